Background: an optimization exercise with open tools, aiming at small area. Do not read the settings as production practice. At most, simulation tests tie the RTL to the original design; equivalence was not proved. Runs are listed by start time; runs that overlapped did not see each other's results, and the first one shown may already differ from the original design. Not every run is shown, and edits may drop behaviour that the tests do not exercise. No functional check of the RTL was part of runs 3, 4 and 15.

--- design/flow/constraint.sdc ---
create_clock -name core_clock -period 10.0 [get_ports {clk}]
set_input_delay 2.0000 -clock core_clock [delete_from_list [all_inputs] [get_ports {clk}]]
set_output_delay 2.0000 -clock core_clock [all_outputs]
set_load 0.01 [all_outputs]
--- design/flow/run.sh ---
#!/bin/bash
# synth_recipe.tcl (not shown) runs the flow's synth.tcl, then flattens the netlist and writes it again
# the make line also repeats each setting of config.mk as NAME=value (left out here)
make -C /OpenROAD-flow-scripts/flow DESIGN_CONFIG=/design/flow/config.mk WORK_HOME=/design/flow/orfs CLKGATE_MAP_FILE= SYNTH_SCRIPT=/design/flow/synth_recipe.tcl finish
--- design/flow/config.mk ---
export PLATFORM = sky130hd
export DESIGN_NAME = bubble_pool
export DESIGN_NICKNAME = bubble_pool
export VERILOG_FILES = /design/flow/design.v
export SDC_FILE = /design/flow/constraint.sdc
export NUM_CORES = 4
export LEC_CHECK = 0
export CAP_MARGIN = 20
export CORE_MARGIN = 2
export CORE_UTILIZATION = 40
export SLEW_MARGIN = 20
--- design/flow/design.v ---
module bubble_hit_test
#(
   parameter int NUM_SLOTS = 8,
   parameter int BASE_DIAM = 8
)(
   input  logic [NUM_SLOTS-1:0]           act,
   input  logic [NUM_SLOTS*3-1:0]         sizes,
   input  logic [NUM_SLOTS*11-1:0]        xs,
   input  logic [NUM_SLOTS*11-1:0]        ys,
   input  logic [10:0]                    px,
   input  logic [10:0]                    py,
   output logic                           hit,
   output logic [$clog2(NUM_SLOTS)-1:0]   slot,
   output logic [2:0]                     size,
   output logic [10:0]                    off_x,
   output logic [10:0]                    off_y
);
   localparam int SW = $clog2(NUM_SLOTS);
   function automatic logic [11:0] diam(input logic [2:0] sz);
      diam = 12'(BASE_DIAM << sz);
   endfunction
   logic [2:0]  s_sz;
   logic [10:0] s_x, s_y;
   always_comb begin
      hit   = 1'b0;
      slot  = '0;
      size  = '0;
      off_x = '0;
      off_y = '0;
      s_sz  = '0;
      s_x   = '0;
      s_y   = '0;
      for (int i = NUM_SLOTS - 1; i >= 0; i--) begin
         s_sz = sizes[i*3 +: 3];
         s_x  = xs[i*11 +: 11];
         s_y  = ys[i*11 +: 11];
         if (act[i] &&
             px >= s_x &&
             py >= s_y &&
             {1'b0, px} < {1'b0, s_x} + diam(s_sz) &&
             {1'b0, py} < {1'b0, s_y} + diam(s_sz)) begin
            hit   = 1'b1;
            slot  = SW'(i);
            size  = s_sz;
            off_x = px - s_x;
            off_y = py - s_y;
         end
      end
   end
endmodule
module bubble_pool
#(
   parameter int NUM_SLOTS = 8,
   parameter int MAX_SIZE  = 3,
   parameter int BASE_DIAM = 8,
   parameter int SCREEN_W  = 640,
   parameter int FLOOR_Y   = 440,
   parameter int X_SPEED   = 2,
   parameter int GRAVITY   = 1
)(
   input  logic                          clk,
   input  logic                          reset,
   input  logic                          startOfFrame,
   input  logic                          spawn_valid,
   output logic                          spawn_ready,
   input  logic [2:0]                    spawn_size,
   input  logic [10:0]                   spawn_x,
   input  logic [10:0]                   spawn_y,
   input  logic                          spawn_dir,
   input  logic                          hit_valid,
   input  logic [$clog2(NUM_SLOTS)-1:0]  hit_slot,
   input  logic [10:0]                   pixelX,
   input  logic [10:0]                   pixelY,
   output logic                          drawingRequest,
   output logic [$clog2(NUM_SLOTS)-1:0]  drawSlot,
   output logic [2:0]                    drawSize,
   output logic [10:0]                   offsetX,
   output logic [10:0]                   offsetY,
   output logic [$clog2(NUM_SLOTS):0]    activeCount,
   output logic                          split,
   output logic                          allCleared
);
   localparam int SW = $clog2(NUM_SLOTS);
   localparam logic [SW-1:0] LAST = SW'(NUM_SLOTS - 1);
   localparam logic signed [12:0] XS    = 13'(X_SPEED);
   localparam logic signed [12:0] WALL  = 13'(SCREEN_W);
   localparam logic signed [12:0] FLOOR = 13'(FLOOR_Y);
   localparam logic signed [8:0]  GR    = 9'(GRAVITY);
   localparam logic signed [7:0]  SPLIT_VY = -8'sd16;
   localparam logic [1:0] S_IDLE   = 2'd0;
   localparam logic [1:0] S_UPDATE = 2'd1;
   localparam logic [1:0] S_SPLIT  = 2'd2;
   localparam logic [1:0] S_DONE   = 2'd3;
   function automatic logic [11:0] diam(input logic [2:0] sz);
      diam = 12'(BASE_DIAM << sz);
   endfunction
   function automatic logic signed [7:0] bounce_vy(input logic [2:0] sz);
      bounce_vy = -(8'sd12 + $signed({3'b000, sz, 2'b00}));
   endfunction
   logic [NUM_SLOTS-1:0]      s_act,  n_act;
   logic [NUM_SLOTS-1:0]      s_pend, n_pend;
   logic [NUM_SLOTS-1:0]      s_dir,  n_dir;
   logic [NUM_SLOTS*3-1:0]    s_size, n_size;
   logic [NUM_SLOTS*11-1:0]   s_x,    n_x;
   logic [NUM_SLOTS*11-1:0]   s_y,    n_y;
   logic [NUM_SLOTS*8-1:0]    s_vy,   n_vy;
   logic [NUM_SLOTS-1:0] fresh, fresh_nxt;
   logic [1:0]        state, state_nxt;
   logic [SW-1:0]     idx, idx_nxt;
   logic [SW:0]       cnt, cnt_nxt;
   logic [SW-1:0]     free_idx;
   logic              free_any;
   logic              frozen, busy, hit_ok, advance, spawn_fire;
   logic              c_act, c_pend, c_dir;
   logic [2:0]        c_size, c_size_m1, sp_size;
   logic [10:0]       c_x, c_y;
   logic signed [7:0] c_vy;
   logic              m_dir;
   logic [10:0]       m_x, m_y;
   logic signed [7:0] m_vy;
   logic              do_move, do_pop, do_split;
   logic signed [12:0] dm, nx, ny;
   logic signed [8:0] vs;
   logic signed [7:0] vn;
   logic              h_hit;
   logic [SW-1:0]     h_slot;
   logic [2:0]        h_size;
   logic [10:0]       h_ox, h_oy;
   assign frozen = 1'b0;
   always_comb begin
      free_any = 1'b0;
      free_idx = '0;
      for (int i = NUM_SLOTS - 1; i >= 0; i--) begin
         if (!s_act[i]) begin
            free_any = 1'b1;
            free_idx = SW'(i);
         end
      end
   end
   always_comb begin
      cnt = '0;
      for (int i = 0; i < NUM_SLOTS; i++)
         cnt = cnt + {{SW{1'b0}}, s_act[i]};
   end
   always_comb begin
      c_act  = s_act[idx];
      c_pend = s_pend[idx];
      c_dir  = s_dir[idx];
      c_size = s_size[idx*3 +: 3];
      c_x    = s_x[idx*11 +: 11];
      c_y    = s_y[idx*11 +: 11];
      c_vy   = s_vy[idx*8 +: 8];
   end
   assign c_size_m1   = c_size - 3'd1;
   assign busy        = (state == S_UPDATE) || (state == S_SPLIT);
   assign spawn_ready = !reset && (state == S_IDLE) && free_any;
   assign spawn_fire  = spawn_valid && spawn_ready;
   assign sp_size     = (spawn_size > 3'(MAX_SIZE)) ? 3'(MAX_SIZE) : spawn_size;
   assign hit_ok      = hit_valid &&
                        int'(hit_slot) < NUM_SLOTS &&
                        s_act[hit_slot] &&
                        !s_pend[hit_slot] &&
                        !(busy && hit_slot == idx);
   always_comb begin
      m_dir = c_dir;
      dm = $signed({1'b0, diam(c_size)});
      nx = c_dir ? $signed({2'b00, c_x}) + XS
                 : $signed({2'b00, c_x}) - XS;
      if (nx <= 13'sd0) begin
         m_x   = '0;
         m_dir = 1'b1;
      end else if (nx + dm >= WALL) begin
         m_x   = 11'(WALL - dm);
         m_dir = 1'b0;
      end else begin
         m_x = nx[10:0];
      end
      vs = $signed({c_vy[7], c_vy}) + GR;
      if (vs > 9'sd127)
         vn = 8'sd127;
      else if (vs < -9'sd127)
         vn = -8'sd127;
      else
         vn = vs[7:0];
      m_vy = vn;
      ny = $signed({2'b00, c_y}) + $signed({{5{vn[7]}}, vn});
      if (ny + dm >= FLOOR) begin
         m_y  = 11'(FLOOR - dm);
         m_vy = bounce_vy(c_size);
      end else if (ny < 13'sd0) begin
         m_y = '0;
      end else begin
         m_y = ny[10:0];
      end
   end
   always_comb begin
      state_nxt  = state;
      idx_nxt    = idx;
      cnt_nxt    = activeCount;
      split      = 1'b0;
      allCleared = 1'b0;
      advance    = 1'b0;
      do_move    = 1'b0;
      do_pop     = 1'b0;
      do_split   = 1'b0;
      case (state)
         S_IDLE: begin
            if (startOfFrame) begin
               state_nxt = S_UPDATE;
               idx_nxt   = '0;
            end
         end
         S_UPDATE: begin
            advance = 1'b1;
            if (c_act && !fresh[idx]) begin
               if (c_pend && c_size != 3'd0) begin
                  state_nxt = S_SPLIT;
                  advance   = 1'b0;
               end else if (c_pend) begin
                  do_pop = 1'b1;
                  split  = 1'b1;
               end else if (!frozen) begin
                  do_move = 1'b1;
               end
            end
         end
         S_SPLIT: begin
            advance  = 1'b1;
            split    = 1'b1;
            do_split = 1'b1;
         end
         default: begin
            cnt_nxt    = cnt;
            allCleared = (cnt == '0) && (activeCount != '0);
            state_nxt  = S_IDLE;
         end
      endcase
      if (advance) begin
         if (idx == LAST) begin
            state_nxt = S_DONE;
         end else begin
            state_nxt = S_UPDATE;
            idx_nxt   = idx + 1'b1;
         end
      end
   end
   always_comb begin
      n_act     = s_act;
      n_pend    = s_pend;
      n_dir     = s_dir;
      n_size    = s_size;
      n_x       = s_x;
      n_y       = s_y;
      n_vy      = s_vy;
      fresh_nxt = (state == S_DONE) ? '0 : fresh;
      for (int i = 0; i < NUM_SLOTS; i++) begin
         if (idx == SW'(i)) begin
            if (do_pop) begin
               n_act[i]          = 1'b0;
               n_pend[i]         = 1'b0;
               n_dir[i]          = 1'b0;
               n_size[i*3 +: 3]  = '0;
               n_x[i*11 +: 11]   = '0;
               n_y[i*11 +: 11]   = '0;
               n_vy[i*8 +: 8]    = '0;
            end
            if (do_move) begin
               n_dir[i]          = m_dir;
               n_x[i*11 +: 11]   = m_x;
               n_y[i*11 +: 11]   = m_y;
               n_vy[i*8 +: 8]    = m_vy;
            end
            if (do_split) begin
               n_size[i*3 +: 3]  = c_size_m1;
               n_dir[i]          = 1'b0;
               n_vy[i*8 +: 8]    = SPLIT_VY;
               n_pend[i]         = 1'b0;
            end
         end
         if (free_idx == SW'(i)) begin
            if (do_split && free_any) begin
               n_act[i]          = 1'b1;
               n_pend[i]         = 1'b0;
               n_size[i*3 +: 3]  = c_size_m1;
               n_x[i*11 +: 11]   = c_x;
               n_y[i*11 +: 11]   = c_y;
               n_dir[i]          = 1'b1;
               n_vy[i*8 +: 8]    = SPLIT_VY;
               fresh_nxt[i]      = 1'b1;
            end
            if (spawn_fire) begin
               n_act[i]          = 1'b1;
               n_pend[i]         = 1'b0;
               n_size[i*3 +: 3]  = sp_size;
               n_x[i*11 +: 11]   = spawn_x;
               n_y[i*11 +: 11]   = spawn_y;
               n_dir[i]          = spawn_dir;
               n_vy[i*8 +: 8]    = 8'sd0;
            end
         end
         if (hit_ok && hit_slot == SW'(i))
            n_pend[i] = 1'b1;
      end
   end
   bubble_hit_test #(
      .NUM_SLOTS (NUM_SLOTS),
      .BASE_DIAM (BASE_DIAM)
   ) u_hit (
      .act   (s_act),
      .sizes (s_size),
      .xs    (s_x),
      .ys    (s_y),
      .px    (pixelX),
      .py    (pixelY),
      .hit   (h_hit),
      .slot  (h_slot),
      .size  (h_size),
      .off_x (h_ox),
      .off_y (h_oy)
   );
   always_ff @(posedge clk or posedge reset) begin
      if (reset) begin
         state          <= S_IDLE;
         idx            <= '0;
         fresh          <= '0;
         activeCount    <= '0;
         drawingRequest <= 1'b0;
         drawSlot       <= '0;
         drawSize       <= '0;
         offsetX        <= '0;
         offsetY        <= '0;
         s_act          <= '0;
         s_pend         <= '0;
         s_dir          <= '0;
         s_size         <= '0;
         s_x            <= '0;
         s_y            <= '0;
         s_vy           <= '0;
      end else begin
         state          <= state_nxt;
         idx            <= idx_nxt;
         fresh          <= fresh_nxt;
         activeCount    <= cnt_nxt;
         drawingRequest <= h_hit;
         drawSlot       <= h_slot;
         drawSize       <= h_size;
         offsetX        <= h_ox;
         offsetY        <= h_oy;
         s_act          <= n_act;
         s_pend         <= n_pend;
         s_dir          <= n_dir;
         s_size         <= n_size;
         s_x            <= n_x;
         s_y            <= n_y;
         s_vy           <= n_vy;
      end
   end
endmodule
==> summary.md, run 1 <==
| Metric | Value |
|---|---|
| CP max stage cell | `dfrtp_4` |
| Area Overhead vs Synth | `9.90%` |
| Cell Area, Synth | `39,600 um2` |
| Port-buffer cells | `91` |
| Full die area | `102,000 um2` |
| Root Buffer | `clkbuf_16` |
| Max cap viols | `0` |
| Buf/Inv on CP | `3` |
| Measured slew at the worst slew-check pin | `1.21 ns` |
| Synth cell types | `98` |
| Startpoint Class | `register` |
| Min-Delay Path Class | `register to register` |
| Ys async rst share | `1.00` |
| CP peak stage delay | `0.95 ns` |
| Fillcell total | `9,864` |
| Cts bufs inserted | `41` |
| Register area share after synthesis | `0.211` |
| Skew final | `0.0487 ns` |
| Outcome | `timing/DRC/antenna clean` |
| Antenna Violating Nets Remaining | `0` |
| CTS tree | `done` |
| Die H | `319 um` |
| CP delay by family, top | `compound AO/OA/AOI/OAI gates` |
| Initial antenna violation count | `17` |
| Initial core utilization | `0.403` |
| Largest net degree at the start of global routing | `75` |
| M1 GR Usage | `0.502` |
| Mean routed wirelength per cell | `32.5 um` |
| Global-route wire length before repair | `287,000 um` |
| Detailed-route wire length | `203,000 um` |
| Crit end category | `register` |
| Hold Violations, Final | `0` |
| Worst path required time | `10.47 ns` |
| Final worst path period share | `0.838` |
| Number of synthesized flops with an enable pin | `0` |
| Htree depth | `2` |
| FF+latch count, synth | `334` |
| Post-synth top flop | `dfrtp_1` |
| Vias in the first global route | `39.5k` |
| I/O pin count | `92` |
| M2 GR Usage | `0.562` |
| Avg Cell Area, Syn | `8.06 um2` |
| Total core area | `98,300 um2` |
| Fin crit period | `8.38 ns` |
| Fmax achieved | `119 MHz` |
| Final Setup Violations | `0` |
| GRT Residual Overflow | `0` |
| RSZ-0062 raised after global routing | `false` |
| Gr busiest metal | `met2` |
| Layout cell share with drive strength beyond 1 | `0.0661` |
| Sink Count | `334` |
| Yosys warning count | `2` |
| Post-cts resize count | `0` |
| CP Class | `register to register` |
| Hold_buf cts | `0` |
| Total GRT Usage | `0.389` |
| Reg clk slew, reported paths | `0.06 ns` |
| RePlAce Congestion | `1.07` |
| Fin Setup TNS | `0 ns` |
| CP Max Fanout | `43` |
| Vias post-DR | `42.4k` |
| Initial DRC count | `6,677` |
| Met3 usage | `0.107` |
| Avg Vias per Cell | `6.78` |
| Register Area | `8370 um2` |
| Final Max Tran Viols | `0` |
| Crit-path most repeated cell | `o21ai_0` |
| DIE WIDTH | `319 um` |
| DR pass1 iterations | `6` |
| Slew HR | `0.190` |
| Row count | `115` |
| Crit path DAT | `8.86 ns` |
| Max Root-Sink Buffers | `3` |
| Clock Latency Late Sink | `0.64 ns` |
| Gate Count Post-Synth | `4,916` |
| # DRC | `0` |
| Area occupied by multi-input gates | `29,100 um2` |
| Final nets | `5,511` |
| DPL Wire Length | `157,000 um` |
| Post-CTS setup repair buffer count | `0` |
-- layout make-up --
| class | instances | area share |
|---|---|---|
| diodes | 8 | 0.000460 |
| inverters | 365 | 0.0316 |
| flip-flops and latches | 334 | 0.192 |
| well taps | 1287 | 0.0370 |
| clock inverters | 11 | 0.00492 |
| clock buffers | 61 | 0.0267 |
| repair buffers | 190 | 0.0381 |
| multi-input cells | 4000 | 0.669 |
-- layout by cell type, fill, tap and decap left out, types with 16 or more instances in the layout --
cell,Yosys,final
nor3b_1,36,34
xnor2_1,136,136
dfrtp_1,334,331
o21ai_0,263,262
o211ai_1,55,55
ha_1,484,484
or3_1,23,23
nor4_1,35,35
mux2i_1,57,57
nand2b_1,91,91
a22oi_1,71,71
a211oi_1,59,59
nand4_1,39,39
and2_1,18,16
o31ai_1,39,39
mux4_2,66,66
a31o_2,16,16
o311ai_0,18,18
fa_1,39,39
o21a_1,90,90
a32oi_1,136,136
xor2_1,76,76
o21bai_1,47,47
a21oi_1,288,288
a31oi_1,43,43
a21o_1,87,87
nand3_1,105,104
buf_4,5,97
o2111ai_1,18,18
o22ai_1,51,51
o21ai_1,137,134
nand2_1,562,557
nor3_1,141,139
clkbuf_16,0,41
inv_1,361,360
nor2b_1,70,66
clkdlybuf4s50_1,0,90
and3_1,31,31
nor2_1,296,289
-- cells in the mapped netlist, types with 16 or more instances --
master       n  area [um2]
xor2_1      76         666
o21ai_0    263        1320
mux4_2      66        1490
a21o_1      87         653
nor3b_1     36         270
o21a_1      90         676
a32oi_1    136        1190
o22ai_1     51         319
nand4_1     39         244
nor2b_1     70         438
nor4_1      35         219
and3_1      31         194
nand2_1    562        2110
mux2i_1     57         571
o21bai_1    47         353
nand2b_1    91         569
buf_2       16        80.1
o211ai_1    55         413
xnor2_1    136        1190
nor2_1     296        1110
a31o_2      16         140
a31oi_1     43         269
fa_1        39         781
a211oi_1    59         443
and2_1      18         113
o2111ai_1   18         158
o21ai_1    137         686
nand3_1    105         526
ha_1       484        6060
a22oi_1     71         533
o31ai_1     39         293
dfrtp_1    334        8360
inv_1      361        1360
nor3_1     141         706
a21oi_1    288        1440
or3_1       23         144
clkbuf_1   176         661
o311ai_0    18         158
-- worst min-delay path: cells and delay by family, from the launching register on --
kind / cells / cell delay, ns
flops: 1 / 0.35
simple gates: 2 / 0.15
-- path summary, 6_finish.rpt --
path,start,endpoint,slack (ns),cells past startpoint
max,idx[0],s_y[18],1.62,25
min in group asynchronous,reset,activeCount[1],1.86,3
min,s_pend[3],s_pend[3],0.54,2
max reg2reg,idx[0],s_y[18],1.62,25
max in group asynchronous,reset,idx[0],5.98,5
min reg2reg,s_pend[3],s_pend[3],0.54,2
-- metal layers --
metal	wire length (um)	up-vias
met2	82500	3086
met1	77400	20200
li1	-	18300
met4	17100	10
met5	74	-
met3	26200	743
-- logic make-up after synthesis --
group | count (synthesis) | synth area share
adders and majority gates | 523 | 0.173
xor gates and xnor gates | 213 | 0.0473
DFF | 334 | 0.211
muxes | 140 | 0.0574
AOI/OAI and AO/OA | 1600 | 0.271
buffers and inverters | 582 | 0.0570
and+or+nand+nor | 1524 | 0.184
-- registers in the layout, summed over array words and instances (netlist names), 8 cells and up --
name     count
fresh        8
s_vy        64
s_x         88
s_act        8
s_size      24
s_y         88
offsetX     11
offsetY     11
s_pend       8
s_dir        8
-- metrics by stage --
stage                util  area [um2]  hold WS, ns  setup slack, ns  cells
floorplan               -       39600        0.475            0.172   4916
finish              0.443       43500        0.537             1.62   6256
global route        0.443       43500        0.559            0.912   6250
global placement    0.428       42100        0.505             1.82   6174
detailed placement  0.428       42100        0.515             1.79   6174
CTS                 0.442       43500        0.532             1.76   6246
Power of run 1 is not shown: the default activity estimate is doubtful for this run.
==> run 2: changes to the inputs <==
==> design/flow/design.v (replaced) <==
module bubble_hit_test
#(
   parameter int NUM_SLOTS = 8
)(
   input  logic [NUM_SLOTS-1:0]           act,
   input  logic [NUM_SLOTS*2-1:0]         sizes,
   input  logic [NUM_SLOTS*11-1:0]        xns,
   input  logic [NUM_SLOTS*11-1:0]        yns,
   input  logic [10:0]                    px,
   input  logic [10:0]                    py,
   output logic                           hit,
   output logic [$clog2(NUM_SLOTS)-1:0]   slot,
   output logic [1:0]                     size,
   output logic [5:0]                     off_x,
   output logic [5:0]                     off_y
);
   localparam int SW = $clog2(NUM_SLOTS);
   function automatic logic in_box(input logic [10:0] p, input logic [10:0] qn,
                                   input logic [1:0] s);
      logic [10:0] t;
      logic        c;
      c = 1'b1;
      for (int k = 0; k < 11; k++) begin
         t[k] = p[k] ^ qn[k] ^ c;
         c    = (p[k] && qn[k]) || (p[k] && c) || (qn[k] && c);
      end
      in_box = c && (t[10:6] == 5'd0) &&
               (s == 2'd3 || (!t[5] && (s == 2'd2 || (!t[4] && (s == 2'd1 || !t[3])))));
   endfunction
   logic [NUM_SLOTS-1:0] cov, win;
   logic [5:0] sxn, syn;
   always_comb begin
      for (int i = 0; i < NUM_SLOTS; i++)
         cov[i] = act[i] &&
                  in_box(px, xns[i*11 +: 11], sizes[i*2 +: 2]) &&
                  in_box(py, yns[i*11 +: 11], sizes[i*2 +: 2]);
   end
   always_comb begin
      hit  = 1'b0;
      slot = '0;
      size = '0;
      sxn  = '0;
      syn  = '0;
      for (int i = 0; i < NUM_SLOTS; i++) begin
         win[i] = cov[i] && !hit;
         if (cov[i]) hit = 1'b1;
         if (win[i]) slot = slot | SW'(i);
         size = size | (sizes[i*2 +: 2] & {2{win[i]}});
         sxn  = sxn | (xns[i*11 +: 6] & {6{win[i]}});
         syn  = syn | (yns[i*11 +: 6] & {6{win[i]}});
      end
      off_x = (px[5:0] + sxn + 6'd1) & {6{hit}};
      off_y = (py[5:0] + syn + 6'd1) & {6{hit}};
   end
endmodule
module bubble_pool
#(
   parameter int NUM_SLOTS = 8,
   parameter int MAX_SIZE  = 3,
   parameter int BASE_DIAM = 8,
   parameter int SCREEN_W  = 640,
   parameter int FLOOR_Y   = 440,
   parameter int X_SPEED   = 2,
   parameter int GRAVITY   = 1
)(
   input  logic                          clk,
   input  logic                          reset,
   input  logic                          startOfFrame,
   input  logic                          spawn_valid,
   output logic                          spawn_ready,
   input  logic [2:0]                    spawn_size,
   input  logic [10:0]                   spawn_x,
   input  logic [10:0]                   spawn_y,
   input  logic                          spawn_dir,
   input  logic                          hit_valid,
   input  logic [$clog2(NUM_SLOTS)-1:0]  hit_slot,
   input  logic [10:0]                   pixelX,
   input  logic [10:0]                   pixelY,
   output logic                          drawingRequest,
   output logic [$clog2(NUM_SLOTS)-1:0]  drawSlot,
   output logic [2:0]                    drawSize,
   output logic [10:0]                   offsetX,
   output logic [10:0]                   offsetY,
   output logic [$clog2(NUM_SLOTS):0]    activeCount,
   output logic                          split,
   output logic                          allCleared
);
   localparam int N  = 8;
   localparam int SW = 3;
   localparam logic [1:0] S_IDLE   = 2'd0;
   localparam logic [1:0] S_UPDATE = 2'd1;
   localparam logic [1:0] S_SPLIT  = 2'd2;
   localparam logic [1:0] S_DONE   = 2'd3;
   logic [N-1:0]    s_act, s_pend, s_dir, s_fresh;
   logic [N*2-1:0]  s_size;
   logic [N*11-1:0] s_xn, s_yn;    
   logic [N*6-1:0]  s_vy;
   logic [1:0]  state;
   logic [2:0]  idx;
   logic in_idle, in_upd, in_spl, in_done;
   assign in_idle = (state == S_IDLE);
   assign in_upd  = (state == S_UPDATE);
   assign in_spl  = (state == S_SPLIT);
   assign in_done = (state == S_DONE);
   logic [N-1:0] fsel;
   logic         below_full;
   always_comb begin
      below_full = 1'b1;
      for (int i = 0; i < N; i++) begin
         fsel[i]    = below_full && !s_act[i];
         below_full = below_full && s_act[i];
      end
   end
   logic [N-1:0] isel;
   always_comb begin
      for (int i = 0; i < N; i++)
         isel[i] = (idx == SW'(i));
   end
   logic              c_act, c_pend, c_dir, c_fresh;
   logic [1:0]        c_size;
   logic [10:0]       c_x, c_y;
   logic signed [5:0] c_vy;
   always_comb begin
      c_act   = s_act[idx];
      c_pend  = s_pend[idx];
      c_dir   = s_dir[idx];
      c_fresh = s_fresh[idx];
      c_size  = s_size[idx*2 +: 2];
      c_x     = ~s_xn[idx*11 +: 11];
      c_y     = ~s_yn[idx*11 +: 11];
      c_vy    = s_vy[idx*6 +: 6];
   end
   logic live, upd_split, do_pop, do_move, advance;
   assign live      = in_upd && c_act && !c_fresh;
   assign upd_split = live && c_pend && (c_size != 2'd0);
   assign do_pop    = live && c_pend && (c_size == 2'd0);
   assign do_move   = live && !c_pend;
   assign advance   = (in_upd && !upd_split) || in_spl;
   assign split       = do_pop || in_spl;
   assign allCleared  = in_done && (s_act == '0) && (activeCount != '0);
   assign spawn_ready = !reset && in_idle && !(&s_act);
   logic              m_dir;
   logic [10:0]       m_x, m_y;
   logic signed [5:0] m_vy, v;
   logic [11:0]       nx;
   logic signed [12:0] ny;
   logic [8:0]        xlim, ylim;
   always_comb begin
      xlim = 9'd80 - (9'd1 << c_size);
      ylim = 9'd55 - (9'd1 << c_size);
      nx = c_dir ? {1'b0, c_x} + 12'd2 : {1'b0, c_x} - 12'd2;
      if (!c_dir && c_x <= 11'd2) begin
         m_x   = '0;
         m_dir = 1'b1;
      end else if (nx[11:3] >= xlim) begin
         m_x   = {xlim[7:0], 3'b000};
         m_dir = 1'b0;
      end else begin
         m_x   = nx[10:0];
         m_dir = c_dir;
      end
      v  = c_vy + 6'sd1;
      ny = $signed({2'b00, c_y}) + 13'(v);
      if (!ny[12] && ny[11:3] >= ylim) begin
         m_y  = {ylim[7:0], 3'b000};
         m_vy = -6'sd12 - $signed({2'b00, c_size, 2'b00});
      end else if (ny[12]) begin
         m_y  = '0;
         m_vy = v;
      end else begin
         m_y  = ny[10:0];
         m_vy = v;
      end
   end
   logic [10:0] w_x, w_y;
   logic [1:0]  w_size;
   logic [5:0]  w_vy;
   logic [1:0]  sp_size;
   assign sp_size = spawn_size[2] ? 2'd3 : spawn_size[1:0];
   assign w_x    = in_idle ? spawn_x : (in_upd ? m_x : c_x);
   assign w_y    = in_idle ? spawn_y : (in_upd ? m_y : c_y);
   assign w_size = in_idle ? sp_size : (c_size - 2'd1);
   assign w_vy   = in_idle ? 6'd0 : (in_upd ? m_vy : -6'sd16);
   logic alloc_go;
   assign alloc_go = in_spl || (in_idle && spawn_valid);
   logic [N-1:0] n_act, n_pend, n_fresh;
   logic [3:0]   n_cnt;
   always_comb begin
      n_cnt = '0;
      for (int i = 0; i < N; i++)
         n_cnt = n_cnt + {3'd0, s_act[i]};
   end
   logic         hit_go;
   assign hit_go = hit_valid && !((in_upd || in_spl) && hit_slot == idx);
   always_comb begin
      for (int i = 0; i < N; i++) begin
         n_act[i]   = (fsel[i] && alloc_go) || (s_act[i] && !(isel[i] && do_pop));
         n_pend[i]  = !((fsel[i] && alloc_go) || (isel[i] && in_spl)) &&
                      (s_pend[i] || (hit_go && hit_slot == SW'(i)));
         n_fresh[i] = !in_idle && (s_fresh[i] || (fsel[i] && in_spl));
      end
   end
   always_ff @(posedge clk) begin
      s_fresh <= n_fresh;
      s_pend  <= n_pend;
      for (int i = 0; i < N; i++) begin
         if ((isel[i] && do_move) || (fsel[i] && alloc_go)) begin
            s_xn[i*11 +: 11] <= ~w_x;
            s_yn[i*11 +: 11] <= ~w_y;
         end
         if ((isel[i] && (do_move || in_spl)) || (fsel[i] && alloc_go)) begin
            s_vy[i*6 +: 6] <= w_vy;
            s_dir[i]       <= in_idle ? spawn_dir : (in_upd ? m_dir : fsel[i]);
         end
         if ((isel[i] && in_spl) || (fsel[i] && alloc_go))
            s_size[i*2 +: 2] <= w_size;
      end
   end
   logic       h_hit;
   logic [2:0] h_slot;
   logic [1:0] h_size;
   logic [5:0] h_ox, h_oy;
   bubble_hit_test #(
      .NUM_SLOTS (N)
   ) u_hit (
      .act   (s_act),
      .sizes (s_size),
      .xns   (s_xn),
      .yns   (s_yn),
      .px    (pixelX),
      .py    (pixelY),
      .hit   (h_hit),
      .slot  (h_slot),
      .size  (h_size),
      .off_x (h_ox),
      .off_y (h_oy)
   );
   logic [1:0] d_size;
   logic [5:0] d_ox, d_oy;
   assign drawSize = {1'b0, d_size};
   assign offsetX  = {5'd0, d_ox};
   assign offsetY  = {5'd0, d_oy};
   always_ff @(posedge clk or posedge reset) begin
      if (reset) begin
         state          <= S_IDLE;
         idx            <= '0;
         activeCount    <= '0;
         s_act          <= '0;
         drawingRequest <= 1'b0;
         drawSlot       <= '0;
         d_size         <= '0;
         d_ox           <= '0;
         d_oy           <= '0;
      end else begin
         case (state)
            S_IDLE:   if (startOfFrame) state <= S_UPDATE;
            S_UPDATE: if (upd_split) state <= S_SPLIT;
                      else if (idx == 3'd7) state <= S_DONE;
            S_SPLIT:  state <= (idx == 3'd7) ? S_DONE : S_UPDATE;
            default:  state <= S_IDLE;
         endcase
         if (advance) idx <= idx + 3'd1;
         if (in_done) activeCount <= n_cnt;
         s_act          <= n_act;
         drawingRequest <= h_hit;
         drawSlot       <= h_slot;
         d_size         <= h_size;
         d_ox           <= h_ox;
         d_oy           <= h_oy;
      end
   end
endmodule
==> summary.md, run 2 <==
| Metric | Value |
|---|---|
| Initial core utilization | `0.404 (was 0.403)` |
| Mean routed wirelength per cell | `26.6 um (was 32.5 um)` |
| Antenna Violating Nets Remaining | `0 (unchanged)` |
| Sink Count | `299 (was 334)` |
| DR pass1 iterations | `7 (was 6)` |
| CTS tree | `done (unchanged)` |
| Cts bufs inserted | `34 (was 41)` |
| Startpoint Class | `primary input (was register)` |
| Slew HR | `0.213 (was 0.190)` |
| Biggest regs | `s_xn (88), s_yn (88), s_vy (48) (was s_x (88), s_y (88), s_vy (64))` |
| Final nets | `1,803 (was 5,511)` |
| Avg Cell Area, Syn | `12.8 um2 (was 8.06 um2)` |
| Detailed-route wire length | `58,300 um (was 203,000 um)` |
| Max cap viols | `0 (unchanged)` |
| DIE WIDTH | `220 um (was 319 um)` |
| Layout cell share with drive strength beyond 1 | `0.124 (was 0.0661)` |
| Clock Latency Late Sink | `0.54 ns (was 0.64 ns)` |
| Avg Vias per Cell | `6.00 (was 6.78)` |
| Measured slew at the worst slew-check pin | `1.17 ns (was 1.21 ns)` |
| CP max stage cell | `clkdlybuf4s50_1 (was dfrtp_4)` |
| CP delay by family, top | `adder cells (was compound AO/OA/AOI/OAI gates)` |
| Final Setup Violations | `0 (unchanged)` |
| Htree depth | `2 (unchanged)` |
| Crit end category | `register (unchanged)` |
| GRT Residual Overflow | `0 (unchanged)` |
| I/O pin count | `92 (unchanged)` |
| Ys async rst share | `0.117 (was 1.00)` |
| Max Root-Sink Buffers | `3 (unchanged)` |
| Buf/Inv on CP | `2 (was 3)` |
| Final Max Tran Viols | `0 (unchanged)` |
| Outcome | `timing/DRC/antenna clean (unchanged)` |
| Initial antenna violation count | `2 (was 17)` |
| Area Overhead vs Synth | `14.9% (was 9.90%)` |
| RSZ-0062 raised after global routing | `false (unchanged)` |
| Top-count cell post-synth | `edfxtp_1 (was nand2_1)` |
| RePlAce Congestion | `0.980 (was 1.07)` |
| CP peak stage delay | `0.69 ns (was 0.95 ns)` |
| Reg clk slew, reported paths | `0.06 ns (about the same)` |
| CP Depth | `28 (was 25)` |
| Crit path DAT | `9.93 ns (was 8.86 ns)` |
| Final worst path period share | `0.950 (was 0.838)` |
| Crit-path most repeated cell | `fa_1 (was o21ai_0)` |
| Gate Count Post-Synth | `1,460 (was 4,916)` |
| Fillcell total | `4,096 (was 9,864)` |
| Min-Delay Path Class | `register to register (unchanged)` |
| Commonest cells after routing, fill and taps aside | `edfxtp_1 (248), fa_1 (135), inv_1 (109) (was nand2_1 (557), ha_1 (484), inv_1 (360))` |
| Vias post-DR | `13.1k (was 42.4k)` |
| Worst Setup SP | `pixelX[0] (was idx[0])` |
| Post-synth top cells | `edfxtp_1 (248), fa_1 (135), inv_1 (110), nand2_1 (109), a21oi_1 (100) (was nand2_1 (562), ha_1 (484), inv_1 (361), dfrtp_1 (334), nor2_1 (296))` |
| Vias in the first global route | `13.2k (was 39.5k)` |
| Fin Setup TNS | `0 ns (unchanged)` |
| Register area share after synthesis | `0.462 (was 0.211)` |
| FF+latch count, synth | `299 (was 334)` |
| Full die area | `48,500 um2 (was 102,000 um2)` |
| Fin crit period | `9.50 ns (was 8.38 ns)` |
| CP Class | `primary input to register (was register to register)` |
| # DRC | `0 (unchanged)` |
| Post-synth top area share | `0.398 (was 0.211)` |
| Reg-to-reg endpoint | `d_ox[5] (was s_y[18])` |
| Cell Area, Synth | `18,700 um2 (was 39,600 um2)` |
| Initial DRC count | `1,706 (was 6,677)` |
| Yosys warning count | `2 (unchanged)` |
| Root Buffer | `clkbuf_16 (unchanged)` |
| CP Max Fanout | `17 (was 43)` |
| Largest cells by area after synthesis | `edfxtp_1 (40%), fa_1 (14%), mux4_2 (7.8%), dfrtp_1 (4.7%), ha_1 (3.7%) (was dfrtp_1 (21%), ha_1 (15%), nand2_1 (5.3%), mux4_2 (3.8%), a21oi_1 (3.6%))` |
| Worst path required time | `10.43 ns (was 10.47 ns)` |
| Number of synthesized flops with an enable pin | `248 (was 0)` |
| Commonest non-fill, non-tap cell in the layout | `edfxtp_1 (was nand2_1)` |
| Diodes inserted | `0 (was 8)` |
| Post-synth top flop | `edfxtp_1 (was dfrtp_1)` |
| Hold Violations, Final | `0 (unchanged)` |
| Hold_buf cts | `0 (unchanged)` |
| Reg2Reg Setup Slack | `2.25 ns (was 1.62 ns)` |
| Port-buffer cells | `80 (was 91)` |
| WHS | `0.469 ns (was 0.537 ns)` |
| Largest net degree at the start of global routing | `36 (was 75)` |
| Post-cts resize count | `0 (unchanged)` |
| Global-route wire length before repair | `85,500 um (was 287,000 um)` |
| Synth cell types | `78 (was 98)` |
| Min-delay src | `s_pend[2] (was s_pend[3])` |
| Reg2reg path depth | `27 (was 25)` |
| Worst r2r src | `s_xn[45] (was idx[0])` |
| Row count | `79 (was 115)` |
| Post-CTS setup repair buffer count | `0 (unchanged)` |
| Total core area | `46,400 um2 (was 98,300 um2)` |
| Total GRT Usage | `0.244 (was 0.389)` |
| Die H | `220 um (was 319 um)` |
| DPL Wire Length | `44,200 um (was 157,000 um)` |
| Worst Setup EP | `d_ox[5] (was s_y[18])` |
| Fmax achieved | `105 MHz (was 119 MHz)` |
| Area leader, netlist | `edfxtp_1 (was dfrtp_1)` |
| Skew final | `0.0315 ns (was 0.0487 ns)` |
-- run 2: cell types whose count changed in the layout (fill, tap and decap cells not counted), moves of 229 or more --
cell | before | now
nand2_1 | 557 | 108
ha_1 | 484 | 55
dfrtp_1 | 331 | 33
inv_1 | 360 | 109
edfxtp_1 | 0 | 248
o21ai_0 | 262 | 33
-- run 2: final cells by class --
| type | count | area [um2] | share of cell area |
|---|---|---|---|
| clock buffers | 41 | 907 | 0.0422 |
| clock inverters | 21 | 285 | 0.0133 |
| inverters | 115 | 432 | 0.0201 |
| multi-input cells | 990 | 9410 | 0.437 |
| flip-flops and latches | 299 | 8650 | 0.402 |
| well taps | 607 | 759 | 0.0353 |
| repair buffers | 117 | 1080 | 0.0500 |
-- run 2: kinds of logic after synthesis --
kind of cell | after synthesis | share of synthesized area
AND/OR/NAND/NOR | 351 | 0.0918
flip-flops | 299 | 0.462
AO/OA/AOI/OAI | 296 | 0.105
adder cells (fa/ha/maj) | 190 | 0.181
buffers and inverters | 181 | 0.0407
multiplexers | 107 | 0.103
XOR/XNOR | 35 | 0.0164
other | 1 | 0.000200
-- run 2: stage by stage --
stage               setup WS [ns]  utilization  instances  instance area, um2
finish                      0.499        0.464       2190               21500
global route                0.113        0.464       2190               21500
CTS                         0.583        0.464       2189               21500
detailed placement         0.0162        0.438       2127               20300
global placement            0.239        0.438       2126               20300
floorplan                    1.24            -       1470               18800
-- run 2: worst min path at each step --
| stage | end | slack, ns | depth (start not counted) |
|---|---|---|---|
| 5_1_grt | s_pend[6] | 0.50 | 2 |
| 2_1_floorplan | s_pend[2] | 0.43 | 2 |
| 6_report | s_pend[2] | 0.47 | 2 |
| 4_1_cts | s_pend[0] | 0.47 | 2 |
| 3_5_place_dp | s_pend[0] | 0.46 | 2 |
| 3_3_place_gp | s_pend[4] | 0.44 | 2 |
-- run 2: tightest hold or removal path, stage by stage, from the launching register on --
cell	delay [ns]
dfxtp_1	0.32
a21oi_1	0.04
nor2_1	0.07
-- run 2: metal layers --
layer / up-vias / GRT usage / wire length [um]
li1: 5598 / - / -
met1: 6650 / 0.333 / 23000
met2: 761 / 0.383 / 26900
met3: 115 / 0.0558 / 6110
met4: 6 / 0.0877 / 2100
met5: - / 0.0182 / 154
Power of run 2 is not shown: the default activity estimate is doubtful for this run.
==> run 3: changes to the inputs <==
--- a/design/flow/design.v
+++ b/design/flow/design.v
@@ -121,14 +121,24 @@
    logic [10:0]       c_x, c_y;
    logic signed [5:0] c_vy;
    always_comb begin
-      c_act   = s_act[idx];
-      c_pend  = s_pend[idx];
-      c_dir   = s_dir[idx];
-      c_fresh = s_fresh[idx];
-      c_size  = s_size[idx*2 +: 2];
-      c_x     = ~s_xn[idx*11 +: 11];
-      c_y     = ~s_yn[idx*11 +: 11];
-      c_vy    = s_vy[idx*6 +: 6];
+      c_act   = 1'b0;
+      c_pend  = 1'b0;
+      c_dir   = 1'b0;
+      c_fresh = 1'b0;
+      c_size  = '0;
+      c_x     = '0;
+      c_y     = '0;
+      c_vy    = '0;
+      for (int i = 0; i < N; i++) begin
+         c_act   = c_act   | (s_act[i]   & isel[i]);
+         c_pend  = c_pend  | (s_pend[i]  & isel[i]);
+         c_dir   = c_dir   | (s_dir[i]   & isel[i]);
+         c_fresh = c_fresh | (s_fresh[i] & isel[i]);
+         c_size  = c_size  | (s_size[i*2 +: 2] & {2{isel[i]}});
+         c_x     = c_x     | (~s_xn[i*11 +: 11] & {11{isel[i]}});
+         c_y     = c_y     | (~s_yn[i*11 +: 11] & {11{isel[i]}});
+         c_vy    = c_vy    | (s_vy[i*6 +: 6] & {6{isel[i]}});
+      end
    end
    logic live, upd_split, do_pop, do_move, advance;
    assign live      = in_upd && c_act && !c_fresh;
@@ -141,15 +151,22 @@
    assign spawn_ready = !reset && in_idle && !(&s_act);
    logic              m_dir;
    logic [10:0]       m_x, m_y;
-   logic signed [5:0] m_vy, v;
+   logic [5:0]        m_vy, v;
    logic [11:0]       nx;
-   logic signed [12:0] ny;
+   logic [12:0]       ny;
    logic [8:0]        xlim, ylim;
+   logic              tx, cv, cy, ya, vb;
    always_comb begin
       xlim = 9'd80 - (9'd1 << c_size);
       ylim = 9'd55 - (9'd1 << c_size);
-      nx = c_dir ? {1'b0, c_x} + 12'd2 : {1'b0, c_x} - 12'd2;
-      if (!c_dir && c_x <= 11'd2) begin
+      nx[0] = c_x[0];
+      tx    = 1'b1;
+      for (int k = 1; k < 11; k++) begin
+         nx[k] = c_x[k] ^ tx;
+         tx    = tx & (c_x[k] ~^ c_dir);
+      end
+      nx[11] = tx & c_dir;
+      if (!c_dir && c_x[10:2] == 9'd0 && c_x[1:0] != 2'd3) begin
          m_x   = '0;
          m_dir = 1'b1;
       end else if (nx[11:3] >= xlim) begin
@@ -159,11 +176,21 @@
          m_x   = nx[10:0];
          m_dir = c_dir;
       end
-      v  = c_vy + 6'sd1;
-      ny = $signed({2'b00, c_y}) + 13'(v);
+      cv = 1'b1;
+      for (int k = 0; k < 6; k++) begin
+         v[k] = c_vy[k] ^ cv;
+         cv   = cv & c_vy[k];
+      end
+      cy = 1'b0;
+      for (int k = 0; k < 13; k++) begin
+         ya    = (k < 11) ? c_y[k] : 1'b0;
+         vb    = (k < 6) ? v[k] : v[5];
+         ny[k] = ya ^ vb ^ cy;
+         cy    = (ya & vb) | (ya & cy) | (vb & cy);
+      end
       if (!ny[12] && ny[11:3] >= ylim) begin
          m_y  = {ylim[7:0], 3'b000};
-         m_vy = -6'sd12 - $signed({2'b00, c_size, 2'b00});
+         m_vy = 6'(-(6'd12 + {2'b00, c_size, 2'b00}));
       end else if (ny[12]) begin
          m_y  = '0;
          m_vy = v;
==> design/flow/config.mk (replaced) <==
export PLATFORM = sky130hd
export DESIGN_NAME = bubble_pool
export DESIGN_NICKNAME = bubble_pool
export VERILOG_FILES = /design/flow/design.v
export SDC_FILE = /design/flow/constraint.sdc
export NUM_CORES = 4
export LEC_CHECK = 0
export CAP_MARGIN = 5
export CORE_MARGIN = 2
export CORE_UTILIZATION = 60
export CTS_BUF_LIST = sky130_fd_sc_hd__clkbuf_2
export SLEW_MARGIN = 5
==> summary.md, run 3 <==
| Metric | Value |
|---|---|
| Outcome | `timing/DRC/antenna clean (unchanged)` |
| Final Max Tran Viols | `0 (unchanged)` |
| Global-route wire length before repair | `89,900 um (was 85,500 um)` |
| Full die area | `32,100 um2 (was 48,500 um2)` |
| Post-synth top flop | `edfxtp_1 (unchanged)` |
| Final Setup Violations | `0 (unchanged)` |
| Total GRT Usage | `0.398 (was 0.244)` |
| Crit-path most repeated cell | `fa_1 (unchanged)` |
| Port-buffer cells | `80 (unchanged)` |
| Worst path required time | `10.81 ns (was 10.43 ns)` |
| Post-synth top cells | `edfxtp_1 (248), fa_1 (144), inv_1 (122), nor2_1 (106), a21oi_1 (98) (was edfxtp_1 (248), fa_1 (135), inv_1 (110), nand2_1 (109), a21oi_1 (100))` |
| Cell Area, Synth | `18,400 um2 (was 18,700 um2)` |
| Htree depth | `3 (was 2)` |
| Register area share after synthesis | `0.470 (was 0.462)` |
| Max Root-Sink Buffers | `3 (unchanged)` |
| Synth cell types | `82 (was 78)` |
| CTS tree | `done (unchanged)` |
| Skew final | `0.0939 ns (was 0.0315 ns)` |
| DIE WIDTH | `179 um (was 220 um)` |
| Top-count cell post-synth | `edfxtp_1 (unchanged)` |
| Avg Cell Area, Syn | `11.9 um2 (was 12.8 um2)` |
| Area leader, netlist | `edfxtp_1 (unchanged)` |
| Fin Setup TNS | `0 ns (unchanged)` |
| CP Depth | `30 (was 28)` |
| GRT Residual Overflow | `0 (unchanged)` |
| Post-CTS setup repair buffer count | `0 (unchanged)` |
| Total core area | `30,400 um2 (was 46,400 um2)` |
| Die H | `179 um (was 220 um)` |
| Max cap viols | `0 (unchanged)` |
| DPL Wire Length | `44,800 um (was 44,200 um)` |
| CP Max Fanout | `17 (unchanged)` |
| CP Class | `primary input to register (unchanged)` |
| CP delay by family, top | `adder cells (unchanged)` |
| Final nets | `1,914 (was 1,803)` |
| Layout cell share with drive strength beyond 1 | `0.130 (was 0.124)` |
| Min-Delay Path Class | `register to register (unchanged)` |
| Hold Violations, Final | `0 (unchanged)` |
| Final worst path period share | `0.897 (was 0.950)` |
| Worst Setup EP | `d_oy[5] (was d_ox[5])` |
| RSZ-0062 raised after global routing | `false (unchanged)` |
| Non-filler cells, final | `2,123 (was 2,190)` |
| Biggest regs | `s_xn (88), s_yn (88), s_vy (48) (unchanged)` |
| Fmax achieved | `111 MHz (was 105 MHz)` |
| Root Buffer | `clkbuf_2 (was clkbuf_16)` |
| FF+latch count, synth | `299 (unchanged)` |
| Clock Latency Late Sink | `1.03 ns (was 0.54 ns)` |
| CP max stage cell | `clkdlybuf4s50_1 (unchanged)` |
| Detailed-route wire length | `62,200 um (was 58,300 um)` |
| Mean routed wirelength per cell | `29.3 um (was 26.6 um)` |
| Vias post-DR | `14.5k (was 13.1k)` |
| Vias in the first global route | `14.0k (was 13.2k)` |
| Reg2Reg Setup Slack | `1.45 ns (was 2.25 ns)` |
| Worst Setup SP | `pixelX[0] (unchanged)` |
| Placed Cells | `1,983 (was 2,127)` |
| Row count | `64 (was 79)` |
| Worst r2r src | `idx[1] (was s_xn[45])` |
| Measured slew at the worst slew-check pin | `1.25 ns (was 1.17 ns)` |
| Initial DRC count | `2,268 (was 1,706)` |
| Final Util | `0.671 (was 0.464)` |
| Slew HR | `0.167 (was 0.213)` |
| Buf/Inv on CP | `3 (was 2)` |
| Number of synthesized flops with an enable pin | `248 (unchanged)` |
| Largest cells by area after synthesis | `edfxtp_1 (40%), fa_1 (16%), dfrtp_1 (4.8%), ha_1 (3.2%), a21oi_1 (2.7%) (was edfxtp_1 (40%), fa_1 (14%), mux4_2 (7.8%), dfrtp_1 (4.7%), ha_1 (3.7%))` |
| Crit end category | `register (unchanged)` |
| Startpoint Class | `primary input (unchanged)` |
| Cts bufs inserted | `78 (was 34)` |
| Yosys warning count | `2 (unchanged)` |
| Reg clk slew, reported paths | `0.09 ns (was 0.06 ns)` |
| I/O pin count | `92 (unchanged)` |
| DR pass1 iterations | `9 (was 7)` |
| Antenna Violating Nets Remaining | `0 (unchanged)` |
| Post-cts resize count | `0 (unchanged)` |
| Sink Count | `299 (unchanged)` |
| Reg-to-reg endpoint | `s_vy[27] (was d_ox[5])` |
| Avg Vias per Cell | `6.81 (was 6.00)` |
| CP peak stage delay | `0.68 ns (was 0.69 ns)` |
| # DRC | `0 (unchanged)` |
| Initial antenna violation count | `3 (was 2)` |
| Largest net degree at the start of global routing | `47 (was 36)` |
| Crit path DAT | `9.78 ns (was 9.93 ns)` |
| Commonest non-fill, non-tap cell in the layout | `edfxtp_1 (unchanged)` |
| Post-synth top area share | `0.405 (was 0.398)` |
| Hold_buf cts | `0 (unchanged)` |
| Gate Count Post-Synth | `1,544 (was 1,460)` |
| Fin crit period | `8.97 ns (was 9.50 ns)` |
| Ys async rst share | `0.117 (unchanged)` |
| RePlAce Congestion | `1.00 (was 0.980)` |
| Commonest cells after routing, fill and taps aside | `edfxtp_1 (248), fa_1 (144), inv_1 (121) (was edfxtp_1 (248), fa_1 (135), inv_1 (109))` |
| Initial core utilization | `0.605 (was 0.404)` |
| Reg2reg path depth | `25 (was 27)` |
| Area Overhead vs Synth | `11.0% (was 14.9%)` |
## run 3: cell types whose count changed in the layout (fill, tap and decap cells not counted), moves of 17 or more
cell       delta
o21ai_0      +22
mux2i_1      -18
nand2b_1     +21
nand2_1      -27
clkbuf_2    +108
clkbuf_16    -34
o22ai_1      +17
mux4_2       -65
a222oi_1     +26
o21bai_1     +20
## run 3: worst min path at each step
| stage | endpoint | slack, ns | start | depth (start not counted) |
|---|---|---|---|---|
| floorplan | s_fresh[5] | 0.43 | s_fresh[5] | 2 |
| global placement | s_fresh[5] | 0.45 | s_fresh[5] | 2 |
| detailed placement | s_pend[6] | 0.46 | s_pend[6] | 2 |
| CTS | s_fresh[2] | 0.48 | s_fresh[2] | 2 |
| global route | s_pend[0] | 0.50 | s_pend[0] | 2 |
| finish | s_fresh[2] | 0.48 | s_fresh[2] | 2 |
## run 3: metal layers
metal  vias to the layer above  GRT usage  part of all wire
met5                         -          0           0.00098
met4                         2      0.214             0.058
met3                       221      0.103              0.12
met2                      1149      0.590              0.44
met1                      7061      0.542              0.38
li1                       6020          -                 -
## run 3: cells by family after synthesis
kind of cell    after synthesis  share of synthesized area
compound gates              435                      0.173
simple gates                355                     0.0942
flops                       299                      0.470
buf+inv                     217                     0.0496
fa+ha+maj                   191                      0.189
mux                          26                     0.0149
xor+xnor                     20                    0.00952
other cells                   1                   0.000204
## run 3: final cells by class
cell class                      count  area, um2
Multi-Input combinational cell   1038       8960
Inverter                          128        485
Antenna cell                        2       5.00
Fill cell                        2391      10000
Sequential cell                   299       8640
Clock inverter                     30        170
Clock buffer                      108        541
Timing Repair Buffer              122       1120
Tap cell                          396        495
## run 3: tightest hold or removal path, cell delays in order, from the launching register on
cell     delay [ns]
dfxtp_1        0.34
a21oi_1        0.04
nor2_1         0.07
## run 3: through the flow
| stage | hold WS [ns] | setup WS [ns] | area (um2) |
|---|---|---|---|
| 2_1_floorplan | 0.431 | 1.18 | 18400 |
| 3_5_place_dp | 0.459 | 0.201 | 19700 |
| 5_1_grt | 0.502 | 0.759 | 20400 |
| 6_report | 0.477 | 1.03 | 20400 |
| 3_3_place_gp | 0.448 | 0.292 | 19700 |
| 4_1_cts | 0.481 | 1.24 | 20400 |
Power of run 3 is not shown: the default activity estimate is doubtful for this run.
==> run 4: changes to the inputs <==
==> design/flow/config.mk (replaced) <==
export PLATFORM = sky130hd
export DESIGN_NAME = bubble_pool
export DESIGN_NICKNAME = bubble_pool
export VERILOG_FILES = /design/flow/design.v
export SDC_FILE = /design/flow/constraint.sdc
export NUM_CORES = 4
export LEC_CHECK = 0
export CAP_MARGIN = 20
export CORE_MARGIN = 2
export CORE_UTILIZATION = 40
export CTS_BUF_LIST = sky130_fd_sc_hd__clkbuf_4
export SLEW_MARGIN = 20
==> summary.md, run 4 <==
| Metric | Value |
|---|---|
| Outcome | `timing/DRC/antenna clean (unchanged)` |
| Full die area | `47,700 um2 (was 32,100 um2)` |
| Measured slew at the worst slew-check pin | `1.13 ns (was 1.25 ns)` |
| Total core area | `45,400 um2 (was 30,400 um2)` |
| RSZ-0062 raised after global routing | `false (unchanged)` |
| Initial DRC count | `1,785 (was 2,268)` |
| Crit-path most repeated cell | `fa_1 (unchanged)` |
| Row count | `78 (was 64)` |
| Gate Count Post-Synth | `1,544 (unchanged)` |
| Ys async rst share | `0.117 (unchanged)` |
| Post-synth top flop | `edfxtp_1 (unchanged)` |
| Yosys warning count | `2 (unchanged)` |
| Post-cts resize count | `0 (unchanged)` |
| Worst path required time | `10.65 ns (was 10.81 ns)` |
| Post-place setup slack | `0.235 ns (was 0.201 ns)` |
| GRT Residual Overflow | `0 (unchanged)` |
| Avg Cell Area, Syn | `11.9 um2 (unchanged)` |
| Post-synth top area share | `0.405 (unchanged)` |
| Clock Latency Late Sink | `0.83 ns (was 1.03 ns)` |
| Max Root-Sink Buffers | `3 (unchanged)` |
| Initial core utilization | `0.406 (was 0.605)` |
| Area Overhead vs Synth | `14.8% (was 11.0%)` |
| DR pass1 iterations | `8 (was 9)` |
| Layout cell share with drive strength beyond 1 | `0.135 (was 0.130)` |
| Worst r2r src | `idx[0] (was idx[1])` |
| Fmax achieved | `112 MHz (was 111 MHz)` |
| Cts bufs inserted | `81 (was 78)` |
| Startpoint Class | `primary input (unchanged)` |
| Die H | `219 um (was 179 um)` |
| Vias in the first global route | `14.0k (about the same)` |
| RePlAce Congestion | `0.987 (was 1.00)` |
| Detailed-route wire length | `63,800 um (was 62,200 um)` |
| Simple-gate share of the synthesized area | `0.0942 (unchanged)` |
| Reg2reg path depth | `23 (was 25)` |
| Cell Area, Synth | `18,400 um2 (unchanged)` |
| Vias post-DR | `14.1k (was 14.5k)` |
| Hold Violations, Final | `0 (unchanged)` |
| Crit end category | `register (unchanged)` |
| Port-buffer cells | `80 (unchanged)` |
| Fin crit period | `8.96 ns (was 8.97 ns)` |
| WHS | `0.466 ns (was 0.477 ns)` |
| Post-synthesis mux area share | `0.0149 (unchanged)` |
| Commonest non-fill, non-tap cell in the layout | `edfxtp_1 (unchanged)` |
| Final Max Tran Viols | `0 (unchanged)` |
| Skew final | `0.0567 ns (was 0.0939 ns)` |
| Mean routed wirelength per cell | `27.4 um (was 29.3 um)` |
| Root Buffer | `clkbuf_4 (was clkbuf_2)` |
| CP max stage cell | `clkdlybuf4s50_1 (unchanged)` |
| Combinational family with the most area after synthesis | `adder cells (unchanged)` |
| Reg-to-reg endpoint | `s_vy[15] (was s_vy[27])` |
| I/O pin count | `92 (unchanged)` |
| Min-Delay Path Class | `register to register (unchanged)` |
| Global-route wire length before repair | `93,100 um (was 89,900 um)` |
| CP delay by family, top | `adder cells (unchanged)` |
| DIE WIDTH | `219 um (was 179 um)` |
| Number of synthesized flops with an enable pin | `248 (unchanged)` |
| CP Class | `primary input to register (unchanged)` |
| Final worst setup slack | `1.04 ns (was 1.03 ns)` |
| Adder-cell share of the synthesized area | `0.189 (unchanged)` |
| Worst Hold Depth | `2 (unchanged)` |
| CP peak stage delay | `0.73 ns (was 0.68 ns)` |
| Reg2Reg Setup Slack | `1.42 ns (was 1.45 ns)` |
| CTS tree | `done (unchanged)` |
| XOR/XNOR share of the synthesized area | `0.00952 (unchanged)` |
| Synth cell types | `82 (unchanged)` |
| Largest cells by area after synthesis | `edfxtp_1 (40%), fa_1 (16%), dfrtp_1 (4.8%), ha_1 (3.2%), a21oi_1 (2.7%) (unchanged)` |
| Top-count cell post-synth | `edfxtp_1 (unchanged)` |
| Slew HR | `0.242 (was 0.167)` |
| Hold_buf cts | `0 (unchanged)` |
| Buf/Inv on CP | `3 (unchanged)` |
| Sink Count | `299 (unchanged)` |
| Fin Setup TNS | `0 ns (unchanged)` |
| Crit path DAT | `9.62 ns (was 9.78 ns)` |
| Min-delay src | `s_fresh[5] (was s_fresh[2])` |
| Commonest cells after routing, fill and taps aside | `edfxtp_1 (248), fa_1 (144), inv_1 (122) (was edfxtp_1 (248), fa_1 (144), inv_1 (121))` |
| Total GRT Usage | `0.272 (was 0.398)` |
| Compound-gate portion of the synthesized area | `0.173 (unchanged)` |
| Final worst path period share | `0.896 (was 0.897)` |
| DPL Wire Length | `47,400 um (was 44,800 um)` |
| # DRC | `0 (unchanged)` |
| Avg Vias per Cell | `6.04 (was 6.81)` |
| Area leader, netlist | `edfxtp_1 (unchanged)` |
| Post-CTS setup repair buffer count | `0 (unchanged)` |
| FF+latch count, synth | `299 (unchanged)` |
| Largest net degree at the start of global routing | `44 (was 47)` |
| Post-synth top cells | `edfxtp_1 (248), fa_1 (144), inv_1 (122), nor2_1 (106), a21oi_1 (98) (unchanged)` |
| Final nets | `1,919 (was 1,914)` |
| Antenna Violating Nets Remaining | `0 (unchanged)` |
| Htree depth | `3 (unchanged)` |
| Max cap viols | `0 (unchanged)` |
| Register area share after synthesis | `0.470 (unchanged)` |
| CP Max Fanout | `17 (unchanged)` |
| Worst hold path endpoint | `s_fresh[5] (was s_fresh[2])` |
| Initial antenna violation count | `3 (unchanged)` |
| Biggest regs | `s_xn (88), s_yn (88), s_vy (48) (unchanged)` |
| Final Setup Violations | `0 (unchanged)` |
| Reg clk slew, reported paths | `0.06 ns (was 0.09 ns)` |
[run 4: metrics by stage]
stage               instances   util  instance area (um2)
floorplan                1554      -                18400
global placement         2189  0.441                20000
detailed placement       2189  0.441                20000
CTS                      2326  0.465                21100
global route             2327  0.466                21100
finish                   2328  0.466                21100
[run 4: final cells by class]
| class | count | area [um2] |
|---|---|---|
| Sequential cell | 299 | 8640 |
| Fill cell | 4146 | 24300 |
| Multi-Input combinational cell | 1038 | 8980 |
| Antenna cell | 2 | 5.00 |
| Clock inverter | 19 | 236 |
| Inverter | 128 | 485 |
| Timing Repair Buffer | 124 | 1140 |
| Clock buffer | 118 | 886 |
| Tap cell | 600 | 751 |
[run 4: worst max-delay path by stage]
stage	slack, ns	cells past startpoint	end	from
floorplan	1.18	33	d_oy[5]	pixelX[0]
global route	0.69	30	d_ox[5]	pixelX[0]
global placement	0.39	30	d_oy[5]	pixelX[0]
CTS	1.12	28	d_ox[5]	pixelY[0]
finish	1.04	30	d_oy[5]	pixelX[0]
detailed placement	0.24	28	d_ox[5]	pixelY[0]
[run 4: worst min-delay path: stages, from the launching register on]
cell     delay (ns)
dfxtp_1        0.32
a21oi_1        0.04
nor2_1         0.07
[run 4: cell families (layout without fill, tap and decap cells)]
group,Yosys count,after routing
AO/OA/AOI/OAI,435,435
XOR/XNOR,20,20
adder cells (fa/ha/maj),191,191
buffers and inverters,217,389
flip-flops,299,299
multiplexers,26,26
other,1,13
AND/OR/NAND/NOR,355,355
[run 4: per-layer routing]
metal	GRT usage	share of wire	up-vias	routed length [um]
met2	0.417	0.46	886	29300
met1	0.363	0.40	6991	25500
li1	-	-	6034	-
met5	0	0	-	0
met3	0.0585	0.092	151	5870
met4	0.142	0.049	0	3140
Power of run 4 is not shown: the default activity estimate is doubtful for this run.
==> run 5: changes to the inputs <==
--- a/design/flow/design.v
+++ b/design/flow/design.v
@@ -15,25 +15,29 @@
    output logic [5:0]                     off_y
 );
    localparam int SW = $clog2(NUM_SLOTS);
-   function automatic logic in_box(input logic [10:0] p, input logic [10:0] qn,
-                                   input logic [1:0] s);
-      logic [10:0] t;
-      logic        c;
+   function automatic logic [11:0] sub(input logic [10:0] p, input logic [10:0] qn);
+      logic c;
       c = 1'b1;
       for (int k = 0; k < 11; k++) begin
-         t[k] = p[k] ^ qn[k] ^ c;
-         c    = (p[k] && qn[k]) || (p[k] && c) || (qn[k] && c);
+         sub[k] = p[k] ^ qn[k] ^ c;
+         c      = (p[k] && qn[k]) || (p[k] && c) || (qn[k] && c);
       end
-      in_box = c && (t[10:6] == 5'd0) &&
-               (s == 2'd3 || (!t[5] && (s == 2'd2 || (!t[4] && (s == 2'd1 || !t[3])))));
+      sub[11] = c;
+   endfunction
+   function automatic logic ok(input logic [11:0] t, input logic [1:0] s);
+      ok = t[11] && (t[10:6] == 5'd0) &&
+           (s == 2'd3 || (!t[5] && (s == 2'd2 || (!t[4] && (s == 2'd1 || !t[3])))));
    endfunction
    logic [NUM_SLOTS-1:0] cov, win;
-   logic [5:0] sxn, syn;
+   logic [11:0] tx [NUM_SLOTS];
+   logic [11:0] ty [NUM_SLOTS];
+   logic [2:0]  sxn, syn, hx, hy;
    always_comb begin
-      for (int i = 0; i < NUM_SLOTS; i++)
-         cov[i] = act[i] &&
-                  in_box(px, xns[i*11 +: 11], sizes[i*2 +: 2]) &&
-                  in_box(py, yns[i*11 +: 11], sizes[i*2 +: 2]);
+      for (int i = 0; i < NUM_SLOTS; i++) begin
+         tx[i]  = sub(px, xns[i*11 +: 11]);
+         ty[i]  = sub(py, yns[i*11 +: 11]);
+         cov[i] = act[i] && ok(tx[i], sizes[i*2 +: 2]) && ok(ty[i], sizes[i*2 +: 2]);
+      end
    end
    always_comb begin
       hit  = 1'b0;
@@ -41,16 +45,20 @@
       size = '0;
       sxn  = '0;
       syn  = '0;
+      hx   = '0;
+      hy   = '0;
       for (int i = 0; i < NUM_SLOTS; i++) begin
          win[i] = cov[i] && !hit;
          if (cov[i]) hit = 1'b1;
          if (win[i]) slot = slot | SW'(i);
          size = size | (sizes[i*2 +: 2] & {2{win[i]}});
-         sxn  = sxn | (xns[i*11 +: 6] & {6{win[i]}});
-         syn  = syn | (yns[i*11 +: 6] & {6{win[i]}});
+         sxn  = sxn | (xns[i*11 +: 3] & {3{win[i]}});
+         syn  = syn | (yns[i*11 +: 3] & {3{win[i]}});
+         hx   = hx | (tx[i][5:3] & {3{win[i]}});
+         hy   = hy | (ty[i][5:3] & {3{win[i]}});
       end
-      off_x = (px[5:0] + sxn + 6'd1) & {6{hit}};
-      off_y = (py[5:0] + syn + 6'd1) & {6{hit}};
+      off_x = {hx, (px[2:0] + sxn + 3'd1) & {3{hit}}};
+      off_y = {hy, (py[2:0] + syn + 3'd1) & {3{hit}}};
    end
 endmodule
 module bubble_pool
@@ -96,7 +104,7 @@
    logic [N*11-1:0] s_xn, s_yn;    
    logic [N*6-1:0]  s_vy;
    logic [1:0]  state;
-   logic [2:0]  idx;
+   logic [N-1:0] isel;    
    logic in_idle, in_upd, in_spl, in_done;
    assign in_idle = (state == S_IDLE);
    assign in_upd  = (state == S_UPDATE);
@@ -111,11 +119,6 @@
          below_full = below_full && s_act[i];
       end
    end
-   logic [N-1:0] isel;
-   always_comb begin
-      for (int i = 0; i < N; i++)
-         isel[i] = (idx == SW'(i));
-   end
    logic              c_act, c_pend, c_dir, c_fresh;
    logic [1:0]        c_size;
    logic [10:0]       c_x, c_y;
@@ -218,7 +221,7 @@
          n_cnt = n_cnt + {3'd0, s_act[i]};
    end
    logic         hit_go;
-   assign hit_go = hit_valid && !((in_upd || in_spl) && hit_slot == idx);
+   assign hit_go = hit_valid && !((in_upd || in_spl) && isel[hit_slot]);
    always_comb begin
       for (int i = 0; i < N; i++) begin
          n_act[i]   = (fsel[i] && alloc_go) || (s_act[i] && !(isel[i] && do_pop));
@@ -270,7 +273,7 @@
    always_ff @(posedge clk or posedge reset) begin
       if (reset) begin
          state          <= S_IDLE;
-         idx            <= '0;
+         isel           <= N'(1);
          activeCount    <= '0;
          s_act          <= '0;
          drawingRequest <= 1'b0;
@@ -282,11 +285,11 @@
          case (state)
             S_IDLE:   if (startOfFrame) state <= S_UPDATE;
             S_UPDATE: if (upd_split) state <= S_SPLIT;
-                      else if (idx == 3'd7) state <= S_DONE;
-            S_SPLIT:  state <= (idx == 3'd7) ? S_DONE : S_UPDATE;
+                      else if (isel[N-1]) state <= S_DONE;
+            S_SPLIT:  state <= isel[N-1] ? S_DONE : S_UPDATE;
             default:  state <= S_IDLE;
          endcase
-         if (advance) idx <= idx + 3'd1;
+         if (advance) isel <= {isel[N-2:0], isel[N-1]};
          if (in_done) activeCount <= n_cnt;
          s_act          <= n_act;
          drawingRequest <= h_hit;
==> design/flow/flow/run.sh (new file) <==
#!/bin/bash
# Layout flow: the standard ORFS flow (standard.sh), with two changes to how the layout
# is built: clock tree synthesis without dummy load cells, and the smallest buffer for the
# port buffers. Every tool's output goes to standard.log in this folder (ORFS also keeps its
# per-step logs under orfs/logs/).
set -euo pipefail
cat >> config.mk <<'EOC'
export CTS_ARGS = -sink_clustering_enable -repair_clock_nets -dont_use_dummy_load
export BUFFER_PORTS_ARGS = -buffer_cell sky130_fd_sc_hd__buf_1
EOC
bash standard.sh > standard.log 2>&1
==> design/flow/standard.sh (new file) <==
#!/bin/bash
# synth_recipe.tcl (not shown) runs the flow's synth.tcl, then flattens the netlist and writes it again
# the make line also repeats each setting of config.mk as NAME=value (left out here)
make -C /OpenROAD-flow-scripts/flow DESIGN_CONFIG=/design/flow/config.mk WORK_HOME=/design/flow/orfs CLKGATE_MAP_FILE= SYNTH_SCRIPT=/design/flow/synth_recipe.tcl "${@:-finish}"
--- a/design/flow/config.mk
+++ b/design/flow/config.mk
@@ -8,5 +8,6 @@
 export CAP_MARGIN = 20
 export CORE_MARGIN = 2
 export CORE_UTILIZATION = 40
-export CTS_BUF_LIST = sky130_fd_sc_hd__clkbuf_4
 export SLEW_MARGIN = 20
+export CTS_ARGS = -sink_clustering_enable -repair_clock_nets -dont_use_dummy_load
+export BUFFER_PORTS_ARGS = -buffer_cell sky130_fd_sc_hd__buf_1
removed: design/flow/run.sh
==> summary.md, run 5 <==
| Metric | Value |
|---|---|
| Outcome | `timing/DRC/antenna clean (unchanged)` |
| Simple-gate share of the synthesized area | `0.111 (was 0.0942)` |
| WHS | `0.470 ns (was 0.466 ns)` |
| Global-route wire length before repair | `88,700 um (was 93,100 um)` |
| Die H | `216 um (was 219 um)` |
| Met3 usage | `0.0461 (was 0.0585)` |
| Port-buffer cells | `80 (unchanged)` |
| Crit path DAT | `9.29 ns (was 9.62 ns)` |
| Fin crit period | `8.88 ns (was 8.96 ns)` |
| Fmax achieved | `113 MHz (was 112 MHz)` |
| Post-synth top area share | `0.415 (was 0.405)` |
| Reg clk slew, reported paths | `0.05 ns (was 0.06 ns)` |
| Combinational family with the most area after synthesis | `adder cells (unchanged)` |
| Final worst path period share | `0.888 (was 0.896)` |
| Avg Cell Area, Syn | `11.9 um2 (about the same)` |
| Final Max Tran Viols | `0 (unchanged)` |
| Commonest cells after routing, fill and taps aside | `edfxtp_1 (248), fa_1 (144), inv_1 (116) (was edfxtp_1 (248), fa_1 (144), inv_1 (122))` |
| Cell Area, Synth | `18,000 um2 (was 18,400 um2)` |
| Crit end category | `register (unchanged)` |
| Max cap viols | `0 (unchanged)` |
| Compound-gate portion of the synthesized area | `0.149 (was 0.173)` |
| Commonest non-fill, non-tap cell in the layout | `edfxtp_1 (unchanged)` |
| Antenna Violating Nets Remaining | `0 (unchanged)` |
| Ys async rst share | `0.132 (was 0.117)` |
| Vias post-DR | `13.5k (was 14.1k)` |
| Post-place setup slack | `0.777 ns (was 0.235 ns)` |
| Area Overhead vs Synth | `9.79% (was 14.8%)` |
| Fin Setup TNS | `0 ns (unchanged)` |
| Largest cells by area after synthesis | `edfxtp_1 (41%), fa_1 (16%), dfrtp_1 (5.4%), o22ai_1 (3.1%), a22oi_1 (2.5%) (was edfxtp_1 (40%), fa_1 (16%), dfrtp_1 (4.8%), ha_1 (3.2%), a21oi_1 (2.7%))` |
| Yosys warning count | `4 (was 2)` |
| Post-cts resize count | `0 (unchanged)` |
| Root Buffer | `clkbuf_16 (was clkbuf_4)` |
| Post-synth top flop | `edfxtp_1 (unchanged)` |
| I/O pin count | `92 (unchanged)` |
| Initial core utilization | `0.406 (about the same)` |
| Top-count cell post-synth | `edfxtp_1 (unchanged)` |
| Gate Count Post-Synth | `1,509 (was 1,544)` |
| Hold Violations, Final | `0 (unchanged)` |
| Final nets | `1,814 (was 1,919)` |
| XOR/XNOR share of the synthesized area | `0.00780 (was 0.00952)` |
| Post-synthesis mux area share | `0.00955 (was 0.0149)` |
| Startpoint Class | `primary input (unchanged)` |
| Mean routed wirelength per cell | `28.0 um (was 27.4 um)` |
| CTS tree | `done (unchanged)` |
| Initial DRC count | `1,779 (was 1,785)` |
| Initial antenna violation count | `1 (was 3)` |
| CP Class | `primary input to register (unchanged)` |
| Min-Delay Path Class | `register to register (unchanged)` |
| Post-synth top cells | `edfxtp_1 (248), fa_1 (144), inv_1 (117), nor2_1 (96), nand2_1 (92) (was edfxtp_1 (248), fa_1 (144), inv_1 (122), nor2_1 (106), a21oi_1 (98))` |
| GRT Residual Overflow | `0 (unchanged)` |
| Number of synthesized flops with an enable pin | `248 (unchanged)` |
| Register area share after synthesis | `0.488 (was 0.470)` |
| Final Util | `0.446 (was 0.466)` |
| Gr busiest metal | `met2 (unchanged)` |
| RSZ-0062 raised after global routing | `false (unchanged)` |
| Final worst setup slack | `1.12 ns (was 1.04 ns)` |
| Htree depth | `2 (was 3)` |
| Skew final | `0.0447 ns (was 0.0567 ns)` |
| Area leader, netlist | `edfxtp_1 (unchanged)` |
| Vias in the first global route | `13.3k (was 14.0k)` |
| Row count | `77 (was 78)` |
| Full die area | `46,600 um2 (was 47,700 um2)` |
| Slew HR | `0.270 (was 0.242)` |
| CP Max Fanout | `17 (unchanged)` |
| FF+latch count, synth | `304 (was 299)` |
| Cts bufs inserted | `35 (was 81)` |
| Post-CTS setup repair buffer count | `0 (unchanged)` |
| Biggest regs | `s_xn (88), s_yn (88), s_vy (48) (unchanged)` |
| Detailed-route wire length | `60,700 um (was 63,800 um)` |
| Hold_buf cts | `0 (unchanged)` |
| Measured slew at the worst slew-check pin | `1.09 ns (was 1.13 ns)` |
| Largest net degree at the start of global routing | `41 (was 44)` |
| Final Setup Violations | `0 (unchanged)` |
| Layout cell share with drive strength beyond 1 | `0.0646 (was 0.135)` |
| DR pass1 iterations | `6 (was 8)` |
| Total core area | `44,200 um2 (was 45,400 um2)` |
| Sink Count | `304 (was 299)` |
| Clock Latency Late Sink | `0.55 ns (was 0.83 ns)` |
| Adder-cell share of the synthesized area | `0.184 (was 0.189)` |
| # DRC | `0 (unchanged)` |
| DPL Wire Length | `45,000 um (was 47,400 um)` |
| DIE WIDTH | `216 um (was 219 um)` |
| Max Root-Sink Buffers | `3 (unchanged)` |
| Synth cell types | `70 (was 82)` |
| Diodes inserted | `0 (was 2)` |
| Total GRT Usage | `0.262 (was 0.272)` |
| M2 GR Usage | `0.405 (was 0.417)` |
| Avg Vias per Cell | `6.20 (was 6.04)` |
| RePlAce Congestion | `0.973 (was 0.987)` |
| M1 GR Usage | `0.357 (was 0.363)` |
| Worst path required time | `10.41 ns (was 10.65 ns)` |
==> run 5: worst paths after layout <==
| kind | endpoint | start | depth (start not counted) | slack, ns |
|---|---|---|---|---|
| max | d_oy[1] | pixelX[0] | 25 | 1.12 |
| min | s_pend[1] | s_pend[1] | 2 | 0.47 |
| min in group asynchronous | isel[5] | reset | 2 | 1.64 |
| max reg2reg | s_vy[33] | isel[0] | 20 | 1.49 |
| min reg2reg | s_pend[1] | s_pend[1] | 2 | 0.47 |
| max in group asynchronous | d_ox[5] | reset | 2 | 7.81 |
==> run 5: cell type report <==
class	count	area (um2)
multi-input cells	1008	8330
inverters	121	465
fillers	4065	24500
repair buffers	111	533
flip-flops and latches	304	8770
clock buffers	35	876
well taps	592	741
==> run 5: cell families after synthesis <==
logic type	after synthesis
AO/OA/AOI/OAI	407
AND/OR/NAND/NOR	383
flip-flops	304
buffers and inverters	207
adder cells (fa/ha/maj)	177
XOR/XNOR	16
multiplexers	14
other	1
==> run 5: metrics by stage <==
step / cell area [um2] / cells
6_report: 19700 / 2171
5_1_grt: 19700 / 2171
4_1_cts: 19700 / 2171
3_5_place_dp: 18800 / 2136
3_3_place_gp: 18800 / 2136
2_1_floorplan: 18000 / 1519
==> run 5: layer usage <==
layer,vias up,part of all wire
met1,6701,0.40
met2,871,0.45
met4,2,0.051
met5,-,0.00018
met3,181,0.097
li1,5712,-
==> run 5: critical path: stages <==
cell      delay [ns]
buf_1           0.27
o31ai_1         0.31
a21oi_1         0.10
a21oi_1         0.21
fa_1            0.23
fa_1            0.21
fa_1            0.20
inv_1           0.06
fa_1            0.37
fa_1            0.40
fa_1            0.39
fa_1            0.39
fa_1            0.43
nor4b_1         0.31
nand2_1         0.09
nor4_1          0.90
inv_1           0.21
nor3_1          0.93
a22oi_1         0.23
nand3_1         0.13
a221oi_1        0.06
ha_1            0.24
inv_1           0.06
fa_1            0.39
nor2b_1         0.14
Power of run 5 is not shown: the default activity estimate is doubtful for this run.
==> run 6: changes to the inputs <==
--- a/design/flow/flow/run.sh
+++ b/design/flow/flow/run.sh
@@ -5,7 +5,7 @@
 # per-step logs under orfs/logs/).
 set -euo pipefail
 cat >> config.mk <<'EOC'
-export CTS_ARGS = -sink_clustering_enable -repair_clock_nets -dont_use_dummy_load
+export CTS_ARGS = -sink_clustering_enable -repair_clock_nets -dont_use_dummy_load -buf_list sky130_fd_sc_hd__clkbuf_8 -sink_clustering_size 16 -sink_clustering_max_diameter 60
 export BUFFER_PORTS_ARGS = -buffer_cell sky130_fd_sc_hd__buf_1
 EOC
 bash standard.sh > standard.log 2>&1
--- a/design/flow/config.mk
+++ b/design/flow/config.mk
@@ -9,5 +9,5 @@
 export CORE_MARGIN = 2
 export CORE_UTILIZATION = 40
 export SLEW_MARGIN = 20
-export CTS_ARGS = -sink_clustering_enable -repair_clock_nets -dont_use_dummy_load
+export CTS_ARGS = -sink_clustering_enable -repair_clock_nets -dont_use_dummy_load -buf_list sky130_fd_sc_hd__clkbuf_8 -sink_clustering_size 16 -sink_clustering_max_diameter 60
 export BUFFER_PORTS_ARGS = -buffer_cell sky130_fd_sc_hd__buf_1
==> summary.md, run 6 <==
| Metric | Value |
|---|---|
| Outcome | `timing/DRC/antenna clean (unchanged)` |
| Ys async rst share | `0.132 (unchanged)` |
| GRT Residual Overflow | `0 (unchanged)` |
| Met2 wire len | `27,200 um (was 27,600 um)` |
| Crit path DAT | `9.30 ns (was 9.29 ns)` |
| Cts bufs inserted | `28 (was 35)` |
| Hold_buf cts | `0 (unchanged)` |
| Total GRT Usage | `0.259 (was 0.262)` |
| Fmax achieved | `114 MHz (was 113 MHz)` |
| Avg Cell Area, Syn | `11.9 um2 (unchanged)` |
| Fin Setup TNS | `0 ns (unchanged)` |
| CP delay by family, top | `adder cells (unchanged)` |
| Max cap viols | `0 (unchanged)` |
| # DRC | `0 (unchanged)` |
| Post-cts resize count | `0 (unchanged)` |
| RePlAce Congestion | `0.973 (unchanged)` |
| RSZ-0062 raised after global routing | `false (unchanged)` |
| Final Setup Violations | `0 (unchanged)` |
| Detailed-route wire length | `60,500 um (was 60,700 um)` |
| Hold Violations, Final | `0 (unchanged)` |
| Final nets | `1,807 (was 1,814)` |
| Measured slew at the worst slew-check pin | `1.11 ns (was 1.09 ns)` |
| Vias post-DR | `13.4k (was 13.5k)` |
| Reg2Reg Setup Slack | `1.43 ns (was 1.49 ns)` |
| I/O pin count | `92 (unchanged)` |
| Initial DRC count | `1,722 (was 1,779)` |
| Post-CTS setup repair buffer count | `0 (unchanged)` |
| FF+latch count, synth | `304 (unchanged)` |
| DIE WIDTH | `216 um (unchanged)` |
| CP Max Fanout | `17 (unchanged)` |
| Largest cells by area after synthesis | `edfxtp_1 (41%), fa_1 (16%), dfrtp_1 (5.4%), o22ai_1 (3.1%), a22oi_1 (2.5%) (unchanged)` |
| Fillcell total | `4,128 (was 4,065)` |
| Reg clk slew, reported paths | `0.06 ns (was 0.05 ns)` |
| Clock Latency Late Sink | `0.65 ns (was 0.55 ns)` |
| Register area share after synthesis | `0.488 (unchanged)` |
| CP peak stage delay | `0.95 ns (was 0.93 ns)` |
| WHS | `0.475 ns (was 0.470 ns)` |
| Slew HR | `0.252 (was 0.270)` |
| Mean routed wirelength per cell | `28.0 um (about the same)` |
| Worst path required time | `10.50 ns (was 10.41 ns)` |
| Startpoint Class | `primary input (unchanged)` |
| CP Class | `primary input to register (unchanged)` |
| Final Max Tran Viols | `0 (unchanged)` |
| Area leader, netlist | `edfxtp_1 (unchanged)` |
| Post-synth top area share | `0.415 (unchanged)` |
| Vias in the first global route | `13.2k (was 13.3k)` |
| Max Root-Sink Buffers | `3 (unchanged)` |
| Yosys warning count | `4 (unchanged)` |
| Gate Count Post-Synth | `1,509 (unchanged)` |
| Biggest regs | `s_xn (88), s_yn (88), s_vy (48) (unchanged)` |
| Commonest non-fill, non-tap cell in the layout | `edfxtp_1 (unchanged)` |
| Commonest cells after routing, fill and taps aside | `edfxtp_1 (248), fa_1 (144), inv_1 (116) (unchanged)` |
| Die H | `216 um (unchanged)` |
| Largest net degree at the start of global routing | `41 (unchanged)` |
| Initial core utilization | `0.406 (unchanged)` |
| Top-count cell post-synth | `edfxtp_1 (unchanged)` |
| Max layer used | `met5 (unchanged)` |
| Sink Count | `304 (unchanged)` |
| Cell Area, Synth | `18,000 um2 (unchanged)` |
| DPL Wire Length | `45,000 um (unchanged)` |
| Fin crit period | `8.80 ns (was 8.88 ns)` |
| Skew final | `0.0568 ns (was 0.0447 ns)` |
| Post-synth top flop | `edfxtp_1 (unchanged)` |
| Area Overhead vs Synth | `7.07% (was 9.79%)` |
| Full die area | `46,600 um2 (unchanged)` |
| Min-Delay Path Class | `register to register (unchanged)` |
| DR pass1 iterations | `5 (was 6)` |
| Htree depth | `1 (was 2)` |
| Root Buffer | `clkbuf_8 (was clkbuf_16)` |
| Crit end category | `register (unchanged)` |
| Layout cell share with drive strength beyond 1 | `0.0604 (was 0.0646)` |
| CTS tree | `done (unchanged)` |
| M1 wire length | `24,200 um (was 24,100 um)` |
| Post-synth top cells | `edfxtp_1 (248), fa_1 (144), inv_1 (117), nor2_1 (96), nand2_1 (92) (unchanged)` |
| Total core area | `44,200 um2 (unchanged)` |
| CP max stage cell | `nor3_1 (unchanged)` |
| Crit-path most repeated cell | `fa_1 (unchanged)` |
| Initial antenna violation count | `1 (unchanged)` |
| Metal3 WL | `5940 um (was 5920 um)` |
| Port-buffer cells | `80 (unchanged)` |
| Buf/Inv on CP | `4 (unchanged)` |
| Final worst path period share | `0.880 (was 0.888)` |
| Number of synthesized flops with an enable pin | `248 (unchanged)` |
| Synth cell types | `70 (unchanged)` |
| Antenna Violating Nets Remaining | `0 (unchanged)` |
| Row count | `77 (unchanged)` |
| Global-route wire length before repair | `88,400 um (was 88,700 um)` |
| Avg Vias per Cell | `6.20 (about the same)` |
## run 6: final timing paths
kind                       startpoint         to  cells after the start
max in group asynchronous       reset    d_ox[1]                      2
setup reg to reg              isel[0]   s_vy[10]                     20
setup / recovery            pixelX[0]    d_ox[1]                     25
min in group asynchronous       reset   s_act[2]                      2
hold / removal              s_pend[2]  s_pend[2]                      2
hold reg to reg             s_pend[2]  s_pend[2]                      2
## run 6: cell type report
| type | count | area [um2] | share of cell area |
|---|---|---|---|
| sequential | 304 | 8770 | 0.456 |
| inverter | 121 | 465 | 0.0242 |
| clock buffer | 28 | 385 | 0.0200 |
| tap | 592 | 741 | 0.0385 |
| antenna | 1 | 2.50 | 0.000130 |
| timing repair buffer | 111 | 533 | 0.0277 |
| multi-input combinational | 1008 | 8330 | 0.433 |
## run 6: cells by family (layout without fill, tap and decap cells)
logic type | Yosys count | count (layout) | synth area share
XOR/XNOR | 16 | 16 | 0.00780
adder cells (fa/ha/maj) | 177 | 177 | 0.184
multiplexers | 14 | 14 | 0.00954
AO/OA/AOI/OAI | 407 | 407 | 0.149
other | 1 | 12 | 0.000209
flip-flops | 304 | 304 | 0.488
AND/OR/NAND/NOR | 383 | 383 | 0.111
buffers and inverters | 207 | 260 | 0.0507
## run 6: worst register-to-register path, cell delays in order, from the launching register on
cell,delay [ns]
dfstp_2,0.90
inv_1,0.36
o22ai_1,0.23
or4_1,0.24
ha_1,0.18
inv_1,0.04
fa_1,0.37
fa_1,0.39
fa_1,0.39
fa_1,0.39
fa_1,0.40
fa_1,0.39
fa_1,0.40
fa_1,0.39
fa_1,0.39
fa_1,0.40
ha_1,0.30
o2111ai_1,0.35
nor2b_1,0.77
nor3_1,0.10
a311oi_1,0.84
## run 6: routing by layer
layer | GRT usage | vias to the layer above
met1 | 0.356 | 6708
met5 | 0.00104 | -
met3 | 0.0458 | 173
li1 | - | 5687
met2 | 0.399 | 861
met4 | 0.124 | 2
## run 6: through the flow
stage	instance area (um2)	utilization	worst slack (ns)	cells
floorplan	18000	-	1.48	1519
global placement	18800	0.426	0.938	2136
detailed placement	18800	0.426	0.777	2136
CTS	19200	0.435	1.48	2164
global route	19200	0.435	1.01	2164
finish	19200	0.435	1.20	2165
Power of run 6 is not shown: the default activity estimate is doubtful for this run.
==> run 7: changes to the inputs <==
--- a/design/flow/flow/run.sh
+++ b/design/flow/flow/run.sh
@@ -5,7 +5,7 @@
 # per-step logs under orfs/logs/).
 set -euo pipefail
 cat >> config.mk <<'EOC'
-export CTS_ARGS = -sink_clustering_enable -repair_clock_nets -dont_use_dummy_load -buf_list sky130_fd_sc_hd__clkbuf_8 -sink_clustering_size 16 -sink_clustering_max_diameter 60
+export CTS_ARGS = -sink_clustering_enable -repair_clock_nets -dont_use_dummy_load -buf_list sky130_fd_sc_hd__clkbuf_4 -sink_clustering_size 8 -sink_clustering_max_diameter 40
 export BUFFER_PORTS_ARGS = -buffer_cell sky130_fd_sc_hd__buf_1
 EOC
 bash standard.sh > standard.log 2>&1
==> design/flow/config.mk (replaced) <==
export PLATFORM = sky130hd
export DESIGN_NAME = bubble_pool
export DESIGN_NICKNAME = bubble_pool
export VERILOG_FILES = /design/flow/design.v
export SDC_FILE = /design/flow/constraint.sdc
export NUM_CORES = 4
export LEC_CHECK = 0
export CAP_MARGIN = 20
export CORE_MARGIN = 2
export CORE_UTILIZATION = 40
export SLEW_MARGIN = 20
export CTS_ARGS = -sink_clustering_enable -repair_clock_nets -dont_use_dummy_load -buf_list sky130_fd_sc_hd__clkbuf_4 -sink_clustering_size 8 -sink_clustering_max_diameter 40
export BUFFER_PORTS_ARGS = -buffer_cell sky130_fd_sc_hd__buf_1
==> summary.md, run 7 <==
| Metric | Value |
|---|---|
| Worst hold path endpoint | `s_pend[5] (was s_pend[2])` |
| Antenna Violating Nets Remaining | `0 (unchanged)` |
| Post-cts resize count | `0 (unchanged)` |
| Total GRT Usage | `0.262 (was 0.259)` |
| Worst Hold Depth | `2 (unchanged)` |
| Layout cell share with drive strength beyond 1 | `0.0757 (was 0.0604)` |
| Detailed-route wire length | `60,800 um (was 60,500 um)` |
| Vias in the first global route | `13.5k (was 13.2k)` |
| Largest cells by area after synthesis | `edfxtp_1 (41%), fa_1 (16%), dfrtp_1 (5.4%), o22ai_1 (3.1%), a22oi_1 (2.5%) (unchanged)` |
| Htree depth | `2 (was 1)` |
| Post-CTS setup repair buffer count | `0 (unchanged)` |
| Reg2reg path depth | `20 (unchanged)` |
| Worst Setup SP | `pixelX[0] (unchanged)` |
| Skew final | `0.101 ns (was 0.0568 ns)` |
| Initial DRC count | `1,755 (was 1,722)` |
| CP Class | `primary input to register (unchanged)` |
| Initial core utilization | `0.406 (unchanged)` |
| RePlAce Congestion | `0.973 (unchanged)` |
| Outcome | `timing/DRC/antenna clean (unchanged)` |
| Max Root-Sink Buffers | `3 (unchanged)` |
| Mean routed wirelength per cell | `27.8 um (was 28.0 um)` |
| Worst path required time | `10.64 ns (was 10.50 ns)` |
| Total core area | `44,200 um2 (unchanged)` |
| Row count | `77 (unchanged)` |
| DPL Wire Length | `45,000 um (unchanged)` |
| Final nets | `1,833 (was 1,807)` |
| Slew HR | `0.247 (was 0.252)` |
| Synth cell types | `70 (unchanged)` |
| Sink Count | `304 (unchanged)` |
| Vias post-DR | `13.5k (was 13.4k)` |
| CTS tree | `done (unchanged)` |
| Yosys warning count | `4 (unchanged)` |
| Register Area | `8770 um2 (unchanged)` |
| Area occupied by multi-input gates | `8330 um2 (unchanged)` |
| Area Overhead vs Synth | `7.18% (was 7.07%)` |
| CP Max Fanout | `17 (unchanged)` |
| Cell Area, Synth | `18,000 um2 (unchanged)` |
| DR pass1 iterations | `6 (was 5)` |
| Reg clk slew, reported paths | `0.08 ns (was 0.06 ns)` |
| Cts bufs inserted | `54 (was 28)` |
| Fin crit period | `8.67 ns (was 8.80 ns)` |
| Post-synth top cells | `edfxtp_1 (248), fa_1 (144), inv_1 (117), nor2_1 (96), nand2_1 (92) (unchanged)` |
| Number of synthesized flops with an enable pin | `248 (unchanged)` |
| Full die area | `46,600 um2 (unchanged)` |
| Final worst path period share | `0.867 (was 0.880)` |
| DIE WIDTH | `216 um (unchanged)` |
| Crit end category | `register (unchanged)` |
| Clock Latency Late Sink | `0.82 ns (was 0.65 ns)` |
| Ys async rst share | `0.132 (unchanged)` |
| Startpoint Class | `primary input (unchanged)` |
| Post-synth top area share | `0.415 (unchanged)` |
| Final Setup Violations | `0 (unchanged)` |
| FF+latch count, synth | `304 (unchanged)` |
| RSZ-0062 raised after global routing | `false (unchanged)` |
| Biggest regs | `s_xn (88), s_yn (88), s_vy (48) (unchanged)` |
| Final Max Tran Viols | `0 (unchanged)` |
| Max cap viols | `0 (unchanged)` |
| Initial antenna violation count | `2 (was 1)` |
| Global-route wire length before repair | `88,900 um (was 88,400 um)` |
| Hold_buf cts | `0 (unchanged)` |
| Fin Setup TNS | `0 ns (unchanged)` |
| Commonest non-fill, non-tap cell in the layout | `edfxtp_1 (unchanged)` |
| Root Buffer | `clkbuf_4 (was clkbuf_8)` |
| Top-count cell post-synth | `edfxtp_1 (unchanged)` |
| Reg-to-reg endpoint | `s_vy[10] (unchanged)` |
| Area leader, netlist | `edfxtp_1 (unchanged)` |
| GRT Residual Overflow | `0 (unchanged)` |
| Reg2Reg Setup Slack | `1.36 ns (was 1.43 ns)` |
| # DRC | `0 (unchanged)` |
| Avg Cell Area, Syn | `11.9 um2 (unchanged)` |
| Commonest cells after routing, fill and taps aside | `edfxtp_1 (248), fa_1 (144), inv_1 (116) (unchanged)` |
| Min-delay src | `s_pend[5] (was s_pend[2])` |
| Die H | `216 um (unchanged)` |
| Port-buffer cells | `80 (unchanged)` |
| Hold Violations, Final | `0 (unchanged)` |
| Register area share after synthesis | `0.488 (unchanged)` |
| Largest net degree at the start of global routing | `41 (unchanged)` |
| Measured slew at the worst slew-check pin | `1.12 ns (was 1.11 ns)` |
| I/O pin count | `92 (unchanged)` |
| Gate Count Post-Synth | `1,509 (unchanged)` |
| Crit path DAT | `9.31 ns (was 9.30 ns)` |
| Avg Vias per Cell | `6.15 (was 6.20)` |
| Min-Delay Path Class | `register to register (unchanged)` |
| Fillcell total | `4,132 (was 4,128)` |
| Fmax achieved | `115 MHz (was 114 MHz)` |
| Post-synth top flop | `edfxtp_1 (unchanged)` |
| Worst r2r src | `isel[0] (unchanged)` |
## run 7: cell counts after synthesis
Identical to the previous run, type by type.
## run 7: cell families after synthesis
group,after synthesis,synth area share
compound gates,407,0.149
xor+xnor,16,0.00780
fa+ha+maj,177,0.184
buf+inv,207,0.0507
flops,304,0.488
mux,14,0.00954
other cells,1,0.000209
simple gates,383,0.111
## run 7: metrics by stage
step	instances	util	area (um2)	worst slack [ns]	hold slack (ns)
2_1_floorplan	1519	-	18000	1.48	0.436
3_3_place_gp	2136	0.426	18800	0.938	0.447
3_5_place_dp	2136	0.426	18800	0.777	0.459
4_1_cts	2190	0.435	19200	1.51	0.477
5_1_grt	2191	0.435	19200	0.995	0.487
6_report	2191	0.435	19200	1.33	0.472
## run 7: layout make-up
| class | count | share of cell area |
|---|---|---|
| Antenna cell | 1 | 0.000130 |
| Clock buffer | 54 | 0.0211 |
| Inverter | 121 | 0.0242 |
| Multi-Input combinational cell | 1008 | 0.433 |
| Sequential cell | 304 | 0.456 |
| Tap cell | 592 | 0.0385 |
| Timing Repair Buffer | 111 | 0.0277 |
## run 7: how the worst max path moves through the flow
stage | cells after the start | slack [ns] | endpoint
after floorplan | 30 | 1.48 | d_ox[2]
after global placement | 28 | 0.94 | d_ox[2]
after CTS | 20 | 1.51 | s_vy[16]
final | 25 | 1.33 | d_oy[1]
after global routing | 20 | 0.99 | s_vy[10]
after detailed placement | 28 | 0.78 | d_oy[2]
## run 7: worst max-delay path, cell delays in order
cell,delay (ns)
buf_1,0.27
o31ai_1,0.33
a21oi_1,0.10
a21oi_1,0.21
fa_1,0.23
fa_1,0.21
fa_1,0.20
inv_1,0.06
fa_1,0.37
fa_1,0.40
fa_1,0.39
fa_1,0.39
fa_1,0.43
nor4b_1,0.30
nand2_1,0.09
nor4_1,0.88
inv_1,0.20
nor3_1,0.95
a22oi_1,0.24
nand3_1,0.13
a221oi_1,0.06
ha_1,0.25
inv_1,0.06
fa_1,0.39
nor2b_1,0.14
## run 7: metal layers
| metal | global-route usage | up-vias | wire length (um) |
|---|---|---|---|
| li1 | - | 5754 | - |
| met2 | 0.408 | 850 | 28000 |
| met3 | 0.0481 | 159 | 6040 |
| met4 | 0.127 | 2 | 2770 |
| met1 | 0.355 | 6706 | 24000 |
| met5 | 0 | - | 11 |
Power of run 7 is not shown: the default activity estimate is doubtful for this run.
==> run 8: changes to the inputs <==
==> design/flow/flow/run.sh (replaced) <==
#!/bin/bash
# Layout flow: the standard ORFS flow (standard.sh) with these changes to how the layout
# is built:
#  - synthesis is the standard one (synth_recipe.tcl), but ABC maps the logic with the
#    area-oriented script flow/abc_area.script (read through a scripts folder that is ORFS's
#    own, file for file, except for that script);
#  - clock tree synthesis without dummy load cells;
#  - the smallest buffer for the port buffers.
# Each tool's output goes to a log in this folder (synth.log, standard.log); ORFS also keeps
# its per-step logs under orfs/logs/.
set -euo pipefail
work=$(pwd)
mkdir -p scripts_abc
for f in "$FLOW_HOME"/scripts/*; do
  ln -s "$f" scripts_abc/
done
rm scripts_abc/abc_speed.script
cp flow/abc_area.script scripts_abc/abc_speed.script
cat >> config.mk <<'EOC'
export CTS_ARGS = -sink_clustering_enable -repair_clock_nets -dont_use_dummy_load
export BUFFER_PORTS_ARGS = -buffer_cell sky130_fd_sc_hd__buf_1
EOC
bash standard.sh SCRIPTS_DIR="$work/scripts_abc" synth > synth.log 2>&1
bash standard.sh > standard.log 2>&1
==> design/flow/flow/abc_area.script (new file) <==
strash
dch
amap
topo
stime -c
==> design/flow/config.mk (replaced) <==
export PLATFORM = sky130hd
export DESIGN_NAME = bubble_pool
export DESIGN_NICKNAME = bubble_pool
export VERILOG_FILES = /design/flow/design.v
export SDC_FILE = /design/flow/constraint.sdc
export NUM_CORES = 4
export LEC_CHECK = 0
export CAP_MARGIN = 20
export CORE_MARGIN = 2
export CORE_UTILIZATION = 40
export SLEW_MARGIN = 20
export CTS_ARGS = -sink_clustering_enable -repair_clock_nets -dont_use_dummy_load
export BUFFER_PORTS_ARGS = -buffer_cell sky130_fd_sc_hd__buf_1
==> summary.md, run 8 <==
| Metric | Value |
|---|---|
| Biggest regs | `s_xn (88), s_yn (88), s_vy (48) (unchanged)` |
| Avg Vias per Cell | `6.23 (was 6.15)` |
| Diodes inserted | `0 (was 1)` |
| Total core area | `42,000 um2 (was 44,200 um2)` |
| Final worst path period share | `0.898 (was 0.867)` |
| Commonest cells after routing, fill and taps aside | `edfxtp_1 (248), clkinv_1 (195), fa_1 (144) (was edfxtp_1 (248), fa_1 (144), inv_1 (116))` |
| Yosys warning count | `4 (unchanged)` |
| Initial antenna violation count | `0 (was 2)` |
| Skew final | `0.0451 ns (was 0.101 ns)` |
| Initial DRC count | `1,911 (was 1,755)` |
| Crit end category | `register (unchanged)` |
| Clock Latency Late Sink | `0.53 ns (was 0.82 ns)` |
| FF+latch count, synth | `304 (unchanged)` |
| GRT Residual Overflow | `0 (unchanged)` |
| Slew HR | `0.242 (was 0.247)` |
| Avg Cell Area, Syn | `12.3 um2 (was 11.9 um2)` |
| Hold_buf cts | `0 (unchanged)` |
| Final nets | `1,784 (was 1,833)` |
| Largest cells by area after synthesis | `edfxtp_1 (44%), fa_1 (17%), dfrtp_1 (5.7%), clkinv_1 (4.3%), o22ai_1 (4.2%) (was edfxtp_1 (41%), fa_1 (16%), dfrtp_1 (5.4%), o22ai_1 (3.1%), a22oi_1 (2.5%))` |
| Register area share after synthesis | `0.513 (was 0.488)` |
| Number of synthesized flops with an enable pin | `248 (unchanged)` |
| Min-Delay Path Class | `register to register (unchanged)` |
| Outcome | `timing/DRC/antenna clean (unchanged)` |
| Gate Count Post-Synth | `1,390 (was 1,509)` |
| Crit-path most repeated cell | `fa_1 (unchanged)` |
| Largest net degree at the start of global routing | `43 (was 41)` |
| Commonest non-fill, non-tap cell in the layout | `edfxtp_1 (unchanged)` |
| CTS tree | `done (unchanged)` |
| Synth cell types | `48 (was 70)` |
| Cts bufs inserted | `34 (was 54)` |
| Die H | `211 um (was 216 um)` |
| Post-cts resize count | `0 (unchanged)` |
| Crit path DAT | `9.18 ns (was 9.31 ns)` |
| Worst Hold Depth | `2 (unchanged)` |
| Max cap viols | `0 (unchanged)` |
| Measured slew at the worst slew-check pin | `1.13 ns (was 1.12 ns)` |
| Row count | `75 (was 77)` |
| Post-CTS setup repair buffer count | `0 (unchanged)` |
| Root Buffer | `clkbuf_16 (was clkbuf_4)` |
| Initial core utilization | `0.407 (was 0.406)` |
| Post-synth top cells | `edfxtp_1 (248), clkinv_1 (196), fa_1 (144), nor2_1 (115), o22ai_1 (114) (was edfxtp_1 (248), fa_1 (144), inv_1 (117), nor2_1 (96), nand2_1 (92))` |
| Fin Setup TNS | `0 ns (unchanged)` |
| Layout cell share with drive strength beyond 1 | `0.0600 (was 0.0757)` |
| Htree depth | `2 (unchanged)` |
| Detailed-route wire length | `57,200 um (was 60,800 um)` |
| DPL Wire Length | `41,700 um (was 45,000 um)` |
| Area Overhead vs Synth | `12.7% (was 7.18%)` |
| Final Max Tran Viols | `0 (unchanged)` |
| Mean routed wirelength per cell | `27.4 um (was 27.8 um)` |
| Min-delay src | `s_fresh[5] (was s_pend[5])` |
| Global-route wire length before repair | `84,000 um (was 88,900 um)` |
| CP peak stage delay | `0.95 ns (about the same)` |
| Crit path cell chain | `clkinv_1, buf_4, o22ai_1, or4_1, ha_1, clkinv_1, fa_1, fa_1, fa_1, fa_1, fa_1, fa_1, fa_1, fa_1, fa_1, fa_1, ha_1, o2111ai_1, nor2b_1, clkinv_1, a221oi_1` |
| CP delay by family, top | `adder cells (unchanged)` |
| I/O pin count | `92 (unchanged)` |
| Fin crit period | `8.98 ns (was 8.67 ns)` |
| Reg-to-reg endpoint | `s_vy[26] (was s_vy[10])` |
| Area leader, netlist | `edfxtp_1 (unchanged)` |
| Worst path required time | `10.20 ns (was 10.64 ns)` |
| RePlAce Congestion | `0.911 (was 0.973)` |
| Full die area | `44,400 um2 (was 46,600 um2)` |
| Final Setup Violations | `0 (unchanged)` |
| Post-synth top area share | `0.436 (was 0.415)` |
| CP Class | `register to register (was primary input to register)` |
| Reg2reg path depth | `21 (was 20)` |
| Worst r2r src | `isel[3] (was isel[0])` |
| DIE WIDTH | `211 um (was 216 um)` |
| # DRC | `0 (unchanged)` |
| Vias in the first global route | `12.8k (was 13.5k)` |
| DR pass1 iterations | `9 (was 6)` |
| Startpoint Class | `register (was primary input)` |
| Total GRT Usage | `0.260 (was 0.262)` |
| CP max stage cell | `a221oi_1 (was nor3_1)` |
| CP Max Fanout | `14 (was 17)` |
| Hold Violations, Final | `0 (unchanged)` |
| Worst hold path endpoint | `s_fresh[5] (was s_pend[5])` |
| Buf/Inv on CP | `4 (unchanged)` |
| Post-place setup slack | `0.600 ns (was 0.777 ns)` |
| Vias post-DR | `13.0k (was 13.5k)` |
| Cell Area, Synth | `17,100 um2 (was 18,000 um2)` |
| Reg clk slew, reported paths | `0.06 ns (was 0.08 ns)` |
| Reg2Reg Setup Slack | `1.02 ns (was 1.36 ns)` |
| Post-DP Area | `18,400 um2 (was 18,800 um2)` |
| Final worst setup slack | `1.02 ns (was 1.33 ns)` |
| Port-buffer cells | `80 (unchanged)` |
| Fmax achieved | `111 MHz (was 115 MHz)` |
| Sink Count | `304 (unchanged)` |
| Antenna Violating Nets Remaining | `0 (unchanged)` |
| Max Root-Sink Buffers | `3 (unchanged)` |
| RSZ-0062 raised after global routing | `false (unchanged)` |
| Ys async rst share | `0.132 (unchanged)` |
| Post-synth top flop | `edfxtp_1 (unchanged)` |
| Top-count cell post-synth | `edfxtp_1 (unchanged)` |
| Design area | `19,300 um2 (was 19,200 um2)` |
[run 8: cell count changes after synthesis, sizes merged, moves of 31 or more]
cell,previous run,this run
a22oi,61,18
a21oi,77,39
buf,42,11
a222oi,1,34
clkinv,0,196
inv,121,0
clkbuf,44,0
nand2,92,46
[run 8: metrics by stage]
step | instances | hold slack [ns] | util
after floorplan | 1400 | 0.436 | -
after global placement | 2054 | 0.454 | 0.438
after detailed placement | 2054 | 0.464 | 0.438
after CTS | 2088 | 0.476 | 0.458
after global routing | 2088 | 0.500 | 0.458
final | 2088 | 0.476 | 0.458
[run 8: worst reg2reg max path: stages (launching register included)]
cell and delay (ns):
dfrtp_1 0.75, clkinv_1 0.55, buf_4 0.37, o22ai_1 0.15
or4_1 0.21, ha_1 0.17, clkinv_1 0.07, fa_1 0.38
fa_1 0.40, fa_1 0.41, fa_1 0.41, fa_1 0.40
fa_1 0.38, fa_1 0.38, fa_1 0.38, fa_1 0.39
fa_1 0.39, ha_1 0.28, o2111ai_1 0.12, nor2b_1 0.55
clkinv_1 0.54, a221oi_1 0.96
[run 8: layout make-up]
cell class	instances	area [um2]
Clock buffer	34	851
Fill cell	3840	22800
Inverter	196	736
Multi-Input combinational cell	889	7590
Sequential cell	304	8770
Tap cell	539	674
Timing Repair Buffer	126	646
[run 8: how the worst max path moves through the flow]
stage / from / to / depth (start not counted)
2_1_floorplan: pixelY[0] / d_oy[2] / 28
3_3_place_gp: pixelX[1] / d_ox[2] / 28
3_5_place_dp: pixelY[1] / d_ox[2] / 28
4_1_cts: isel[3] / s_yn[14] / 23
5_1_grt: pixelY[1] / d_ox[2] / 28
6_report: isel[3] / s_vy[26] / 21
[run 8: logic make-up (layout without fill, tap and decap cells)]
group | Yosys count | count (layout) | synth area share
AO/OA/AOI/OAI | 405 | 405 | 0.161
XOR/XNOR | 1 | 1 | 0.000512
adder cells (fa/ha/maj) | 177 | 177 | 0.193
buffers and inverters | 207 | 356 | 0.0479
flip-flops | 304 | 304 | 0.513
other | 1 | 11 | 0.000219
AND/OR/NAND/NOR | 295 | 295 | 0.0852
[run 8: layer usage]
layer  track usage  vias up  part of all wire
met3        0.0415      121             0.098
met5             0        -                 0
met2         0.405      805              0.45
met4        0.0971        0             0.040
met1         0.370     6522              0.41
li1              -     5563                 -
Power of run 8 is not shown: the default activity estimate is doubtful for this run.
==> run 9: changes to the inputs <==
--- a/design/flow/flow/run.sh
+++ b/design/flow/flow/run.sh
@@ -17,7 +17,7 @@
 rm scripts_abc/abc_speed.script
 cp flow/abc_area.script scripts_abc/abc_speed.script
 cat >> config.mk <<'EOC'
-export CTS_ARGS = -sink_clustering_enable -repair_clock_nets -dont_use_dummy_load
+export CTS_ARGS = -sink_clustering_enable -repair_clock_nets -dont_use_dummy_load -buf_list sky130_fd_sc_hd__clkbuf_16 -sink_clustering_size 40 -sink_clustering_max_diameter 100
 export BUFFER_PORTS_ARGS = -buffer_cell sky130_fd_sc_hd__buf_1
 EOC
 bash standard.sh SCRIPTS_DIR="$work/scripts_abc" synth > synth.log 2>&1
==> design/flow/flow/abc_area.script (replaced) <==
strash
dch
amap
strash
dch
amap
topo
stime -c
--- a/design/flow/config.mk
+++ b/design/flow/config.mk
@@ -9,5 +9,5 @@
 export CORE_MARGIN = 2
 export CORE_UTILIZATION = 40
 export SLEW_MARGIN = 20
-export CTS_ARGS = -sink_clustering_enable -repair_clock_nets -dont_use_dummy_load
+export CTS_ARGS = -sink_clustering_enable -repair_clock_nets -dont_use_dummy_load -buf_list sky130_fd_sc_hd__clkbuf_16 -sink_clustering_size 40 -sink_clustering_max_diameter 100
 export BUFFER_PORTS_ARGS = -buffer_cell sky130_fd_sc_hd__buf_1
==> summary.md, run 9 <==
| Metric | Value |
|---|---|
| Outcome | `timing/DRC/antenna clean (unchanged)` |
| Fin crit period | `8.75 ns (was 8.98 ns)` |
| Hold_buf cts | `0 (unchanged)` |
| Crit end category | `register (unchanged)` |
| Antenna Violating Nets Remaining | `0 (unchanged)` |
| Post-synth top flop | `edfxtp_1 (unchanged)` |
| Reg2Reg Setup Slack | `1.30 ns (was 1.02 ns)` |
| Commonest non-fill, non-tap cell in the layout | `edfxtp_1 (unchanged)` |
| Layout cell share with drive strength beyond 1 | `0.0431 (was 0.0600)` |
| Min-Delay Path Class | `register to register (unchanged)` |
| Register area share after synthesis | `0.515 (was 0.513)` |
| Area leader, netlist | `edfxtp_1 (unchanged)` |
| Initial core utilization | `0.406 (was 0.407)` |
| Yosys warning count | `4 (unchanged)` |
| DR pass1 iterations | `8 (was 9)` |
| GRT Residual Overflow | `0 (unchanged)` |
| Fin Setup TNS | `0 ns (unchanged)` |
| Max Root-Sink Buffers | `3 (unchanged)` |
| Largest cells by area after synthesis | `edfxtp_1 (44%), fa_1 (17%), dfrtp_1 (5.7%), o22ai_1 (4.4%), clkinv_1 (4.2%) (was edfxtp_1 (44%), fa_1 (17%), dfrtp_1 (5.7%), clkinv_1 (4.3%), o22ai_1 (4.2%))` |
| Final Util | `0.445 (was 0.458)` |
| Area occupied by multi-input gates | `7560 um2 (was 7590 um2)` |
| Post-synth top cells | `edfxtp_1 (248), clkinv_1 (189), fa_1 (144), nor2_1 (140), o22ai_1 (121) (was edfxtp_1 (248), clkinv_1 (196), fa_1 (144), nor2_1 (115), o22ai_1 (114))` |
| Skew final | `0.0516 ns (was 0.0451 ns)` |
| Root Buffer | `clkbuf_16 (unchanged)` |
| CP Class | `primary input to register (was register to register)` |
| Worst path required time | `10.41 ns (was 10.20 ns)` |
| Area Overhead vs Synth | `9.62% (was 12.7%)` |
| Startpoint Class | `primary input (was register)` |
| Global-route wire length before repair | `83,600 um (was 84,000 um)` |
| Post-synth top area share | `0.437 (was 0.436)` |
| I/O pin count | `92 (unchanged)` |
| Post-CTS setup repair buffer count | `0 (unchanged)` |
| Reg clk slew, reported paths | `0.09 ns (was 0.06 ns)` |
| CP Max Fanout | `14 (unchanged)` |
| Final nets | `1,766 (was 1,784)` |
| Clock Latency Late Sink | `0.54 ns (was 0.53 ns)` |
| Cts bufs inserted | `15 (was 34)` |
| CP peak stage delay | `0.52 ns (was 0.95 ns)` |
| Fillcell total | `3,850 (was 3,840)` |
| Avg Vias per Cell | `6.27 (was 6.23)` |
| Vias post-DR | `13.0k (about the same)` |
| Port-buffer cells | `80 (unchanged)` |
| Htree depth | `1 (was 2)` |
| Fmax achieved | `114 MHz (was 111 MHz)` |
| Top-count cell post-synth | `edfxtp_1 (unchanged)` |
| Sink Count | `304 (unchanged)` |
| Number of synthesized flops with an enable pin | `248 (unchanged)` |
| Slew HR | `0.354 (was 0.242)` |
| Measured slew at the worst slew-check pin | `0.960 ns (was 1.13 ns)` |
| Crit-path most repeated cell | `fa_1 (unchanged)` |
| Mean routed wirelength per cell | `27.5 um (was 27.4 um)` |
| CP max stage cell | `nor4_1 (was a221oi_1)` |
| Max cap viols | `0 (unchanged)` |
| Full die area | `44,200 um2 (was 44,400 um2)` |
| Final Setup Violations | `0 (unchanged)` |
| Ys async rst share | `0.132 (unchanged)` |
| Synth cell types | `47 (was 48)` |
| Register Area | `8770 um2 (unchanged)` |
| Final worst path period share | `0.875 (was 0.898)` |
| RePlAce Congestion | `0.916 (was 0.911)` |
| Buf/Inv on CP | `4 (unchanged)` |
| Initial antenna violation count | `2 (was 0)` |
| Avg Cell Area, Syn | `12.2 um2 (was 12.3 um2)` |
| Detailed-route wire length | `57,000 um (was 57,200 um)` |
| Row count | `75 (unchanged)` |
| Gate Count Post-Synth | `1,400 (was 1,390)` |
| CP delay by family, top | `adder cells (unchanged)` |
| Cell Area, Synth | `17,000 um2 (was 17,100 um2)` |
| Vias in the first global route | `13.0k (was 12.8k)` |
| DPL Wire Length | `40,900 um (was 41,700 um)` |
| Diodes inserted | `0 (unchanged)` |
| Biggest regs | `s_xn (88), s_yn (88), s_vy (48) (unchanged)` |
| Final Max Tran Viols | `0 (unchanged)` |
| RSZ-0062 raised after global routing | `false (unchanged)` |
| Largest net degree at the start of global routing | `41 (was 43)` |
| FF+latch count, synth | `304 (unchanged)` |
| Crit path DAT | `9.15 ns (was 9.18 ns)` |
| Commonest cells after routing, fill and taps aside | `edfxtp_1 (248), clkinv_1 (188), fa_1 (144) (was edfxtp_1 (248), clkinv_1 (195), fa_1 (144))` |
| Initial DRC count | `1,695 (was 1,911)` |
| Die H | `210 um (was 211 um)` |
| Total GRT Usage | `0.259 (was 0.260)` |
| Post-cts resize count | `0 (unchanged)` |
| Total core area | `41,900 um2 (was 42,000 um2)` |
| # DRC | `0 (unchanged)` |
| CTS tree | `done (unchanged)` |
| Hold Violations, Final | `0 (unchanged)` |
| DIE WIDTH | `210 um (was 211 um)` |
[run 9: final timing paths]
path / cells past startpoint / endpoint / from
worst max-delay path: 29 / d_oy[2] / pixelY[1]
worst min-delay path: 2 / s_fresh[1] / s_fresh[1]
worst max register to register: 20 / s_vy[15] / isel[3]
worst min register to register: 2 / s_fresh[1] / s_fresh[1]
max in group asynchronous: 2 / d_size[1] / reset
min in group asynchronous: 2 / state[0] / reset
[run 9: cell families (layout without fill, tap and decap cells)]
group | count (synthesis) | after routing | synth area share
compound gates | 389 | 389 | 0.155
flops | 304 | 304 | 0.515
fa+ha+maj | 177 | 177 | 0.194
other cells | 1 | 11 | 0.000220
buf+inv | 200 | 321 | 0.0465
simple gates | 328 | 328 | 0.0892
xor+xnor | 1 | 1 | 0.000514
[run 9: metrics by stage]
| stage | std cells | cell area [um2] | setup WS [ns] | hold slack [ns] |
|---|---|---|---|---|
| after floorplan | 1410 | 17100 | 1.11 | 0.436 |
| after global placement | 2055 | 18300 | 1.06 | 0.450 |
| after detailed placement | 2055 | 18300 | 0.888 | 0.460 |
| after CTS | 2070 | 18700 | 1.41 | 0.489 |
| after global routing | 2070 | 18700 | 0.777 | 0.516 |
| final | 2070 | 18700 | 1.25 | 0.493 |
[run 9: layout make-up]
| cell class | count | area share |
|---|---|---|
| Timing Repair Buffer | 117 | 0.0310 |
| Sequential cell | 304 | 0.470 |
| Tap cell | 539 | 0.0361 |
| Multi-Input combinational cell | 906 | 0.405 |
| Clock buffer | 15 | 0.0201 |
| Inverter | 189 | 0.0380 |
[run 9: tightest hold or removal path, cell delays in order, from the launching register on]
cell     delay [ns]
dfxtp_1        0.35
a21oi_1        0.04
nor2_1         0.07
[run 9: metal layers]
layer	up-vias	GRT usage	wire length (um)
met2	799	0.414	25900
met4	2	0.109	2810
met1	6472	0.354	22800
li1	5529	-	-
met3	170	0.0429	5480
met5	-	0	8
Power of run 9 is not shown: the default activity estimate is doubtful for this run.
==> run 10: changes to the inputs <==
--- a/design/flow/flow/run.sh
+++ b/design/flow/flow/run.sh
@@ -17,7 +17,7 @@
 rm scripts_abc/abc_speed.script
 cp flow/abc_area.script scripts_abc/abc_speed.script
 cat >> config.mk <<'EOC'
-export CTS_ARGS = -sink_clustering_enable -repair_clock_nets -dont_use_dummy_load -buf_list sky130_fd_sc_hd__clkbuf_16 -sink_clustering_size 40 -sink_clustering_max_diameter 100
+export CTS_ARGS = -sink_clustering_enable -repair_clock_nets -dont_use_dummy_load -buf_list sky130_fd_sc_hd__clkbuf_8 -sink_clustering_size 20 -sink_clustering_max_diameter 50
 export BUFFER_PORTS_ARGS = -buffer_cell sky130_fd_sc_hd__buf_1
 EOC
 bash standard.sh SCRIPTS_DIR="$work/scripts_abc" synth > synth.log 2>&1
==> design/flow/config.mk (replaced) <==
export PLATFORM = sky130hd
export DESIGN_NAME = bubble_pool
export DESIGN_NICKNAME = bubble_pool
export VERILOG_FILES = /design/flow/design.v
export SDC_FILE = /design/flow/constraint.sdc
export NUM_CORES = 4
export LEC_CHECK = 0
export CAP_MARGIN = 20
export CORE_MARGIN = 2
export CORE_UTILIZATION = 65
export SLEW_MARGIN = 20
export CTS_ARGS = -sink_clustering_enable -repair_clock_nets -dont_use_dummy_load -buf_list sky130_fd_sc_hd__clkbuf_8 -sink_clustering_size 20 -sink_clustering_max_diameter 50
export BUFFER_PORTS_ARGS = -buffer_cell sky130_fd_sc_hd__buf_1
==> summary.md, run 10 <==
| Metric | Value |
|---|---|
| DPL Wire Length | `38,400 um (was 40,900 um)` |
| Outcome | `timing/DRC/antenna clean (unchanged)` |
| Reg clk slew, reported paths | `0.11 ns (was 0.09 ns)` |
| RePlAce Congestion | `0.977 (was 0.916)` |
| Initial antenna violation count | `0 (was 2)` |
| Avg Cell Area, Syn | `12.2 um2 (unchanged)` |
| Slew HR | `0.271 (was 0.354)` |
| RSZ-0062 raised after global routing | `false (unchanged)` |
| Crit path cell chain | `clkinv_1, o22ai_1, nor3_1, o221ai_1, ha_1, clkinv_1, fa_1, fa_1, fa_1, fa_1, fa_1, fa_1, fa_1, fa_1, fa_1, fa_1, ha_1, nand4_1, o31ai_1, nor2_1, clkinv_1, a221oi_1` |
| Synth cell types | `47 (unchanged)` |
| CP peak stage delay | `0.89 ns (was 0.52 ns)` |
| Total core area | `25,900 um2 (was 41,900 um2)` |
| Global-route wire length before repair | `80,200 um (was 83,600 um)` |
| Worst Hold Depth | `2 (unchanged)` |
| DIE WIDTH | `166 um (was 210 um)` |
| Crit-path most repeated cell | `fa_1 (unchanged)` |
| Post-synth top flop | `edfxtp_1 (unchanged)` |
| Reg-to-reg endpoint | `s_vy[8] (was s_vy[15])` |
| Antenna Violating Nets Remaining | `0 (unchanged)` |
| Area leader, netlist | `edfxtp_1 (unchanged)` |
| Mean routed wirelength per cell | `28.6 um (was 27.5 um)` |
| Commonest non-fill, non-tap cell in the layout | `edfxtp_1 (unchanged)` |
| Full die area | `27,500 um2 (was 44,200 um2)` |
| Die H | `166 um (was 210 um)` |
| Commonest cells after routing, fill and taps aside | `edfxtp_1 (248), clkinv_1 (188), fa_1 (144) (unchanged)` |
| Area occupied by multi-input gates | `7550 um2 (was 7560 um2)` |
| Port-buffer cells | `80 (unchanged)` |
| Row count | `59 (was 75)` |
| Final Setup Violations | `0 (unchanged)` |
| FF+latch count, synth | `304 (unchanged)` |
| Min-Delay Path Class | `register to register (unchanged)` |
| Reg2Reg Setup Slack | `1.33 ns (was 1.30 ns)` |
| Max Root-Sink Buffers | `3 (unchanged)` |
| Vias in the first global route | `13.1k (was 13.0k)` |
| Worst r2r src | `isel[6] (was isel[3])` |
| Area Overhead vs Synth | `8.28% (was 9.62%)` |
| Initial core utilization | `0.657 (was 0.406)` |
| Initial DRC count | `2,178 (was 1,695)` |
| CP max stage cell | `a221oi_1 (was nor4_1)` |
| Fillcell total | `1,910 (was 3,850)` |
| Hold Violations, Final | `0 (unchanged)` |
| Min-delay src | `s_pend[3] (was s_fresh[1])` |
| Worst hold path endpoint | `s_pend[3] (was s_fresh[1])` |
| Startpoint Class | `register (was primary input)` |
| Clock Latency Late Sink | `0.64 ns (was 0.54 ns)` |
| Fin crit period | `8.67 ns (was 8.75 ns)` |
| Reg2reg path depth | `22 (was 20)` |
| Total GRT Usage | `0.394 (was 0.259)` |
| Final nets | `1,780 (was 1,766)` |
| # DRC | `0 (unchanged)` |
| Fin Setup TNS | `0 ns (unchanged)` |
| Ys async rst share | `0.132 (unchanged)` |
| Detailed-route wire length | `53,800 um (was 57,000 um)` |
| CP Max Fanout | `11 (was 14)` |
| Layout cell share with drive strength beyond 1 | `0.0511 (was 0.0431)` |
| Crit path DAT | `8.92 ns (was 9.15 ns)` |
| GRT Residual Overflow | `0 (unchanged)` |
| Worst path required time | `10.26 ns (was 10.41 ns)` |
| Cts bufs inserted | `31 (was 15)` |
| Vias post-DR | `13.3k (was 13.0k)` |
| Biggest regs | `s_xn (88), s_yn (88), s_vy (48) (unchanged)` |
| Number of synthesized flops with an enable pin | `248 (unchanged)` |
| Yosys warning count | `4 (unchanged)` |
| Top-count cell post-synth | `edfxtp_1 (unchanged)` |
| Register area share after synthesis | `0.515 (unchanged)` |
| Htree depth | `1 (unchanged)` |
| Buf/Inv on CP | `3 (was 4)` |
| Largest cells by area after synthesis | `edfxtp_1 (44%), fa_1 (17%), dfrtp_1 (5.7%), o22ai_1 (4.4%), clkinv_1 (4.2%) (unchanged)` |
| Fmax achieved | `115 MHz (was 114 MHz)` |
| Register Area | `8770 um2 (unchanged)` |
| Sink Count | `304 (unchanged)` |
| Diodes inserted | `0 (unchanged)` |
| Skew final | `0.0590 ns (was 0.0516 ns)` |
| DR pass1 iterations | `8 (unchanged)` |
| Post-cts resize count | `0 (unchanged)` |
| Post-CTS setup repair buffer count | `0 (unchanged)` |
| CP delay by family, top | `adder cells (unchanged)` |
| Gate Count Post-Synth | `1,400 (unchanged)` |
| Post-synth top area share | `0.437 (unchanged)` |
| I/O pin count | `92 (unchanged)` |
| Final worst path period share | `0.867 (was 0.875)` |
| Avg Vias per Cell | `7.07 (was 6.27)` |
| Final Max Tran Viols | `0 (unchanged)` |
| Measured slew at the worst slew-check pin | `1.09 ns (was 0.960 ns)` |
| Hold_buf cts | `0 (unchanged)` |
| Root Buffer | `clkbuf_8 (was clkbuf_16)` |
| Post-synth top cells | `edfxtp_1 (248), clkinv_1 (189), fa_1 (144), nor2_1 (140), o22ai_1 (121) (unchanged)` |
| Largest net degree at the start of global routing | `41 (unchanged)` |
| CP Class | `register to register (was primary input to register)` |
| Max cap viols | `0 (unchanged)` |
| Cell Area, Synth | `17,000 um2 (unchanged)` |
| CTS tree | `done (unchanged)` |
| Crit end category | `register (unchanged)` |
## run 10: through the flow
stage,cell area (um2),hold WS [ns],instances,utilization,worst slack [ns]
finish,18400,0.476,1880,0.712,1.33
floorplan,17100,0.436,1410,-,1.11
detailed placement,18000,0.460,1849,0.695,0.989
global route,18400,0.500,1880,0.712,0.939
global placement,18000,0.451,1849,0.695,1.28
CTS,18400,0.479,1880,0.712,1.50
## run 10: area by class of cell
cell class	instances	area share
Sequential cell	304	0.476
Tap cell	335	0.0227
Inverter	189	0.0385
Clock buffer	31	0.0231
Timing Repair Buffer	115	0.0305
Multi-Input combinational cell	906	0.410
## run 10: per-layer routing
metal	share of wire	GRT usage	wire length [um]	vias to the layer above
met4	0.053	0.177	2850	0
met2	0.45	0.603	24300	1054
met3	0.12	0.0696	6680	172
met1	0.37	0.565	20000	6525
li1	-	-	-	5540
met5	0	0	0	-
## run 10: worst register-to-register path: stages (launching register included)
cell      delay [ns]
dfrtp_1         0.68
clkinv_1        0.55
o22ai_1         0.29
nor3_1          0.09
o221ai_1        0.11
ha_1            0.21
clkinv_1        0.07
fa_1            0.37
fa_1            0.39
fa_1            0.40
fa_1            0.42
fa_1            0.43
fa_1            0.40
fa_1            0.39
fa_1            0.39
fa_1            0.39
fa_1            0.40
ha_1            0.30
nand4_1         0.11
o31ai_1         0.10
nor2_1          0.55
clkinv_1        0.36
a221oi_1        0.89
## run 10: kinds of logic after synthesis
family                     count (synthesis)  share of synthesized area
AOI/OAI and AO/OA                        389                      0.155
xor gates and xnor gates                   1                   0.000514
buffers and inverters                    200                     0.0465
DFF                                      304                      0.515
adders and majority gates                177                      0.194
other                                      1                   0.000220
and+or+nand+nor                          328                     0.0892
## run 10: worst max path at each step
stage / start / end / slack (ns) / depth (start not counted)
5_1_grt: isel[6] / s_vy[8] / 0.94 / 22
2_1_floorplan: pixelX[1] / d_ox[2] / 1.11 / 27
4_1_cts: isel[6] / s_vy[8] / 1.50 / 22
6_report: isel[6] / s_vy[8] / 1.33 / 22
3_3_place_gp: pixelY[1] / d_oy[2] / 1.28 / 27
3_5_place_dp: pixelY[1] / d_oy[2] / 0.99 / 27
Power of run 10 is not shown: the default activity estimate is doubtful for this run.
==> run 11: changes to the inputs <==
--- a/design/flow/flow/run.sh
+++ b/design/flow/flow/run.sh
@@ -17,7 +17,7 @@
 rm scripts_abc/abc_speed.script
 cp flow/abc_area.script scripts_abc/abc_speed.script
 cat >> config.mk <<'EOC'
-export CTS_ARGS = -sink_clustering_enable -repair_clock_nets -dont_use_dummy_load -buf_list sky130_fd_sc_hd__clkbuf_8 -sink_clustering_size 20 -sink_clustering_max_diameter 50
+export CTS_ARGS = -sink_clustering_enable -repair_clock_nets -dont_use_dummy_load -buf_list sky130_fd_sc_hd__clkbuf_8 -sink_clustering_size 16 -sink_clustering_max_diameter 60
 export BUFFER_PORTS_ARGS = -buffer_cell sky130_fd_sc_hd__buf_1
 EOC
 bash standard.sh SCRIPTS_DIR="$work/scripts_abc" synth > synth.log 2>&1
==> design/flow/config.mk (replaced) <==
export PLATFORM = sky130hd
export DESIGN_NAME = bubble_pool
export DESIGN_NICKNAME = bubble_pool
export VERILOG_FILES = /design/flow/design.v
export SDC_FILE = /design/flow/constraint.sdc
export NUM_CORES = 4
export LEC_CHECK = 0
export CAP_MARGIN = 0
export CORE_MARGIN = 2
export CORE_UTILIZATION = 40
export SLEW_MARGIN = 0
export CTS_ARGS = -sink_clustering_enable -repair_clock_nets -dont_use_dummy_load -buf_list sky130_fd_sc_hd__clkbuf_8 -sink_clustering_size 16 -sink_clustering_max_diameter 60
export BUFFER_PORTS_ARGS = -buffer_cell sky130_fd_sc_hd__buf_1
==> summary.md, run 11 <==
| Metric | Value |
|---|---|
| Synth cell types | `47 (unchanged)` |
| Gr busiest metal | `met2 (unchanged)` |
| Gate Count Post-Synth | `1,400 (unchanged)` |
| Cts bufs inserted | `28 (was 31)` |
| Row count | `75 (was 59)` |
| Biggest regs | `s_xn (88), s_yn (88), s_vy (48) (unchanged)` |
| Yosys warning count | `4 (unchanged)` |
| Diodes inserted | `0 (unchanged)` |
| Final nets | `1,779 (was 1,780)` |
| Crit-path most repeated cell | `fa_1 (unchanged)` |
| Full die area | `44,200 um2 (was 27,500 um2)` |
| Largest cells by area after synthesis | `edfxtp_1 (44%), fa_1 (17%), dfrtp_1 (5.7%), o22ai_1 (4.4%), clkinv_1 (4.2%) (unchanged)` |
| Post-place setup slack | `0.888 ns (was 0.989 ns)` |
| DIE WIDTH | `210 um (was 166 um)` |
| CP Class | `register to register (unchanged)` |
| CP max stage cell | `a221oi_1 (unchanged)` |
| RSZ-0062 raised after global routing | `false (unchanged)` |
| Placed Cells | `2,055 (was 1,849)` |
| Measured slew at the worst slew-check pin | `1.10 ns (was 1.09 ns)` |
| Avg Vias per Cell | `6.18 (was 7.07)` |
| Fmax achieved | `114 MHz (was 115 MHz)` |
| Commonest non-fill, non-tap cell in the layout | `edfxtp_1 (unchanged)` |
| Post-synth top flop | `edfxtp_1 (unchanged)` |
| Initial DRC count | `1,576 (was 2,178)` |
| Post-cts resize count | `0 (unchanged)` |
| Initial core utilization | `0.406 (was 0.657)` |
| Slew HR | `0.251 (was 0.271)` |
| Ys async rst share | `0.132 (unchanged)` |
| Final Max Tran Viols | `0 (unchanged)` |
| Vias in the first global route | `13.1k (about the same)` |
| Die H | `210 um (was 166 um)` |
| Global-route wire length before repair | `83,900 um (was 80,200 um)` |
| Root Buffer | `clkbuf_8 (unchanged)` |
| DR pass1 iterations | `8 (unchanged)` |
| Area leader, netlist | `edfxtp_1 (unchanged)` |
| Max Root-Sink Buffers | `3 (unchanged)` |
| Reg clk slew, reported paths | `0.09 ns (was 0.11 ns)` |
| Layout cell share with drive strength beyond 1 | `0.0505 (was 0.0511)` |
| Final Util | `0.445 (was 0.712)` |
| Post-synth top cells | `edfxtp_1 (248), clkinv_1 (189), fa_1 (144), nor2_1 (140), o22ai_1 (121) (unchanged)` |
| Worst Hold Depth | `2 (unchanged)` |
| FF+latch count, synth | `304 (unchanged)` |
| Non-filler cells, final | `2,083 (was 1,880)` |
| CP peak stage delay | `0.89 ns (about the same)` |
| Antenna Violating Nets Remaining | `0 (unchanged)` |
| M2 GR Usage | `0.405 (was 0.603)` |
| Total GRT Usage | `0.261 (was 0.394)` |
| Vias post-DR | `12.9k (was 13.3k)` |
| Htree depth | `1 (unchanged)` |
| Max cap viols | `0 (unchanged)` |
| Commonest cells after routing, fill and taps aside | `edfxtp_1 (248), clkinv_1 (188), fa_1 (144) (unchanged)` |
| Initial antenna violation count | `2 (was 0)` |
| Final Setup Violations | `0 (unchanged)` |
| Hold_buf cts | `0 (unchanged)` |
| Fin crit period | `8.74 ns (was 8.67 ns)` |
| Final worst setup slack | `1.26 ns (was 1.33 ns)` |
| Area Overhead vs Synth | `9.63% (was 8.28%)` |
| Detailed-route wire length | `57,300 um (was 53,800 um)` |
| Register area share after synthesis | `0.515 (unchanged)` |
| Top-count cell post-synth | `edfxtp_1 (unchanged)` |
| Post-CTS setup repair buffer count | `0 (unchanged)` |
| Number of synthesized flops with an enable pin | `248 (unchanged)` |
| Fin Setup TNS | `0 ns (unchanged)` |
| Min-Delay Path Class | `register to register (unchanged)` |
| DPL Wire Length | `40,900 um (was 38,400 um)` |
| GRT Residual Overflow | `0 (unchanged)` |
| Reg2Reg Setup Slack | `1.26 ns (was 1.33 ns)` |
| Crit end category | `register (unchanged)` |
| I/O pin count | `92 (unchanged)` |
| Total core area | `41,900 um2 (was 25,900 um2)` |
| Skew final | `0.0890 ns (was 0.0590 ns)` |
| Min-delay src | `s_fresh[5] (was s_pend[3])` |
| Post-synth top area share | `0.437 (unchanged)` |
| M1 GR Usage | `0.355 (was 0.565)` |
| CTS tree | `done (unchanged)` |
| CP Max Fanout | `13 (was 11)` |
| Outcome | `timing/DRC/antenna clean (unchanged)` |
| Sink Count | `304 (unchanged)` |
| RePlAce Congestion | `0.916 (was 0.977)` |
| Crit path DAT | `9.04 ns (was 8.92 ns)` |
| Cell Area, Synth | `17,000 um2 (unchanged)` |
| Worst r2r src | `isel[3] (was isel[6])` |
| Port-buffer cells | `80 (unchanged)` |
| Reg2reg path depth | `20 (was 22)` |
| Mean routed wirelength per cell | `27.5 um (was 28.6 um)` |
| Worst hold path endpoint | `s_fresh[5] (was s_pend[3])` |
| Avg Cell Area, Syn | `12.2 um2 (unchanged)` |
| Crit path cell chain | `a222oi_1, nand3_1, ha_1, clkinv_1, fa_1, fa_1, fa_1, fa_1, fa_1, fa_1, fa_1, fa_1, fa_1, fa_1, ha_1, nand4_1, o31ai_1, nor2_1, clkinv_1, a221oi_1 (was clkinv_1, o22ai_1, nor3_1, o221ai_1, ha_1, clkinv_1, fa_1, fa_1, fa_1, fa_1, fa_1, fa_1, fa_1, fa_1, fa_1, fa_1, ha_1, nand4_1, o31ai_1, nor2_1, clkinv_1, a221oi_1)` |
| Met3 usage | `0.0428 (was 0.0696)` |
| # DRC | `0 (unchanged)` |
| Final worst path period share | `0.874 (was 0.867)` |
| Worst path required time | `10.30 ns (was 10.26 ns)` |
| Hold Violations, Final | `0 (unchanged)` |
| Largest net degree at the start of global routing | `41 (unchanged)` |
| Startpoint Class | `register (unchanged)` |
| Clock Latency Late Sink | `0.64 ns (about the same)` |
| Reg-to-reg endpoint | `s_vy[38] (was s_vy[8])` |
## run 11: cell counts after synthesis
Identical to the previous run, type by type.
## run 11: worst max-delay path: cells and delay by family, from the launching register on
| kind | cells | cell delay [ns] |
|---|---|---|
| AOI/OAI and AO/OA | 3 | 1.50 |
| adders and majority gates | 12 | 4.71 |
| buffers and inverters | 2 | 0.55 |
| DFF | 1 | 0.73 |
| and+or+nand+nor | 3 | 0.91 |
## run 11: worst max path at each step
stage	start	end	slack (ns)
5_1_grt	pixelY[1]	d_ox[2]	0.87
6_report	isel[3]	s_vy[38]	1.26
4_1_cts	isel[3]	s_vy[38]	1.46
2_1_floorplan	pixelX[1]	d_ox[2]	1.11
3_5_place_dp	pixelY[1]	d_oy[2]	0.89
3_3_place_gp	pixelX[1]	d_oy[2]	1.06
## run 11: layer usage
metal / vias up / wire length (um)
met4: 2 / 3160
met2: 777 / 25700
met5: - / 8
met3: 163 / 5320
li1: 5549 / -
met1: 6381 / 23100
## run 11: stage by stage
step | hold WS (ns) | cell area (um2)
final | 0.486 | 18700
after floorplan | 0.436 | 17100
after CTS | 0.485 | 18700
after detailed placement | 0.460 | 18300
after global routing | 0.511 | 18700
after global placement | 0.450 | 18300
## run 11: kinds of logic after synthesis
| kind of cell | synth area share |
|---|---|
| adder cells (fa/ha/maj) | 0.194 |
| AND/OR/NAND/NOR | 0.0892 |
| buffers and inverters | 0.0465 |
| flip-flops | 0.515 |
| XOR/XNOR | 0.000514 |
| AO/OA/AOI/OAI | 0.155 |
| other | 0.000220 |
## run 11: cell type report
class	instances	area, um2
sequential	304	8770
tap	539	674
multi-input combinational	906	7550
clock buffer	28	385
inverter	189	709
fill	3861	23300
timing repair buffer	117	578
Power of run 11 is not shown: the default activity estimate is doubtful for this run.
==> run 12: changes to the inputs <==
--- a/design/flow/flow/run.sh
+++ b/design/flow/flow/run.sh
@@ -17,7 +17,7 @@
 rm scripts_abc/abc_speed.script
 cp flow/abc_area.script scripts_abc/abc_speed.script
 cat >> config.mk <<'EOC'
-export CTS_ARGS = -sink_clustering_enable -repair_clock_nets -dont_use_dummy_load -buf_list sky130_fd_sc_hd__clkbuf_8 -sink_clustering_size 16 -sink_clustering_max_diameter 60
+export CTS_ARGS = -sink_clustering_enable -repair_clock_nets -dont_use_dummy_load -buf_list sky130_fd_sc_hd__clkbuf_4 -sink_clustering_size 10 -sink_clustering_max_diameter 45
 export BUFFER_PORTS_ARGS = -buffer_cell sky130_fd_sc_hd__buf_1
 EOC
 bash standard.sh SCRIPTS_DIR="$work/scripts_abc" synth > synth.log 2>&1
==> design/flow/config.mk (replaced) <==
export PLATFORM = sky130hd
export DESIGN_NAME = bubble_pool
export DESIGN_NICKNAME = bubble_pool
export VERILOG_FILES = /design/flow/design.v
export SDC_FILE = /design/flow/constraint.sdc
export NUM_CORES = 4
export LEC_CHECK = 0
export CAP_MARGIN = 20
export CORE_MARGIN = 2
export CORE_UTILIZATION = 40
export SLEW_MARGIN = 20
export CTS_ARGS = -sink_clustering_enable -repair_clock_nets -dont_use_dummy_load -buf_list sky130_fd_sc_hd__clkbuf_4 -sink_clustering_size 10 -sink_clustering_max_diameter 45
export BUFFER_PORTS_ARGS = -buffer_cell sky130_fd_sc_hd__buf_1
==> summary.md, run 12 <==
| Metric | Value |
|---|---|
| Vias post-DR | `13.0k (was 12.9k)` |
| CP Class | `register to register (unchanged)` |
| Register area share after synthesis | `0.515 (unchanged)` |
| GRT Residual Overflow | `0 (unchanged)` |
| Vias in the first global route | `13.1k (about the same)` |
| Biggest regs | `s_xn (88), s_yn (88), s_vy (48) (unchanged)` |
| Ys async rst share | `0.132 (unchanged)` |
| DIE WIDTH | `210 um (unchanged)` |
| CP peak stage delay | `0.81 ns (was 0.89 ns)` |
| Cell Area, Synth | `17,000 um2 (unchanged)` |
| Global-route wire length before repair | `84,200 um (was 83,900 um)` |
| Final nets | `1,794 (was 1,779)` |
| Root Buffer | `clkbuf_4 (was clkbuf_8)` |
| Max Root-Sink Buffers | `3 (unchanged)` |
| DPL Wire Length | `40,900 um (unchanged)` |
| I/O pin count | `92 (unchanged)` |
| Largest net degree at the start of global routing | `41 (unchanged)` |
| Htree depth | `2 (was 1)` |
| Crit-path most repeated cell | `fa_1 (unchanged)` |
| Commonest non-fill, non-tap cell in the layout | `edfxtp_1 (unchanged)` |
| Post-cts resize count | `0 (unchanged)` |
| CP delay by family, top | `adder cells (unchanged)` |
| Reg2Reg Setup Slack | `1.26 ns (about the same)` |
| Final Setup Violations | `0 (unchanged)` |
| Hold Violations, Final | `0 (unchanged)` |
| RePlAce Congestion | `0.916 (unchanged)` |
| Crit path cell chain | `clkinv_1, buf_4, o221ai_1, ha_1, clkinv_1, fa_1, fa_1, fa_1, fa_1, fa_1, fa_1, fa_1, fa_1, fa_1, fa_1, ha_1, nand4_1, o31ai_1, nor2_1, clkinv_1, or2_0, a32oi_1, o22ai_1 (was a222oi_1, nand3_1, ha_1, clkinv_1, fa_1, fa_1, fa_1, fa_1, fa_1, fa_1, fa_1, fa_1, fa_1, fa_1, ha_1, nand4_1, o31ai_1, nor2_1, clkinv_1, a221oi_1)` |
| CP Max Fanout | `21 (was 13)` |
| Detailed-route wire length | `57,400 um (was 57,300 um)` |
| Worst path required time | `10.32 ns (was 10.30 ns)` |
| Commonest cells after routing, fill and taps aside | `edfxtp_1 (248), clkinv_1 (188), fa_1 (144) (unchanged)` |
| Compound-gate portion of the synthesized area | `0.155 (unchanged)` |
| DR pass1 iterations | `6 (was 8)` |
| Port-buffer cells | `80 (unchanged)` |
| Post-synth top area share | `0.437 (unchanged)` |
| Initial antenna violation count | `2 (unchanged)` |
| Post-place setup slack | `0.888 ns (unchanged)` |
| Die H | `210 um (unchanged)` |
| # DRC | `0 (unchanged)` |
| Cts bufs inserted | `43 (was 28)` |
| Area Overhead vs Synth | `9.32% (was 9.63%)` |
| Buf/Inv on CP | `4 (was 2)` |
| Skew final | `0.141 ns (was 0.0890 ns)` |
| Initial core utilization | `0.406 (unchanged)` |
| Area leader, netlist | `edfxtp_1 (unchanged)` |
| Yosys warning count | `4 (unchanged)` |
| Avg Cell Area, Syn | `12.2 um2 (unchanged)` |
| Post-synthesis mux area share | `0 (unchanged)` |
| Avg Vias per Cell | `6.20 (was 6.18)` |
| Sink Count | `304 (unchanged)` |
| Total GRT Usage | `0.262 (was 0.261)` |
| Fin crit period | `8.74 ns (about the same)` |
| Post-synth top flop | `edfxtp_1 (unchanged)` |
| Crit end category | `register (unchanged)` |
| CP max stage cell | `dfrtp_1 (was a221oi_1)` |
| Largest cells by area after synthesis | `edfxtp_1 (44%), fa_1 (17%), dfrtp_1 (5.7%), o22ai_1 (4.4%), clkinv_1 (4.2%) (unchanged)` |
| Reg clk slew, reported paths | `0.09 ns (about the same)` |
| Row count | `75 (unchanged)` |
| Total core area | `41,900 um2 (unchanged)` |
| Full die area | `44,200 um2 (unchanged)` |
| Final Max Tran Viols | `0 (unchanged)` |
| Antenna Violating Nets Remaining | `0 (unchanged)` |
| Post-synth top cells | `edfxtp_1 (248), clkinv_1 (189), fa_1 (144), nor2_1 (140), o22ai_1 (121) (unchanged)` |
| CTS tree | `done (unchanged)` |
| RSZ-0062 raised after global routing | `false (unchanged)` |
| Hold_buf cts | `0 (unchanged)` |
| Initial DRC count | `1,526 (was 1,576)` |
| Mean routed wirelength per cell | `27.3 um (was 27.5 um)` |
| WHS | `0.482 ns (was 0.486 ns)` |
| Startpoint Class | `register (unchanged)` |
| Clock Latency Late Sink | `0.75 ns (was 0.64 ns)` |
| Combinational family with the most area after synthesis | `adder cells (unchanged)` |
| Slew HR | `0.351 (was 0.251)` |
| FF+latch count, synth | `304 (unchanged)` |
| Layout cell share with drive strength beyond 1 | `0.0603 (was 0.0505)` |
| Adder-cell share of the synthesized area | `0.194 (unchanged)` |
| Max cap viols | `0 (unchanged)` |
| Simple-gate share of the synthesized area | `0.0892 (unchanged)` |
| Post-CTS setup repair buffer count | `0 (unchanged)` |
| Top-count cell post-synth | `edfxtp_1 (unchanged)` |
| Gate Count Post-Synth | `1,400 (unchanged)` |
| Number of synthesized flops with an enable pin | `248 (unchanged)` |
| Min-Delay Path Class | `register to register (unchanged)` |
| Fmax achieved | `114 MHz (about the same)` |
| Fin Setup TNS | `0 ns (unchanged)` |
| Outcome | `timing/DRC/antenna clean (unchanged)` |
| Final worst setup slack | `1.26 ns (about the same)` |
| Crit path DAT | `9.06 ns (was 9.04 ns)` |
| Synth cell types | `47 (unchanged)` |
| Measured slew at the worst slew-check pin | `0.964 ns (was 1.10 ns)` |
| XOR/XNOR share of the synthesized area | `0.000514 (unchanged)` |
| Final worst path period share | `0.874 (about the same)` |
run 12: layer usage:
layer  global-route usage  wire length, um  vias up
met1                0.355            22700     6392
met3               0.0465             5620      161
met2                0.411            26000      858
met5                    0                0        -
met4                0.130             3020        0
li1                     -                -     5601
run 12: area by class of cell:
cell class,count,area [um2]
Fill cell,3878,23300
Tap cell,539,674
Timing Repair Buffer,117,578
Inverter,189,709
Antenna cell,1,2.50
Sequential cell,304,8770
Clock buffer,43,323
Multi-Input combinational cell,906,7560
run 12: worst paths after layout:
path	start	to	cells after the start
max	isel[1]	s_yn[5]	23
max in group asynchronous	reset	d_ox[1]	2
min reg2reg	s_pend[2]	s_pend[2]	2
min in group asynchronous	reset	state[0]	2
max reg2reg	isel[1]	s_yn[5]	23
min	s_pend[2]	s_pend[2]	2
run 12: tightest hold or removal path, stage by stage, from the launching register on:
cell	delay (ns)
dfxtp_1	0.34
nor2_1	0.05
nor2_1	0.07
run 12: cell families (layout without fill, tap and decap cells):
kind of cell	after synthesis	after routing
AOI/OAI and AO/OA	389	389
xor gates and xnor gates	1	1
adders and majority gates	177	177
buffers and inverters	200	349
DFF	304	304
other	1	12
and+or+nand+nor	328	328
run 12: stage by stage:
step	util	area, um2	instances
6_report	0.444	18600	2099
5_1_grt	0.444	18600	2099
4_1_cts	0.444	18600	2098
3_5_place_dp	0.436	18300	2055
3_3_place_gp	0.436	18300	2055
2_1_floorplan	-	17100	1410
Power of run 12 is not shown: the default activity estimate is doubtful for this run.
==> run 13: changes to the inputs <==
--- a/design/flow/flow/run.sh
+++ b/design/flow/flow/run.sh
@@ -17,7 +17,7 @@
 rm scripts_abc/abc_speed.script
 cp flow/abc_area.script scripts_abc/abc_speed.script
 cat >> config.mk <<'EOC'
-export CTS_ARGS = -sink_clustering_enable -repair_clock_nets -dont_use_dummy_load -buf_list sky130_fd_sc_hd__clkbuf_4 -sink_clustering_size 10 -sink_clustering_max_diameter 45
+export CTS_ARGS = -sink_clustering_enable -repair_clock_nets -dont_use_dummy_load -buf_list sky130_fd_sc_hd__clkbuf_16 -sink_clustering_size 30 -sink_clustering_max_diameter 60
 export BUFFER_PORTS_ARGS = -buffer_cell sky130_fd_sc_hd__buf_1
 EOC
 bash standard.sh SCRIPTS_DIR="$work/scripts_abc" synth > synth.log 2>&1
==> design/flow/config.mk (replaced) <==
export PLATFORM = sky130hd
export DESIGN_NAME = bubble_pool
export DESIGN_NICKNAME = bubble_pool
export VERILOG_FILES = /design/flow/design.v
export SDC_FILE = /design/flow/constraint.sdc
export NUM_CORES = 4
export LEC_CHECK = 0
export CAP_MARGIN = 20
export CORE_MARGIN = 2
export CORE_UTILIZATION = 40
export SLEW_MARGIN = 20
export CTS_ARGS = -sink_clustering_enable -repair_clock_nets -dont_use_dummy_load -buf_list sky130_fd_sc_hd__clkbuf_16 -sink_clustering_size 30 -sink_clustering_max_diameter 60
export BUFFER_PORTS_ARGS = -buffer_cell sky130_fd_sc_hd__buf_1
==> summary.md, run 13 <==
| Metric | Value |
|---|---|
| Outcome | `timing/DRC/antenna clean (unchanged)` |
| Largest cells by area after synthesis | `edfxtp_1 (44%), fa_1 (17%), dfrtp_1 (5.7%), o22ai_1 (4.4%), clkinv_1 (4.2%) (unchanged)` |
| Fmax achieved | `115 MHz (was 114 MHz)` |
| Buf/Inv on CP | `4 (unchanged)` |
| Sink Count | `304 (unchanged)` |
| Register area share after synthesis | `0.515 (unchanged)` |
| Total GRT Usage | `0.260 (was 0.262)` |
| CP peak stage delay | `0.85 ns (was 0.81 ns)` |
| Crit path cell chain | `clkinv_1, buf_4, o221ai_1, ha_1, clkinv_1, fa_1, fa_1, fa_1, fa_1, fa_1, fa_1, fa_1, fa_1, fa_1, fa_1, ha_1, nand4_1, o31ai_1, nor2_1, clkinv_1, a221oi_1 (was clkinv_1, buf_4, o221ai_1, ha_1, clkinv_1, fa_1, fa_1, fa_1, fa_1, fa_1, fa_1, fa_1, fa_1, fa_1, fa_1, ha_1, nand4_1, o31ai_1, nor2_1, clkinv_1, or2_0, a32oi_1, o22ai_1)` |
| Htree depth | `1 (was 2)` |
| Global-route wire length before repair | `83,600 um (was 84,200 um)` |
| Final worst path period share | `0.872 (was 0.874)` |
| CTS tree | `done (unchanged)` |
| Layout cell share with drive strength beyond 1 | `0.0499 (was 0.0603)` |
| Worst path required time | `10.24 ns (was 10.32 ns)` |
| Crit path DAT | `8.96 ns (was 9.06 ns)` |
| Startpoint Class | `register (unchanged)` |
| Cts bufs inserted | `26 (was 43)` |
| CP Class | `register to register (unchanged)` |
| Max cap viols | `0 (unchanged)` |
| Commonest non-fill, non-tap cell in the layout | `edfxtp_1 (unchanged)` |
| RSZ-0062 raised after global routing | `false (unchanged)` |
| Skew final | `0.0757 ns (was 0.141 ns)` |
| CP delay by family, top | `adder cells (unchanged)` |
| Mean routed wirelength per cell | `27.3 um (about the same)` |
| Post-place setup slack | `0.888 ns (unchanged)` |
| DPL Wire Length | `40,900 um (unchanged)` |
| CP max stage cell | `a221oi_1 (was dfrtp_1)` |
| Root Buffer | `clkbuf_16 (was clkbuf_4)` |
| I/O pin count | `92 (unchanged)` |
| Final Max Tran Viols | `0 (unchanged)` |
| Post-synth top area share | `0.437 (unchanged)` |
| Final Setup Violations | `0 (unchanged)` |
| Measured slew at the worst slew-check pin | `0.950 ns (was 0.964 ns)` |
| Area Overhead vs Synth | `11.2% (was 9.32%)` |
| Clock Latency Late Sink | `0.58 ns (was 0.75 ns)` |
| Vias post-DR | `12.8k (was 13.0k)` |
| Synth cell types | `47 (unchanged)` |
| Final worst setup slack | `1.28 ns (was 1.26 ns)` |
| Cell Area, Synth | `17,000 um2 (unchanged)` |
| Number of synthesized flops with an enable pin | `248 (unchanged)` |
| Initial DRC count | `1,586 (was 1,526)` |
| # DRC | `0 (unchanged)` |
| Gate Count Post-Synth | `1,400 (unchanged)` |
| Min-Delay Path Class | `register to register (unchanged)` |
| Vias in the first global route | `13.1k (about the same)` |
| Area leader, netlist | `edfxtp_1 (unchanged)` |
| Initial antenna violation count | `2 (unchanged)` |
| Final Util | `0.452 (was 0.444)` |
| Avg Cell Area, Syn | `12.2 um2 (unchanged)` |
| Crit-path most repeated cell | `fa_1 (unchanged)` |
| Biggest regs | `s_xn (88), s_yn (88), s_vy (48) (unchanged)` |
| Diodes inserted | `0 (was 1)` |
| Slew HR | `0.361 (was 0.351)` |
| DIE WIDTH | `210 um (unchanged)` |
| Post-cts resize count | `0 (unchanged)` |
| Avg Vias per Cell | `6.14 (was 6.20)` |
| Antenna Violating Nets Remaining | `0 (unchanged)` |
| Fin Setup TNS | `0 ns (unchanged)` |
| Reg clk slew, reported paths | `0.07 ns (was 0.09 ns)` |
| RePlAce Congestion | `0.916 (unchanged)` |
| Port-buffer cells | `80 (unchanged)` |
| Ys async rst share | `0.132 (unchanged)` |
| Post-synth top cells | `edfxtp_1 (248), clkinv_1 (189), fa_1 (144), nor2_1 (140), o22ai_1 (121) (unchanged)` |
| Post-synth top flop | `edfxtp_1 (unchanged)` |
| Initial core utilization | `0.406 (unchanged)` |
| Hold_buf cts | `0 (unchanged)` |
| Yosys warning count | `4 (unchanged)` |
| DR pass1 iterations | `5 (was 6)` |
| FF+latch count, synth | `304 (unchanged)` |
| Row count | `75 (unchanged)` |
| Final nets | `1,777 (was 1,794)` |
| Fin crit period | `8.72 ns (was 8.74 ns)` |
| Full die area | `44,200 um2 (unchanged)` |
| Top-count cell post-synth | `edfxtp_1 (unchanged)` |
| Crit end category | `register (unchanged)` |
| Die H | `210 um (unchanged)` |
| CP Max Fanout | `21 (unchanged)` |
| Detailed-route wire length | `56,800 um (was 57,400 um)` |
| Hold Violations, Final | `0 (unchanged)` |
| Total core area | `41,900 um2 (unchanged)` |
| Fillcell total | `3,830 (was 3,878)` |
| Post-CTS setup repair buffer count | `0 (unchanged)` |
| GRT Residual Overflow | `0 (unchanged)` |
| Commonest cells after routing, fill and taps aside | `edfxtp_1 (248), clkinv_1 (188), fa_1 (144) (unchanged)` |
| Max Root-Sink Buffers | `3 (unchanged)` |
| Largest net degree at the start of global routing | `41 (unchanged)` |
-- run 13: cell counts after synthesis --
No cell type changed its count.
-- run 13: tightest hold or removal path, delay by kind of cell (launching register included) --
| family | cells | cell delay (ns) |
|---|---|---|
| flops | 1 | 0.33 |
| simple gates | 2 | 0.12 |
-- run 13: logic make-up after synthesis --
kind of cell / after synthesis / share of synthesized area
compound gates: 389 / 0.155
simple gates: 328 / 0.0892
flops: 304 / 0.515
buf+inv: 200 / 0.0465
fa+ha+maj: 177 / 0.194
xor+xnor: 1 / 0.000514
other cells: 1 / 0.000220
-- run 13: layout make-up --
class | instances | area [um2] | area share
Sequential cell | 304 | 8770 | 0.463
Multi-Input combinational cell | 906 | 7560 | 0.399
Inverter | 189 | 709 | 0.0375
Timing Repair Buffer | 117 | 578 | 0.0305
Clock buffer | 26 | 651 | 0.0343
Tap cell | 539 | 674 | 0.0356
-- run 13: path summary, 6_finish.rpt --
kind,from,end,slack (ns),cells past startpoint
hold / removal,s_pend[3],s_pend[3],0.48,2
min in group asynchronous,reset,state[1],1.62,2
setup / recovery,isel[1],s_vy[14],1.28,21
max in group asynchronous,reset,d_ox[5],7.71,2
hold reg to reg,s_pend[3],s_pend[3],0.48,2
setup reg to reg,isel[1],s_vy[14],1.28,21
-- run 13: metrics by stage --
step / area (um2) / instances / hold WS (ns)
after floorplan: 17100 / 1410 / 0.436
after global placement: 18300 / 2055 / 0.450
after detailed placement: 18300 / 2055 / 0.460
after CTS: 18900 / 2081 / 0.477
after global routing: 18900 / 2081 / 0.503
final: 18900 / 2081 / 0.478
-- run 13: routing by layer --
metal / routed length, um / up-vias / GRT usage
met1: 22900 / 6313 / 0.354
li1: - / 5551 / -
met4: 2540 / 2 / 0.112
met3: 5280 / 150 / 0.0438
met5: 8 / - / 0
met2: 26100 / 766 / 0.414
Power of run 13 is not shown: the default activity estimate is doubtful for this run.
==> run 14: changes to the inputs <==
--- a/design/flow/flow/run.sh
+++ b/design/flow/flow/run.sh
@@ -17,7 +17,7 @@
 rm scripts_abc/abc_speed.script
 cp flow/abc_area.script scripts_abc/abc_speed.script
 cat >> config.mk <<'EOC'
-export CTS_ARGS = -sink_clustering_enable -repair_clock_nets -dont_use_dummy_load -buf_list sky130_fd_sc_hd__clkbuf_16 -sink_clustering_size 30 -sink_clustering_max_diameter 60
+export CTS_ARGS = -sink_clustering_enable -repair_clock_nets -dont_use_dummy_load -buf_list "sky130_fd_sc_hd__clkbuf_8 sky130_fd_sc_hd__clkbuf_16" -sink_clustering_size 24 -sink_clustering_max_diameter 60
 export BUFFER_PORTS_ARGS = -buffer_cell sky130_fd_sc_hd__buf_1
 EOC
 bash standard.sh SCRIPTS_DIR="$work/scripts_abc" synth > synth.log 2>&1
==> design/flow/config.mk (replaced) <==
export PLATFORM = sky130hd
export DESIGN_NAME = bubble_pool
export DESIGN_NICKNAME = bubble_pool
export VERILOG_FILES = /design/flow/design.v
export SDC_FILE = /design/flow/constraint.sdc
export NUM_CORES = 4
export LEC_CHECK = 0
export CAP_MARGIN = 20
export CORE_MARGIN = 2
export CORE_UTILIZATION = 40
export SLEW_MARGIN = 20
export CTS_ARGS = -sink_clustering_enable -repair_clock_nets -dont_use_dummy_load -buf_list "sky130_fd_sc_hd__clkbuf_8 sky130_fd_sc_hd__clkbuf_16" -sink_clustering_size 24 -sink_clustering_max_diameter 60
export BUFFER_PORTS_ARGS = -buffer_cell sky130_fd_sc_hd__buf_1
==> summary.md, run 14 <==
| Metric | Value |
|---|---|
| Outcome | `timing/DRC/antenna clean (unchanged)` |
| Port-buffer cells | `80 (unchanged)` |
| Post-synth top flop | `edfxtp_1 (unchanged)` |
| Post-DP Area | `18,300 um2 (unchanged)` |
| Post-place setup slack | `0.888 ns (unchanged)` |
| Reg2reg path depth | `21 (unchanged)` |
| Min-delay src | `s_pend[3] (unchanged)` |
| Min-Delay Path Class | `register to register (unchanged)` |
| Avg Cell Area, Syn | `12.2 um2 (unchanged)` |
| Cell Area, Synth | `17,000 um2 (unchanged)` |
| Layout cell share with drive strength beyond 1 | `0.0499 (unchanged)` |
| Root Buffer | `clkbuf_16 (unchanged)` |
| Area leader, netlist | `edfxtp_1 (unchanged)` |
| Final Max Tran Viols | `0 (unchanged)` |
| Max cap viols | `0 (unchanged)` |
| RSZ-0062 raised after global routing | `false (unchanged)` |
| Compound-gate portion of the synthesized area | `0.155 (unchanged)` |
| DIE WIDTH | `210 um (unchanged)` |
| Adder-cell share of the synthesized area | `0.194 (unchanged)` |
| Yosys warning count | `4 (unchanged)` |
| Synth cell types | `47 (unchanged)` |
| Max Root-Sink Buffers | `3 (unchanged)` |
| Initial DRC count | `1,586 (unchanged)` |
| Area Overhead vs Synth | `11.2% (unchanged)` |
| Skew final | `0.0757 ns (unchanged)` |
| GRT Residual Overflow | `0 (unchanged)` |
| Reg clk slew, reported paths | `0.07 ns (about the same)` |
| RePlAce Congestion | `0.916 (unchanged)` |
| Mean routed wirelength per cell | `27.3 um (unchanged)` |
| Initial core utilization | `0.406 (unchanged)` |
| Worst r2r src | `isel[1] (unchanged)` |
| Fin crit period | `8.72 ns (unchanged)` |
| Vias in the first global route | `13.1k (unchanged)` |
| Crit end category | `register (unchanged)` |
| Top-count cell post-synth | `edfxtp_1 (unchanged)` |
| Total core area | `41,900 um2 (unchanged)` |
| Slew HR | `0.361 (unchanged)` |
| Combinational family with the most area after synthesis | `adder cells (unchanged)` |
| Post-synth top cells | `edfxtp_1 (248), clkinv_1 (189), fa_1 (144), nor2_1 (140), o22ai_1 (121) (unchanged)` |
| I/O pin count | `92 (unchanged)` |
| Fmax achieved | `115 MHz (unchanged)` |
| Full die area | `44,200 um2 (unchanged)` |
| Avg Vias per Cell | `6.14 (unchanged)` |
| Commonest non-fill, non-tap cell in the layout | `edfxtp_1 (unchanged)` |
| Simple-gate share of the synthesized area | `0.0892 (unchanged)` |
| Final worst setup slack | `1.28 ns (unchanged)` |
| Ys async rst share | `0.132 (unchanged)` |
| Vias post-DR | `12.8k (unchanged)` |
| Global-route wire length before repair | `83,600 um (unchanged)` |
| Row count | `75 (unchanged)` |
| Htree depth | `1 (unchanged)` |
| Detailed-route wire length | `56,800 um (unchanged)` |
| Final Setup Violations | `0 (unchanged)` |
| Crit path DAT | `8.96 ns (about the same)` |
| Fin Setup TNS | `0 ns (unchanged)` |
| Number of synthesized flops with an enable pin | `248 (unchanged)` |
| Worst hold path endpoint | `s_pend[3] (unchanged)` |
| Final Util | `0.452 (unchanged)` |
| Largest net degree at the start of global routing | `41 (unchanged)` |
| Startpoint Class | `register (unchanged)` |
| Hold_buf cts | `0 (unchanged)` |
| Measured slew at the worst slew-check pin | `0.950 ns (unchanged)` |
| Cts bufs inserted | `26 (unchanged)` |
| Diodes inserted | `0 (unchanged)` |
| Total GRT Usage | `0.260 (unchanged)` |
| Register area share after synthesis | `0.515 (unchanged)` |
| CP Max Fanout | `21 (unchanged)` |
| # DRC | `0 (unchanged)` |
| Post-synth top area share | `0.437 (unchanged)` |
| Post-synthesis mux area share | `0 (unchanged)` |
| Final worst path period share | `0.872 (unchanged)` |
| Largest cells by area after synthesis | `edfxtp_1 (44%), fa_1 (17%), dfrtp_1 (5.7%), o22ai_1 (4.4%), clkinv_1 (4.2%) (unchanged)` |
| CTS tree | `done (unchanged)` |
| FF+latch count, synth | `304 (unchanged)` |
| Hold Violations, Final | `0 (unchanged)` |
| Initial antenna violation count | `2 (unchanged)` |
| Post-CTS setup repair buffer count | `0 (unchanged)` |
| Final nets | `1,777 (unchanged)` |
| DPL Wire Length | `40,900 um (unchanged)` |
| Worst Hold Depth | `2 (unchanged)` |
| Die H | `210 um (unchanged)` |
| Design area | `18,900 um2 (unchanged)` |
| Commonest cells after routing, fill and taps aside | `edfxtp_1 (248), clkinv_1 (188), fa_1 (144) (unchanged)` |
| Reg-to-reg endpoint | `s_vy[14] (unchanged)` |
| Biggest regs | `s_xn (88), s_yn (88), s_vy (48) (unchanged)` |
| Post-cts resize count | `0 (unchanged)` |
| DR pass1 iterations | `5 (unchanged)` |
| Reg2Reg Setup Slack | `1.28 ns (about the same)` |
| XOR/XNOR share of the synthesized area | `0.000514 (unchanged)` |
| Worst path required time | `10.24 ns (about the same)` |
| Antenna Violating Nets Remaining | `0 (unchanged)` |
| Gate Count Post-Synth | `1,400 (unchanged)` |
| CP Class | `register to register (unchanged)` |
| Clock Latency Late Sink | `0.58 ns (about the same)` |
| Sink Count | `304 (unchanged)` |
[run 14: area by class of cell]
| type | instances | area (um2) |
|---|---|---|
| clock buffer | 26 | 651 |
| fill | 3830 | 23000 |
| inverter | 189 | 709 |
| multi-input combinational | 906 | 7560 |
| sequential | 304 | 8770 |
| tap | 539 | 674 |
| timing repair buffer | 117 | 578 |
[run 14: stage by stage]
step	instances	hold WS (ns)
2_1_floorplan	1410	0.436
3_3_place_gp	2055	0.450
3_5_place_dp	2055	0.460
4_1_cts	2081	0.477
5_1_grt	2081	0.503
6_report	2081	0.478
[run 14: worst max-delay path, stage by stage (launching register included)]
cell,delay (ns)
dfrtp_1,0.82
clkinv_1,0.22
buf_4,0.35
o221ai_1,0.31
ha_1,0.21
clkinv_1,0.07
fa_1,0.38
fa_1,0.40
fa_1,0.39
fa_1,0.42
fa_1,0.44
fa_1,0.40
fa_1,0.40
fa_1,0.40
fa_1,0.39
fa_1,0.39
ha_1,0.30
nand4_1,0.14
o31ai_1,0.12
nor2_1,0.54
clkinv_1,0.43
a221oi_1,0.85
[run 14: kinds of logic after synthesis]
logic type | after synthesis
flip-flops | 304
other | 1
AND/OR/NAND/NOR | 328
buffers and inverters | 200
adder cells (fa/ha/maj) | 177
AO/OA/AOI/OAI | 389
XOR/XNOR | 1
[run 14: metal layers]
metal	wire length (um)	track usage	vias to the layer above
met5	8	0	-
met4	2540	0.112	2
met3	5280	0.0438	150
met2	26100	0.414	766
met1	22900	0.354	6313
li1	-	-	5551
[run 14: worst max path at each step]
stage                          from       end  slack (ns)  cells after the start
after detailed placement  pixelY[1]   d_oy[2]        0.89                     29
after global placement    pixelX[1]   d_oy[2]        1.06                     29
final                       isel[1]  s_vy[14]        1.28                     21
after floorplan           pixelX[1]   d_ox[2]        1.11                     27
after global routing      pixelY[1]   d_ox[2]        0.79                     29
after CTS                 pixelY[1]   d_ox[2]        1.45                     29
Power of run 14 is not shown: the default activity estimate is doubtful for this run.
==> run 15: changes to the inputs <==
--- a/design/flow/design.v
+++ b/design/flow/design.v
@@ -15,8 +15,10 @@
    output logic [5:0]                     off_y
 );
    localparam int SW = $clog2(NUM_SLOTS);
-   function automatic logic [11:0] sub(input logic [10:0] p, input logic [10:0] qn);
-      logic c;
+   function automatic logic [11:0] sub(input logic [10:0] p, input logic [10:0] qm);
+      logic [10:0] qn;
+      logic        c;
+      qn = {qm[10:6], ~qm[5:3], qm[2:0]};    
       c = 1'b1;
       for (int k = 0; k < 11; k++) begin
          sub[k] = p[k] ^ qn[k] ^ c;
@@ -101,7 +103,8 @@
    localparam logic [1:0] S_DONE   = 2'd3;
    logic [N-1:0]    s_act, s_pend, s_dir, s_fresh;
    logic [N*2-1:0]  s_size;
-   logic [N*11-1:0] s_xn, s_yn;    
+   localparam logic [10:0] CPOL = 11'b111_1100_0111;
+   logic [N*11-1:0] s_xn, s_yn;
    logic [N*6-1:0]  s_vy;
    logic [1:0]  state;
    logic [N-1:0] isel;    
@@ -138,8 +141,8 @@
          c_dir   = c_dir   | (s_dir[i]   & isel[i]);
          c_fresh = c_fresh | (s_fresh[i] & isel[i]);
          c_size  = c_size  | (s_size[i*2 +: 2] & {2{isel[i]}});
-         c_x     = c_x     | (~s_xn[i*11 +: 11] & {11{isel[i]}});
-         c_y     = c_y     | (~s_yn[i*11 +: 11] & {11{isel[i]}});
+         c_x     = c_x     | ((s_xn[i*11 +: 11] ^ CPOL) & {11{isel[i]}});
+         c_y     = c_y     | ((s_yn[i*11 +: 11] ^ CPOL) & {11{isel[i]}});
          c_vy    = c_vy    | (s_vy[i*6 +: 6] & {6{isel[i]}});
       end
    end
@@ -235,8 +238,8 @@
       s_pend  <= n_pend;
       for (int i = 0; i < N; i++) begin
          if ((isel[i] && do_move) || (fsel[i] && alloc_go)) begin
-            s_xn[i*11 +: 11] <= ~w_x;
-            s_yn[i*11 +: 11] <= ~w_y;
+            s_xn[i*11 +: 11] <= w_x ^ CPOL;
+            s_yn[i*11 +: 11] <= w_y ^ CPOL;
          end
          if ((isel[i] && (do_move || in_spl)) || (fsel[i] && alloc_go)) begin
             s_vy[i*6 +: 6] <= w_vy;
--- a/design/flow/flow/run.sh
+++ b/design/flow/flow/run.sh
@@ -17,7 +17,8 @@
 rm scripts_abc/abc_speed.script
 cp flow/abc_area.script scripts_abc/abc_speed.script
 cat >> config.mk <<'EOC'
-export CTS_ARGS = -sink_clustering_enable -repair_clock_nets -dont_use_dummy_load -buf_list "sky130_fd_sc_hd__clkbuf_8 sky130_fd_sc_hd__clkbuf_16" -sink_clustering_size 24 -sink_clustering_max_diameter 60
+export CTS_ARGS = -sink_clustering_enable -repair_clock_nets -dont_use_dummy_load -buf_list sky130_fd_sc_hd__clkbuf_8 -sink_clustering_size 16 -sink_clustering_max_diameter 60
+export SKIP_REPAIR_TIE_FANOUT = 1
 export BUFFER_PORTS_ARGS = -buffer_cell sky130_fd_sc_hd__buf_1
 EOC
 bash standard.sh SCRIPTS_DIR="$work/scripts_abc" synth > synth.log 2>&1
==> design/flow/flow/abc_area.script (replaced) <==
strash
dch
amap
strash
dch
amap
strash
dch
amap
topo
stime -c
==> design/flow/config.mk (replaced) <==
export PLATFORM = sky130hd
export DESIGN_NAME = bubble_pool
export DESIGN_NICKNAME = bubble_pool
export VERILOG_FILES = /design/flow/design.v
export SDC_FILE = /design/flow/constraint.sdc
export NUM_CORES = 4
export LEC_CHECK = 0
export CAP_MARGIN = 20
export CORE_MARGIN = 2
export CORE_UTILIZATION = 40
export SLEW_MARGIN = 20
export CTS_ARGS = -sink_clustering_enable -repair_clock_nets -dont_use_dummy_load -buf_list sky130_fd_sc_hd__clkbuf_8 -sink_clustering_size 16 -sink_clustering_max_diameter 60
export SKIP_REPAIR_TIE_FANOUT = 1
export BUFFER_PORTS_ARGS = -buffer_cell sky130_fd_sc_hd__buf_1
==> summary.md, run 15 <==
| Metric | Value |
|---|---|
| Outcome | `timing/DRC/antenna clean (unchanged)` |
| Initial core utilization | `0.405 (was 0.406)` |
| Global-route wire length before repair | `85,900 um (was 83,600 um)` |
| Clock Latency Late Sink | `0.66 ns (was 0.58 ns)` |
| Commonest non-fill, non-tap cell in the layout | `edfxtp_1 (unchanged)` |
| Avg Cell Area, Syn | `12.1 um2 (was 12.2 um2)` |
| Die H | `210 um (about the same)` |
| Largest cells by area after synthesis | `edfxtp_1 (44%), fa_1 (17%), dfrtp_1 (5.7%), o22ai_1 (4.8%), clkinv_1 (4.0%) (was edfxtp_1 (44%), fa_1 (17%), dfrtp_1 (5.7%), o22ai_1 (4.4%), clkinv_1 (4.2%))` |
| CP Class | `primary input to register (was register to register)` |
| Vias post-DR | `12.9k (was 12.8k)` |
| Total core area | `41,900 um2 (unchanged)` |
| CP max stage cell | `fa_1 (was a221oi_1)` |
| Final nets | `1,777 (unchanged)` |
| Fmax achieved | `112 MHz (was 115 MHz)` |
| Full die area | `44,100 um2 (was 44,200 um2)` |
| Worst path required time | `10.51 ns (was 10.24 ns)` |
| DR pass1 iterations | `9 (was 5)` |
| Ys async rst share | `0.132 (unchanged)` |
| CP Max Fanout | `17 (was 21)` |
| I/O pin count | `92 (unchanged)` |
| Max Root-Sink Buffers | `3 (unchanged)` |
| Hold_buf cts | `0 (unchanged)` |
| Total GRT Usage | `0.266 (was 0.260)` |
| Crit path DAT | `9.47 ns (was 8.96 ns)` |
| Fin crit period | `8.97 ns (was 8.72 ns)` |
| Max cap viols | `0 (unchanged)` |
| Synth cell types | `45 (was 47)` |
| GRT Residual Overflow | `0 (unchanged)` |
| Area leader, netlist | `edfxtp_1 (unchanged)` |
| Mean routed wirelength per cell | `28.0 um (was 27.3 um)` |
| Commonest cells after routing, fill and taps aside | `edfxtp_1 (248), clkinv_1 (180), fa_1 (143) (was edfxtp_1 (248), clkinv_1 (188), fa_1 (144))` |
| Reg2Reg Setup Slack | `1.99 ns (was 1.28 ns)` |
| RSZ-0062 raised after global routing | `false (unchanged)` |
| DPL Wire Length | `42,300 um (was 40,900 um)` |
| Largest net degree at the start of global routing | `41 (unchanged)` |
| Detailed-route wire length | `58,400 um (was 56,800 um)` |
| Number of synthesized flops with an enable pin | `248 (unchanged)` |
| Register area share after synthesis | `0.516 (was 0.515)` |
| RePlAce Congestion | `0.943 (was 0.916)` |
| CTS tree | `done (unchanged)` |
| FF+latch count, synth | `304 (unchanged)` |
| Final worst path period share | `0.897 (was 0.872)` |
| Post-synth top flop | `edfxtp_1 (unchanged)` |
| Top-count cell post-synth | `edfxtp_1 (unchanged)` |
| Root Buffer | `clkbuf_8 (was clkbuf_16)` |
| Row count | `75 (unchanged)` |
| Slew HR | `0.244 (was 0.361)` |
| Post-CTS setup repair buffer count | `0 (unchanged)` |
| Area Overhead vs Synth | `9.85% (was 11.2%)` |
| # DRC | `0 (unchanged)` |
| Initial antenna violation count | `3 (was 2)` |
| Cell Area, Synth | `17,000 um2 (about the same)` |
| Hold Violations, Final | `0 (unchanged)` |
| Antenna Violating Nets Remaining | `0 (unchanged)` |
| Min-Delay Path Class | `register to register (unchanged)` |
| Port-buffer cells | `80 (unchanged)` |
| Cts bufs inserted | `31 (was 26)` |
| Fin Setup TNS | `0 ns (unchanged)` |
| Measured slew at the worst slew-check pin | `1.13 ns (was 0.950 ns)` |
| CP peak stage delay | `0.44 ns (was 0.85 ns)` |
| Final Max Tran Viols | `0 (unchanged)` |
| Avg Vias per Cell | `6.21 (was 6.14)` |
| Gate Count Post-Synth | `1,402 (was 1,400)` |
| Biggest regs | `s_xn (88), s_yn (88), s_vy (48) (unchanged)` |
| Initial DRC count | `1,594 (was 1,586)` |
| Htree depth | `1 (unchanged)` |
| WHS | `0.485 ns (was 0.478 ns)` |
| Reg clk slew, reported paths | `0.08 ns (was 0.07 ns)` |
| Post-synth top cells | `edfxtp_1 (248), clkinv_1 (181), fa_1 (143), nor2_1 (140), o22ai_1 (130) (was edfxtp_1 (248), clkinv_1 (189), fa_1 (144), nor2_1 (140), o22ai_1 (121))` |
| Post-synth top area share | `0.438 (was 0.437)` |
| Layout cell share with drive strength beyond 1 | `0.0538 (was 0.0499)` |
| DIE WIDTH | `210 um (about the same)` |
| Yosys warning count | `4 (unchanged)` |
| Crit-path most repeated cell | `fa_1 (unchanged)` |
| Skew final | `0.0737 ns (was 0.0757 ns)` |
| Final Setup Violations | `0 (unchanged)` |
| Startpoint Class | `primary input (was register)` |
| Vias in the first global route | `13.3k (was 13.1k)` |
| Crit end category | `register (unchanged)` |
| Sink Count | `304 (unchanged)` |
| Post-cts resize count | `0 (unchanged)` |
[run 15: cell types whose count changed after synthesis, sizes merged, moves of 6 or more]
cell    previous run  this run
o21ai             62        98
nor3              36        21
nand2             54        40
a21oi             54        64
o22ai            121       130
clkinv           189       181
o221ai            20        13
a221oi            14         8
[run 15: critical path, delay by kind of cell]
family	cells	cell delay, ns
and+or+nand+nor	8	1.36
AOI/OAI and AO/OA	7	1.26
buffers and inverters	5	0.94
adders and majority gates	10	3.87
[run 15: cell families after synthesis]
logic type      Yosys count  share of synthesized area
other cells               1                   0.000221
buf+inv                 192                     0.0449
flops                   304                      0.516
fa+ha+maj               176                      0.193
compound gates          420                      0.160
simple gates            309                     0.0855
[run 15: metal layers]
| metal | up-vias | share of wire | global-route usage |
|---|---|---|---|
| met4 | 0 | 0.042 | 0.109 |
| li1 | 5569 | - | - |
| met2 | 758 | 0.46 | 0.425 |
| met1 | 6476 | 0.41 | 0.366 |
| met5 | - | 0 | 0 |
| met3 | 142 | 0.093 | 0.0398 |
[run 15: area by class of cell]
type	instances	area (um2)
antenna	3	7.51
tap	539	674
clock buffer	31	427
fill	3861	23300
sequential	304	8770
multi-input combinational	906	7500
timing repair buffer	121	608
inverter	181	679
[run 15: through the flow]
stage | setup slack [ns] | instance area (um2) | utilization | cells
final | 1.03 | 18700 | 0.445 | 2085
after global routing | 0.575 | 18700 | 0.445 | 2084
after CTS | 1.19 | 18700 | 0.445 | 2082
after detailed placement | 0.497 | 18200 | 0.435 | 2051
after global placement | 0.614 | 18200 | 0.435 | 2051
after floorplan | 0.304 | 17000 | - | 1402
[run 15: final timing paths]
| check | start | end | depth (start not counted) |
|---|---|---|---|
| setup / recovery | pixelY[1] | d_oy[2] | 30 |
| hold / removal | s_fresh[7] | s_fresh[7] | 2 |
| hold reg to reg | s_fresh[7] | s_fresh[7] | 2 |
| max in group asynchronous | reset | d_ox[0] | 2 |
| min in group asynchronous | reset | state[0] | 2 |
| setup reg to reg | isel[7] | s_yn[12] | 28 |
Power of run 15 is not shown: the default activity estimate is doubtful for this run.
==> run 16: changes to the inputs <==
--- a/design/flow/design.v
+++ b/design/flow/design.v
@@ -15,10 +15,8 @@
    output logic [5:0]                     off_y
 );
    localparam int SW = $clog2(NUM_SLOTS);
-   function automatic logic [11:0] sub(input logic [10:0] p, input logic [10:0] qm);
-      logic [10:0] qn;
-      logic        c;
-      qn = {qm[10:6], ~qm[5:3], qm[2:0]};    
+   function automatic logic [11:0] sub(input logic [10:0] p, input logic [10:0] qn);
+      logic c;
       c = 1'b1;
       for (int k = 0; k < 11; k++) begin
          sub[k] = p[k] ^ qn[k] ^ c;
@@ -103,8 +101,7 @@
    localparam logic [1:0] S_DONE   = 2'd3;
    logic [N-1:0]    s_act, s_pend, s_dir, s_fresh;
    logic [N*2-1:0]  s_size;
-   localparam logic [10:0] CPOL = 11'b111_1100_0111;
-   logic [N*11-1:0] s_xn, s_yn;
+   logic [N*11-1:0] s_xn, s_yn;    
    logic [N*6-1:0]  s_vy;
    logic [1:0]  state;
    logic [N-1:0] isel;    
@@ -141,8 +138,8 @@
          c_dir   = c_dir   | (s_dir[i]   & isel[i]);
          c_fresh = c_fresh | (s_fresh[i] & isel[i]);
          c_size  = c_size  | (s_size[i*2 +: 2] & {2{isel[i]}});
-         c_x     = c_x     | ((s_xn[i*11 +: 11] ^ CPOL) & {11{isel[i]}});
-         c_y     = c_y     | ((s_yn[i*11 +: 11] ^ CPOL) & {11{isel[i]}});
+         c_x     = c_x     | (~s_xn[i*11 +: 11] & {11{isel[i]}});
+         c_y     = c_y     | (~s_yn[i*11 +: 11] & {11{isel[i]}});
          c_vy    = c_vy    | (s_vy[i*6 +: 6] & {6{isel[i]}});
       end
    end
@@ -238,8 +235,8 @@
       s_pend  <= n_pend;
       for (int i = 0; i < N; i++) begin
          if ((isel[i] && do_move) || (fsel[i] && alloc_go)) begin
-            s_xn[i*11 +: 11] <= w_x ^ CPOL;
-            s_yn[i*11 +: 11] <= w_y ^ CPOL;
+            s_xn[i*11 +: 11] <= ~w_x;
+            s_yn[i*11 +: 11] <= ~w_y;
          end
          if ((isel[i] && (do_move || in_spl)) || (fsel[i] && alloc_go)) begin
             s_vy[i*6 +: 6] <= w_vy;
==> summary.md, run 16 <==
| Metric | Value |
|---|---|
| Port-buffer cells | `80 (unchanged)` |
| Largest net degree at the start of global routing | `41 (unchanged)` |
| Top-count cell post-synth | `edfxtp_1 (unchanged)` |
| Compound-gate portion of the synthesized area | `0.156 (was 0.160)` |
| FF+latch count, synth | `304 (unchanged)` |
| Root Buffer | `clkbuf_8 (unchanged)` |
| RSZ-0062 raised after global routing | `false (unchanged)` |
| Crit end category | `register (unchanged)` |
| Yosys warning count | `4 (unchanged)` |
| CP Max Fanout | `13 (was 17)` |
| Final worst path period share | `0.917 (was 0.897)` |
| Final Max Tran Viols | `0 (unchanged)` |
| CTS tree | `done (unchanged)` |
| Combinational family with the most area after synthesis | `adder cells (unchanged)` |
| Slew HR | `0.273 (was 0.244)` |
| Startpoint Class | `register (was primary input)` |
| Post-synth top flop | `edfxtp_1 (unchanged)` |
| Global-route wire length before repair | `83,100 um (was 85,900 um)` |
| Fin Setup TNS | `0 ns (unchanged)` |
| I/O pin count | `92 (unchanged)` |
| Number of synthesized flops with an enable pin | `248 (unchanged)` |
| Fmax achieved | `109 MHz (was 112 MHz)` |
| CP max stage cell | `dfstp_2 (was fa_1)` |
| # DRC | `0 (unchanged)` |
| XOR/XNOR share of the synthesized area | `0.000515 (was 0)` |
| Crit-path most repeated cell | `fa_1 (unchanged)` |
| Diodes inserted | `0 (was 3)` |
| Crit path DAT | `9.49 ns (was 9.47 ns)` |
| Post-synth top cells | `edfxtp_1 (248), clkinv_1 (189), fa_1 (144), nor2_1 (133), o22ai_1 (133) (was edfxtp_1 (248), clkinv_1 (181), fa_1 (143), nor2_1 (140), o22ai_1 (130))` |
| Avg Vias per Cell | `6.26 (was 6.21)` |
| Total core area | `41,900 um2 (unchanged)` |
| Hold Violations, Final | `0 (unchanged)` |
| Avg Cell Area, Syn | `12.2 um2 (was 12.1 um2)` |
| Skew final | `0.0632 ns (was 0.0737 ns)` |
| Buf/Inv on CP | `3 (was 5)` |
| Post-synthesis mux area share | `0 (unchanged)` |
| Fin crit period | `9.17 ns (was 8.97 ns)` |
| Vias post-DR | `12.9k (about the same)` |
| Min-Delay Path Class | `register to register (unchanged)` |
| Simple-gate share of the synthesized area | `0.0864 (was 0.0855)` |
| Biggest regs | `s_xn (88), s_yn (88), s_vy (48) (unchanged)` |
| Gate Count Post-Synth | `1,390 (was 1,402)` |
| Row count | `75 (unchanged)` |
| Adder-cell share of the synthesized area | `0.194 (was 0.193)` |
| DIE WIDTH | `210 um (about the same)` |
| Detailed-route wire length | `56,600 um (was 58,400 um)` |
| Hold_buf cts | `0 (unchanged)` |
| CP delay by family, top | `adder cells (unchanged)` |
| Worst path required time | `10.32 ns (was 10.51 ns)` |
| DR pass1 iterations | `8 (was 9)` |
| Max Root-Sink Buffers | `3 (unchanged)` |
| Reg clk slew, reported paths | `0.09 ns (was 0.08 ns)` |
| Final Setup Violations | `0 (unchanged)` |
| Cts bufs inserted | `29 (was 31)` |
| Outcome | `timing/DRC/antenna clean (unchanged)` |
| CP Class | `register to register (was primary input to register)` |
| Cell Area, Synth | `17,000 um2 (about the same)` |
| Commonest cells after routing, fill and taps aside | `edfxtp_1 (248), clkinv_1 (188), fa_1 (144) (was edfxtp_1 (248), clkinv_1 (180), fa_1 (143))` |
| Post-cts resize count | `0 (unchanged)` |
| Mean routed wirelength per cell | `27.4 um (was 28.0 um)` |
| Clock Latency Late Sink | `0.63 ns (was 0.66 ns)` |
| Synth cell types | `49 (was 45)` |
| GRT Residual Overflow | `0 (unchanged)` |
| Vias in the first global route | `12.8k (was 13.3k)` |
| Layout cell share with drive strength beyond 1 | `0.0544 (was 0.0538)` |
| Die H | `210 um (about the same)` |
| Htree depth | `1 (unchanged)` |
| CP peak stage delay | `0.79 ns (was 0.44 ns)` |
| Max cap viols | `0 (unchanged)` |
| Antenna Violating Nets Remaining | `0 (unchanged)` |
| Post-CTS setup repair buffer count | `0 (unchanged)` |
| Largest cells by area after synthesis | `edfxtp_1 (44%), fa_1 (17%), dfrtp_1 (5.7%), o22ai_1 (4.9%), clkinv_1 (4.2%) (was edfxtp_1 (44%), fa_1 (17%), dfrtp_1 (5.7%), o22ai_1 (4.8%), clkinv_1 (4.0%))` |
| Sink Count | `304 (unchanged)` |
| Post-synth top area share | `0.438 (about the same)` |
| Final nets | `1,762 (was 1,777)` |
| DPL Wire Length | `40,400 um (was 42,300 um)` |
| Ys async rst share | `0.132 (unchanged)` |
| Initial core utilization | `0.405 (about the same)` |
| Full die area | `44,200 um2 (was 44,100 um2)` |
| Area Overhead vs Synth | `9.74% (was 9.85%)` |
| Commonest non-fill, non-tap cell in the layout | `edfxtp_1 (unchanged)` |
| Initial antenna violation count | `0 (was 3)` |
| Total GRT Usage | `0.256 (was 0.266)` |
| Measured slew at the worst slew-check pin | `1.08 ns (was 1.13 ns)` |
| Area leader, netlist | `edfxtp_1 (unchanged)` |
| Register area share after synthesis | `0.516 (about the same)` |
| Initial DRC count | `1,645 (was 1,594)` |
| RePlAce Congestion | `0.944 (was 0.943)` |
-- run 16: cell count changes after synthesis, sizes merged, moves of 7 or more --
cell | before | now
a21oi | 64 | 35
o21ai | 98 | 74
nor3 | 21 | 32
nand2 | 40 | 49
clkinv | 181 | 189
nor2 | 140 | 133
-- run 16: path summary, 6_finish.rpt --
check,startpoint,end,slack (ns),cells past startpoint
worst min-delay path,s_pend[7],s_pend[7],0.48,2
worst max register to register,isel[0],s_yn[39],0.83,25
worst min register to register,s_pend[7],s_pend[7],0.48,2
worst max-delay path,isel[0],s_yn[39],0.83,25
min in group asynchronous,reset,s_act[5],1.34,2
max in group asynchronous,reset,isel[0],8.12,3
-- run 16: layout make-up --
| type | instances | area [um2] |
|---|---|---|
| Clock buffer | 29 | 399 |
| Fill cell | 3817 | 23300 |
| Inverter | 189 | 709 |
| Multi-Input combinational cell | 886 | 7490 |
| Sequential cell | 304 | 8770 |
| Tap cell | 539 | 674 |
| Timing Repair Buffer | 119 | 606 |
-- run 16: cells by family (layout without fill, tap and decap cells) --
kind of cell	count (synthesis)	in the layout
compound gates	392	392
simple gates	315	315
flops	304	304
buf+inv	200	337
fa+ha+maj	177	177
other cells	1	1
xor+xnor	1	1
-- run 16: worst reg2reg max path, delay by kind of cell, from the launching register on --
kind / cells / cell delay, ns
flops: 1 / 0.79
simple gates: 6 / 1.28
fa+ha+maj: 12 / 4.43
buf+inv: 3 / 1.07
compound gates: 4 / 1.30
-- run 16: stage by stage --
step	cell area [um2]	instances	utilization	hold WS [ns]	setup slack (ns)
detailed placement	18200	2036	0.435	0.464	0.682
global placement	18200	2036	0.435	0.451	0.682
CTS	18600	2065	0.444	0.485	0.945
floorplan	17000	1390	-	0.436	1.09
finish	18700	2066	0.445	0.484	0.830
global route	18700	2066	0.445	0.499	0.520
-- run 16: metal layers --
| layer | part of all wire | vias up | GRT usage |
|---|---|---|---|
| li1 | - | 5522 | - |
| met1 | 0.42 | 6492 | 0.367 |
| met2 | 0.45 | 776 | 0.397 |
| met3 | 0.091 | 135 | 0.0334 |
| met4 | 0.042 | 0 | 0.106 |
| met5 | 0 | - | 0 |
Power of run 16 is not shown: the default activity estimate is doubtful for this run.
==> run 17: changes to the inputs <==
--- a/design/flow/flow/run.sh
+++ b/design/flow/flow/run.sh
@@ -17,7 +17,7 @@
 rm scripts_abc/abc_speed.script
 cp flow/abc_area.script scripts_abc/abc_speed.script
 cat >> config.mk <<'EOC'
-export CTS_ARGS = -sink_clustering_enable -repair_clock_nets -dont_use_dummy_load -buf_list sky130_fd_sc_hd__clkbuf_8 -sink_clustering_size 16 -sink_clustering_max_diameter 60
+export CTS_ARGS = -sink_clustering_enable -repair_clock_nets -dont_use_dummy_load -root_buf sky130_fd_sc_hd__clkbuf_8 -buf_list sky130_fd_sc_hd__clkbuf_8 -sink_clustering_buffer sky130_fd_sc_hd__clkbuf_4 -sink_clustering_size 10 -sink_clustering_max_diameter 40
 export SKIP_REPAIR_TIE_FANOUT = 1
 export BUFFER_PORTS_ARGS = -buffer_cell sky130_fd_sc_hd__buf_1
 EOC
==> design/flow/config.mk (replaced) <==
export PLATFORM = sky130hd
export DESIGN_NAME = bubble_pool
export DESIGN_NICKNAME = bubble_pool
export VERILOG_FILES = /design/flow/design.v
export SDC_FILE = /design/flow/constraint.sdc
export NUM_CORES = 4
export LEC_CHECK = 0
export CAP_MARGIN = 20
export CORE_MARGIN = 2
export CORE_UTILIZATION = 40
export SLEW_MARGIN = 20
export CTS_ARGS = -sink_clustering_enable -repair_clock_nets -dont_use_dummy_load -root_buf sky130_fd_sc_hd__clkbuf_8 -buf_list sky130_fd_sc_hd__clkbuf_8 -sink_clustering_buffer sky130_fd_sc_hd__clkbuf_4 -sink_clustering_size 10 -sink_clustering_max_diameter 40
export SKIP_REPAIR_TIE_FANOUT = 1
export BUFFER_PORTS_ARGS = -buffer_cell sky130_fd_sc_hd__buf_1
==> summary.md, run 17 <==
| Metric | Value |
|---|---|
| Max cap viols | `0 (unchanged)` |
| Max layer used | `met4 (unchanged)` |
| Global-route wire length before repair | `83,700 um (was 83,100 um)` |
| Min-Delay Path Class | `register to register (unchanged)` |
| Skew final | `0.0661 ns (was 0.0632 ns)` |
| Avg Cell Area, Syn | `12.2 um2 (unchanged)` |
| CTS tree | `done (unchanged)` |
| CP Class | `register to register (unchanged)` |
| Crit end category | `register (unchanged)` |
| Final Max Tran Viols | `0 (unchanged)` |
| Port-buffer cells | `80 (unchanged)` |
| Mean routed wirelength per cell | `27.3 um (was 27.4 um)` |
| Cell Area, Synth | `17,000 um2 (unchanged)` |
| Initial core utilization | `0.405 (unchanged)` |
| Biggest regs | `s_xn (88), s_yn (88), s_vy (48) (unchanged)` |
| Measured slew at the worst slew-check pin | `1.10 ns (was 1.08 ns)` |
| Yosys warning count | `4 (unchanged)` |
| DR pass1 iterations | `6 (was 8)` |
| Worst path required time | `10.29 ns (was 10.32 ns)` |
| Synth cell types | `49 (unchanged)` |
| Clock Latency Late Sink | `0.63 ns (about the same)` |
| Fmax achieved | `108 MHz (was 109 MHz)` |
| Full die area | `44,200 um2 (unchanged)` |
| Commonest cells after routing, fill and taps aside | `edfxtp_1 (248), clkinv_1 (188), fa_1 (144) (unchanged)` |
| Total GRT Usage | `0.260 (was 0.256)` |
| Largest cells by area after synthesis | `edfxtp_1 (44%), fa_1 (17%), dfrtp_1 (5.7%), o22ai_1 (4.9%), clkinv_1 (4.2%) (unchanged)` |
| Ys async rst share | `0.132 (unchanged)` |
| Startpoint Class | `register (unchanged)` |
| Final worst path period share | `0.925 (was 0.917)` |
| Initial DRC count | `1,597 (was 1,645)` |
| CP Max Fanout | `13 (unchanged)` |
| Fin crit period | `9.25 ns (was 9.17 ns)` |
| Layout cell share with drive strength beyond 1 | `0.0660 (was 0.0544)` |
| Crit path DAT | `9.55 ns (was 9.49 ns)` |
| GRT Residual Overflow | `0 (unchanged)` |
| Area Overhead vs Synth | `9.69% (was 9.74%)` |
| Register area share after synthesis | `0.516 (unchanged)` |
| Gate Count Post-Synth | `1,390 (unchanged)` |
| Hold_buf cts | `0 (unchanged)` |
| Largest net degree at the start of global routing | `41 (unchanged)` |
| Design area | `18,600 um2 (was 18,700 um2)` |
| Diodes inserted | `0 (unchanged)` |
| Final Setup Violations | `0 (unchanged)` |
| Htree depth | `2 (was 1)` |
| Area leader, netlist | `edfxtp_1 (unchanged)` |
| Slew HR | `0.262 (was 0.273)` |
| Root Buffer | `clkbuf_8 (unchanged)` |
| Post-synth top flop | `edfxtp_1 (unchanged)` |
| DIE WIDTH | `210 um (unchanged)` |
| M1 wire length | `23,800 um (was 23,600 um)` |
| Row count | `75 (unchanged)` |
| Metal3 WL | `5070 um (was 5130 um)` |
| Detailed-route wire length | `56,900 um (was 56,600 um)` |
| DPL Wire Length | `40,400 um (unchanged)` |
| Met2 wire len | `25,600 um (was 25,500 um)` |
| Sink Count | `304 (unchanged)` |
| Commonest non-fill, non-tap cell in the layout | `edfxtp_1 (unchanged)` |
| FF+latch count, synth | `304 (unchanged)` |
| Max Root-Sink Buffers | `3 (unchanged)` |
| Antenna Violating Nets Remaining | `0 (unchanged)` |
| Outcome | `timing/DRC/antenna clean (unchanged)` |
| RSZ-0062 raised after global routing | `false (unchanged)` |
| RePlAce Congestion | `0.944 (unchanged)` |
| I/O pin count | `92 (unchanged)` |
| Number of synthesized flops with an enable pin | `248 (unchanged)` |
| Reg clk slew, reported paths | `0.10 ns (was 0.09 ns)` |
| Post-cts resize count | `0 (unchanged)` |
| Cts bufs inserted | `48 (was 29)` |
| Initial antenna violation count | `0 (unchanged)` |
| Avg Vias per Cell | `6.26 (about the same)` |
| Hold Violations, Final | `0 (unchanged)` |
| Post-synth top area share | `0.438 (unchanged)` |
| Final nets | `1,781 (was 1,762)` |
| # DRC | `0 (unchanged)` |
| Vias in the first global route | `13.0k (was 12.8k)` |
| Top-count cell post-synth | `edfxtp_1 (unchanged)` |
| Post-synth top cells | `edfxtp_1 (248), clkinv_1 (189), fa_1 (144), nor2_1 (133), o22ai_1 (133) (unchanged)` |
| Total core area | `41,900 um2 (unchanged)` |
| Post-CTS setup repair buffer count | `0 (unchanged)` |
| Die H | `210 um (unchanged)` |
| Fin Setup TNS | `0 ns (unchanged)` |
| Post-DP Area | `18,200 um2 (unchanged)` |
| Vias post-DR | `13.1k (was 12.9k)` |
[run 17: worst paths after layout]
| path | slack (ns) | cells after the start | from | to |
|---|---|---|---|---|
| min | 0.49 | 2 | s_pend[7] | s_pend[7] |
| min in group asynchronous | 1.32 | 2 | reset | s_act[1] |
| max in group asynchronous | 8.11 | 3 | reset | d_ox[5] |
| max | 0.75 | 25 | isel[0] | s_yn[61] |
| max reg2reg | 0.75 | 25 | isel[0] | s_yn[61] |
| min reg2reg | 0.49 | 2 | s_pend[7] | s_pend[7] |
[run 17: cell type report]
cell class,instances,area [um2]
fillers,3830,23300
clock buffers,48,392
repair buffers,119,606
inverters,189,709
flip-flops and latches,304,8770
multi-input cells,886,7490
well taps,539,674
[run 17: metrics by stage]
stage | cells | hold slack, ns | setup WS (ns) | utilization
after detailed placement | 2036 | 0.464 | 0.682 | 0.435
after CTS | 2084 | 0.481 | 0.929 | 0.444
final | 2085 | 0.485 | 0.747 | 0.445
after global placement | 2036 | 0.451 | 0.682 | 0.435
after global routing | 2085 | 0.498 | 0.519 | 0.445
after floorplan | 1390 | 0.436 | 1.09 | -
[run 17: worst max-delay path, stage by stage (launching register included)]
cell and delay, ns:
dfstp_2 0.79, clkinv_1 0.49, o22ai_1 0.29, nor3_1 0.08, o221ai_1 0.12, ha_1 0.21
clkinv_1 0.07, fa_1 0.37, fa_1 0.40, fa_1 0.39, fa_1 0.42, fa_1 0.40
fa_1 0.39, fa_1 0.39, fa_1 0.39, fa_1 0.39, fa_1 0.39, ha_1 0.28
nand3_1 0.12, nor2b_1 0.07, a21oi_1 0.20, nor2b_1 0.67, clkinv_1 0.51, nor2_1 0.28
nor3_1 0.09, a211oi_1 0.72
[run 17: cell families (layout without fill, tap and decap cells)]
group / Yosys count / after routing / share of synthesized area
AND/OR/NAND/NOR: 315 / 315 / 0.0864
adder cells (fa/ha/maj): 177 / 177 / 0.194
other: 1 / 1 / 0.000221
buffers and inverters: 200 / 356 / 0.0466
XOR/XNOR: 1 / 1 / 0.000515
flip-flops: 304 / 304 / 0.516
AO/OA/AOI/OAI: 392 / 392 / 0.156
[run 17: layer usage]
metal	GRT usage	vias up
met4	0.107	0
met1	0.366	6534
met2	0.399	789
met3	0.0471	156
met5	0	-
li1	-	5583
Power of run 17 is not shown: the default activity estimate is doubtful for this run.
==> run 18: changes to the inputs <==
--- a/design/flow/flow/run.sh
+++ b/design/flow/flow/run.sh
@@ -17,7 +17,7 @@
 rm scripts_abc/abc_speed.script
 cp flow/abc_area.script scripts_abc/abc_speed.script
 cat >> config.mk <<'EOC'
-export CTS_ARGS = -sink_clustering_enable -repair_clock_nets -dont_use_dummy_load -root_buf sky130_fd_sc_hd__clkbuf_8 -buf_list sky130_fd_sc_hd__clkbuf_8 -sink_clustering_buffer sky130_fd_sc_hd__clkbuf_4 -sink_clustering_size 10 -sink_clustering_max_diameter 40
+export CTS_ARGS = -sink_clustering_enable -repair_clock_nets -dont_use_dummy_load -root_buf sky130_fd_sc_hd__clkbuf_8 -buf_list sky130_fd_sc_hd__clkbuf_4 -sink_clustering_buffer sky130_fd_sc_hd__clkbuf_2 -sink_clustering_size 6 -sink_clustering_max_diameter 30
 export SKIP_REPAIR_TIE_FANOUT = 1
 export BUFFER_PORTS_ARGS = -buffer_cell sky130_fd_sc_hd__buf_1
 EOC
==> design/flow/config.mk (replaced) <==
export PLATFORM = sky130hd
export DESIGN_NAME = bubble_pool
export DESIGN_NICKNAME = bubble_pool
export VERILOG_FILES = /design/flow/design.v
export SDC_FILE = /design/flow/constraint.sdc
export NUM_CORES = 4
export LEC_CHECK = 0
export CAP_MARGIN = 20
export CORE_MARGIN = 2
export CORE_UTILIZATION = 40
export SLEW_MARGIN = 20
export CTS_ARGS = -sink_clustering_enable -repair_clock_nets -dont_use_dummy_load -root_buf sky130_fd_sc_hd__clkbuf_8 -buf_list sky130_fd_sc_hd__clkbuf_4 -sink_clustering_buffer sky130_fd_sc_hd__clkbuf_2 -sink_clustering_size 6 -sink_clustering_max_diameter 30
export SKIP_REPAIR_TIE_FANOUT = 1
export BUFFER_PORTS_ARGS = -buffer_cell sky130_fd_sc_hd__buf_1
==> summary.md, run 18 <==
| Metric | Value |
|---|---|
| Initial antenna violation count | `0 (unchanged)` |
| Hold Violations, Final | `0 (unchanged)` |
| Ys async rst share | `0.132 (unchanged)` |
| Full die area | `44,200 um2 (unchanged)` |
| I/O pin count | `92 (unchanged)` |
| Total core area | `41,900 um2 (unchanged)` |
| Avg Vias per Cell | `6.21 (was 6.26)` |
| Die H | `210 um (unchanged)` |
| FF+latch count, synth | `304 (unchanged)` |
| Skew final | `0.0971 ns (was 0.0661 ns)` |
| Worst path required time | `10.24 ns (was 10.29 ns)` |
| RePlAce Congestion | `0.944 (unchanged)` |
| Final nets | `1,808 (was 1,781)` |
| Final worst path period share | `0.913 (was 0.925)` |
| Fin Setup TNS | `0 ns (unchanged)` |
| Reg-to-reg endpoint | `s_yn[6] (was s_yn[61])` |
| Top-count cell post-synth | `edfxtp_1 (unchanged)` |
| Reg clk slew, reported paths | `0.08 ns (was 0.10 ns)` |
| Antenna Violating Nets Remaining | `0 (unchanged)` |
| Clock Latency Late Sink | `0.62 ns (was 0.63 ns)` |
| # DRC | `0 (unchanged)` |
| Root Buffer | `clkbuf_8 (unchanged)` |
| Fin crit period | `9.13 ns (was 9.25 ns)` |
| Global-route wire length before repair | `84,000 um (was 83,700 um)` |
| Sink Count | `304 (unchanged)` |
| Layout cell share with drive strength beyond 1 | `0.0820 (was 0.0660)` |
| Synth cell types | `49 (unchanged)` |
| GRT Residual Overflow | `0 (unchanged)` |
| Measured slew at the worst slew-check pin | `1.09 ns (was 1.10 ns)` |
| Outcome | `timing/DRC/antenna clean (unchanged)` |
| Cell Area, Synth | `17,000 um2 (unchanged)` |
| Post-CTS setup repair buffer count | `0 (unchanged)` |
| Worst Setup SP | `isel[0] (unchanged)` |
| Final Max Tran Viols | `0 (unchanged)` |
| Post-synth top flop | `edfxtp_1 (unchanged)` |
| Htree depth | `3 (was 2)` |
| Port-buffer cells | `80 (unchanged)` |
| Total GRT Usage | `0.261 (was 0.260)` |
| Number of synthesized flops with an enable pin | `248 (unchanged)` |
| Vias in the first global route | `13.3k (was 13.0k)` |
| Largest net degree at the start of global routing | `41 (unchanged)` |
| Slew HR | `0.267 (was 0.262)` |
| Initial DRC count | `1,652 (was 1,597)` |
| CP Max Fanout | `13 (unchanged)` |
| Final Setup Violations | `0 (unchanged)` |
| Commonest non-fill, non-tap cell in the layout | `edfxtp_1 (unchanged)` |
| DIE WIDTH | `210 um (unchanged)` |
| Post-synth top cells | `edfxtp_1 (248), clkinv_1 (189), fa_1 (144), nor2_1 (133), o22ai_1 (133) (unchanged)` |
| Crit end category | `register (unchanged)` |
| Commonest cells after routing, fill and taps aside | `edfxtp_1 (248), clkinv_1 (188), fa_1 (144) (unchanged)` |
| Biggest regs | `s_xn (88), s_yn (88), s_vy (48) (unchanged)` |
| RSZ-0062 raised after global routing | `false (unchanged)` |
| Fmax achieved | `110 MHz (was 108 MHz)` |
| Startpoint Class | `register (unchanged)` |
| Post-synth top area share | `0.438 (unchanged)` |
| Area leader, netlist | `edfxtp_1 (unchanged)` |
| Reg2Reg Setup Slack | `0.87 ns (was 0.75 ns)` |
| Avg Cell Area, Syn | `12.2 um2 (unchanged)` |
| Initial core utilization | `0.405 (unchanged)` |
| Reg2reg path depth | `25 (unchanged)` |
| Worst r2r src | `isel[0] (unchanged)` |
| Area Overhead vs Synth | `10.1% (was 9.69%)` |
| Worst Setup EP | `s_yn[6] (was s_yn[61])` |
| Largest cells by area after synthesis | `edfxtp_1 (44%), fa_1 (17%), dfrtp_1 (5.7%), o22ai_1 (4.9%), clkinv_1 (4.2%) (unchanged)` |
| Vias post-DR | `13.1k (about the same)` |
| Fillcell total | `3,842 (was 3,830)` |
| Min-Delay Path Class | `register to register (unchanged)` |
| Row count | `75 (unchanged)` |
| Post-cts resize count | `0 (unchanged)` |
| Yosys warning count | `4 (unchanged)` |
| Mean routed wirelength per cell | `27.0 um (was 27.3 um)` |
| Detailed-route wire length | `57,200 um (was 56,900 um)` |
| Hold_buf cts | `0 (unchanged)` |
| Gate Count Post-Synth | `1,390 (unchanged)` |
| DPL Wire Length | `40,400 um (unchanged)` |
| Max cap viols | `0 (unchanged)` |
| Cts bufs inserted | `75 (was 48)` |
| DR pass1 iterations | `7 (was 6)` |
| CTS tree | `done (unchanged)` |
| CP Class | `register to register (unchanged)` |
| Crit path DAT | `9.37 ns (was 9.55 ns)` |
| Max Root-Sink Buffers | `3 (unchanged)` |
| Register area share after synthesis | `0.516 (unchanged)` |
## run 18: cell types whose count changed in the layout (fill, tap and decap cells not counted), sizes merged
cell,delta
diode,+1
clkbuf,+27
## run 18: how the worst min path moves through the flow
stage / start / endpoint / slack [ns] / cells past startpoint
floorplan: s_fresh[1] / s_fresh[1] / 0.44 / 2
global placement: s_fresh[5] / s_fresh[5] / 0.45 / 2
detailed placement: s_pend[7] / s_pend[7] / 0.46 / 2
CTS: s_pend[2] / s_pend[2] / 0.48 / 2
global route: s_pend[6] / s_pend[6] / 0.50 / 2
finish: s_pend[7] / s_pend[7] / 0.48 / 2
## run 18: kinds of logic (layout without fill, tap and decap cells)
family | Yosys count | count (layout) | share of synthesized area
AOI/OAI and AO/OA | 392 | 392 | 0.156
and+or+nand+nor | 315 | 315 | 0.0864
DFF | 304 | 304 | 0.516
buffers and inverters | 200 | 383 | 0.0466
adders and majority gates | 177 | 177 | 0.194
other | 1 | 2 | 0.000221
xor gates and xnor gates | 1 | 1 | 0.000515
## run 18: stage by stage
stage | hold WS (ns) | cells | utilization | cell area [um2] | setup slack (ns)
after floorplan | 0.436 | 1390 | - | 17000 | 1.09
after global placement | 0.451 | 2036 | 0.435 | 18200 | 0.682
after detailed placement | 0.464 | 2036 | 0.435 | 18200 | 0.682
after CTS | 0.481 | 2111 | 0.445 | 18700 | 0.926
after global routing | 0.498 | 2112 | 0.446 | 18700 | 0.494
final | 0.480 | 2113 | 0.446 | 18700 | 0.871
## run 18: final cells by class
type | instances | area, um2 | area share
antenna | 1 | 2.50 | 0.000134
clock buffer | 75 | 454 | 0.0243
inverter | 189 | 709 | 0.0379
timing repair buffer | 119 | 606 | 0.0324
multi-input combinational | 886 | 7490 | 0.401
tap | 539 | 674 | 0.0360
sequential | 304 | 8770 | 0.469
## run 18: metal layers
metal  share of wire  GRT usage
met5               0          0
met2            0.45      0.402
met1            0.41      0.364
met4           0.040      0.117
met3            0.10     0.0481
## run 18: critical path: stages (launching register included)
cell and delay [ns]:
dfstp_2 0.77, clkinv_1 0.49, o22ai_1 0.29, nor3_1 0.08
o221ai_1 0.12, ha_1 0.21, clkinv_1 0.07, fa_1 0.37
fa_1 0.40, fa_1 0.39, fa_1 0.41, fa_1 0.40
fa_1 0.39, fa_1 0.39, fa_1 0.39, fa_1 0.39
fa_1 0.38, ha_1 0.28, nand3_1 0.12, nor2b_1 0.07
a21oi_1 0.20, nor2b_1 0.63, clkinv_1 0.49, nor2_1 0.27
nor3_1 0.09, a211oi_1 0.70
Power of run 18 is not shown: the default activity estimate is doubtful for this run.
==> run 19: changes to the inputs <==
--- a/design/flow/flow/run.sh
+++ b/design/flow/flow/run.sh
@@ -17,7 +17,7 @@
 rm scripts_abc/abc_speed.script
 cp flow/abc_area.script scripts_abc/abc_speed.script
 cat >> config.mk <<'EOC'
-export CTS_ARGS = -sink_clustering_enable -repair_clock_nets -dont_use_dummy_load -root_buf sky130_fd_sc_hd__clkbuf_8 -buf_list sky130_fd_sc_hd__clkbuf_4 -sink_clustering_buffer sky130_fd_sc_hd__clkbuf_2 -sink_clustering_size 6 -sink_clustering_max_diameter 30
+export CTS_ARGS = -sink_clustering_enable -repair_clock_nets -dont_use_dummy_load -buf_list sky130_fd_sc_hd__clkbuf_8 -sink_clustering_size 20 -sink_clustering_max_diameter 55
 export SKIP_REPAIR_TIE_FANOUT = 1
 export BUFFER_PORTS_ARGS = -buffer_cell sky130_fd_sc_hd__buf_1
 EOC
==> design/flow/config.mk (replaced) <==
export PLATFORM = sky130hd
export DESIGN_NAME = bubble_pool
export DESIGN_NICKNAME = bubble_pool
export VERILOG_FILES = /design/flow/design.v
export SDC_FILE = /design/flow/constraint.sdc
export NUM_CORES = 4
export LEC_CHECK = 0
export CAP_MARGIN = 20
export CORE_MARGIN = 2
export CORE_UTILIZATION = 55
export SLEW_MARGIN = 20
export CTS_ARGS = -sink_clustering_enable -repair_clock_nets -dont_use_dummy_load -buf_list sky130_fd_sc_hd__clkbuf_8 -sink_clustering_size 20 -sink_clustering_max_diameter 55
export SKIP_REPAIR_TIE_FANOUT = 1
export BUFFER_PORTS_ARGS = -buffer_cell sky130_fd_sc_hd__buf_1
==> summary.md, run 19 <==
| Metric | Value |
|---|---|
| Final Setup Violations | `0 (unchanged)` |
| Slew HR | `0.259 (was 0.267)` |
| Cts bufs inserted | `30 (was 75)` |
| Cell Area, Synth | `17,000 um2 (unchanged)` |
| Fillcell total | `2,476 (was 3,842)` |
| WHS | `0.479 ns (was 0.480 ns)` |
| Ys async rst share | `0.132 (unchanged)` |
| Min-Delay Path Class | `register to register (unchanged)` |
| Max Root-Sink Buffers | `3 (unchanged)` |
| Startpoint Class | `register (unchanged)` |
| Die H | `180 um (was 210 um)` |
| Worst r2r src | `isel[4] (was isel[0])` |
| Mean routed wirelength per cell | `29.2 um (was 27.0 um)` |
| Antenna Violating Nets Remaining | `0 (unchanged)` |
| Crit-path most repeated cell | `fa_1 (unchanged)` |
| Gate Count Post-Synth | `1,390 (unchanged)` |
| Total GRT Usage | `0.347 (was 0.261)` |
| Global-route wire length before repair | `82,700 um (was 84,000 um)` |
| DIE WIDTH | `180 um (was 210 um)` |
| Final worst path period share | `0.895 (was 0.913)` |
| CP delay by family, top | `adder cells (unchanged)` |
| Final Max Tran Viols | `0 (unchanged)` |
| Worst path required time | `10.30 ns (was 10.24 ns)` |
| Hold Violations, Final | `0 (unchanged)` |
| CP Class | `register to register (unchanged)` |
| I/O pin count | `92 (unchanged)` |
| Post-cts resize count | `0 (unchanged)` |
| Min-delay src | `s_fresh[7] (was s_pend[7])` |
| Root Buffer | `clkbuf_8 (unchanged)` |
| Fin crit period | `8.95 ns (was 9.13 ns)` |
| Total core area | `30,500 um2 (was 41,900 um2)` |
| RSZ-0062 raised after global routing | `false (unchanged)` |
| Sink Count | `304 (unchanged)` |
| Compound-gate portion of the synthesized area | `0.156 (unchanged)` |
| Area occupied by multi-input gates | `7500 um2 (was 7490 um2)` |
| Placed Cells | `1,896 (was 2,036)` |
| Crit path cell chain | `a222oi_1, nand3_1, ha_1, clkinv_1, fa_1, fa_1, fa_1, fa_1, fa_1, fa_1, fa_1, fa_1, fa_1, fa_1, ha_1, nand3_1, nor2b_1, a21oi_1, nor2b_1, clkinv_1, nor2_1, nor3_1, a211oi_1` |
| Vias in the first global route | `12.7k (was 13.3k)` |
| Skew final | `0.103 ns (was 0.0971 ns)` |
| Biggest regs | `s_xn (88), s_yn (88), s_vy (48) (unchanged)` |
| Row count | `64 (was 75)` |
| Final Util | `0.606 (was 0.446)` |
| Non-filler cells, final | `1,926 (was 2,113)` |
| Port-buffer cells | `80 (unchanged)` |
| Crit end category | `register (unchanged)` |
| Avg Vias per Cell | `6.77 (was 6.21)` |
| Fin Setup TNS | `0 ns (unchanged)` |
| Reg2reg path depth | `23 (was 25)` |
| Yosys warning count | `4 (unchanged)` |
| Post-synth top area share | `0.438 (unchanged)` |
| Layout cell share with drive strength beyond 1 | `0.0556 (was 0.0820)` |
| FF+latch count, synth | `304 (unchanged)` |
| DR pass1 iterations | `8 (was 7)` |
| Initial core utilization | `0.557 (was 0.405)` |
| GRT Residual Overflow | `0 (unchanged)` |
| Largest cells by area after synthesis | `edfxtp_1 (44%), fa_1 (17%), dfrtp_1 (5.7%), o22ai_1 (4.9%), clkinv_1 (4.2%) (unchanged)` |
| Area Overhead vs Synth | `8.80% (was 10.1%)` |
| Fmax achieved | `112 MHz (was 110 MHz)` |
| CP Depth | `23 (was 25)` |
| Hold_buf cts | `0 (unchanged)` |
| Measured slew at the worst slew-check pin | `1.10 ns (was 1.09 ns)` |
| Outcome | `timing/DRC/antenna clean (unchanged)` |
| Combinational family with the most area after synthesis | `adder cells (unchanged)` |
| Post-synth top cells | `edfxtp_1 (248), clkinv_1 (189), fa_1 (144), nor2_1 (133), o22ai_1 (133) (unchanged)` |
| Initial antenna violation count | `0 (unchanged)` |
| Reg clk slew, reported paths | `0.11 ns (was 0.08 ns)` |
| Area leader, netlist | `edfxtp_1 (unchanged)` |
| Vias post-DR | `13.0k (was 13.1k)` |
| Worst Setup EP | `s_yn[50] (was s_yn[6])` |
| Simple-gate share of the synthesized area | `0.0864 (unchanged)` |
| RePlAce Congestion | `0.978 (was 0.944)` |
| Number of synthesized flops with an enable pin | `248 (unchanged)` |
| Post-CTS setup repair buffer count | `0 (unchanged)` |
| Synth cell types | `49 (unchanged)` |
| CP Max Fanout | `12 (was 13)` |
| CP peak stage delay | `0.77 ns (about the same)` |
| Crit path DAT | `9.25 ns (was 9.37 ns)` |
| DPL Wire Length | `40,700 um (was 40,400 um)` |
| Buf/Inv on CP | `2 (was 3)` |
| Htree depth | `1 (was 3)` |
| Register Area | `8770 um2 (unchanged)` |
| Register area share after synthesis | `0.516 (unchanged)` |
| Max cap viols | `0 (unchanged)` |
| Full die area | `32,300 um2 (was 44,200 um2)` |
| Clock Latency Late Sink | `0.65 ns (was 0.62 ns)` |
| Worst Setup SP | `isel[4] (was isel[0])` |
| XOR/XNOR share of the synthesized area | `0.000515 (unchanged)` |
| Avg Cell Area, Syn | `12.2 um2 (unchanged)` |
| Reg2Reg Setup Slack | `1.05 ns (was 0.87 ns)` |
| CTS tree | `done (unchanged)` |
| Detailed-route wire length | `56,200 um (was 57,200 um)` |
| Commonest cells after routing, fill and taps aside | `edfxtp_1 (248), clkinv_1 (188), fa_1 (144) (unchanged)` |
| Top-count cell post-synth | `edfxtp_1 (unchanged)` |
| # DRC | `0 (unchanged)` |
| Reg-to-reg endpoint | `s_yn[50] (was s_yn[6])` |
| CP max stage cell | `a211oi_1 (was dfstp_2)` |
| Final nets | `1,765 (was 1,808)` |
| Post-synthesis mux area share | `0 (unchanged)` |
| Adder-cell share of the synthesized area | `0.194 (unchanged)` |
| Post-synth top flop | `edfxtp_1 (unchanged)` |
| Diodes inserted | `0 (was 1)` |
| Commonest non-fill, non-tap cell in the layout | `edfxtp_1 (unchanged)` |
| Initial DRC count | `1,877 (was 1,652)` |
| Largest net degree at the start of global routing | `41 (unchanged)` |
-- run 19: cell counts after synthesis --
Identical to the previous run, type by type.
-- run 19: tightest hold or removal path: cells and delay by family, from the launching register on --
kind | cells | cell delay (ns)
DFF | 1 | 0.33
and+or+nand+nor | 2 | 0.12
-- run 19: logic make-up (layout without fill, tap and decap cells) --
logic type	after synthesis	count (layout)
AO/OA/AOI/OAI	392	392
AND/OR/NAND/NOR	315	315
flip-flops	304	304
buffers and inverters	200	340
adder cells (fa/ha/maj)	177	177
other	1	1
XOR/XNOR	1	1
-- run 19: area by class of cell --
type	count	area share
clock buffers	30	0.0223
inverters	189	0.0384
multi-input cells	886	0.405
flip-flops and latches	304	0.474
well taps	396	0.0268
repair buffers	121	0.0329
-- run 19: worst min path at each step --
stage | depth (start not counted) | endpoint | slack, ns
final | 2 | s_fresh[7] | 0.48
after global routing | 2 | s_pend[3] | 0.50
after CTS | 2 | s_fresh[1] | 0.48
after detailed placement | 2 | s_fresh[1] | 0.45
after global placement | 2 | s_pend[3] | 0.45
after floorplan | 2 | s_fresh[1] | 0.44
-- run 19: per-stage QoR --
stage	setup WS (ns)	instance area (um2)
final	1.05	18500
after global routing	0.764	18500
after CTS	1.16	18500
after detailed placement	0.840	18100
after global placement	0.916	18100
after floorplan	1.09	17000
-- run 19: routing by layer --
metal	track usage	routed length [um]	vias up
met2	0.522	24700	859
met4	0.124	2150	0
met3	0.0628	5940	129
met5	0	0	-
li1	-	-	5503
met1	0.512	23400	6541
Power of run 19 is not shown: the default activity estimate is doubtful for this run.
==> run 20: changes to the inputs <==
--- a/design/flow/flow/run.sh
+++ b/design/flow/flow/run.sh
@@ -17,7 +17,7 @@
 rm scripts_abc/abc_speed.script
 cp flow/abc_area.script scripts_abc/abc_speed.script
 cat >> config.mk <<'EOC'
-export CTS_ARGS = -sink_clustering_enable -repair_clock_nets -dont_use_dummy_load -buf_list sky130_fd_sc_hd__clkbuf_8 -sink_clustering_size 20 -sink_clustering_max_diameter 55
+export CTS_ARGS = -sink_clustering_enable -repair_clock_nets -dont_use_dummy_load -buf_list sky130_fd_sc_hd__clkbuf_8 -sink_clustering_size 16 -sink_clustering_max_diameter 60
 export SKIP_REPAIR_TIE_FANOUT = 1
 export BUFFER_PORTS_ARGS = -buffer_cell sky130_fd_sc_hd__buf_1
 EOC
==> design/flow/config.mk (replaced) <==
export PLATFORM = sky130hd
export DESIGN_NAME = bubble_pool
export DESIGN_NICKNAME = bubble_pool
export VERILOG_FILES = /design/flow/design.v
export SDC_FILE = /design/flow/constraint.sdc
export NUM_CORES = 4
export LEC_CHECK = 0
export CAP_MARGIN = 20
export CORE_MARGIN = 2
export CORE_UTILIZATION = 55
export SLEW_MARGIN = 20
export CTS_ARGS = -sink_clustering_enable -repair_clock_nets -dont_use_dummy_load -buf_list sky130_fd_sc_hd__clkbuf_8 -sink_clustering_size 16 -sink_clustering_max_diameter 60
export SKIP_REPAIR_TIE_FANOUT = 1
export BUFFER_PORTS_ARGS = -buffer_cell sky130_fd_sc_hd__buf_1
==> summary.md, run 20 <==
| Metric | Value |
|---|---|
| CP max stage cell | `a211oi_1 (unchanged)` |
| CTS tree | `done (unchanged)` |
| Max cap viols | `0 (unchanged)` |
| Die H | `180 um (unchanged)` |
| Worst path required time | `10.26 ns (was 10.30 ns)` |
| Placed Cells | `1,896 (unchanged)` |
| Outcome | `timing/DRC/antenna clean (unchanged)` |
| Crit path cell chain | `a222oi_1, nand3_1, ha_1, clkinv_1, fa_1, fa_1, fa_1, fa_1, fa_1, fa_1, fa_1, fa_1, fa_1, fa_1, ha_1, nand3_1, nor2b_1, a21oi_1, nor2b_1, clkinv_1, nor2_1, nor3_1, a211oi_1 (unchanged)` |
| Row count | `64 (unchanged)` |
| Non-filler cells, final | `1,923 (was 1,926)` |
| Sink Count | `304 (unchanged)` |
| Fin Setup TNS | `0 ns (unchanged)` |
| Avg Cell Area, Syn | `12.2 um2 (unchanged)` |
| CP Max Fanout | `12 (unchanged)` |
| Design area | `18,500 um2 (about the same)` |
| Initial DRC count | `2,035 (was 1,877)` |
| Avg Vias per Cell | `6.76 (was 6.77)` |
| Cell Area, Synth | `17,000 um2 (unchanged)` |
| # DRC | `0 (unchanged)` |
| Crit-path most repeated cell | `fa_1 (unchanged)` |
| Skew final | `0.0635 ns (was 0.103 ns)` |
| Vias post-DR | `13.0k (about the same)` |
| Final Setup Violations | `0 (unchanged)` |
| Startpoint Class | `register (unchanged)` |
| Hold Violations, Final | `0 (unchanged)` |
| Area leader, netlist | `edfxtp_1 (unchanged)` |
| Hold_buf cts | `0 (unchanged)` |
| Fmax achieved | `113 MHz (was 112 MHz)` |
| Commonest cells after routing, fill and taps aside | `edfxtp_1 (248), clkinv_1 (188), fa_1 (144) (unchanged)` |
| Vias in the first global route | `12.7k (about the same)` |
| Detailed-route wire length | `56,500 um (was 56,200 um)` |
| Htree depth | `1 (unchanged)` |
| Final nets | `1,762 (was 1,765)` |
| Post-synth top cells | `edfxtp_1 (248), clkinv_1 (189), fa_1 (144), nor2_1 (133), o22ai_1 (133) (unchanged)` |
| Final Max Tran Viols | `0 (unchanged)` |
| Crit path DAT | `9.15 ns (was 9.25 ns)` |
| Cts bufs inserted | `27 (was 30)` |
| Measured slew at the worst slew-check pin | `1.09 ns (was 1.10 ns)` |
| Reg clk slew, reported paths | `0.09 ns (was 0.11 ns)` |
| Full die area | `32,300 um2 (unchanged)` |
| Final worst path period share | `0.888 (was 0.895)` |
| Top-count cell post-synth | `edfxtp_1 (unchanged)` |
| Clock Latency Late Sink | `0.63 ns (was 0.65 ns)` |
| Ys async rst share | `0.132 (unchanged)` |
| Number of synthesized flops with an enable pin | `248 (unchanged)` |
| GRT Residual Overflow | `0 (unchanged)` |
| Largest cells by area after synthesis | `edfxtp_1 (44%), fa_1 (17%), dfrtp_1 (5.7%), o22ai_1 (4.9%), clkinv_1 (4.2%) (unchanged)` |
| Total GRT Usage | `0.347 (about the same)` |
| Diodes inserted | `0 (unchanged)` |
| Total core area | `30,500 um2 (unchanged)` |
| Yosys warning count | `4 (unchanged)` |
| Commonest non-fill, non-tap cell in the layout | `edfxtp_1 (unchanged)` |
| Post-synth top area share | `0.438 (unchanged)` |
| Biggest regs | `s_xn (88), s_yn (88), s_vy (48) (unchanged)` |
| CP Class | `register to register (unchanged)` |
| FF+latch count, synth | `304 (unchanged)` |
| Post-synth top flop | `edfxtp_1 (unchanged)` |
| Port-buffer cells | `80 (unchanged)` |
| DIE WIDTH | `180 um (unchanged)` |
| Post-CTS setup repair buffer count | `0 (unchanged)` |
| RePlAce Congestion | `0.978 (unchanged)` |
| Buf/Inv on CP | `2 (unchanged)` |
| I/O pin count | `92 (unchanged)` |
| Synth cell types | `49 (unchanged)` |
| Register area share after synthesis | `0.516 (unchanged)` |
| Crit end category | `register (unchanged)` |
| WHS | `0.484 ns (was 0.479 ns)` |
| Initial antenna violation count | `0 (unchanged)` |
| CP delay by family, top | `adder cells (unchanged)` |
| Post-cts resize count | `0 (unchanged)` |
| Root Buffer | `clkbuf_8 (unchanged)` |
| Layout cell share with drive strength beyond 1 | `0.0537 (was 0.0556)` |
| Gate Count Post-Synth | `1,390 (unchanged)` |
| Antenna Violating Nets Remaining | `0 (unchanged)` |
| Largest net degree at the start of global routing | `41 (unchanged)` |
| DR pass1 iterations | `7 (was 8)` |
| Min-Delay Path Class | `register to register (unchanged)` |
| Area Overhead vs Synth | `8.55% (was 8.80%)` |
| Mean routed wirelength per cell | `29.4 um (was 29.2 um)` |
| DPL Wire Length | `40,700 um (unchanged)` |
| Global-route wire length before repair | `82,800 um (was 82,700 um)` |
| RSZ-0062 raised after global routing | `false (unchanged)` |
| Max Root-Sink Buffers | `3 (unchanged)` |
| Post-DP Area | `18,100 um2 (unchanged)` |
| Initial core utilization | `0.557 (unchanged)` |
| CP peak stage delay | `0.79 ns (was 0.77 ns)` |
| Fin crit period | `8.88 ns (was 8.95 ns)` |
| Slew HR | `0.265 (was 0.259)` |
[run 20: layer usage]
layer	track usage	vias up	routed length (um)
met2	0.529	903	25000
met3	0.0590	124	6100
met5	0	-	0
met1	0.513	6441	23200
met4	0.114	0	2180
li1	-	5522	-
[run 20: final timing paths]
check / slack (ns) / to / cells after the start / from
max: 1.12 / s_yn[6] / 23 / isel[1]
max in group asynchronous: 7.68 / d_oy[5] / 2 / reset
max reg2reg: 1.12 / s_yn[6] / 23 / isel[1]
min: 0.48 / s_pend[3] / 2 / s_pend[3]
min reg2reg: 0.48 / s_pend[3] / 2 / s_pend[3]
min in group asynchronous: 1.61 / s_act[2] / 2 / reset
[run 20: kinds of logic (layout without fill, tap and decap cells)]
kind of cell	after synthesis	after routing	share of synthesized area
AOI/OAI and AO/OA	392	392	0.156
xor gates and xnor gates	1	1	0.000515
adders and majority gates	177	177	0.194
buffers and inverters	200	337	0.0466
DFF	304	304	0.516
other	1	1	0.000221
and+or+nand+nor	315	315	0.0864
[run 20: cell type report]
| type | count | area (um2) |
|---|---|---|
| fillers | 2477 | 12100 |
| flip-flops and latches | 304 | 8770 |
| multi-input cells | 886 | 7500 |
| inverters | 189 | 709 |
| repair buffers | 121 | 608 |
| well taps | 396 | 495 |
| clock buffers | 27 | 372 |
[run 20: metrics by stage]
stage	utilization	setup slack, ns
after floorplan	-	1.09
after global placement	0.592	0.916
after detailed placement	0.592	0.840
after CTS	0.605	1.16
after global routing	0.605	0.697
final	0.605	1.12
[run 20: tightest hold or removal path, delay by kind of cell, from the launching register on]
family	cells	cell delay (ns)
flops	1	0.33
simple gates	2	0.12
Power of run 20 is not shown: the default activity estimate is doubtful for this run.
==> run 21: changes to the inputs <==
--- a/design/flow/design.v
+++ b/design/flow/design.v
@@ -99,7 +99,7 @@
    localparam logic [1:0] S_UPDATE = 2'd1;
    localparam logic [1:0] S_SPLIT  = 2'd2;
    localparam logic [1:0] S_DONE   = 2'd3;
-   logic [N-1:0]    s_act, s_pend, s_dir, s_fresh;
+   logic [N-1:0]    s_act, s_pend, s_dir;
    logic [N*2-1:0]  s_size;
    logic [N*11-1:0] s_xn, s_yn;    
    logic [N*6-1:0]  s_vy;
@@ -127,7 +127,6 @@
       c_act   = 1'b0;
       c_pend  = 1'b0;
       c_dir   = 1'b0;
-      c_fresh = 1'b0;
       c_size  = '0;
       c_x     = '0;
       c_y     = '0;
@@ -136,13 +135,14 @@
          c_act   = c_act   | (s_act[i]   & isel[i]);
          c_pend  = c_pend  | (s_pend[i]  & isel[i]);
          c_dir   = c_dir   | (s_dir[i]   & isel[i]);
-         c_fresh = c_fresh | (s_fresh[i] & isel[i]);
          c_size  = c_size  | (s_size[i*2 +: 2] & {2{isel[i]}});
          c_x     = c_x     | (~s_xn[i*11 +: 11] & {11{isel[i]}});
          c_y     = c_y     | (~s_yn[i*11 +: 11] & {11{isel[i]}});
          c_vy    = c_vy    | (s_vy[i*6 +: 6] & {6{isel[i]}});
       end
    end
+   logic s_par;
+   assign c_fresh = (c_vy[5:1] == 5'b10000) && (c_vy[0] == s_par);
    logic live, upd_split, do_pop, do_move, advance;
    assign live      = in_upd && c_act && !c_fresh;
    assign upd_split = live && c_pend && (c_size != 2'd0);
@@ -154,7 +154,7 @@
    assign spawn_ready = !reset && in_idle && !(&s_act);
    logic              m_dir;
    logic [10:0]       m_x, m_y;
-   logic [5:0]        m_vy, v;
+   logic [5:0]        m_vy, v, vy_e;
    logic [11:0]       nx;
    logic [12:0]       ny;
    logic [8:0]        xlim, ylim;
@@ -179,10 +179,11 @@
          m_x   = nx[10:0];
          m_dir = c_dir;
       end
+      vy_e = (c_vy[5:3] == 3'b100) ? 6'b110000 : c_vy;
       cv = 1'b1;
       for (int k = 0; k < 6; k++) begin
-         v[k] = c_vy[k] ^ cv;
-         cv   = cv & c_vy[k];
+         v[k] = vy_e[k] ^ cv;
+         cv   = cv & vy_e[k];
       end
       cy = 1'b0;
       for (int k = 0; k < 13; k++) begin
@@ -210,10 +211,10 @@
    assign w_x    = in_idle ? spawn_x : (in_upd ? m_x : c_x);
    assign w_y    = in_idle ? spawn_y : (in_upd ? m_y : c_y);
    assign w_size = in_idle ? sp_size : (c_size - 2'd1);
-   assign w_vy   = in_idle ? 6'd0 : (in_upd ? m_vy : -6'sd16);
+   assign w_vy   = in_idle ? 6'd0 : (in_upd ? m_vy : {5'b10000, s_par});
    logic alloc_go;
    assign alloc_go = in_spl || (in_idle && spawn_valid);
-   logic [N-1:0] n_act, n_pend, n_fresh;
+   logic [N-1:0] n_act, n_pend;
    logic [3:0]   n_cnt;
    always_comb begin
       n_cnt = '0;
@@ -227,11 +228,9 @@
          n_act[i]   = (fsel[i] && alloc_go) || (s_act[i] && !(isel[i] && do_pop));
          n_pend[i]  = !((fsel[i] && alloc_go) || (isel[i] && in_spl)) &&
                       (s_pend[i] || (hit_go && hit_slot == SW'(i)));
-         n_fresh[i] = !in_idle && (s_fresh[i] || (fsel[i] && in_spl));
       end
    end
    always_ff @(posedge clk) begin
-      s_fresh <= n_fresh;
       s_pend  <= n_pend;
       for (int i = 0; i < N; i++) begin
          if ((isel[i] && do_move) || (fsel[i] && alloc_go)) begin
@@ -274,6 +273,7 @@
       if (reset) begin
          state          <= S_IDLE;
          isel           <= N'(1);
+         s_par          <= 1'b0;
          activeCount    <= '0;
          s_act          <= '0;
          drawingRequest <= 1'b0;
@@ -291,6 +291,7 @@
          endcase
          if (advance) isel <= {isel[N-2:0], isel[N-1]};
          if (in_done) activeCount <= n_cnt;
+         if (in_done) s_par <= !s_par;
          s_act          <= n_act;
          drawingRequest <= h_hit;
          drawSlot       <= h_slot;
--- a/design/flow/config.mk
+++ b/design/flow/config.mk
@@ -7,7 +7,7 @@
 export LEC_CHECK = 0
 export CAP_MARGIN = 20
 export CORE_MARGIN = 2
-export CORE_UTILIZATION = 55
+export CORE_UTILIZATION = 40
 export SLEW_MARGIN = 20
 export CTS_ARGS = -sink_clustering_enable -repair_clock_nets -dont_use_dummy_load -buf_list sky130_fd_sc_hd__clkbuf_8 -sink_clustering_size 16 -sink_clustering_max_diameter 60
 export SKIP_REPAIR_TIE_FANOUT = 1
==> summary.md, run 21 <==
| Metric | Value |
|---|---|
| Total GRT Usage | `0.263 (was 0.347)` |
| Layout cell share with drive strength beyond 1 | `0.0575 (was 0.0537)` |
| Total core area | `41,800 um2 (was 30,500 um2)` |
| Post-cts resize count | `0 (unchanged)` |
| I/O pin count | `92 (unchanged)` |
| Ys async rst share | `0.138 (was 0.132)` |
| Detailed-route wire length | `57,200 um (was 56,500 um)` |
| Crit-path most repeated cell | `fa_1 (unchanged)` |
| Reg2Reg Setup Slack | `1.38 ns (was 1.12 ns)` |
| # DRC | `0 (unchanged)` |
| Crit path cell chain | `a22o_1, a221oi_1, nand4_1, nor3_1, nor3_1, a211o_1, fa_1, fa_1, fa_1, fa_1, fa_1, fa_1, fa_1, fa_1, clkinv_1, fa_1, clkinv_1, fa_1, ha_1, o2111ai_1, nor2b_1, clkinv_1, a221oi_1 (was a222oi_1, nand3_1, ha_1, clkinv_1, fa_1, fa_1, fa_1, fa_1, fa_1, fa_1, fa_1, fa_1, fa_1, fa_1, ha_1, nand3_1, nor2b_1, a21oi_1, nor2b_1, clkinv_1, nor2_1, nor3_1, a211oi_1)` |
| Final Setup Violations | `0 (unchanged)` |
| Post-CTS setup repair buffer count | `0 (unchanged)` |
| Post-synth top flop | `edfxtp_1 (unchanged)` |
| Max cap viols | `0 (unchanged)` |
| Initial DRC count | `1,789 (was 2,035)` |
| Area Overhead vs Synth | `10.0% (was 8.55%)` |
| Register Area | `8630 um2 (was 8770 um2)` |
| Fin crit period | `8.62 ns (was 8.88 ns)` |
| Port-buffer cells | `80 (unchanged)` |
| Worst path required time | `10.26 ns (about the same)` |
| Fillcell total | `3,822 (was 2,477)` |
| Vias in the first global route | `13.0k (was 12.7k)` |
| Measured slew at the worst slew-check pin | `1.14 ns (was 1.09 ns)` |
| CP max stage cell | `a221oi_1 (was a211oi_1)` |
| CP delay by family, top | `adder cells (unchanged)` |
| Vias post-DR | `12.9k (was 13.0k)` |
| Hold_buf cts | `0 (unchanged)` |
| Cts bufs inserted | `30 (was 27)` |
| Avg Cell Area, Syn | `12.3 um2 (was 12.2 um2)` |
| CP peak stage delay | `0.99 ns (was 0.79 ns)` |
| Skew final | `0.0658 ns (was 0.0635 ns)` |
| Gate Count Post-Synth | `1,368 (was 1,390)` |
| RSZ-0062 raised after global routing | `false (unchanged)` |
| Reg clk slew, reported paths | `0.08 ns (was 0.09 ns)` |
| Die H | `209 um (was 180 um)` |
| Clock Latency Late Sink | `0.64 ns (was 0.63 ns)` |
| Htree depth | `1 (unchanged)` |
| Largest net degree at the start of global routing | `42 (was 41)` |
| FF+latch count, synth | `297 (was 304)` |
| GRT Residual Overflow | `0 (unchanged)` |
| Fmax achieved | `116 MHz (was 113 MHz)` |
| DIE WIDTH | `209 um (was 180 um)` |
| Number of synthesized flops with an enable pin | `248 (unchanged)` |
| Cell Area, Synth | `16,800 um2 (was 17,000 um2)` |
| Startpoint Class | `register (unchanged)` |
| CP Class | `register to register (unchanged)` |
| Crit end category | `register (unchanged)` |
| Diodes inserted | `0 (unchanged)` |
| Largest cells by area after synthesis | `edfxtp_1 (44%), fa_1 (17%), dfrtp_1 (5.9%), o22ai_1 (4.6%), clkinv_1 (4.2%) (was edfxtp_1 (44%), fa_1 (17%), dfrtp_1 (5.7%), o22ai_1 (4.9%), clkinv_1 (4.2%))` |
| Commonest non-fill, non-tap cell in the layout | `edfxtp_1 (unchanged)` |
| Final Max Tran Viols | `0 (unchanged)` |
| Outcome | `timing/DRC/antenna clean (unchanged)` |
| DPL Wire Length | `41,000 um (was 40,700 um)` |
| Fin Setup TNS | `0 ns (unchanged)` |
| Max Root-Sink Buffers | `3 (unchanged)` |
| Row count | `75 (was 64)` |
| Global-route wire length before repair | `84,500 um (was 82,800 um)` |
| Avg Vias per Cell | `6.27 (was 6.76)` |
| Commonest cells after routing, fill and taps aside | `edfxtp_1 (248), clkinv_1 (187), fa_1 (144) (was edfxtp_1 (248), clkinv_1 (188), fa_1 (144))` |
| Area leader, netlist | `edfxtp_1 (unchanged)` |
| Hold Violations, Final | `0 (unchanged)` |
| Final worst path period share | `0.862 (was 0.888)` |
| Post-synth top area share | `0.442 (was 0.438)` |
| Top-count cell post-synth | `edfxtp_1 (unchanged)` |
| Yosys warning count | `4 (unchanged)` |
| Mean routed wirelength per cell | `27.9 um (was 29.4 um)` |
| Initial core utilization | `0.403 (was 0.557)` |
| Antenna Violating Nets Remaining | `0 (unchanged)` |
| Biggest regs | `s_xn (88), s_yn (88), s_vy (48) (unchanged)` |
| Crit path DAT | `8.87 ns (was 9.15 ns)` |
| Area occupied by multi-input gates | `7450 um2 (was 7500 um2)` |
| Final nets | `1,745 (was 1,762)` |
| Register area share after synthesis | `0.513 (was 0.516)` |
| Post-synth top cells | `edfxtp_1 (248), clkinv_1 (188), fa_1 (144), o22ai_1 (123), nor2_1 (119) (was edfxtp_1 (248), clkinv_1 (189), fa_1 (144), nor2_1 (133), o22ai_1 (133))` |
| Buf/Inv on CP | `3 (was 2)` |
| Min-Delay Path Class | `register to register (unchanged)` |
| Slew HR | `0.239 (was 0.265)` |
| Initial antenna violation count | `0 (unchanged)` |
| CP Max Fanout | `11 (was 12)` |
| CTS tree | `done (unchanged)` |
| Sink Count | `297 (was 304)` |
| RePlAce Congestion | `0.940 (was 0.978)` |
| DR pass1 iterations | `8 (was 7)` |
| Full die area | `43,700 um2 (was 32,300 um2)` |
| Synth cell types | `48 (was 49)` |
| Root Buffer | `clkbuf_8 (unchanged)` |
==> run 21: cell types whose count changed after synthesis, sizes merged, moves of 4 or more <==
cell	change
nand3	-4
a22o	+6
a222oi	-10
nor4	-4
o22ai	-10
dfxtp	-8
nor2	-14
a221o	+4
==> run 21: kinds of logic (layout without fill, tap and decap cells) <==
group / after synthesis / after routing / share of synthesized area
buffers and inverters: 199 / 343 / 0.0468
other: 1 / 1 / 0.000223
and+or+nand+nor: 294 / 294 / 0.0821
AOI/OAI and AO/OA: 402 / 402 / 0.164
adders and majority gates: 175 / 175 / 0.194
DFF: 297 / 297 / 0.513
==> run 21: final timing paths <==
| path | from | to | cells after the start |
|---|---|---|---|
| max in group asynchronous | reset | d_ox[5] | 3 |
| min | s_par | s_par | 1 |
| min in group asynchronous | reset | state[1] | 3 |
| max | isel[6] | s_vy[14] | 23 |
| max reg2reg | isel[6] | s_vy[14] | 23 |
| min reg2reg | s_par | s_par | 1 |
==> run 21: routing by layer <==
layer	up-vias	GRT usage	wire, um
li1	5449	-	-
met1	6429	0.361	23000
met2	812	0.420	26400
met3	167	0.0439	5420
met4	0	0.101	2390
met5	-	0	0
==> run 21: worst register-to-register path: stages, from the launching register on <==
cell and delay (ns):
dfrtp_1 0.60, a22o_1 0.28, a221oi_1 0.25, nand4_1 0.20
nor3_1 0.62, nor3_1 0.17, a211o_1 0.36, fa_1 0.43
fa_1 0.39, fa_1 0.40, fa_1 0.39, fa_1 0.39
fa_1 0.41, fa_1 0.40, fa_1 0.37, clkinv_1 0.06
fa_1 0.16, clkinv_1 0.08, fa_1 0.36, ha_1 0.28
o2111ai_1 0.19, nor2b_1 0.23, clkinv_1 0.25, a221oi_1 0.99
==> run 21: per-stage QoR <==
| stage | instance area (um2) | hold slack (ns) | instances | setup WS [ns] | util |
|---|---|---|---|---|---|
| after floorplan | 16800 | 0.440 | 1368 | 1.16 | - |
| after global placement | 18100 | 0.452 | 2021 | 1.19 | 0.434 |
| after detailed placement | 18100 | 0.458 | 2021 | 1.08 | 0.434 |
| after CTS | 18500 | 0.467 | 2051 | 1.47 | 0.443 |
| after global routing | 18500 | 0.484 | 2051 | 1.05 | 0.443 |
| final | 18500 | 0.470 | 2051 | 1.38 | 0.443 |
==> run 21: layout make-up <==
class / instances / area share
Multi-Input combinational cell: 872 / 0.402
Inverter: 188 / 0.0381
Tap cell: 539 / 0.0364
Sequential cell: 297 / 0.466
Timing Repair Buffer: 125 / 0.0345
Clock buffer: 30 / 0.0223
Power of run 21 is not shown: the default activity estimate is doubtful for this run.
==> run 22: changes to the inputs <==
--- a/design/flow/design.v
+++ b/design/flow/design.v
@@ -15,9 +15,11 @@
    output logic [5:0]                     off_y
 );
    localparam int SW = $clog2(NUM_SLOTS);
-   function automatic logic [11:0] sub(input logic [10:0] p, input logic [10:0] qn);
-      logic c;
-      c = 1'b1;
+   function automatic logic [11:0] sub(input logic [10:0] p, input logic [10:0] qm);
+      logic [10:0] qn;
+      logic        c;
+      qn = {qm[10:6], ~qm[5:3], qm[2:0]};    
+      c  = 1'b1;
       for (int k = 0; k < 11; k++) begin
          sub[k] = p[k] ^ qn[k] ^ c;
          c      = (p[k] && qn[k]) || (p[k] && c) || (qn[k] && c);
@@ -101,7 +103,8 @@
    localparam logic [1:0] S_DONE   = 2'd3;
    logic [N-1:0]    s_act, s_pend, s_dir;
    logic [N*2-1:0]  s_size;
-   logic [N*11-1:0] s_xn, s_yn;    
+   localparam logic [10:0] CPOL = 11'b111_1100_0111;
+   logic [N*11-1:0] s_xn, s_yn;
    logic [N*6-1:0]  s_vy;
    logic [1:0]  state;
    logic [N-1:0] isel;    
@@ -136,8 +139,8 @@
          c_pend  = c_pend  | (s_pend[i]  & isel[i]);
          c_dir   = c_dir   | (s_dir[i]   & isel[i]);
          c_size  = c_size  | (s_size[i*2 +: 2] & {2{isel[i]}});
-         c_x     = c_x     | (~s_xn[i*11 +: 11] & {11{isel[i]}});
-         c_y     = c_y     | (~s_yn[i*11 +: 11] & {11{isel[i]}});
+         c_x     = c_x     | ((s_xn[i*11 +: 11] ^ CPOL) & {11{isel[i]}});
+         c_y     = c_y     | ((s_yn[i*11 +: 11] ^ CPOL) & {11{isel[i]}});
          c_vy    = c_vy    | (s_vy[i*6 +: 6] & {6{isel[i]}});
       end
    end
@@ -234,8 +237,8 @@
       s_pend  <= n_pend;
       for (int i = 0; i < N; i++) begin
          if ((isel[i] && do_move) || (fsel[i] && alloc_go)) begin
-            s_xn[i*11 +: 11] <= ~w_x;
-            s_yn[i*11 +: 11] <= ~w_y;
+            s_xn[i*11 +: 11] <= w_x ^ CPOL;
+            s_yn[i*11 +: 11] <= w_y ^ CPOL;
          end
          if ((isel[i] && (do_move || in_spl)) || (fsel[i] && alloc_go)) begin
             s_vy[i*6 +: 6] <= w_vy;
==> summary.md, run 22 <==
| Metric | Value |
|---|---|
| Row count | `75 (unchanged)` |
| Die H | `209 um (about the same)` |
| Avg Vias per Cell | `6.26 (was 6.27)` |
| Yosys warning count | `4 (unchanged)` |
| DPL Wire Length | `44,200 um (was 41,000 um)` |
| Fmax achieved | `110 MHz (was 116 MHz)` |
| Area leader, netlist | `edfxtp_1 (unchanged)` |
| CP Max Fanout | `14 (was 11)` |
| Met3 usage | `0.0622 (was 0.0439)` |
| Port-buffer cells | `80 (unchanged)` |
| DIE WIDTH | `209 um (about the same)` |
| CTS tree | `done (unchanged)` |
| Initial core utilization | `0.403 (about the same)` |
| Ys async rst share | `0.138 (unchanged)` |
| Final Setup Violations | `0 (unchanged)` |
| Root Buffer | `clkbuf_8 (unchanged)` |
| Commonest cells after routing, fill and taps aside | `edfxtp_1 (248), clkinv_1 (179), fa_1 (144) (was edfxtp_1 (248), clkinv_1 (187), fa_1 (144))` |
| M2 GR Usage | `0.433 (was 0.420)` |
| Max Root-Sink Buffers | `3 (unchanged)` |
| Htree depth | `1 (unchanged)` |
| Total GRT Usage | `0.277 (was 0.263)` |
| Fin Setup TNS | `0 ns (unchanged)` |
| Min-Delay Path Class | `register to register (unchanged)` |
| Post-cts resize count | `0 (unchanged)` |
| Skew final | `0.0978 ns (was 0.0658 ns)` |
| Final nets | `1,736 (was 1,745)` |
| Vias post-DR | `12.8k (was 12.9k)` |
| GRT Residual Overflow | `0 (unchanged)` |
| Startpoint Class | `primary input (was register)` |
| Post-CTS setup repair buffer count | `0 (unchanged)` |
| Largest cells by area after synthesis | `edfxtp_1 (44%), fa_1 (17%), dfrtp_1 (6.0%), o22ai_1 (4.1%), clkinv_1 (4.0%) (was edfxtp_1 (44%), fa_1 (17%), dfrtp_1 (5.9%), o22ai_1 (4.6%), clkinv_1 (4.2%))` |
| Number of synthesized flops with an enable pin | `248 (unchanged)` |
| CP Class | `primary input to register (was register to register)` |
| Gate Count Post-Synth | `1,364 (was 1,368)` |
| Fillcell total | `3,901 (was 3,822)` |
| Gr busiest metal | `met2 (unchanged)` |
| Mean routed wirelength per cell | `29.5 um (was 27.9 um)` |
| Max cap viols | `0 (unchanged)` |
| Post-synth top flop | `edfxtp_1 (unchanged)` |
| Reg clk slew, reported paths | `0.10 ns (was 0.08 ns)` |
| Crit path DAT | `9.61 ns (was 8.87 ns)` |
| Post-synth top cells | `edfxtp_1 (248), clkinv_1 (180), fa_1 (144), nor2_1 (129), o22ai_1 (111) (was edfxtp_1 (248), clkinv_1 (188), fa_1 (144), o22ai_1 (123), nor2_1 (119))` |
| Synth cell types | `49 (was 48)` |
| Worst path required time | `10.52 ns (was 10.26 ns)` |
| RePlAce Congestion | `1.01 (was 0.940)` |
| Hold Violations, Final | `0 (unchanged)` |
| FF+latch count, synth | `297 (unchanged)` |
| Antenna Violating Nets Remaining | `0 (unchanged)` |
| Hold_buf cts | `0 (unchanged)` |
| I/O pin count | `92 (unchanged)` |
| Cts bufs inserted | `28 (was 30)` |
| # DRC | `0 (unchanged)` |
| Register area share after synthesis | `0.514 (was 0.513)` |
| Area Overhead vs Synth | `10.1% (was 10.0%)` |
| Global-route wire length before repair | `87,100 um (was 84,500 um)` |
| DR pass1 iterations | `8 (unchanged)` |
| Vias in the first global route | `13.0k (about the same)` |
| Clock Latency Late Sink | `0.64 ns (about the same)` |
| Final Max Tran Viols | `0 (unchanged)` |
| Crit end category | `register (unchanged)` |
| Layout cell share with drive strength beyond 1 | `0.0579 (was 0.0575)` |
| Outcome | `timing/DRC/antenna clean (unchanged)` |
| Diodes inserted | `0 (unchanged)` |
| Slew HR | `0.246 (was 0.239)` |
| Post-synth top area share | `0.443 (was 0.442)` |
| Largest net degree at the start of global routing | `42 (unchanged)` |
| Commonest non-fill, non-tap cell in the layout | `edfxtp_1 (unchanged)` |
| RSZ-0062 raised after global routing | `false (unchanged)` |
| Final worst path period share | `0.909 (was 0.862)` |
| Full die area | `43,700 um2 (about the same)` |
| Total core area | `41,700 um2 (was 41,800 um2)` |
| Initial DRC count | `1,565 (was 1,789)` |
| Detailed-route wire length | `60,200 um (was 57,200 um)` |
| Sink Count | `297 (unchanged)` |
| Initial antenna violation count | `1 (was 0)` |
| M1 GR Usage | `0.367 (was 0.361)` |
| Cell Area, Synth | `16,800 um2 (about the same)` |
| Measured slew at the worst slew-check pin | `1.12 ns (was 1.14 ns)` |
| Fin crit period | `9.09 ns (was 8.62 ns)` |
| Biggest regs | `s_xn (88), s_yn (88), s_vy (48) (unchanged)` |
| Avg Cell Area, Syn | `12.3 um2 (about the same)` |
| Top-count cell post-synth | `edfxtp_1 (unchanged)` |
[run 22: changes by cell type in the layout (fill, tap and decap cells not counted), moves of 7 or more]
cell | before | now
nor3_1 | 33 | 23
nor2_1 | 119 | 129
o22ai_1 | 122 | 110
nand2_1 | 47 | 35
o32ai_1 | 12 | 4
a22o_1 | 11 | 4
a221oi_1 | 11 | 19
clkinv_1 | 187 | 179
a22oi_1 | 27 | 20
o32a_1 | 0 | 9
a21oi_1 | 37 | 64
[run 22: layer usage]
layer | vias to the layer above | wire, um
met5 | - | 11
met4 | 2 | 3150
met1 | 6393 | 23800
met2 | 794 | 27200
met3 | 161 | 6020
li1 | 5428 | -
[run 22: cells by family (layout without fill, tap and decap cells)]
logic type,Yosys count,after routing,synth area share
AOI/OAI and AO/OA,406,406,0.163
adders and majority gates,175,175,0.195
buffers and inverters,191,330,0.0451
DFF,297,297,0.514
other,1,1,0.000223
and+or+nand+nor,294,294,0.0835
[run 22: critical path, stage by stage]
cell	delay, ns
buf_1	0.27
clkinv_1	0.21
nor2b_1	0.06
o32a_1	0.38
fa_1	0.41
fa_1	0.42
fa_1	0.48
fa_1	0.42
fa_1	0.41
fa_1	0.40
fa_1	0.38
fa_1	0.49
nor3_1	0.07
nand3_1	0.16
nor4_1	0.08
or3_1	0.37
or3_1	0.46
nor2b_1	0.51
clkinv_1	0.31
buf_4	0.25
o21ai_0	0.15
a21oi_1	0.06
o21ai_0	0.15
fa_1	0.24
nand2_1	0.06
o21ai_0	0.14
o21ai_0	0.13
a21oi_1	0.15
[run 22: path summary, 6_finish.rpt]
kind / start / end / slack [ns] / cells after the start
max: pixelX[2] / d_ox[2] / 0.91 / 28
min in group asynchronous: reset / state[1] / 1.31 / 2
min: s_pend[3] / s_pend[3] / 0.47 / 2
max reg2reg: isel[3] / s_vy[28] / 1.35 / 27
max in group asynchronous: reset / d_ox[4] / 8.10 / 3
min reg2reg: s_pend[3] / s_pend[3] / 0.47 / 2
[run 22: cell type report]
class	instances	area [um2]	share of cell area
Sequential cell	297	8630	0.467
Multi-Input combinational cell	876	7500	0.406
Timing Repair Buffer	122	626	0.0338
Clock buffer	28	385	0.0208
Tap cell	539	674	0.0365
Inverter	180	676	0.0365
[run 22: per-stage QoR]
stage	instances	util	worst slack (ns)	area, um2	hold slack (ns)
floorplan	1364	-	0.131	16800	0.440
global placement	2012	0.433	0.496	18100	0.450
detailed placement	2012	0.434	0.412	18100	0.459
CTS	2040	0.443	1.04	18500	0.473
global route	2042	0.444	0.361	18500	0.500
finish	2042	0.444	0.907	18500	0.475
Power of run 22 is not shown: the default activity estimate is doubtful for this run.
==> run 23: changes to the inputs <==
--- a/design/flow/flow/run.sh
+++ b/design/flow/flow/run.sh
@@ -4,8 +4,10 @@
 #  - synthesis is the standard one (synth_recipe.tcl), but ABC maps the logic with the
 #    area-oriented script flow/abc_area.script (read through a scripts folder that is ORFS's
 #    own, file for file, except for that script);
-#  - clock tree synthesis without dummy load cells;
-#  - the smallest buffer for the port buffers.
+#  - clock tree synthesis without dummy load cells, with clkbuf_8 buffers that each drive a
+#    cluster of at most 16 registers within 60 um;
+#  - one tie cell drives all the constant outputs (no per-output copies);
+#  - the smallest buffer (buf_1) for the port buffers; every port still gets one.
 # Each tool's output goes to a log in this folder (synth.log, standard.log); ORFS also keeps
 # its per-step logs under orfs/logs/.
 set -euo pipefail
==> summary.md, run 23 <==
| Metric | Value |
|---|---|
| Mean routed wirelength per cell | `29.5 um (unchanged)` |
| Detailed-route wire length | `60,200 um (unchanged)` |
| Synth cell types | `49 (unchanged)` |
| Hold_buf cts | `0 (unchanged)` |
| Diodes inserted | `0 (unchanged)` |
| Worst hold path endpoint | `s_pend[3] (unchanged)` |
| Initial antenna violation count | `1 (unchanged)` |
| Root Buffer | `clkbuf_8 (unchanged)` |
| CP Max Fanout | `14 (unchanged)` |
| Post-synth top area share | `0.443 (unchanged)` |
| Total GRT Usage | `0.277 (unchanged)` |
| Worst r2r src | `isel[3] (unchanged)` |
| Initial core utilization | `0.403 (unchanged)` |
| GRT Residual Overflow | `0 (unchanged)` |
| Worst path required time | `10.52 ns (about the same)` |
| Register area share after synthesis | `0.514 (unchanged)` |
| Avg Cell Area, Syn | `12.3 um2 (unchanged)` |
| Outcome | `timing/DRC/antenna clean (unchanged)` |
| CTS tree | `done (unchanged)` |
| Global-route wire length before repair | `87,100 um (unchanged)` |
| Final worst setup slack | `0.907 ns (unchanged)` |
| Fin Setup TNS | `0 ns (unchanged)` |
| Full die area | `43,700 um2 (unchanged)` |
| DIE WIDTH | `209 um (unchanged)` |
| Htree depth | `1 (unchanged)` |
| Avg Vias per Cell | `6.26 (unchanged)` |
| Vias post-DR | `12.8k (unchanged)` |
| Commonest cells after routing, fill and taps aside | `edfxtp_1 (248), clkinv_1 (179), fa_1 (144) (unchanged)` |
| DPL Wire Length | `44,200 um (unchanged)` |
| Commonest non-fill, non-tap cell in the layout | `edfxtp_1 (unchanged)` |
| Die H | `209 um (unchanged)` |
| Post-synth top flop | `edfxtp_1 (unchanged)` |
| Sink Count | `297 (unchanged)` |
| Reg2Reg Setup Slack | `1.35 ns (about the same)` |
| CP Class | `primary input to register (unchanged)` |
| Ys async rst share | `0.138 (unchanged)` |
| DR pass1 iterations | `8 (unchanged)` |
| Area Overhead vs Synth | `10.1% (unchanged)` |
| Final Setup Violations | `0 (unchanged)` |
| Worst Hold Depth | `2 (unchanged)` |
| RePlAce Congestion | `1.01 (unchanged)` |
| Min-Delay Path Class | `register to register (unchanged)` |
| Post-cts resize count | `0 (unchanged)` |
| Post-synth top cells | `edfxtp_1 (248), clkinv_1 (180), fa_1 (144), nor2_1 (129), o22ai_1 (111) (unchanged)` |
| Row count | `75 (unchanged)` |
| Yosys warning count | `4 (unchanged)` |
| Hold Violations, Final | `0 (unchanged)` |
| Slew HR | `0.246 (unchanged)` |
| Area leader, netlist | `edfxtp_1 (unchanged)` |
| Reg2reg path depth | `27 (unchanged)` |
| Final worst path period share | `0.909 (unchanged)` |
| Clock Latency Late Sink | `0.64 ns (about the same)` |
| Cell Area, Synth | `16,800 um2 (unchanged)` |
| Startpoint Class | `primary input (unchanged)` |
| Post-CTS setup repair buffer count | `0 (unchanged)` |
| Vias in the first global route | `13.0k (unchanged)` |
| Crit path DAT | `9.61 ns (about the same)` |
| Final Max Tran Viols | `0 (unchanged)` |
| Final nets | `1,736 (unchanged)` |
| # DRC | `0 (unchanged)` |
| Initial DRC count | `1,565 (unchanged)` |
| Reg-to-reg endpoint | `s_vy[28] (unchanged)` |
| RSZ-0062 raised after global routing | `false (unchanged)` |
| I/O pin count | `92 (unchanged)` |
| Crit end category | `register (unchanged)` |
| Top-count cell post-synth | `edfxtp_1 (unchanged)` |
| Total core area | `41,700 um2 (unchanged)` |
| Layout cell share with drive strength beyond 1 | `0.0579 (unchanged)` |
| Antenna Violating Nets Remaining | `0 (unchanged)` |
| Port-buffer cells | `80 (unchanged)` |
| Reg clk slew, reported paths | `0.10 ns (about the same)` |
| Max cap viols | `0 (unchanged)` |
| Final Util | `0.444 (unchanged)` |
| Largest cells by area after synthesis | `edfxtp_1 (44%), fa_1 (17%), dfrtp_1 (6.0%), o22ai_1 (4.1%), clkinv_1 (4.0%) (unchanged)` |
| Skew final | `0.0978 ns (unchanged)` |
| Cts bufs inserted | `28 (unchanged)` |
| Largest net degree at the start of global routing | `42 (unchanged)` |
| Biggest regs | `s_xn (88), s_yn (88), s_vy (48) (unchanged)` |
| Min-delay src | `s_pend[3] (unchanged)` |
| Measured slew at the worst slew-check pin | `1.12 ns (unchanged)` |
| Max Root-Sink Buffers | `3 (unchanged)` |
| Post-place setup slack | `0.412 ns (unchanged)` |
| Fin crit period | `9.09 ns (unchanged)` |
| Number of synthesized flops with an enable pin | `248 (unchanged)` |
| Gate Count Post-Synth | `1,364 (unchanged)` |
| Fmax achieved | `110 MHz (unchanged)` |
| FF+latch count, synth | `297 (unchanged)` |
## run 23: routing by layer
layer | vias to the layer above | track usage | part of all wire
met2 | 794 | 0.433 | 0.45
met3 | 161 | 0.0622 | 0.10
met4 | 2 | 0.134 | 0.052
met5 | - | 0 | 0.00018
li1 | 5428 | - | -
met1 | 6393 | 0.367 | 0.39
## run 23: layout make-up
class                      instances  area (um2)
tap                              539         674
sequential                       297        8630
multi-input combinational        876        7500
timing repair buffer             122         626
fill                            3901       23200
clock buffer                      28         385
inverter                         180         676
## run 23: worst max-delay path by stage
stage                     startpoint  slack, ns      end
final                      pixelX[2]       0.91  d_ox[2]
after detailed placement   pixelX[2]       0.41  d_ox[2]
after global routing       pixelY[1]       0.36  d_ox[2]
after global placement     pixelX[2]       0.50  d_ox[2]
after CTS                  pixelX[2]       1.04  d_ox[2]
after floorplan            pixelY[1]       0.13  d_ox[2]
## run 23: critical path: stages
cell,delay [ns]
buf_1,0.27
clkinv_1,0.21
nor2b_1,0.06
o32a_1,0.38
fa_1,0.41
fa_1,0.42
fa_1,0.48
fa_1,0.42
fa_1,0.41
fa_1,0.40
fa_1,0.38
fa_1,0.49
nor3_1,0.07
nand3_1,0.16
nor4_1,0.08
or3_1,0.37
or3_1,0.46
nor2b_1,0.51
clkinv_1,0.31
buf_4,0.25
o21ai_0,0.15
a21oi_1,0.06
o21ai_0,0.15
fa_1,0.24
nand2_1,0.06
o21ai_0,0.14
o21ai_0,0.13
a21oi_1,0.15
## run 23: cells by family after synthesis
group / after synthesis / synth area share
buffers and inverters: 191 / 0.0451
adders and majority gates: 175 / 0.195
and+or+nand+nor: 294 / 0.0835
DFF: 297 / 0.514
other: 1 / 0.000223
AOI/OAI and AO/OA: 406 / 0.163
## run 23: stage by stage
step	std cells	cell area [um2]	hold slack, ns
2_1_floorplan	1364	16800	0.440
3_3_place_gp	2012	18100	0.450
3_5_place_dp	2012	18100	0.459
4_1_cts	2040	18500	0.473
5_1_grt	2042	18500	0.500
6_report	2042	18500	0.475
Power of run 23 is not shown: the default activity estimate is doubtful for this run.
==> run 24: changes to the inputs <==
--- a/design/flow/config.mk
+++ b/design/flow/config.mk
@@ -8,6 +8,8 @@
 export CAP_MARGIN = 20
 export CORE_MARGIN = 2
 export CORE_UTILIZATION = 40
+export GPL_ROUTABILITY_DRIVEN = 0
+export GPL_TIMING_DRIVEN = 0
 export SLEW_MARGIN = 20
 export CTS_ARGS = -sink_clustering_enable -repair_clock_nets -dont_use_dummy_load -buf_list sky130_fd_sc_hd__clkbuf_8 -sink_clustering_size 16 -sink_clustering_max_diameter 60
 export SKIP_REPAIR_TIE_FANOUT = 1
==> summary.md, run 24 <==
| Metric | Value |
|---|---|
| Avg Vias per Cell | `6.35 (was 6.26)` |
| Post-synth top flop | `edfxtp_1 (unchanged)` |
| CP delay by family, top | `adder cells (unchanged)` |
| Mean routed wirelength per cell | `27.8 um (was 29.5 um)` |
| DPL Wire Length | `41,800 um (was 44,200 um)` |
| Vias post-DR | `12.9k (was 12.8k)` |
| CP max stage cell | `nor2b_1 (unchanged)` |
| Crit-path most repeated cell | `fa_1 (unchanged)` |
| Ys async rst share | `0.138 (unchanged)` |
| Global-route wire length before repair | `82,200 um (was 87,100 um)` |
| Reg2reg path depth | `28 (was 27)` |
| Reg clk slew, reported paths | `0.10 ns (about the same)` |
| Measured slew at the worst slew-check pin | `1.23 ns (was 1.12 ns)` |
| CTS tree | `done (unchanged)` |
| Detailed-route wire length | `56,500 um (was 60,200 um)` |
| Post-place setup slack | `-0.459 ns (was 0.412 ns)` |
| RSZ-0062 raised after global routing | `false (unchanged)` |
| Register area share after synthesis | `0.514 (unchanged)` |
| CP peak stage delay | `0.66 ns (was 0.51 ns)` |
| Slew HR | `0.173 (was 0.246)` |
| Root Buffer | `clkbuf_8 (unchanged)` |
| Htree depth | `1 (unchanged)` |
| Largest cells by area after synthesis | `edfxtp_1 (44%), fa_1 (17%), dfrtp_1 (6.0%), o22ai_1 (4.1%), clkinv_1 (4.0%) (unchanged)` |
| I/O pin count | `92 (unchanged)` |
| Avg Cell Area, Syn | `12.3 um2 (unchanged)` |
| Hold_buf cts | `0 (unchanged)` |
| Fmax achieved | `103 MHz (was 110 MHz)` |
| Fin crit period | `9.71 ns (was 9.09 ns)` |
| Post-synth top cells | `edfxtp_1 (248), clkinv_1 (180), fa_1 (144), nor2_1 (129), o22ai_1 (111) (unchanged)` |
| Final Setup Violations | `0 (unchanged)` |
| Total core area | `41,700 um2 (unchanged)` |
| # DRC | `0 (unchanged)` |
| FF+latch count, synth | `297 (unchanged)` |
| Initial DRC count | `1,626 (was 1,565)` |
| Post-CTS setup repair buffer count | `0 (unchanged)` |
| Post-synth top area share | `0.443 (unchanged)` |
| Number of synthesized flops with an enable pin | `248 (unchanged)` |
| CP Depth | `28 (unchanged)` |
| Vias in the first global route | `12.6k (was 13.0k)` |
| Hold Violations, Final | `0 (unchanged)` |
| Antenna Violating Nets Remaining | `0 (unchanged)` |
| GRT Residual Overflow | `0 (unchanged)` |
| Total GRT Usage | `0.257 (was 0.277)` |
| Crit path DAT | `10.25 ns (was 9.61 ns)` |
| Max Root-Sink Buffers | `3 (unchanged)` |
| Buf/Inv on CP | `4 (unchanged)` |
| Synth cell types | `49 (unchanged)` |
| DR pass1 iterations | `7 (was 8)` |
| Full die area | `43,700 um2 (unchanged)` |
| Crit end category | `register (unchanged)` |
| Top-count cell post-synth | `edfxtp_1 (unchanged)` |
| Worst r2r src | `isel[7] (was isel[3])` |
| Clock Latency Late Sink | `0.62 ns (was 0.64 ns)` |
| Layout cell share with drive strength beyond 1 | `0.0602 (was 0.0579)` |
| Final Max Tran Viols | `0 (unchanged)` |
| Final worst path period share | `0.971 (was 0.909)` |
| Row count | `75 (unchanged)` |
| Port-buffer cells | `80 (unchanged)` |
| Sink Count | `297 (unchanged)` |
| Min-Delay Path Class | `register to register (unchanged)` |
| Die H | `209 um (unchanged)` |
| DIE WIDTH | `209 um (unchanged)` |
| CP Max Fanout | `14 (unchanged)` |
| Initial core utilization | `0.403 (unchanged)` |
| Reg-to-reg endpoint | `s_yn[71] (was s_vy[28])` |
| Skew final | `0.0498 ns (was 0.0978 ns)` |
| Worst Setup EP | `d_ox[2] (unchanged)` |
| Biggest regs | `s_xn (88), s_yn (88), s_vy (48) (unchanged)` |
| Cell Area, Synth | `16,800 um2 (unchanged)` |
| Final worst setup slack | `0.293 ns (was 0.907 ns)` |
| CP Class | `primary input to register (unchanged)` |
| Yosys warning count | `4 (unchanged)` |
| Largest net degree at the start of global routing | `34 (was 42)` |
| Diodes inserted | `0 (unchanged)` |
| Final nets | `1,727 (was 1,736)` |
| Reg2Reg Setup Slack | `0.75 ns (was 1.35 ns)` |
| Commonest non-fill, non-tap cell in the layout | `edfxtp_1 (unchanged)` |
| Area leader, netlist | `edfxtp_1 (unchanged)` |
| Worst Setup SP | `pixelX[2] (unchanged)` |
| Cts bufs inserted | `27 (was 28)` |
| Worst path required time | `10.55 ns (was 10.52 ns)` |
| Startpoint Class | `primary input (unchanged)` |
| Max cap viols | `0 (unchanged)` |
| Gate Count Post-Synth | `1,364 (unchanged)` |
| Outcome | `timing/DRC/antenna clean (unchanged)` |
| Initial antenna violation count | `1 (unchanged)` |
| Area Overhead vs Synth | `11.1% (was 10.1%)` |
| Commonest cells after routing, fill and taps aside | `edfxtp_1 (248), clkinv_1 (171), fa_1 (144) (was edfxtp_1 (248), clkinv_1 (179), fa_1 (144))` |
[run 24: cell types whose count changed in the layout (fill, tap and decap cells not counted), sizes merged]
cell	delta
buf	-8
clkbuf	-1
clkinv	+1
inv	-1
[run 24: worst reg2reg max path: cells and delay by family (launching register included)]
kind                       cells  cell delay [ns]
DFF                            1             0.63
adders and majority gates     11             3.88
and+or+nand+nor                7             1.95
buffers and inverters          5             0.72
AOI/OAI and AO/OA              5             1.74
[run 24: through the flow]
stage          utilization  cells  hold WS [ns]  setup TNS (ns)  cell area [um2]
6_report             0.448   2033         0.481               0            18700
3_3_place_gp         0.427   1983         0.451          -33.80            17800
5_1_grt              0.448   2033         0.495               0            18700
4_1_cts              0.447   2031         0.477               0            18600
2_1_floorplan            -   1364         0.440               0            16800
3_5_place_dp         0.438   2004         0.457           -1.73            18300
[run 24: area by class of cell]
class | instances | area, um2
inverter | 180 | 687
timing repair buffer | 103 | 657
fill | 3873 | 23000
clock buffer | 27 | 372
multi-input combinational | 876 | 7550
sequential | 297 | 8630
tap | 539 | 674
buffer | 11 | 82.6
[run 24: routing by layer]
layer | global-route usage | routed length (um) | vias to the layer above
li1 | - | - | 5432
met1 | 0.361 | 23200 | 6491
met2 | 0.408 | 26000 | 830
met3 | 0.0361 | 5010 | 149
met4 | 0.0993 | 2220 | 2
met5 | 0 | 14 | -
[run 24: repair_timing]
item,in CTS,in global routing
gates resized for setup,0,1
setup endpoints to repair,0,4
endpoints found under the hold margin,0,0
[run 24: kinds of logic (layout without fill, tap and decap cells)]
kind of cell	after synthesis	after routing	share of synthesized area
compound gates	406	406	0.163
fa+ha+maj	175	175	0.195
buf+inv	191	321	0.0451
flops	297	297	0.514
other cells	1	1	0.000223
simple gates	294	294	0.0835
[run 24: worst min-delay path by stage]
stage / from / endpoint / slack [ns] / cells past startpoint
global placement: s_pend[3] / s_pend[3] / 0.45 / 2
CTS: s_pend[7] / s_pend[7] / 0.48 / 2
floorplan: s_pend[0] / s_pend[0] / 0.44 / 2
finish: s_pend[5] / s_pend[5] / 0.48 / 2
global route: s_pend[7] / s_pend[7] / 0.49 / 2
detailed placement: s_pend[7] / s_pend[7] / 0.46 / 2
Power of run 24 is not shown: the default activity estimate is doubtful for this run.
==> run 25: changes to the inputs <==
--- a/design/flow/config.mk
+++ b/design/flow/config.mk
@@ -8,7 +8,6 @@
 export CAP_MARGIN = 20
 export CORE_MARGIN = 2
 export CORE_UTILIZATION = 40
-export GPL_ROUTABILITY_DRIVEN = 0
 export GPL_TIMING_DRIVEN = 0
 export SLEW_MARGIN = 20
 export CTS_ARGS = -sink_clustering_enable -repair_clock_nets -dont_use_dummy_load -buf_list sky130_fd_sc_hd__clkbuf_8 -sink_clustering_size 16 -sink_clustering_max_diameter 60
==> summary.md, run 25 <==
| Metric | Value |
|---|---|
| Outcome | `timing/DRC/antenna clean (unchanged)` |
| Fmax achieved | `103 MHz (about the same)` |
| Vias in the first global route | `12.7k (was 12.6k)` |
| DIE WIDTH | `209 um (unchanged)` |
| GRT Residual Overflow | `0 (unchanged)` |
| Sink Count | `297 (unchanged)` |
| Worst path required time | `10.52 ns (was 10.55 ns)` |
| Number of synthesized flops with an enable pin | `248 (unchanged)` |
| Largest cells by area after synthesis | `edfxtp_1 (44%), fa_1 (17%), dfrtp_1 (6.0%), o22ai_1 (4.1%), clkinv_1 (4.0%) (unchanged)` |
| Root Buffer | `clkbuf_8 (unchanged)` |
| Row count | `75 (unchanged)` |
| Startpoint Class | `primary input (unchanged)` |
| RSZ-0062 raised after global routing | `false (unchanged)` |
| Largest net degree at the start of global routing | `34 (unchanged)` |
| Avg Vias per Cell | `6.24 (was 6.35)` |
| Post-synth top cells | `edfxtp_1 (248), clkinv_1 (180), fa_1 (144), nor2_1 (129), o22ai_1 (111) (unchanged)` |
| Final Max Tran Viols | `0 (unchanged)` |
| Total core area | `41,700 um2 (unchanged)` |
| Top-count cell post-synth | `edfxtp_1 (unchanged)` |
| Worst hold path endpoint | `s_pend[0] (was s_pend[5])` |
| DPL Wire Length | `42,100 um (was 41,800 um)` |
| CTS tree | `done (unchanged)` |
| Initial antenna violation count | `1 (unchanged)` |
| Clock Latency Late Sink | `0.63 ns (was 0.62 ns)` |
| Diodes inserted | `0 (unchanged)` |
| Min-Delay Path Class | `register to register (unchanged)` |
| CP Max Fanout | `14 (unchanged)` |
| Global-route wire length before repair | `83,300 um (was 82,200 um)` |
| RePlAce Congestion | `0.946` |
| Initial DRC count | `1,572 (was 1,626)` |
| Slew HR | `0.218 (was 0.173)` |
| Area Overhead vs Synth | `11.0% (was 11.1%)` |
| Detailed-route wire length | `56,800 um (was 56,500 um)` |
| Reg clk slew, reported paths | `0.10 ns (about the same)` |
| Final nets | `1,725 (was 1,727)` |
| Ys async rst share | `0.138 (unchanged)` |
| Reg2Reg Setup Slack | `0.72 ns (was 0.75 ns)` |
| Initial core utilization | `0.403 (unchanged)` |
| Reg2reg path depth | `27 (was 28)` |
| Post-synth top area share | `0.443 (unchanged)` |
| Register area share after synthesis | `0.514 (unchanged)` |
| # DRC | `0 (unchanged)` |
| I/O pin count | `92 (unchanged)` |
| Post-synth top flop | `edfxtp_1 (unchanged)` |
| Layout cell share with drive strength beyond 1 | `0.0603 (was 0.0602)` |
| Area leader, netlist | `edfxtp_1 (unchanged)` |
| Fin Setup TNS | `0 ns (unchanged)` |
| Total GRT Usage | `0.261 (was 0.257)` |
| Crit path DAT | `10.21 ns (was 10.25 ns)` |
| Vias post-DR | `12.7k (was 12.9k)` |
| Max cap viols | `0 (unchanged)` |
| Full die area | `43,700 um2 (unchanged)` |
| DR pass1 iterations | `6 (was 7)` |
| Min-delay src | `s_pend[0] (was s_pend[5])` |
| Worst Hold Depth | `2 (unchanged)` |
| Cts bufs inserted | `27 (unchanged)` |
| Commonest cells after routing, fill and taps aside | `edfxtp_1 (248), clkinv_1 (170), fa_1 (144) (was edfxtp_1 (248), clkinv_1 (171), fa_1 (144))` |
| Mean routed wirelength per cell | `28.0 um (was 27.8 um)` |
| Commonest non-fill, non-tap cell in the layout | `edfxtp_1 (unchanged)` |
| Final Setup Violations | `0 (unchanged)` |
| Worst r2r src | `isel[3] (was isel[7])` |
| Antenna Violating Nets Remaining | `0 (unchanged)` |
| Cell Area, Synth | `16,800 um2 (unchanged)` |
| Port-buffer cells | `80 (unchanged)` |
| Skew final | `0.0526 ns (was 0.0498 ns)` |
| Biggest regs | `s_xn (88), s_yn (88), s_vy (48) (unchanged)` |
| Synth cell types | `49 (unchanged)` |
| Fin crit period | `9.70 ns (was 9.71 ns)` |
| Fillcell total | `3,883 (was 3,873)` |
| Crit end category | `register (unchanged)` |
| FF+latch count, synth | `297 (unchanged)` |
| Avg Cell Area, Syn | `12.3 um2 (unchanged)` |
| Final worst path period share | `0.970 (was 0.971)` |
| CP Class | `primary input to register (unchanged)` |
| Yosys warning count | `4 (unchanged)` |
| Reg-to-reg endpoint | `s_vy[32] (was s_yn[71])` |
| Htree depth | `1 (unchanged)` |
| Die H | `209 um (unchanged)` |
| Hold Violations, Final | `0 (unchanged)` |
| Measured slew at the worst slew-check pin | `1.17 ns (was 1.23 ns)` |
| Max Root-Sink Buffers | `3 (unchanged)` |
| Gate Count Post-Synth | `1,364 (unchanged)` |
[run 25: cell count changes in the layout (fill, tap and decap cells not counted), sizes merged]
cell,change
clkbuf,-1
clkinvlp,+1
clkinv,-1
buf,-1
[run 25: repair_timing]
| item | in CTS | in global routing |
|---|---|---|
| endpoints found under the setup margin | 0 | 4 |
| setup buffers | 0 | 0 |
| resized for setup | 0 | 4 |
| hold buffers | 0 | 0 |
[run 25: metrics by stage]
step | hold slack (ns) | worst slack, ns | std cells | utilization | cell area [um2]
2_1_floorplan | 0.440 | 0.131 | 1364 | - | 16800
3_3_place_gp | 0.449 | -2.99 | 1983 | 0.427 | 17800
3_5_place_dp | 0.461 | -0.572 | 2002 | 0.438 | 18200
4_1_cts | 0.484 | 0.0364 | 2029 | 0.447 | 18600
5_1_grt | 0.507 | 0.0267 | 2031 | 0.448 | 18700
6_report | 0.490 | 0.301 | 2031 | 0.448 | 18700
[run 25: area by class of cell]
cell class | instances | area [um2] | area share
Sequential cell | 297 | 8630 | 0.463
Multi-Input combinational cell | 876 | 7570 | 0.406
Inverter | 180 | 691 | 0.0370
Tap cell | 539 | 674 | 0.0362
Timing Repair Buffer | 101 | 632 | 0.0339
Clock buffer | 27 | 372 | 0.0199
Buffer | 11 | 82.6 | 0.00443
[run 25: metal layers]
layer	share of wire	global-route usage	wire length, um	vias up
met5	0.00019	0	11	-
met4	0.035	0.0904	2010	2
met3	0.094	0.0446	5340	145
met2	0.47	0.422	26600	745
met1	0.40	0.359	22900	6350
li1	-	-	-	5432
[run 25: cell families after synthesis]
| family | share of synthesized area |
|---|---|
| buffers and inverters | 0.0451 |
| adder cells (fa/ha/maj) | 0.195 |
| other | 0.000223 |
| flip-flops | 0.514 |
| AND/OR/NAND/NOR | 0.0835 |
| AO/OA/AOI/OAI | 0.163 |
[run 25: worst max-delay path by stage]
stage,from,endpoint,slack (ns)
global placement,pixelY[2],d_ox[2],-2.99
finish,pixelX[2],d_ox[2],0.30
global route,pixelX[2],d_ox[2],0.03
floorplan,pixelY[1],d_ox[2],0.13
detailed placement,pixelX[2],d_ox[2],-0.57
CTS,pixelX[2],d_ox[2],0.04
[run 25: critical path: stages]
cell and delay [ns]:
buf_1 0.26, clkinv_1 0.20, nor2b_1 0.06, o32a_1 0.38, fa_1 0.42, fa_1 0.46
fa_1 0.49, fa_1 0.42, fa_1 0.43, fa_1 0.40, fa_1 0.41, fa_1 0.52
nor3_1 0.10, nand3_1 0.19, nor4_1 0.11, or3_1 0.42, or3_1 0.46, or3_1 0.41
nor2b_2 0.45, clkinv_1 0.51, o21ai_0 0.40, fa_1 0.24, nand2_1 0.05, o21ai_0 0.15
o21ai_0 0.14, a21oi_1 0.14
Power of run 25 is not shown: the default activity estimate is doubtful for this run.
==> run 26: changes to the inputs <==
--- a/design/flow/flow/run.sh
+++ b/design/flow/flow/run.sh
@@ -21,7 +21,7 @@
 cat >> config.mk <<'EOC'
 export CTS_ARGS = -sink_clustering_enable -repair_clock_nets -dont_use_dummy_load -buf_list sky130_fd_sc_hd__clkbuf_8 -sink_clustering_size 16 -sink_clustering_max_diameter 60
 export SKIP_REPAIR_TIE_FANOUT = 1
-export BUFFER_PORTS_ARGS = -buffer_cell sky130_fd_sc_hd__buf_1
+export BUFFER_PORTS_ARGS = -buffer_cell sky130_fd_sc_hd__buf_2
 EOC
 bash standard.sh SCRIPTS_DIR="$work/scripts_abc" synth > synth.log 2>&1
 bash standard.sh > standard.log 2>&1
--- a/design/flow/config.mk
+++ b/design/flow/config.mk
@@ -8,8 +8,7 @@
 export CAP_MARGIN = 20
 export CORE_MARGIN = 2
 export CORE_UTILIZATION = 40
-export GPL_TIMING_DRIVEN = 0
 export SLEW_MARGIN = 20
 export CTS_ARGS = -sink_clustering_enable -repair_clock_nets -dont_use_dummy_load -buf_list sky130_fd_sc_hd__clkbuf_8 -sink_clustering_size 16 -sink_clustering_max_diameter 60
 export SKIP_REPAIR_TIE_FANOUT = 1
-export BUFFER_PORTS_ARGS = -buffer_cell sky130_fd_sc_hd__buf_1
+export BUFFER_PORTS_ARGS = -buffer_cell sky130_fd_sc_hd__buf_2
==> summary.md, run 26 <==
| Metric | Value |
|---|---|
| Outcome | `timing/DRC/antenna clean (unchanged)` |
| Clock Latency Late Sink | `0.65 ns (was 0.63 ns)` |
| Cell Area, Synth | `16,800 um2 (unchanged)` |
| Htree depth | `1 (unchanged)` |
| RSZ-0062 raised after global routing | `false (unchanged)` |
| Skew final | `0.0909 ns (was 0.0526 ns)` |
| Sink Count | `297 (unchanged)` |
| DIE WIDTH | `209 um (unchanged)` |
| Root Buffer | `clkbuf_8 (unchanged)` |
| CP peak stage delay | `0.44 ns (was 0.52 ns)` |
| Area leader, netlist | `edfxtp_1 (unchanged)` |
| Full die area | `43,700 um2 (unchanged)` |
| Initial antenna violation count | `1 (unchanged)` |
| Final worst path period share | `0.906 (was 0.970)` |
| Antenna Violating Nets Remaining | `0 (unchanged)` |
| Initial core utilization | `0.403 (unchanged)` |
| Hold Violations, Final | `0 (unchanged)` |
| Ys async rst share | `0.138 (unchanged)` |
| Register area share after synthesis | `0.514 (unchanged)` |
| Avg Cell Area, Syn | `12.3 um2 (unchanged)` |
| Row count | `75 (unchanged)` |
| Commonest non-fill, non-tap cell in the layout | `edfxtp_1 (unchanged)` |
| Placed Cells | `2,010 (was 2,002)` |
| DR pass1 iterations | `6 (unchanged)` |
| Mean routed wirelength per cell | `29.9 um (was 28.0 um)` |
| # DRC | `0 (unchanged)` |
| Final Util | `0.445 (was 0.448)` |
| Die H | `209 um (unchanged)` |
| Slew HR | `0.231 (was 0.218)` |
| Post-CTS setup repair buffer count | `0 (unchanged)` |
| CTS tree | `done (unchanged)` |
| Largest cells by area after synthesis | `edfxtp_1 (44%), fa_1 (17%), dfrtp_1 (6.0%), o22ai_1 (4.1%), clkinv_1 (4.0%) (unchanged)` |
| Max cap viols | `0 (unchanged)` |
| Yosys warning count | `4 (unchanged)` |
| Vias in the first global route | `12.9k (was 12.7k)` |
| CP max stage cell | `fa_1 (unchanged)` |
| Fin Setup TNS | `0 ns (unchanged)` |
| Gate Count Post-Synth | `1,364 (unchanged)` |
| Crit-path most repeated cell | `fa_1 (unchanged)` |
| Final Max Tran Viols | `0 (unchanged)` |
| Post-synth top flop | `edfxtp_1 (unchanged)` |
| Fmax achieved | `110 MHz (was 103 MHz)` |
| Avg Vias per Cell | `6.43 (was 6.24)` |
| Top-count cell post-synth | `edfxtp_1 (unchanged)` |
| Area Overhead vs Synth | `10.4% (was 11.0%)` |
| Min-Delay Path Class | `register to register (unchanged)` |
| Cts bufs inserted | `27 (unchanged)` |
| RePlAce Congestion | `0.978 (was 0.946)` |
| Post-synth top cells | `edfxtp_1 (248), clkinv_1 (180), fa_1 (144), nor2_1 (129), o22ai_1 (111) (unchanged)` |
| Hold_buf cts | `0 (unchanged)` |
| CP Max Fanout | `16 (was 14)` |
| I/O pin count | `92 (unchanged)` |
| Synth cell types | `49 (unchanged)` |
| Total GRT Usage | `0.279 (was 0.261)` |
| CP Class | `primary input to register (unchanged)` |
| DPL Wire Length | `44,300 um (was 42,100 um)` |
| Global-route wire length before repair | `88,100 um (was 83,300 um)` |
| Biggest regs | `s_xn (88), s_yn (88), s_vy (48) (unchanged)` |
| Post-cts resize count | `0 (unchanged)` |
| Final Setup Violations | `0 (unchanged)` |
| GRT Residual Overflow | `0 (unchanged)` |
| Measured slew at the worst slew-check pin | `1.14 ns (was 1.17 ns)` |
| Largest net degree at the start of global routing | `42 (was 34)` |
| Worst path required time | `10.55 ns (was 10.52 ns)` |
| Crit path DAT | `9.60 ns (was 10.21 ns)` |
| Fin crit period | `9.06 ns (was 9.70 ns)` |
| Port-buffer cells | `80 (unchanged)` |
| Vias post-DR | `13.1k (was 12.7k)` |
| Startpoint Class | `primary input (unchanged)` |
| Post-synth top area share | `0.443 (unchanged)` |
| Max Root-Sink Buffers | `3 (unchanged)` |
| Total core area | `41,700 um2 (unchanged)` |
| Crit end category | `register (unchanged)` |
| Commonest cells after routing, fill and taps aside | `edfxtp_1 (248), clkinv_1 (179), fa_1 (144) (was edfxtp_1 (248), clkinv_1 (170), fa_1 (144))` |
| FF+latch count, synth | `297 (unchanged)` |
| Non-filler cells, final | `2,039 (was 2,031)` |
| Number of synthesized flops with an enable pin | `248 (unchanged)` |
| Initial DRC count | `1,836 (was 1,572)` |
| Detailed-route wire length | `61,000 um (was 56,800 um)` |
| Final nets | `1,732 (was 1,725)` |
| Layout cell share with drive strength beyond 1 | `0.109 (was 0.0603)` |
| Reg clk slew, reported paths | `0.10 ns (about the same)` |
[run 26: logic make-up after synthesis]
family	after synthesis	synth area share
AOI/OAI and AO/OA	406	0.163
DFF	297	0.514
and+or+nand+nor	294	0.0835
buffers and inverters	191	0.0451
adders and majority gates	175	0.195
other	1	0.000223
[run 26: stage by stage]
step           setup slack, ns  hold WS (ns)  cell area, um2
3_5_place_dp             0.361         0.460           18100
5_1_grt                  0.583         0.523           18600
4_1_cts                   1.04         0.484           18500
6_report                 0.944         0.486           18600
3_3_place_gp             0.436         0.449           18100
2_1_floorplan            0.131         0.440           16800
[run 26: final timing paths]
| path | start | end | slack (ns) | cells past startpoint |
|---|---|---|---|---|
| setup reg to reg | isel[7] | s_vy[28] | 0.99 | 28 |
| hold reg to reg | s_pend[4] | s_pend[4] | 0.49 | 2 |
| min in group asynchronous | reset | s_act[6] | 1.47 | 2 |
| setup / recovery | pixelY[1] | d_oy[2] | 0.94 | 28 |
| hold / removal | s_pend[4] | s_pend[4] | 0.49 | 2 |
| max in group asynchronous | reset | d_ox[5] | 7.93 | 2 |
[run 26: per-layer routing]
layer	part of all wire	GRT usage	vias up
li1	-	-	5422
met1	0.40	0.385	6611
met2	0.46	0.443	921
met3	0.10	0.0455	164
met4	0.044	0.110	0
met5	0	0	-
[run 26: area by class of cell]
type                    count  area (um2)
fillers                  3900       23100
flip-flops and latches    297        8630
multi-input cells         876        7500
repair buffers            119         691
inverters                 180         677
well taps                 539         674
clock buffers              27         372
diodes                      1        2.50
[run 26: worst max-delay path: cells and delay by family]
kind	cells	cell delay [ns]
AOI/OAI and AO/OA	9	1.77
adders and majority gates	10	3.85
and+or+nand+nor	5	1.26
buffers and inverters	4	0.74
Power of run 26 is not shown: the default activity estimate is doubtful for this run.

afterwards: timing with drivers on the ports:
No port has a modelled driver above. Below, the same layouts with a new extraction and two added sets of constraints. Step 1: set_driving_cell puts a clkbuf_16 on clk and a buf_2 on each other input, an assumption about the parent block. Step 2 times the ports against the registers' clock, not the clock port: input delays grow and output delays shrink by t, the midpoint of the rising clock arrivals with the driver on. Slacks: ideal ports / drivers / drivers and shift; pairs: ideal ports / drivers.
run | t, ns | setup WS [ns] | worst setup path after step 2 | pins driven straight from the clock port
run 1 | 0.690 | 1.615 / 1.615 / 1.615 | register to register | 1
run 2 | 0.577 | 0.499 / 0.531 / -0.046 | input to register | 1
run 3 | 1.033 | 1.030 / 1.054 / 0.021 | input to register | 1
run 4 | 0.855 | 1.038 / 1.066 / 0.211 | input to register | 1
run 5 | 0.587 | 1.120 / 1.147 / 0.560 | input to register | 1
run 6 | 0.674 | 1.204 / 1.231 / 0.556 | input to register | 1
run 7 | 0.822 | 1.334 / 1.356 / 0.534 | input to register | 1
run 8 | 0.562 | 1.017 / 1.017 / 0.514 | input to register | 1
run 9 | 0.574 | 1.253 / 1.267 / 0.693 | input to register | 1
run 10 | 0.655 | 1.335 / 1.335 / 0.869 | input to register | 1
run 11 | 0.651 | 1.262 / 1.262 / 0.714 | input to register | 1
run 12 | 0.734 | 1.260 / 1.260 / 0.740 | input to register | 1
run 13 | 0.597 | 1.282 / 1.282 / 0.757 | input to register | 1
run 14 | 0.597 | 1.282 / 1.282 / 0.757 | input to register | 1
run 15 | 0.677 | 1.034 / 1.060 / 0.383 | input to register | 1
run 16 | 0.644 | 0.830 / 0.830 / 0.595 | input to register | 1
run 17 | 0.644 | 0.747 / 0.747 / 0.554 | input to register | 1
run 18 | 0.625 | 0.871 / 0.871 / 0.558 | input to register | 1
run 19 | 0.652 | 1.052 / 1.052 / 0.742 | input to register | 1
run 20 | 0.645 | 1.116 / 1.116 / 0.746 | input to register | 1
run 21 | 0.660 | 1.381 / 1.381 / 0.981 | input to register | 1
run 22 | 0.643 | 0.907 / 0.932 / 0.288 | input to register | 1
run 23 | 0.643 | 0.907 / 0.932 / 0.288 | input to register | 1
run 24 | 0.652 | 0.293 / 0.326 / -0.326 | input to register | 1
run 25 | 0.651 | 0.301 / 0.327 / -0.324 | input to register | 1
run 26 | 0.653 | 0.944 / 0.972 / 0.318 | input to register | 1
With both steps, setup timing fails in run 2, run 24 and run 25, where it was met with ideal ports. For run 3, which loses most, drivers alone change the setup slack by +0.024 ns; drivers and shift together by -1.009 ns.
